From an optimization exercise on the open Yosys and OpenROAD flow, aimed at small area; shortcuts taken in it are not production practice. At most, simulation tests tie the RTL to the original design; equivalence was not proved. The runs stand in the order in which they began. Some may have run side by side, so a run need not build on the results above it, and the first need not be the original design. Not every run is shown, and edits may drop behaviour that the tests do not exercise. The RTL of runs 3 to 7 was laid out without a check of its function. Power figures rest on the tool's default switching activity, not on a simulated workload.

<file path="config.mk">
export PLATFORM = sky130hd
export DESIGN_NAME = gpio_register_block_top
export DESIGN_NICKNAME = gpio_register_block_top
export VERILOG_FILES = /design/flow/design.v
export SDC_FILE = /design/flow/constraint.sdc
export NUM_CORES = 4
export LEC_CHECK = 0
export CAP_MARGIN = 20
export CORE_MARGIN = 2
export CORE_UTILIZATION = 40
export SLEW_MARGIN = 20
</file>
<file path="constraint.sdc">
create_clock -name core_clock -period 5.0 [get_ports {clk}]
set_input_delay 1.0000 -clock core_clock [delete_from_list [all_inputs] [get_ports {clk}]]
set_output_delay 1.0000 -clock core_clock [all_outputs]
set_load 0.01 [all_outputs]
</file>
<file path="design.v">
`timescale 1ns / 1ps
`default_nettype none
package grb_pkg;
  localparam int unsigned PAD_W    = 54;
  localparam int unsigned DATA_W   = 32;
  localparam int unsigned IDX_W    = 4;
  localparam int unsigned BANK_W   = 32;
  localparam int unsigned WIDE_W   = 2 * BANK_W;
  localparam int unsigned FSEL_WORDS         = 6;
  localparam int unsigned FSEL_PINS_PER_WORD = 10;
  localparam int unsigned FSEL_CODE_W        = 3;
  localparam int unsigned FSEL_WORD_W        = FSEL_PINS_PER_WORD * FSEL_CODE_W;
  localparam int unsigned FSEL_IDX_W         = $clog2(FSEL_WORDS);
  localparam int unsigned FSEL_PIN_LIMIT     = FSEL_WORDS * FSEL_PINS_PER_WORD;
  localparam logic [FSEL_CODE_W-1:0] FSEL_OUTPUT = 3'd1;
  localparam int unsigned PULL_W = 2;
  localparam logic [PULL_W-1:0] PULL_NONE = 2'd0;
  localparam logic [PULL_W-1:0] PULL_DOWN = 2'd1;
  localparam logic [PULL_W-1:0] PULL_UP   = 2'd2;
  localparam logic MODE_READ  = 1'b0;
  localparam logic MODE_WRITE = 1'b1;
  localparam int unsigned DEFAULT_PIN_COUNT = 54;
  typedef enum logic [IDX_W-1:0] {
    REG_FSEL0   = 4'd0,
    REG_FSEL1   = 4'd1,
    REG_FSEL2   = 4'd2,
    REG_FSEL3   = 4'd3,
    REG_FSEL4   = 4'd4,
    REG_FSEL5   = 4'd5,
    REG_SET0    = 4'd6,
    REG_SET1    = 4'd7,
    REG_CLR0    = 4'd8,
    REG_CLR1    = 4'd9,
    REG_LEV0    = 4'd10,
    REG_LEV1    = 4'd11,
    REG_PULL    = 4'd12,
    REG_PCLK0   = 4'd13,
    REG_PCLK1   = 4'd14,
    REG_INVALID = 4'd15
  } grb_reg_e;
  typedef struct packed {
    logic              mode;
    logic [IDX_W-1:0]  reg_index;
    logic [DATA_W-1:0] write_data;
    logic [PAD_W-1:0]  pad_levels;
  } grb_in_t;
  typedef struct packed {
    logic [DATA_W-1:0] read_data;
    logic              access_error;
    logic [PAD_W-1:0]  pad_drive;
    logic [PAD_W-1:0]  pad_drive_enable;
    logic [PAD_W-1:0]  pad_pull_up;
    logic [PAD_W-1:0]  pad_pull_down;
  } grb_out_t;
  typedef struct packed {
    logic              fire;
    logic              write;
    grb_reg_e          reg_index;
    logic [DATA_W-1:0] write_data;
  } grb_access_t;
endpackage
`default_nettype wire
`timescale 1ns / 1ps
`default_nettype none
module grb_regfile #(
  parameter int unsigned PIN_COUNT = grb_pkg::DEFAULT_PIN_COUNT
) (
  input  wire logic                          clk,
  input  wire logic                          rst_n,
  input  wire grb_pkg::grb_access_t          acc,
  input  wire logic [grb_pkg::PAD_W-1:0]     pad_levels,
  output logic      [grb_pkg::DATA_W-1:0]    rd_data,
  output logic                               acc_err,
  output logic      [grb_pkg::PAD_W-1:0]     pad_drive,
  output logic      [grb_pkg::PAD_W-1:0]     pad_drive_enable,
  output logic      [grb_pkg::PAD_W-1:0]     pad_pull_up,
  output logic      [grb_pkg::PAD_W-1:0]     pad_pull_down
);
  localparam int unsigned PW = PIN_COUNT;
  logic [grb_pkg::FSEL_WORDS-1:0][grb_pkg::FSEL_WORD_W-1:0] fsel_r;
  logic [grb_pkg::FSEL_WORDS-1:0][grb_pkg::FSEL_WORD_W-1:0] fsel_nxt;
  logic [PW-1:0]                   latch_r, latch_nxt;
  logic [PW-1:0]                   pclk_r, pclk_nxt;
  logic [grb_pkg::PULL_W-1:0]      pctl_r, pctl_nxt;
  logic [PW-1:0][grb_pkg::PULL_W-1:0] pstate_r;
  logic [PW-1:0][grb_pkg::PULL_W-1:0] pstate_nxt;
  logic                            bank_a;
  logic                            bank_p;
  logic [PW-1:0]                   pads_pw;
  logic [grb_pkg::WIDE_W-1:0]      pads_w;
  logic [grb_pkg::WIDE_W-1:0]      pclk_w;
  logic [PW-1:0]                   wbits_a;
  logic [PW-1:0]                   wbits_p;
  logic [PW-1:0]                   pmask_p;
  logic [PW-1:0]                   pclk_new;
  logic [PW-1:0]                   rise;
  logic                            pclk_wr;
  logic [PW-1:0]                   en_pw;
  logic [PW-1:0]                   up_pw;
  logic [PW-1:0]                   dn_pw;
  assign bank_a = acc.reg_index[0];
  assign bank_p = !acc.reg_index[0];
  assign pads_pw = PW'(pad_levels);
  assign pads_w  = grb_pkg::WIDE_W'(pads_pw);
  assign pclk_w  = grb_pkg::WIDE_W'(pclk_r);
  assign wbits_a = PW'(bank_a ? {acc.write_data, grb_pkg::BANK_W'(0)}
                              : {grb_pkg::BANK_W'(0), acc.write_data});
  assign wbits_p = PW'(bank_p ? {acc.write_data, grb_pkg::BANK_W'(0)}
                              : {grb_pkg::BANK_W'(0), acc.write_data});
  assign pmask_p = PW'(bank_p ? {{grb_pkg::BANK_W{1'b1}}, grb_pkg::BANK_W'(0)}
                              : {grb_pkg::BANK_W'(0), {grb_pkg::BANK_W{1'b1}}});
  assign pclk_new = (pclk_r & ~pmask_p) | wbits_p;
  assign rise     = pclk_new & ~pclk_r;
  assign pclk_wr  = acc.fire && acc.write &&
                    (acc.reg_index == grb_pkg::REG_PCLK0 ||
                     acc.reg_index == grb_pkg::REG_PCLK1);
  always_comb begin
    fsel_nxt  = fsel_r;
    latch_nxt = latch_r;
    pclk_nxt  = pclk_r;
    pctl_nxt  = pctl_r;
    rd_data   = '0;
    acc_err   = 1'b0;
    unique case (acc.reg_index)
      grb_pkg::REG_FSEL0, grb_pkg::REG_FSEL1, grb_pkg::REG_FSEL2,
      grb_pkg::REG_FSEL3, grb_pkg::REG_FSEL4, grb_pkg::REG_FSEL5: begin
        if (acc.write) begin
          fsel_nxt[acc.reg_index[grb_pkg::FSEL_IDX_W-1:0]] =
            acc.write_data[grb_pkg::FSEL_WORD_W-1:0];
        end else begin
          rd_data = grb_pkg::DATA_W'(fsel_r[acc.reg_index[grb_pkg::FSEL_IDX_W-1:0]]);
        end
      end
      grb_pkg::REG_SET0, grb_pkg::REG_SET1: begin
        if (acc.write) begin
          latch_nxt = latch_r | wbits_a;
        end
      end
      grb_pkg::REG_CLR0, grb_pkg::REG_CLR1: begin
        if (acc.write) begin
          latch_nxt = latch_r & ~wbits_a;
        end
      end
      grb_pkg::REG_LEV0, grb_pkg::REG_LEV1: begin
        if (!acc.write) begin
          rd_data = bank_a ? pads_w[grb_pkg::WIDE_W-1:grb_pkg::BANK_W]
                           : pads_w[grb_pkg::BANK_W-1:0];
        end
      end
      grb_pkg::REG_PULL: begin
        if (acc.write) begin
          pctl_nxt = acc.write_data[grb_pkg::PULL_W-1:0];
        end else begin
          rd_data = grb_pkg::DATA_W'(pctl_r);
        end
      end
      grb_pkg::REG_PCLK0, grb_pkg::REG_PCLK1: begin
        if (acc.write) begin
          pclk_nxt = pclk_new;
        end else begin
          rd_data = bank_p ? pclk_w[grb_pkg::WIDE_W-1:grb_pkg::BANK_W]
                           : pclk_w[grb_pkg::BANK_W-1:0];
        end
      end
      grb_pkg::REG_INVALID: begin
        acc_err = 1'b1;
      end
      default: begin
        acc_err = 1'b1;
      end
    endcase
  end
  always_comb begin
    for (int unsigned p = 0; p < PW; p++) begin
      pstate_nxt[p] = (pclk_wr && rise[p]) ? pctl_r : pstate_r[p];
    end
  end
  always_ff @(posedge clk) begin
    if (!rst_n) begin
      for (int unsigned w = 0; w < grb_pkg::FSEL_WORDS; w++) begin
        fsel_r[w] <= '0;
      end
      for (int unsigned p = 0; p < PW; p++) begin
        pstate_r[p] <= grb_pkg::PULL_NONE;
      end
      latch_r <= '0;
      pclk_r  <= '0;
      pctl_r  <= grb_pkg::PULL_NONE;
    end else if (acc.fire) begin
      fsel_r   <= fsel_nxt;
      pstate_r <= pstate_nxt;
      latch_r  <= latch_nxt;
      pclk_r   <= pclk_nxt;
      pctl_r   <= pctl_nxt;
    end
  end
  for (genvar p = 0; p < PW; p++) begin : g_pin
    if (p < grb_pkg::FSEL_PIN_LIMIT) begin : g_fsel
      assign en_pw[p] =
        fsel_r[p / grb_pkg::FSEL_PINS_PER_WORD]
              [(p % grb_pkg::FSEL_PINS_PER_WORD) * grb_pkg::FSEL_CODE_W +:
               grb_pkg::FSEL_CODE_W] == grb_pkg::FSEL_OUTPUT;
    end else begin : g_nofsel
      assign en_pw[p] = 1'b0;
    end
    assign up_pw[p] = (pstate_r[p] == grb_pkg::PULL_UP);
    assign dn_pw[p] = (pstate_r[p] == grb_pkg::PULL_DOWN);
  end
  assign pad_drive        = grb_pkg::PAD_W'(latch_r);
  assign pad_drive_enable = grb_pkg::PAD_W'(en_pw);
  assign pad_pull_up      = grb_pkg::PAD_W'(up_pw);
  assign pad_pull_down    = grb_pkg::PAD_W'(dn_pw);
endmodule
`default_nettype wire
`timescale 1ns / 1ps
`default_nettype none
module gpio_register_block_top #(
  parameter int unsigned PIN_COUNT = grb_pkg::DEFAULT_PIN_COUNT
) (
  input  wire logic                        clk,
  input  wire logic                        rst_n,
  input  wire logic                        in_valid,
  output logic                             in_stall,
  input  wire logic                        in_mode,
  input  wire logic [grb_pkg::IDX_W-1:0]   in_reg_index,
  input  wire logic [grb_pkg::DATA_W-1:0]  in_write_data,
  input  wire logic [grb_pkg::PAD_W-1:0]   in_pad_levels,
  output logic                             out_valid,
  input  wire logic                        out_stall,
  output logic      [grb_pkg::DATA_W-1:0]  out_read_data,
  output logic                             out_access_error,
  output logic      [grb_pkg::PAD_W-1:0]   out_pad_drive,
  output logic      [grb_pkg::PAD_W-1:0]   out_pad_drive_enable,
  output logic      [grb_pkg::PAD_W-1:0]   out_pad_pull_up,
  output logic      [grb_pkg::PAD_W-1:0]   out_pad_pull_down
);
  grb_pkg::grb_access_t         acc;
  logic                         fire;
  logic                         out_valid_r, out_valid_nxt;
  logic [grb_pkg::DATA_W-1:0]   rd_data;
  logic                         acc_err;
  logic [grb_pkg::DATA_W-1:0]   rd_r;
  logic                         err_r;
  logic [grb_pkg::PAD_W-1:0]    pad_drive;
  logic [grb_pkg::PAD_W-1:0]    pad_drive_enable;
  logic [grb_pkg::PAD_W-1:0]    pad_pull_up;
  logic [grb_pkg::PAD_W-1:0]    pad_pull_down;
  assign in_stall = out_valid_r && out_stall;
  assign fire     = in_valid && !in_stall;
  assign acc.fire       = fire;
  assign acc.write      = (in_mode == grb_pkg::MODE_WRITE);
  assign acc.reg_index  = grb_pkg::grb_reg_e'(in_reg_index);
  assign acc.write_data = in_write_data;
  grb_regfile #(
    .PIN_COUNT (PIN_COUNT)
  ) u_regfile (
    .clk              (clk),
    .rst_n            (rst_n),
    .acc              (acc),
    .pad_levels       (in_pad_levels),
    .rd_data          (rd_data),
    .acc_err          (acc_err),
    .pad_drive        (pad_drive),
    .pad_drive_enable (pad_drive_enable),
    .pad_pull_up      (pad_pull_up),
    .pad_pull_down    (pad_pull_down)
  );
  assign out_valid_nxt = fire || (out_valid_r && out_stall);
  always_ff @(posedge clk) begin
    if (!rst_n) begin
      out_valid_r <= 1'b0;
    end else begin
      out_valid_r <= out_valid_nxt;
    end
  end
  always_ff @(posedge clk) begin
    if (fire) begin
      rd_r  <= rd_data;
      err_r <= acc_err;
    end
  end
  assign out_valid            = out_valid_r;
  assign out_read_data        = rd_r;
  assign out_access_error     = err_r;
  assign out_pad_drive        = pad_drive;
  assign out_pad_drive_enable = pad_drive_enable;
  assign out_pad_pull_up      = pad_pull_up;
  assign out_pad_pull_down    = pad_pull_down;
endmodule
`default_nettype wire
</file>
<file path="run.sh">
#!/bin/bash
# synth_recipe.tcl (not shown) runs the flow's synth.tcl, then flattens the netlist and writes it again
# the make line also repeats each setting of config.mk as NAME=value (left out here)
make -C /OpenROAD-flow-scripts/flow DESIGN_CONFIG=/design/flow/config.mk WORK_HOME=/design/flow/orfs CLKGATE_MAP_FILE= SYNTH_SCRIPT=/design/flow/synth_recipe.tcl finish
</file>
==> qor_table.md, run 1 <==
| Step | Parameter | This run |
|---|---|---|
| placement | Routability congestion estimate from global placement | 1.03 |
| clock network | CTS clk-pin slew, worst paths | 60 ps |
| pwr | Pleak | 12.4 nW |
| synthesis | Post-Syn Instances | 2,722 |
| timing | Total setup violations reported at the end of the flow | 0 |
| clock network | Insertion delay to the later sink of the worst-skew pair | 610 ps |
| synthesis | Post-synth cell types | 87 |
| grt | Antenna violations before repair | 4 |
| finish | Final non-filler cell area | 32,300 um^2 |
| critical path | Type of the worst setup path | in2reg |
| die | Overall die width | 248 um |
| timing | Min Tclk post-route | 4870 ps |
| critical path | Capturing element type of the critical path | flop |
| critical path | Crit path max fanout | 11 |
| critical path | Worst EP required | 5520 ps |
| pwr | Switching power as a share of total power | 35.9% |
| timing | Count of endpoints failing hold in the final timing report | 0 |
| pwr | Power Density | 363 nW/um^2 |
| critical path | Setup slack on the worst flop-to-flop path | 1690 ps |
| clock network | Number of clock buffers inserted by TritonCTS | 49 |
| grt | Maximum number of pins on one net before global-route repair | 137 |
| timing | Max-slew violation count | 0 |
| route | Number of DRC violations after detailed routing | 0 |
| finish | Final cell count without fillers | 4,083 |
| pwr | Internal power | 7.50 mW |
| synthesis | Number of flip-flops and latches in the synthesized netlist | 432 |
| clock network | Count of hold buffers inserted by post-cts repair | 0 |
| die | FP Rows | 89 |
| synthesis | Post-Synthesis Net Count | 2,831 |
| pwr | Sw power | 4.20 mW |
| critical path | Number of cells on the worst reg-to-reg path | 9 |
| hold path | Worst Hold Path Cells | 2 |
| clock network | Setup bufs post-CTS | 0 |
| die | Top-level I/O count | 346 |
| synthesis | Share of async-settable or async-resettable flops after synthesis | 0% |
| route | Routed length per instance | 31.2 um |
| route | Iteration-0 DRC Markers | 2,950 |
| route | Total via count in the routed design | 25.6k |
| synthesis | Number of flops mapped to enable cells by yosys | 33 |
| hold path | End of the worst hold path | u_regfile.fsel_r[91] |
| timing | Slew at the pin closest to its max-slew limit | 1180 ps |
| placement | Final HPWL DP | 99,600 um |
| hold path | Worst min-delay path class | reg2reg |
| die | Total die area | 61,400 um^2 |
| timing | Final critical-path share of the clock period | 97.5% |
| clock network | Clock Tree Buf Depth | 3 |
| flow run | Max cap viols | 0 |
| finish | Share of final-layout standard cells stronger than drive strength 1 | 17.3% |
| finish | Final-layout fill cell count | 5,399 |
| run status | Status | timing/DRC/antenna clean |
| finish | Total area of multi-input combinational cells | 13,800 um^2 |
| route | Routed WL | 127,000 um |
| pwr | Sequential cell fraction of total power | 31.6% |
| hold path | Min-Delay Startpoint | u_regfile.fsel_r[91] |
| pwr | Peak supply drop | 294 uV |
| clock network | Clock tree from TritonCTS | done |
| pwr | Share of power burned in combinational logic | 35.1% |
| timing | Unrepaired setup endpoints after global routing | false |
| placement | Port-buffer cells | 345 |
| route | Number of antenna-violating nets in the routed design | 0 |
| clock network | Count of H-tree levels built during CTS | 2 |
| die | Y dimension of the die | 248 um |
| route | Via density | 6.27 |
| timing | Rel. slew slack | 21.1% |
| placement | Placed standard-cell area | 30,500 um^2 |
| finish | Final Net Count | 3,380 |
| synthesis | Post-synthesis instance area | 23,800 um^2 |
| finish | Antenna diode count | 0 |
| grt | First-pass GRT wire length | 177,000 um |
| critical path | Launching element of the worst setup path | in_reg_index[2] |
| clock network | Number of clock sinks | 432 |
| timing | F_max | 205 MHz |
| critical path | Startpoint type of the worst setup path | input pin |
| clock network | Number of cells upsized or downsized after cts | 0 |
| critical path | Worst Path Arrival | 5400 ps |
| synthesis | Mean Syn Cell Area | 8.73 um^2 |
| pwr | Portion of total power attributed to the clock network | 33.3% |
| grt | Number of global-route vias before repair | 24.4k |
| route | Iteration count of the initial detailed-routing pass | 8 |
| die | Starting density of the core | 40.3% |
| grt | Total global routing overflow | 0 |
| critical path | RR Endpoint | u_regfile.fsel_r[62] |
| critical path | Launch instance of the worst register-to-register path | out_valid_r |
| synthesis | Portion of the post-synthesis area used by sequential elements | 37.8% |
| finish | Register cell area after layout | 8980 um^2 |
| die | Core ar. | 58,900 um^2 |
| finish | Growth of design area from synthesis to finish | 35.8% |
| grt | Global-route total usage across every layer | 40.3% |
| clock network | Root Driver | sky130_fd_sc_hd__clkbuf_16 |
| timing | Clk_skew | 21.3 ps |
| synthesis | Count of yosys warnings during synthesis | 2 |
| synthesis | Flip-flop cell with the highest count after synthesis | sky130_fd_sc_hd__dfxtp_1 |
| placement | Number of placed instances, taps included | 3,993 |
-- synth_stat cells (8+ instances only) --
master                        n  area (um^2)
sky130_fd_sc_hd__dfxtp_1    399         7990
sky130_fd_sc_hd__nor2_1     367         1380
sky130_fd_sc_hd__mux2i_1    302         3020
sky130_fd_sc_hd__nand2_1    195          732
sky130_fd_sc_hd__clkbuf_1   173          649
sky130_fd_sc_hd__a21oi_1    146          731
sky130_fd_sc_hd__nor2b_1    116          726
sky130_fd_sc_hd__nor3b_1     95          713
sky130_fd_sc_hd__o22ai_1     92          576
sky130_fd_sc_hd__a22oi_1     81          608
sky130_fd_sc_hd__o21ai_0     81          405
sky130_fd_sc_hd__nand3_1     54          270
sky130_fd_sc_hd__buf_2       50          250
sky130_fd_sc_hd__a311oi_1    48          420
sky130_fd_sc_hd__a31oi_1     46          288
sky130_fd_sc_hd__nor3_1      35          175
sky130_fd_sc_hd__edfxtp_1    33          991
sky130_fd_sc_hd__mux4_2      32          721
sky130_fd_sc_hd__a32o_1      28          280
sky130_fd_sc_hd__a22o_1      23          201
sky130_fd_sc_hd__inv_1       22         82.6
sky130_fd_sc_hd__a211oi_1    19          143
sky130_fd_sc_hd__and3_1      18          113
sky130_fd_sc_hd__a32oi_1     17          149
sky130_fd_sc_hd__o2bb2ai_1   17          149
sky130_fd_sc_hd__o211ai_1    15          113
sky130_fd_sc_hd__or3_1       13         81.3
sky130_fd_sc_hd__and2_1      12         75.1
sky130_fd_sc_hd__buf_1       12         45.0
sky130_fd_sc_hd__mux2_2      12          135
sky130_fd_sc_hd__nor4_1      12         75.1
sky130_fd_sc_hd__ha_1        11          138
sky130_fd_sc_hd__a222oi_1    10          100
sky130_fd_sc_hd__nand2b_1    10         62.6
sky130_fd_sc_hd__nand4_1      9         56.3
sky130_fd_sc_hd__o31ai_1      9         67.6
sky130_fd_sc_hd__buf_4        8         60.1
-- cells by family (layout without fill, tap and decap cells) --
logic type | Yosys count | after routing | synth area share [%]
buf+inv | 268 | 856 | 4.66
xor+xnor | 10 | 10 | 0.611
mux | 346 | 346 | 16.3
flops | 432 | 432 | 37.8
compound gates | 688 | 688 | 19.9
fa+ha+maj | 14 | 14 | 0.832
simple gates | 964 | 964 | 19.8
-- metrics by stage --
stage | utilization (%) | hold slack (ps) | power (mW) | setup slack, ps | TNS (ps)
floorplan | - | 438 | 5.39 | 261 | 0
global route | 54.8 | 491 | 12.0 | 46.2 | 0
detailed placement | 51.8 | 467 | 7.70 | -528 | -37630
global placement | 51.8 | 454 | 7.71 | -442 | -31200
finish | 54.8 | 475 | 11.7 | 127 | 0
CTS | 54.7 | 474 | 11.6 | 82.4 | 0
-- layer usage --
layer	vias to the layer above	part of all wire (%)	wire, um	GRT usage [%]
met5	-	0.010	13	0
met4	2	5.4	6870	18.5
met3	300	9.0	11400	7.74
met2	1531	44	56100	62.9
met1	12600	41	52800	53.9
li1	11100	-	-	-
-- worst max path at each step --
stage,depth (start not counted),slack [ps],endpoint
global placement,17,-440,u_regfile.fsel_r[135]
finish,15,130,u_regfile.fsel_r[62]
detailed placement,16,-530,u_regfile.fsel_r[135]
CTS,16,80,u_regfile.fsel_r[135]
floorplan,9,260,u_regfile.fsel_r[19]
global route,16,50,u_regfile.fsel_r[4]
-- critical path: stages --
cell	delay [ps]
sky130_fd_sc_hd__clkdlybuf4s50_1	450
sky130_fd_sc_hd__fa_1	540
sky130_fd_sc_hd__ha_1	170
sky130_fd_sc_hd__inv_1	70
sky130_fd_sc_hd__fa_1	560
sky130_fd_sc_hd__or4b_4	510
sky130_fd_sc_hd__nor2_4	150
sky130_fd_sc_hd__xor3_2	390
sky130_fd_sc_hd__buf_4	270
sky130_fd_sc_hd__nand3_2	310
sky130_fd_sc_hd__buf_4	310
sky130_fd_sc_hd__nor2_1	250
sky130_fd_sc_hd__buf_4	190
sky130_fd_sc_hd__nand2_1	50
sky130_fd_sc_hd__a21oi_1	150
-- final cells by class --
type | count | share of cell area [%]
repair buffers | 743 | 20.8
flip-flops and latches | 432 | 27.8
well taps | 773 | 3.00
multi-input cells | 2022 | 42.7
clock inverters | 25 | 1.02
inverters | 23 | 0.291
clock buffers | 65 | 4.34
-- power groups by stage --
stage                     sequential [mW]  clock (mW)  combinational (mW)
after CTS                            3.69        3.91                3.95
after detailed placement             3.77           0                3.93
final                                3.70        3.89                4.11
after global routing                 3.70        4.06                4.19
after floorplan                      3.74           0                1.65
after global placement               3.76           0                3.95
-- placed cells by master, fill, tap and decap left out, types with 9 or more instances in the layout --
cell type | Yosys | routed
sky130_fd_sc_hd__dfxtp_1 | 399 | 397
sky130_fd_sc_hd__buf_4 | 8 | 377
sky130_fd_sc_hd__nor2_1 | 367 | 362
sky130_fd_sc_hd__clkdlybuf4s50_1 | 0 | 342
sky130_fd_sc_hd__mux2i_1 | 302 | 302
sky130_fd_sc_hd__nand2_1 | 195 | 195
sky130_fd_sc_hd__a21oi_1 | 146 | 145
sky130_fd_sc_hd__nor2b_1 | 116 | 116
sky130_fd_sc_hd__nor3b_1 | 95 | 95
sky130_fd_sc_hd__o22ai_1 | 92 | 92
sky130_fd_sc_hd__a22oi_1 | 81 | 81
sky130_fd_sc_hd__o21ai_0 | 81 | 81
sky130_fd_sc_hd__nand3_1 | 54 | 54
sky130_fd_sc_hd__clkbuf_16 | 0 | 51
sky130_fd_sc_hd__a311oi_1 | 48 | 48
sky130_fd_sc_hd__a31oi_1 | 46 | 46
sky130_fd_sc_hd__nor3_1 | 35 | 34
sky130_fd_sc_hd__edfxtp_1 | 33 | 33
sky130_fd_sc_hd__mux4_2 | 32 | 32
sky130_fd_sc_hd__a32o_1 | 28 | 28
sky130_fd_sc_hd__a22o_1 | 23 | 23
sky130_fd_sc_hd__buf_12 | 0 | 22
sky130_fd_sc_hd__inv_1 | 22 | 21
sky130_fd_sc_hd__and3_1 | 18 | 18
sky130_fd_sc_hd__a211oi_1 | 19 | 18
sky130_fd_sc_hd__o2bb2ai_1 | 17 | 17
sky130_fd_sc_hd__a32oi_1 | 17 | 17
sky130_fd_sc_hd__o211ai_1 | 15 | 15
sky130_fd_sc_hd__or3_1 | 13 | 13
sky130_fd_sc_hd__and2_1 | 12 | 12
sky130_fd_sc_hd__mux2_2 | 12 | 12
sky130_fd_sc_hd__nor4_1 | 12 | 11
sky130_fd_sc_hd__a222oi_1 | 10 | 10
sky130_fd_sc_hd__nand2b_1 | 10 | 10
sky130_fd_sc_hd__ha_1 | 11 | 10
sky130_fd_sc_hd__clkinv_2 | 0 | 10
sky130_fd_sc_hd__o31ai_1 | 9 | 9
sky130_fd_sc_hd__nand4_1 | 9 | 9
==> run 2, diff against run 1 <==
==> design.v (replaced) <==
`timescale 1ns / 1ps
`default_nettype none
package grb_pkg;
  localparam int unsigned PAD_W  = 54;
  localparam int unsigned DATA_W = 32;
  localparam int unsigned IDX_W  = 4;
endpackage
`default_nettype wire
`timescale 1ns / 1ps
`default_nettype none
module grb_regfile (
  input  wire logic         clk,
  input  wire logic         rst_n,
  input  wire logic         fire,
  input  wire logic         mode,
  input  wire logic [3:0]   idx,
  input  wire logic [31:0]  wd,
  input  wire logic [53:0]  pads,
  output logic      [31:0]  rd_data,
  output logic              acc_err,
  output logic      [53:0]  pad_drive,
  output logic      [53:0]  pad_drive_enable,
  output logic      [53:0]  pad_pull_up,
  output logic      [53:0]  pad_pull_down
);
  logic [5:0][29:0] fsel_r;
  logic [53:0]      latch_r;
  logic [53:0]      pclk_r;
  logic [1:0]       pctl_r;
  logic [53:0]      up_r;
  logic [53:0]      dn_r;
  logic        we;
  logic [15:0] sel;
  logic [31:0] wd_r;      
  logic        rst;
  assign rst = !rst_n;
  assign we  = fire && mode;
  assign wd_r = wd & {32{rst_n}};
  always_comb begin
    sel = '0;
    sel[idx] = 1'b1;
  end
  for (genvar w = 0; w < 6; w++) begin : g_fsel
    logic ld;
    assign ld = rst || (we && sel[w]);
    always_ff @(posedge clk) if (ld) fsel_r[w] <= wd_r[29:0];
  end
  logic [53:0] wbits_set, wbits_clr;
  assign wbits_set = {wd[21:0] & {22{sel[7]}}, wd & {32{sel[6]}}};
  assign wbits_clr = {wd[21:0] & {22{sel[9]}}, wd & {32{sel[8]}}};
  for (genvar p = 0; p < 54; p++) begin : g_latch
    logic ld;
    assign ld = rst || (we && (wbits_set[p] || wbits_clr[p]));
    always_ff @(posedge clk) if (ld) latch_r[p] <= rst_n && !sel[8] && !sel[9];
  end
  always_ff @(posedge clk) if (rst || (we && sel[12])) pctl_r <= wd_r[1:0];
  logic [53:0] pwd;       
  logic [53:0] pbank;     
  assign pwd   = {wd[21:0], wd};
  assign pbank = {{22{sel[14]}}, {32{sel[13]}}};
  logic up_d, dn_d;
  assign up_d = rst_n && pctl_r == 2'd2;
  assign dn_d = rst_n && pctl_r == 2'd1;
  for (genvar p = 0; p < 54; p++) begin : g_pin
    logic ldc, lds;
    assign ldc = rst || (we && pbank[p]);
    assign lds = rst || (we && pbank[p] && pwd[p] && !pclk_r[p]);
    always_ff @(posedge clk) if (ldc) pclk_r[p] <= rst_n && pwd[p];
    always_ff @(posedge clk) if (lds) begin
      up_r[p] <= up_d;
      dn_r[p] <= dn_d;
    end
  end
  logic rd;
  assign rd = !mode;
  always_comb begin
    rd_data = '0;
    for (int w = 0; w < 6; w++)
      rd_data |= {2'b00, fsel_r[w]} & {32{rd && sel[w]}};
    rd_data |= pads[31:0] & {32{rd && sel[10]}};
    rd_data |= {10'd0, pads[53:32]} & {32{rd && sel[11]}};
    rd_data |= {30'd0, pctl_r} & {32{rd && sel[12]}};
    rd_data |= pclk_r[31:0] & {32{rd && sel[13]}};
    rd_data |= {10'd0, pclk_r[53:32]} & {32{rd && sel[14]}};
  end
  assign acc_err = sel[15];
  for (genvar p = 0; p < 54; p++) begin : g_en
    assign pad_drive_enable[p] = fsel_r[p / 10][(p % 10) * 3 +: 3] == 3'd1;
  end
  assign pad_drive     = latch_r;
  assign pad_pull_up   = up_r;
  assign pad_pull_down = dn_r;
endmodule
`default_nettype wire
`timescale 1ns / 1ps
`default_nettype none
module gpio_register_block_top (
  input  wire logic         clk,
  input  wire logic         rst_n,
  input  wire logic         in_valid,
  output logic              in_stall,
  input  wire logic         in_mode,
  input  wire logic [3:0]   in_reg_index,
  input  wire logic [31:0]  in_write_data,
  input  wire logic [53:0]  in_pad_levels,
  output logic              out_valid,
  input  wire logic         out_stall,
  output logic      [31:0]  out_read_data,
  output logic              out_access_error,
  output logic      [53:0]  out_pad_drive,
  output logic      [53:0]  out_pad_drive_enable,
  output logic      [53:0]  out_pad_pull_up,
  output logic      [53:0]  out_pad_pull_down
);
  logic        valid_r;
  logic        fire;
  logic [31:0] rd_data;
  logic        acc_err;
  logic [31:0] rd_r;
  logic        err_r;
  assign in_stall = valid_r && out_stall;
  assign fire     = in_valid && !in_stall;
  grb_regfile u_regfile (
    .clk              (clk),
    .rst_n            (rst_n),
    .fire             (fire),
    .mode             (in_mode),
    .idx              (in_reg_index),
    .wd               (in_write_data),
    .pads             (in_pad_levels),
    .rd_data          (rd_data),
    .acc_err          (acc_err),
    .pad_drive        (out_pad_drive),
    .pad_drive_enable (out_pad_drive_enable),
    .pad_pull_up      (out_pad_pull_up),
    .pad_pull_down    (out_pad_pull_down)
  );
  always_ff @(posedge clk) begin
    if (!rst_n) valid_r <= 1'b0;
    else        valid_r <= fire || in_stall;
  end
  always_ff @(posedge clk) begin
    if (fire) begin
      rd_r  <= rd_data;
      err_r <= acc_err;
    end
  end
  assign out_valid        = valid_r;
  assign out_read_data    = rd_r;
  assign out_access_error = err_r;
endmodule
`default_nettype wire
==> run 2 against run 1 <==
  * Still clean on timing, DRC and antenna
  * Combinational power is 75% lower
  * Critical path depth fell by 6
  * Sequential power up 21%
  * Register-to-register slack improved by 1000 ps
  * Non-clock buffer count is 362 lower
==> qor_table.md, run 2 <==
| Step | Parameter | This run | Change |
|---|---|---|---|
| route | Iteration-0 DRC Markers | 1,179 | -60% |
| synthesis | Number of flops mapped to enable cells by yosys | 431 | +1200% |
| timing | Min Tclk post-route | 3860 ps | -1010 ps |
| finish | Largest register FFs | 180 |  |
| flow run | Max cap viols | 0 | unchanged |
| synthesis | Library cell with the highest instance count after synthesis | sky130_fd_sc_hd__edfxtp_1 |  |
| clock network | Clock tree from TritonCTS | done |  |
| clock network | CTS clk-pin slew, worst paths | 60 ps | about the same |
| critical path | Number of cells on the worst reg-to-reg path | 6 | -3 |
| critical path | Peak per-stage delay on the critical path | 720 ps | +160 ps |
| synthesis | Number of flip-flops and latches in the synthesized netlist | 432 | unchanged |
| critical path | Worst EP required | 5320 ps | -200 ps |
| finish | Largest register by flop count | u_regfile.fsel_r |  |
| synthesis | Fraction of post-synthesis cell area in the top cell type by area | 76.3% | +43 points |
| placement | Final HPWL DP | 39,200 um | -61% |
| timing | Unrepaired setup endpoints after global routing | false |  |
| pwr | Peak supply drop | 178 uV | -39% |
| timing | Post-Route Setup TNS | 0 ps | unchanged |
| grt | Global-route total usage across every layer | 24.6% | -16 points |
| synthesis | Share of async-settable or async-resettable flops after synthesis | 0% | unchanged |
| finish | Final-layout fill cell count | 3,389 | -37% |
| clock network | Root Driver | sky130_fd_sc_hd__clkbuf_16 |  |
| grt | Total global routing overflow | 0 | unchanged |
| synthesis | Portion of the post-synthesis area used by sequential elements | 76.4% | +39 points |
| synthesis | Leading area contributor after synthesis | sky130_fd_sc_hd__edfxtp_1 |  |
| grt | First-pass GRT wire length | 78,000 um | -56% |
| die | FP Rows | 75 | -16% |
| die | Total die area | 44,100 um^2 | -28% |
| timing | Clk_skew | 27.6 ps | +6.34 ps |
| timing | Slew at the pin closest to its max-slew limit | 1020 ps | -162 ps |
| placement | Port-buffer cells | 345 | unchanged |
| clock network | Number of clock sinks | 432 | unchanged |
| clock network | Count of hold buffers inserted by post-cts repair | 0 | unchanged |
| critical path | Startpoint type of the worst setup path | input pin |  |
| grt | Maximum number of pins on one net before global-route repair | 86 | -37% |
| finish | Share of final-layout standard cells stronger than drive strength 1 | 9.03% | -8.2 points |
| timing | F_max | 259 MHz | +26% |
| synthesis | Top cells by area, synth | sky130_fd_sc_hd__edfxtp_1, sky130_fd_sc_hd__nor3b_1, sky130_fd_sc_hd__o31ai_1 |  |
| placement | Routability congestion estimate from global placement | 0.875 | -15% |
| critical path | Crit path max fanout | 39 | +28 |
| critical path | Capturing element type of the critical path | flop |  |
| route | Number of DRC violations after detailed routing | 0 | unchanged |
| hold path | Min-Delay Startpoint | u_regfile.fsel_r[20] |  |
| clock network | Setup bufs post-CTS | 0 | unchanged |
| timing | Rel. slew slack | 32.1% | +11 points |
| hold path | Worst min-delay path class | reg2reg |  |
| pwr | Share of power burned in combinational logic | 11.3% | -24 points |
| pwr | Pleak | 7.73 nW | -37% |
| finish | Commonest cells after routing, fill and taps aside | sky130_fd_sc_hd__edfxtp_1, sky130_fd_sc_hd__clkdlybuf4s50_1, sky130_fd_sc_hd__o21ai_0, sky130_fd_sc_hd__nor3b_1, sky130_fd_sc_hd__o31ai_1 |  |
| pwr | Power Density | 392 nW/um^2 | +8.2% |
| grt | Antenna violations before repair | 4 | unchanged |
| clock network | Number of cells upsized or downsized after cts | 0 | unchanged |
| finish | Final Net Count | 1,514 | -55% |
| route | Number of antenna-violating nets in the routed design | 0 | unchanged |
| critical path | Cell-by-cell listing of the critical path | clkdlybuf4s50_1, inv_1, ha_1, xor2_4, buf_4, mux2_2, a22oi_1, o22ai_1, a221o_1 |  |
| synthesis | Post-Syn Instances | 1,061 | -61% |
| route | Routed length per instance | 27.4 um | -12% |
| pwr | Internal power | 6.83 mW | -8.9% |
| pwr | Switching power as a share of total power | 23.3% | -13 points |
| die | Overall die width | 210 um | -15% |
| critical path | Type of the worst setup path | in2reg |  |
| synthesis | Post-synthesis instance area | 17,000 um^2 | -29% |
| synthesis | Mean Syn Cell Area | 16.0 um^2 | +83% |
| timing | Total setup violations reported at the end of the flow | 0 | unchanged |
| synthesis | Count of yosys warnings during synthesis | 2 | unchanged |
| hold path | Worst Hold Path Cells | 1 | -1 |
| clock network | Insertion delay to the later sink of the worst-skew pair | 580 ps | -30 ps |
| synthesis | Commonest cells post-synth | sky130_fd_sc_hd__edfxtp_1, sky130_fd_sc_hd__o21ai_0, sky130_fd_sc_hd__nor3b_1, sky130_fd_sc_hd__o31ai_1, sky130_fd_sc_hd__clkbuf_1 |  |
| die | Core ar. | 41,900 um^2 | -29% |
| route | Total via count in the routed design | 11.5k | -55% |
| pwr | Sw power | 2.08 mW | -50% |
| finish | Most common cell after layout, fill and taps aside | sky130_fd_sc_hd__edfxtp_1 |  |
| finish | Core occupancy in the finished layout | 54.2% | -0.60 points |
| grt | Number of global-route vias before repair | 11.2k | -54% |
| timing | Final critical-path share of the clock period | 77.2% | -20 points |
| critical path | Critical path's slowest cell | sky130_fd_sc_hd__clkdlybuf4s50_1 |  |
| critical path | Launch instance of the worst register-to-register path | valid_r |  |
| die | Y dimension of the die | 210 um | -15% |
| die | Top-level I/O count | 346 | unchanged |
| run status | Status | timing/DRC/antenna clean |  |
| timing | Count of endpoints failing hold in the final timing report | 0 | unchanged |
| route | Via density | 5.75 | -8.2% |
| route | Routed WL | 54,700 um | -57% |
| clock network | Clock Tree Buf Depth | 3 | unchanged |
| pwr | Sequential cell fraction of total power | 50.2% | +19 points |
| critical path | Launching element of the worst setup path | in_reg_index[0] |  |
| route | Iteration count of the initial detailed-routing pass | 5 | -3 |
| synthesis | Post-synth cell types | 58 | -33% |
| finish | Growth of design area from synthesis to finish | 33.9% |  |
| synthesis | Post-Synthesis Net Count | 1,160 | -59% |
| synthesis | Flip-flop cell with the highest count after synthesis | sky130_fd_sc_hd__edfxtp_1 |  |
| timing | Max-slew violation count | 0 | unchanged |
| die | Starting density of the core | 40.4% | +0.11 points |
| pwr | Portion of total power attributed to the clock network | 38.5% | +5.2 points |
| critical path | Worst Path Arrival | 4180 ps | -1220 ps |
| clock network | Number of clock buffers inserted by TritonCTS | 45 | -8.2% |
| clock network | Count of H-tree levels built during CTS | 2 | unchanged |
[run 2: logic make-up (layout without fill, tap and decap cells)]
group / count (synthesis) / after routing / synth area share [%]
AO/OA/AOI/OAI: 283 / 283 / 11.9
adder cells (fa/ha/maj): 4 / 4 / 0.295
multiplexers: 20 / 20 / 1.22
buffers and inverters: 110 / 499 / 2.69
flip-flops: 432 / 432 / 76.4
other: 0 / 4 / 0
XOR/XNOR: 4 / 4 / 0.251
AND/OR/NAND/NOR: 208 / 208 / 7.25
[run 2: area by class of cell]
type	count	area [um^2]	area share, %
diodes	4	10.0	0.0441
flip-flops and latches	432	13000	57.1
clock buffers	56	1230	5.41
inverters	36	135	0.595
clock inverters	26	278	1.22
multi-input cells	519	3630	16.0
repair buffers	381	3800	16.7
well taps	539	674	2.97
[run 2: final timing paths]
path                          endpoint  slack, ps
hold / removal                rd_r[20]        590
setup reg to reg  u_regfile.pclk_r[21]       2690
setup / recovery               rd_r[4]       1140
hold reg to reg               rd_r[20]        590
[run 2: power groups by stage]
stage | registers (mW) | clock network [mW] | logic, mW
global placement | 4.55 | 0 | 0.987
global route | 4.50 | 3.61 | 1.07
detailed placement | 4.55 | 0 | 1.00
floorplan | 4.55 | 0 | 0.362
finish | 4.47 | 3.43 | 1.01
CTS | 4.47 | 3.47 | 1.01
[run 2: critical path: cells and delay by family]
kind                     cells  cell delay, ps
AO/OA/AOI/OAI                3             550
XOR/XNOR                     1             470
adder cells (fa/ha/maj)      1             350
buffers and inverters        3            1390
multiplexers                 1             390
[run 2: routing by layer]
layer,routed length (um),global-route usage [%]
met1,23600,35.6
met2,24900,37.0
met3,4720,5.06
met4,1520,8.51
met5,13,0
[run 2: stage by stage]
step                      instances  power [mW]  worst slack [ps]  hold WS [ps]  area, um^2
after floorplan                1061        4.91               275           521       17000
after global placement         1903        5.53               709           572       21100
after detailed placement       1906        5.55               611           566       21200
after CTS                      1988        8.95              1210           580       22700
after global routing           1991        9.18               990           614       22700
final                          1993        8.91              1140           586       22700
==> run 3, diff against run 2 <==
--- a/design.v
+++ b/design.v
@@ -18,4 +18,4 @@
   input  wire logic [53:0]  pads,
-  output logic      [31:0]  rd_data,
-  output logic              acc_err,
+  output logic      [31:0]  rd_r,
+  output logic              err_r,
   output logic      [53:0]  pad_drive,
@@ -35,4 +35,4 @@
   logic        rst;
-  assign rst = !rst_n;
-  assign we  = fire && mode;
+  assign rst  = !rst_n;
+  assign we   = fire && mode;
   assign wd_r = wd & {32{rst_n}};
@@ -45,3 +45,4 @@
     assign ld = rst || (we && sel[w]);
-    always_ff @(posedge clk) if (ld) fsel_r[w] <= wd_r[29:0];
+    always_ff @(posedge clk)
+      fsel_r[w] <= (fsel_r[w] & {30{!ld}}) | (wd_r[29:0] & {30{ld}});
   end
@@ -55,3 +56,5 @@
   end
-  always_ff @(posedge clk) if (rst || (we && sel[12])) pctl_r <= wd_r[1:0];
+  logic ldp;
+  assign ldp = rst || (we && sel[12]);
+  always_ff @(posedge clk) pctl_r <= (pctl_r & {2{!ldp}}) | (wd_r[1:0] & {2{ldp}});
   logic [53:0] pwd;       
@@ -67,3 +70,4 @@
     assign lds = rst || (we && pbank[p] && pwd[p] && !pclk_r[p]);
-    always_ff @(posedge clk) if (ldc) pclk_r[p] <= rst_n && pwd[p];
+    always_ff @(posedge clk)
+      pclk_r[p] <= (pclk_r[p] && !ldc) || (wd_r[p % 32] && ldc);
     always_ff @(posedge clk) if (lds) begin
@@ -73,15 +77,21 @@
   end
-  logic rd;
-  assign rd = !mode;
+  logic        rd;
+  logic        hold;
+  logic [31:0] rd_n;
+  assign rd   = fire && !mode;
+  assign hold = !fire;
   always_comb begin
-    rd_data = '0;
+    rd_n = rd_r & {32{hold}};
     for (int w = 0; w < 6; w++)
-      rd_data |= {2'b00, fsel_r[w]} & {32{rd && sel[w]}};
-    rd_data |= pads[31:0] & {32{rd && sel[10]}};
-    rd_data |= {10'd0, pads[53:32]} & {32{rd && sel[11]}};
-    rd_data |= {30'd0, pctl_r} & {32{rd && sel[12]}};
-    rd_data |= pclk_r[31:0] & {32{rd && sel[13]}};
-    rd_data |= {10'd0, pclk_r[53:32]} & {32{rd && sel[14]}};
+      rd_n |= {2'b00, fsel_r[w]} & {32{rd && sel[w]}};
+    rd_n |= pads[31:0] & {32{rd && sel[10]}};
+    rd_n |= {10'd0, pads[53:32]} & {32{rd && sel[11]}};
+    rd_n |= {30'd0, pctl_r} & {32{rd && sel[12]}};
+    rd_n |= pclk_r[31:0] & {32{rd && sel[13]}};
+    rd_n |= {10'd0, pclk_r[53:32]} & {32{rd && sel[14]}};
   end
-  assign acc_err = sel[15];
+  always_ff @(posedge clk) begin
+    rd_r  <= rd_n;
+    err_r <= (err_r && hold) || (fire && sel[15]);
+  end
   for (genvar p = 0; p < 54; p++) begin : g_en
@@ -114,10 +124,10 @@
 );
-  logic        valid_r;
-  logic        fire;
-  logic [31:0] rd_data;
-  logic        acc_err;
-  logic [31:0] rd_r;
-  logic        err_r;
+  logic valid_r;
+  logic fire;
   assign in_stall = valid_r && out_stall;
   assign fire     = in_valid && !in_stall;
+  always_ff @(posedge clk) begin
+    if (!rst_n) valid_r <= 1'b0;
+    else        valid_r <= fire || in_stall;
+  end
   grb_regfile u_regfile (
@@ -130,4 +140,4 @@
     .pads             (in_pad_levels),
-    .rd_data          (rd_data),
-    .acc_err          (acc_err),
+    .rd_r             (out_read_data),
+    .err_r            (out_access_error),
     .pad_drive        (out_pad_drive),
@@ -137,15 +147,3 @@
   );
-  always_ff @(posedge clk) begin
-    if (!rst_n) valid_r <= 1'b0;
-    else        valid_r <= fire || in_stall;
-  end
-  always_ff @(posedge clk) begin
-    if (fire) begin
-      rd_r  <= rd_data;
-      err_r <= acc_err;
-    end
-  end
-  assign out_valid        = valid_r;
-  assign out_read_data    = rd_r;
-  assign out_access_error = err_r;
+  assign out_valid = valid_r;
 endmodule
==> flow/run.sh (new file) <==
#!/bin/bash
# Standard ORFS layout with two changes: ports are buffered with the smallest
# buffer, and the clock tree uses small clock buffers without dummy loads.
set -euo pipefail
export BUFFER_PORTS_ARGS="-buffer_cell sky130_fd_sc_hd__buf_1"
export CTS_ARGS="-sink_clustering_enable -repair_clock_nets -buf_list {sky130_fd_sc_hd__clkbuf_4 sky130_fd_sc_hd__clkbuf_8} -dont_use_dummy_load"
bash standard.sh > flow_make.log 2>&1
==> standard.sh (new file) <==
#!/bin/bash
# synth_recipe.tcl (not shown) runs the flow's synth.tcl, then flattens the netlist and writes it again
# the make line also repeats each setting of config.mk as NAME=value (left out here)
make -C /OpenROAD-flow-scripts/flow DESIGN_CONFIG=/design/flow/config.mk WORK_HOME=/design/flow/orfs CLKGATE_MAP_FILE= SYNTH_SCRIPT=/design/flow/synth_recipe.tcl "${@:-finish}"
--- a/config.mk
+++ b/config.mk
@@ -9,3 +9,3 @@
 export CORE_MARGIN = 2
-export CORE_UTILIZATION = 40
+export CORE_UTILIZATION = 60
 export SLEW_MARGIN = 20
removed: run.sh
==> run 3 against run 2 <==
  * Wire length is 6.6% lower
  * Highest routed layer is now met4
  * Global-route usage is 9.8 points higher
  * Register-to-register slack worse by 940 ps
  * Still clean
  * Fmax is 4.9% higher
  * Synthesized area is 0.95% lower
  * Critical endpoint is now u_regfile.latch_r[49]
  * Critical path depth stayed put
==> qor_table.md, run 3 <==
| Step | Parameter | This run | Change |
|---|---|---|---|
| grt | First-pass GRT wire length | 71,800 um | -7.9% |
| clock network | Insertion delay to the later sink of the worst-skew pair | 590 ps | about the same |
| pwr | Sequential cell fraction of total power | 59.3% | +9.1 points |
| critical path | Buffers & Inverters on Critical Path | 2 | -1 |
| synthesis | Post-synth cell types | 59 | +1.7% |
| clock network | Root Driver | sky130_fd_sc_hd__clkbuf_8 |  |
| die | Overall die width | 171 um | -18% |
| pwr | Internal power | 5.68 mW | -17% |
| finish | Growth of design area from synthesis to finish | 16.3% |  |
| synthesis | Mean Syn Cell Area | 15.4 um^2 | -3.5% |
| critical path | Peak per-stage delay on the critical path | 530 ps | -190 ps |
| synthesis | Library cell with the highest instance count after synthesis | sky130_fd_sc_hd__edfxtp_1 |  |
| critical path | Worst Path Arrival | 3920 ps | -260 ps |
| finish | Core occupancy in the finished layout | 70.6% | +16 points |
| grt | Number of global-route vias before repair | 11.3k | +0.76% |
| die | FP Rows | 61 | -19% |
| timing | Clk_skew | 45.5 ps | +17.8 ps |
| synthesis | Post-Synthesis Net Count | 1,188 | +2.4% |
| critical path | Gate family responsible for the most delay along the worst path | compound AO/OA/AOI/OAI gates |  |
| clock network | Count of H-tree levels built during CTS | 3 | +1 |
| pwr | Peak supply drop | 240 uV | +35% |
| clock network | Clock Tree Buf Depth | 3 | unchanged |
| synthesis | Leading area contributor after synthesis | sky130_fd_sc_hd__edfxtp_1 |  |
| synthesis | Commonest cells post-synth | sky130_fd_sc_hd__edfxtp_1, sky130_fd_sc_hd__o21ai_0, sky130_fd_sc_hd__nor3b_1, sky130_fd_sc_hd__o31ai_1, sky130_fd_sc_hd__a22oi_1 |  |
| timing | Max-slew violation count | 0 | unchanged |
| timing | Final critical-path share of the clock period | 73.6% | -3.6 points |
| finish | Share of final-layout standard cells stronger than drive strength 1 | 8.76% | -0.27 points |
| synthesis | Share of async-settable or async-resettable flops after synthesis | 0% | unchanged |
| clock network | Number of cells upsized or downsized after cts | 0 | unchanged |
| grt | Antenna violations before repair | 1 | -3 |
| synthesis | Portion of the post-synthesis area used by sequential elements | 75.2% | -1.2 points |
| route | Iteration count of the initial detailed-routing pass | 6 | +1 |
| pwr | Share of power burned in combinational logic | 8.8% | -2.5 points |
| pwr | Pleak | 6.52 nW | -16% |
| synthesis | Post-synthesis instance area | 16,800 um^2 | -0.95% |
| run status | Status | timing/DRC/antenna clean |  |
| route | Iteration-0 DRC Markers | 1,887 | +60% |
| grt | Global-route total usage across every layer | 34.3% | +9.8 points |
| die | Top-level I/O count | 346 | unchanged |
| critical path | Startpoint type of the worst setup path | input pin |  |
| finish | Register cell area after layout | 12,600 um^2 | -2.5% |
| die | Core ar. | 27,700 um^2 | -34% |
| synthesis | Top cells by area, synth | sky130_fd_sc_hd__edfxtp_1, sky130_fd_sc_hd__dfxtp_1, sky130_fd_sc_hd__nor3b_1 |  |
| placement | Routability congestion estimate from global placement | 0.953 | +8.9% |
| synthesis | Number of flip-flops and latches in the synthesized netlist | 432 | unchanged |
| critical path | Setup slack on the worst flop-to-flop path | 1750 ps | -940 ps |
| clock network | Setup bufs post-CTS | 0 | unchanged |
| critical path | Capturing element type of the critical path | flop |  |
| route | Number of antenna-violating nets in the routed design | 0 | unchanged |
| route | Routed length per instance | 27.6 um | +0.51% |
| critical path | Crit path max fanout | 22 | -44% |
| timing | Min Tclk post-route | 3680 ps | -181 ps |
| pwr | Power Density | 385 nW/um^2 | -1.9% |
| flow run | Max cap viols | 0 | unchanged |
| placement | Final HPWL DP | 35,900 um | -8.5% |
| route | Total via count in the routed design | 12.2k | +6.3% |
| die | Y dimension of the die | 171 um | -18% |
| timing | Count of endpoints failing hold in the final timing report | 0 | unchanged |
| route | Via density | 6.58 | +14% |
| finish | Final-layout fill cell count | 1,990 | -41% |
| clock network | Number of clock sinks | 432 | unchanged |
| synthesis | Count of yosys warnings during synthesis | 2 | unchanged |
| finish | Commonest cells after routing, fill and taps aside | sky130_fd_sc_hd__edfxtp_1, sky130_fd_sc_hd__buf_1, sky130_fd_sc_hd__clkbuf_8, sky130_fd_sc_hd__o21ai_0 |  |
| finish | Final non-filler cell area | 19,500 um^2 | -14% |
| timing | Slew at the pin closest to its max-slew limit | 1130 ps | +114 ps |
| timing | Rel. slew slack | 24.2% | -7.9 points |
| placement | Port-buffer cells | 345 | unchanged |
| grt | Total global routing overflow | 0 | unchanged |
| synthesis | Number of flops mapped to enable cells by yosys | 399 | -7.4% |
| critical path | Worst EP required | 5240 ps | -80 ps |
| clock network | Count of hold buffers inserted by post-cts repair | 0 | unchanged |
| timing | Total setup violations reported at the end of the flow | 0 | unchanged |
| pwr | Sw power | 1.85 mW | -11% |
| synthesis | Fraction of post-synthesis cell area in the top cell type by area | 71.3% | -5.0 points |
| timing | Post-Route Setup TNS | 0 ps | unchanged |
| route | Routed WL | 51,100 um | -6.6% |
| pwr | Total power of the final layout | 7.53 mW | -16% |
| grt | Maximum number of pins on one net before global-route repair | 110 | +28% |
| synthesis | Flip-flop cell with the highest count after synthesis | sky130_fd_sc_hd__edfxtp_1 |  |
| route | Number of DRC violations after detailed routing | 0 | unchanged |
| critical path | Critical path's slowest cell | sky130_fd_sc_hd__o21ai_2 |  |
| timing | Unrepaired setup endpoints after global routing | false |  |
| placement | Placed standard-cell area | 18,600 um^2 | -12% |
| hold path | Worst min-delay path class | reg2reg |  |
| die | Total die area | 29,400 um^2 | -33% |
| critical path | Type of the worst setup path | in2reg |  |
| clock network | Clock tree from TritonCTS | done |  |
| critical path | Cell-by-cell listing of the critical path | buf_1, inv_1, ha_1, or2_1, o21ai_2, a21o_2, a32o_1, nand2_1, o21ai_0 |  |
| die | Starting density of the core | 60.6% | +20 points |
| finish | Most common cell after layout, fill and taps aside | sky130_fd_sc_hd__edfxtp_1 |  |
| clock network | CTS clk-pin slew, worst paths | 60 ps | about the same |
| timing | F_max | 272 MHz | +4.9% |
| finish | Final Net Count | 1,573 | +3.9% |
| clock network | Number of clock buffers inserted by TritonCTS | 68 | +51% |
| finish | Total area of multi-input combinational cells | 3740 um^2 | +3.2% |
| pwr | Portion of total power attributed to the clock network | 32.0% | -6.5 points |
| synthesis | Post-Syn Instances | 1,089 | +2.6% |
| pwr | Switching power as a share of total power | 24.5% | +1.2 points |
[run 3: changes by cell type in the layout (fill, tap and decap cells not counted), sizes merged, moves of 12 or more]
cell | before | now
nor2 | 9 | 37
buf | 37 | 379
a21oi | 25 | 37
clkbuf | 56 | 69
clkinv | 18 | 0
clkdlybuf4s50 | 344 | 0
edfxtp | 431 | 399
mux2i | 14 | 1
dfxtp | 1 | 33
a22o | 1 | 19
a22oi | 23 | 53
a31oi | 20 | 1
[run 3: area by class of cell]
cell class	instances	area share, %
flip-flops and latches	432	64.7
multi-input cells	551	19.1
repair buffers	380	8.16
clock buffers	68	4.79
well taps	378	2.42
inverters	41	0.787
diodes	2	0.0256
[run 3: worst paths after layout]
kind	start	endpoint	depth (start not counted)
worst max register to register	valid_r	u_regfile.rd_r[16]	7
worst min-delay path	flop	u_regfile.rd_r[27]	2
worst max-delay path	in_reg_index[1]	u_regfile.latch_r[49]	9
worst min register to register	flop	u_regfile.rd_r[27]	2
[run 3: per-stage QoR]
stage / instances / hold slack (ps) / setup WS, ps
after detailed placement: 1781 / 457 / 827
after CTS: 1849 / 453 / 1430
after global placement: 1781 / 447 / 973
after global routing: 1851 / 474 / 1070
final: 1852 / 447 / 1320
after floorplan: 1089 / 430 / 9.54
[run 3: kinds of logic (layout without fill, tap and decap cells)]
family,count (synthesis),count (layout),synth area share (%)
flops,432,432,75.2
compound gates,323,323,13.9
simple gates,221,221,7.56
buf+inv,106,489,2.82
fa+ha+maj,4,4,0.298
xor+xnor,2,2,0.104
mux,1,1,0.0596
other cells,0,2,0
[run 3: power groups by stage]
stage	logic (mW)	clock network [mW]	registers, mW
2_1_floorplan	0.290	0	4.52
3_3_place_gp	0.640	0	4.52
3_5_place_dp	0.647	0	4.52
4_1_cts	0.650	2.42	4.45
5_1_grt	0.708	2.57	4.48
6_report	0.660	2.41	4.46
[run 3: metal layers]
metal / track usage [%] / vias to the layer above / routed length (um)
met2: 49.1 / 1018 / 22100
met3: 8.05 / 121 / 6810
met1: 51.3 / 5943 / 20400
met5: 0 / - / 0
met4: 14.1 / 0 / 1870
li1: - / 5108 / -
[run 3: tightest hold or removal path: cells and delay by family, from the launching register on]
family             cells  cell delay [ps]
AOI/OAI and AO/OA      1               60
DFF                    1              310
and+or+nand+nor        1               60
==> run 4, diff against run 3 <==
==> run.sh (new file) <==
#!/bin/bash
# synth_recipe.tcl (not shown) runs the flow's synth.tcl, then flattens the netlist and writes it again
# the make line also repeats each setting of config.mk as NAME=value (left out here)
make -C /OpenROAD-flow-scripts/flow DESIGN_CONFIG=/design/flow/config.mk WORK_HOME=/design/flow/orfs CLKGATE_MAP_FILE= SYNTH_SCRIPT=/design/flow/synth_recipe.tcl finish
--- a/config.mk
+++ b/config.mk
@@ -10,2 +10,3 @@
 export CORE_UTILIZATION = 60
+export CTS_BUF_LIST = sky130_fd_sc_hd__clkbuf_4 sky130_fd_sc_hd__clkbuf_8
 export SLEW_MARGIN = 20
removed: flow/run.sh
removed: standard.sh
==> run 4 against run 3 <==
  * Fmax decreased by 3.2%
  * Critical path depth up 1
  * Hold slack gained 16 ps
  * Final cell count up 3.3%
  * Non-clock buffer count is 11 higher
  * Synthesized cell count unchanged
  * Cell area increased by 14%
  * Flip-flop and latch count stayed put
  * Core utilization rose by 9.6 points
  * Count of clock-buffer cells in the layout rose by 26
==> qor_table.md, run 4 <==
| Step | Parameter | This run | Change |
|---|---|---|---|
| run status | Status | timing/DRC/antenna clean |  |
| finish | Growth of design area from synthesis to finish | 32.1% |  |
| critical path | Launching element of the worst setup path | in_reg_index[0] |  |
| grt | First-pass GRT wire length | 75,800 um | +5.5% |
| synthesis | Number of flip-flops and latches in the synthesized netlist | 432 | unchanged |
| synthesis | Top cells by area, synth | sky130_fd_sc_hd__edfxtp_1, sky130_fd_sc_hd__dfxtp_1, sky130_fd_sc_hd__nor3b_1 |  |
| critical path | Type of the worst setup path | in2reg |  |
| clock network | CTS clk-pin slew, worst paths | 60 ps | about the same |
| timing | Final critical-path share of the clock period | 76.0% | +2.5 points |
| critical path | Startpoint type of the worst setup path | input pin |  |
| timing | Slew at the pin closest to its max-slew limit | 903 ps | -229 ps |
| clock network | Root Driver | sky130_fd_sc_hd__clkbuf_8 |  |
| die | Core ar. | 27,700 um^2 | unchanged |
| timing | Setup ws final | 1200 ps | -124 ps |
| die | Overall die width | 171 um | unchanged |
| placement | Final HPWL DP | 37,400 um | +4.3% |
| clock network | Insertion delay to the later sink of the worst-skew pair | 590 ps | about the same |
| synthesis | Fraction of post-synthesis cell area in the top cell type by area | 71.3% | unchanged |
| route | Routed length per instance | 28.2 um | +2.3% |
| timing | F_max | 263 MHz | -3.2% |
| clock network | Clock Tree Buf Depth | 3 | unchanged |
| clock network | Count of hold buffers inserted by post-cts repair | 0 | unchanged |
| finish | Most common cell after layout, fill and taps aside | sky130_fd_sc_hd__edfxtp_1 |  |
| synthesis | Library cell with the highest instance count after synthesis | sky130_fd_sc_hd__edfxtp_1 |  |
| synthesis | Portion of the post-synthesis area used by sequential elements | 75.2% | unchanged |
| clock network | Count of H-tree levels built during CTS | 3 | unchanged |
| synthesis | Flip-flop cell with the highest count after synthesis | sky130_fd_sc_hd__edfxtp_1 |  |
| placement | Routability congestion estimate from global placement | 0.952 | -0.13% |
| critical path | Launch instance of the worst register-to-register path | valid_r |  |
| hold path | Worst min-delay path class | reg2reg |  |
| grt | Number of global-route vias before repair | 11.8k | +4.6% |
| clock network | Setup bufs post-CTS | 0 | unchanged |
| die | Total die area | 29,400 um^2 | unchanged |
| placement | Worst slack after detailed placement | 692 ps | -135 ps |
| finish | Share of final-layout standard cells stronger than drive strength 1 | 11.6% | +2.8 points |
| route | Iteration-0 DRC Markers | 2,201 | +17% |
| route | Via density | 6.53 | -0.81% |
| synthesis | Post-Syn Instances | 1,089 | unchanged |
| timing | Count of endpoints failing hold in the final timing report | 0 | unchanged |
| route | Total via count in the routed design | 12.5k | +2.5% |
| finish | Commonest cells after routing, fill and taps aside | sky130_fd_sc_hd__edfxtp_1, sky130_fd_sc_hd__clkdlybuf4s50_1, sky130_fd_sc_hd__clkbuf_8, sky130_fd_sc_hd__o21ai_0 |  |
| synthesis | Mean Syn Cell Area | 15.4 um^2 | unchanged |
| grt | Antenna violations before repair | 1 | unchanged |
| critical path | Gate family responsible for the most delay along the worst path | buffers and inverters |  |
| synthesis | Count of yosys warnings during synthesis | 2 | unchanged |
| synthesis | Post-synth cell types | 59 | unchanged |
| synthesis | Post-synthesis instance area | 16,800 um^2 | unchanged |
| critical path | Crit path max fanout | 22 | unchanged |
| synthesis | Number of flops mapped to enable cells by yosys | 399 | unchanged |
| route | Iteration count of the initial detailed-routing pass | 7 | +1 |
| critical path | Worst EP required | 5240 ps | about the same |
| timing | Post-Route Setup TNS | 0 ps | unchanged |
| critical path | Buffers & Inverters on Critical Path | 3 | +1 |
| grt | Maximum number of pins on one net before global-route repair | 80 | -27% |
| route | Routed WL | 54,000 um | +5.7% |
| synthesis | Commonest cells post-synth | sky130_fd_sc_hd__edfxtp_1, sky130_fd_sc_hd__o21ai_0, sky130_fd_sc_hd__nor3b_1, sky130_fd_sc_hd__o31ai_1, sky130_fd_sc_hd__a22oi_1 |  |
| clock network | Number of clock sinks | 432 | unchanged |
| clock network | Number of clock buffers inserted by TritonCTS | 66 | -2.9% |
| flow run | Max cap viols | 0 | unchanged |
| placement | Port-buffer cells | 345 | unchanged |
| critical path | Peak per-stage delay on the critical path | 670 ps | +140 ps |
| grt | Global-route total usage across every layer | 36.2% | +1.9 points |
| die | Top-level I/O count | 346 | unchanged |
| synthesis | Share of async-settable or async-resettable flops after synthesis | 0% | unchanged |
| critical path | Capturing element type of the critical path | flop |  |
| pwr | Peak supply drop | 234 uV | -2.4% |
| clock network | Number of cells upsized or downsized after cts | 0 | unchanged |
| timing | Unrepaired setup endpoints after global routing | false |  |
| route | Number of DRC violations after detailed routing | 0 | unchanged |
| timing | Max-slew violation count | 0 | unchanged |
| critical path | Worst Path Arrival | 4040 ps | +120 ps |
| synthesis | Leading area contributor after synthesis | sky130_fd_sc_hd__edfxtp_1 |  |
| timing | Clk_skew | 24.8 ps | -20.7 ps |
| timing | Total setup violations reported at the end of the flow | 0 | unchanged |
| clock network | Clock tree from TritonCTS | done |  |
| synthesis | Post-Synthesis Net Count | 1,188 | unchanged |
| timing | Final hold slack | 463 ps | +16.3 ps |
| die | Starting density of the core | 60.6% | unchanged |
| die | FP Rows | 61 | unchanged |
| critical path | Cell-by-cell listing of the critical path | clkdlybuf4s50_1, inv_1, ha_1, or2_1, nor2_1, buf_4, a21o_2, a32o_1, nand2_1, o21ai_0 |  |
| finish | Final Net Count | 1,582 | +0.57% |
| route | Number of antenna-violating nets in the routed design | 0 | unchanged |
| finish | Antenna diode count | 0 | -2 |
| die | Y dimension of the die | 171 um | unchanged |
| grt | Total global routing overflow | 0 | unchanged |
| pwr | Power Density | 375 nW/um^2 | -2.7% |
| timing | Min Tclk post-route | 3800 ps | +124 ps |
| timing | Rel. slew slack | 39.6% | +15 points |
| critical path | Critical path's slowest cell | sky130_fd_sc_hd__clkdlybuf4s50_1 |  |
| pwr | Pleak | 7.68 nW | +18% |
run 4: layer usage:
layer / global-route usage [%] / part of all wire, % / vias to the layer above / routed length [um]
met4: 13.8 / 3.1 / 0 / 1700
met5: 0 / 0 / - / 0
met1: 52.0 / 38 / 6104 / 20600
met2: 53.6 / 45 / 1097 / 24000
li1: - / - / 5172 / -
met3: 9.83 / 14 / 123 / 7730
run 4: final timing paths:
path / to / cells after the start / slack [ps]
worst max-delay path: u_regfile.latch_r[43] / 10 / 1200
worst min-delay path: u_regfile.rd_r[14] / 2 / 460
worst max register to register: u_regfile.latch_r[43] / 4 / 2360
worst min register to register: u_regfile.rd_r[14] / 2 / 460
run 4: kinds of logic (layout without fill, tap and decap cells):
family / Yosys count / count (layout) / synth area share (%)
compound gates: 323 / 323 / 13.9
xor+xnor: 2 / 2 / 0.104
fa+ha+maj: 4 / 4 / 0.298
buf+inv: 106 / 553 / 2.82
flops: 432 / 432 / 75.2
mux: 1 / 1 / 0.0596
simple gates: 221 / 221 / 7.56
run 4: cell type report:
| cell class | count | area, um^2 |
|---|---|---|
| clock buffer | 94 | 1140 |
| inverter | 41 | 154 |
| multi-input combinational | 551 | 3740 |
| timing repair buffer | 391 | 3850 |
| tap | 378 | 473 |
| fill | 1600 | 5510 |
| sequential | 432 | 12600 |
| clock inverter | 27 | 189 |
run 4: report_power, final:
part           leakage [nW]  internal, mW  switching [mW]
combinational          2.75         0.426           0.481
clock                 0.697          1.59            1.36
sequential             4.23          4.28           0.181
run 4: worst reg2reg max path, stage by stage, from the launching register on:
cell and delay, ps:
sky130_fd_sc_hd__dfxtp_1 320, sky130_fd_sc_hd__a21bo_2 360, sky130_fd_sc_hd__nor2_2 500, sky130_fd_sc_hd__nand2_1 640
sky130_fd_sc_hd__o21ai_0 500
run 4: through the flow:
step	instance area [um^2]	instances	util [%]	total power, mW
2_1_floorplan	16800	1089	-	4.81
3_3_place_gp	20800	1791	75.1	5.39
3_5_place_dp	20800	1791	75.1	5.42
4_1_cts	22200	1912	79.9	8.30
5_1_grt	22200	1914	80.1	8.54
6_report	22200	1914	80.1	8.32
==> run 5, diff against run 4 <==
==> flow/run.sh (new file) <==
#!/bin/bash
# Standard ORFS layout with two changes: ports are buffered with the smallest
# buffer, and the clock tree uses clkbuf_8 leaf clusters without dummy loads.
set -euo pipefail
export BUFFER_PORTS_ARGS="-buffer_cell sky130_fd_sc_hd__buf_1"
export CTS_ARGS="-sink_clustering_enable -repair_clock_nets -buf_list sky130_fd_sc_hd__clkbuf_8 -sink_clustering_size 16 -sink_clustering_max_diameter 80 -dont_use_dummy_load"
bash standard.sh > flow_make.log 2>&1
==> standard.sh (new file) <==
#!/bin/bash
# synth_recipe.tcl (not shown) runs the flow's synth.tcl, then flattens the netlist and writes it again
# the make line also repeats each setting of config.mk as NAME=value (left out here)
make -C /OpenROAD-flow-scripts/flow DESIGN_CONFIG=/design/flow/config.mk WORK_HOME=/design/flow/orfs CLKGATE_MAP_FILE= SYNTH_SCRIPT=/design/flow/synth_recipe.tcl "${@:-finish}"
--- a/config.mk
+++ b/config.mk
@@ -7,6 +7,5 @@
 export LEC_CHECK = 0
-export CAP_MARGIN = 20
+export CAP_MARGIN = 10
 export CORE_MARGIN = 2
-export CORE_UTILIZATION = 60
-export CTS_BUF_LIST = sky130_fd_sc_hd__clkbuf_4 sky130_fd_sc_hd__clkbuf_8
-export SLEW_MARGIN = 20
+export CORE_UTILIZATION = 70
+export SLEW_MARGIN = 10
removed: run.sh
==> run 5 against run 4 <==
  * Global-route usage rose by 3.5 points
  * Cell area fell by 15%
  * Still clean
  * Core utilization rose by 0.10 points
  * Sequential share of layout area rose by 10 points
==> qor_table.md, run 5 <==
| Step | Parameter | This run | Change |
|---|---|---|---|
| run status | Status | timing/DRC/antenna clean |  |
| clock network | Insertion delay to the later sink of the worst-skew pair | 640 ps | +50 ps |
| pwr | Pleak | 6.21 nW | -19% |
| critical path | Type of the worst setup path | in2reg |  |
| finish | Core occupancy in the finished layout | 80.2% | +0.10 points |
| clock network | Clock Tree Buf Depth | 3 | unchanged |
| clock network | Root Driver | sky130_fd_sc_hd__clkbuf_8 |  |
| grt | Antenna violations before repair | 1 | unchanged |
| timing | Max-slew violation count | 0 | unchanged |
| clock network | Number of cells upsized or downsized after cts | 0 | unchanged |
| route | Via density | 6.97 | +6.7% |
| pwr | Peak supply drop | 281 uV | +20% |
| clock network | Number of clock sinks | 432 | unchanged |
| synthesis | Flip-flop cell with the highest count after synthesis | sky130_fd_sc_hd__edfxtp_1 |  |
| timing | Min Tclk post-route | 3710 ps | -87.6 ps |
| critical path | Peak per-stage delay on the critical path | 500 ps | -170 ps |
| finish | Share of final-layout standard cells stronger than drive strength 1 | 5.89% | -5.7 points |
| critical path | Launch instance of the worst register-to-register path | valid_r |  |
| route | Iteration-0 DRC Markers | 2,091 | -5.0% |
| synthesis | Post-synth cell types | 59 | unchanged |
| synthesis | Post-synthesis instance area | 16,800 um^2 | unchanged |
| synthesis | Top cells by area, synth | sky130_fd_sc_hd__edfxtp_1, sky130_fd_sc_hd__dfxtp_1, sky130_fd_sc_hd__nor3b_1 |  |
| timing | F_max | 269 MHz | +2.4% |
| clock network | CTS clk-pin slew, worst paths | 100 ps | +40 ps |
| route | Total via count in the routed design | 12.2k | -2.6% |
| critical path | Startpoint type of the worst setup path | input pin |  |
| die | Top-level I/O count | 346 | unchanged |
| synthesis | Fraction of post-synthesis cell area in the top cell type by area | 71.3% | unchanged |
| synthesis | Mean Syn Cell Area | 15.4 um^2 | unchanged |
| pwr | Total power of the final layout | 6.68 mW | -20% |
| critical path | Worst Path Arrival | 4010 ps | -30 ps |
| synthesis | Count of yosys warnings during synthesis | 2 | unchanged |
| synthesis | Leading area contributor after synthesis | sky130_fd_sc_hd__edfxtp_1 |  |
| critical path | Gate family responsible for the most delay along the worst path | compound AO/OA/AOI/OAI gates |  |
| timing | Post-Route Setup TNS | 0 ps | unchanged |
| hold path | Worst min-delay path class | reg2reg |  |
| critical path | Buffers & Inverters on Critical Path | 2 | -1 |
| clock network | Count of hold buffers inserted by post-cts repair | 0 | unchanged |
| timing | Final critical-path share of the clock period | 74.3% | -1.8 points |
| placement | Final HPWL DP | 35,600 um | -4.9% |
| finish | Growth of design area from synthesis to finish | 12.4% |  |
| synthesis | Number of flip-flops and latches in the synthesized netlist | 432 | unchanged |
| finish | Most common cell after layout, fill and taps aside | sky130_fd_sc_hd__edfxtp_1 |  |
| clock network | Clock tree from TritonCTS | done |  |
| die | Y dimension of the die | 159 um | -7.2% |
| route | Routed WL | 51,100 um | -5.5% |
| critical path | Capturing element type of the critical path | flop |  |
| placement | Port-buffer cells | 345 | unchanged |
| die | Starting density of the core | 71.4% | +11 points |
| finish | Final Net Count | 1,528 | -3.4% |
| route | Length of routed met2 wiring | 23,400 um | -2.8% |
| die | Overall die width | 159 um | -7.2% |
| synthesis | Number of flops mapped to enable cells by yosys | 399 | unchanged |
| route | Detail Route met3 WL | 7800 um | +0.91% |
| route | Iteration count of the initial detailed-routing pass | 8 | +1 |
| grt | Number of global-route vias before repair | 11.5k | -2.9% |
| timing | Total setup violations reported at the end of the flow | 0 | unchanged |
| die | FP Rows | 56 | -8.2% |
| synthesis | Post-Synthesis Net Count | 1,188 | unchanged |
| synthesis | Share of async-settable or async-resettable flops after synthesis | 0% | unchanged |
| timing | Rel. slew slack | 24.3% | -15 points |
| timing | Unrepaired setup endpoints after global routing | false |  |
| finish | Commonest cells after routing, fill and taps aside | sky130_fd_sc_hd__edfxtp_1, sky130_fd_sc_hd__buf_1, sky130_fd_sc_hd__o21ai_0, sky130_fd_sc_hd__nor3b_1, sky130_fd_sc_hd__o31ai_1 |  |
| flow run | Max cap viols | 0 | unchanged |
| clock network | Setup bufs post-CTS | 0 | unchanged |
| die | Core ar. | 23,500 um^2 | -15% |
| critical path | Worst EP required | 5300 ps | +60 ps |
| synthesis | Post-Syn Instances | 1,089 | unchanged |
| route | Length of routed wiring on met1 | 18,000 um | -13% |
| grt | Global-route total usage across every layer | 39.7% | +3.5 points |
| timing | Clk_skew | 29.3 ps | +4.47 ps |
| clock network | Count of H-tree levels built during CTS | 1 | -2 |
| synthesis | Commonest cells post-synth | sky130_fd_sc_hd__edfxtp_1, sky130_fd_sc_hd__o21ai_0, sky130_fd_sc_hd__nor3b_1, sky130_fd_sc_hd__o31ai_1, sky130_fd_sc_hd__a22oi_1 |  |
| critical path | Critical path's slowest cell | sky130_fd_sc_hd__nand2_1 |  |
| grt | Maximum number of pins on one net before global-route repair | 79 | -1.3% |
| timing | Slew at the pin closest to its max-slew limit | 1140 ps | +233 ps |
| grt | First-pass GRT wire length | 73,700 um | -2.8% |
| die | Total die area | 25,300 um^2 | -14% |
| placement | Routability congestion estimate from global placement | 0.957 | +0.56% |
| route | Routed length per instance | 29.2 um | +3.5% |
| route | Number of DRC violations after detailed routing | 0 | unchanged |
| grt | Total global routing overflow | 0 | unchanged |
| critical path | Launching element of the worst setup path | in_reg_index[1] |  |
| route | Number of antenna-violating nets in the routed design | 0 | unchanged |
| route | Highest metal layer with signal wires | met4 |  |
| synthesis | Portion of the post-synthesis area used by sequential elements | 75.2% | unchanged |
| critical path | Cell-by-cell listing of the critical path | buf_1, inv_1, ha_1, or2_1, o21ai_2, a21o_2, a32o_1, nand2_1, o21ai_0 |  |
| critical path | Crit path max fanout | 22 | unchanged |
| timing | Count of endpoints failing hold in the final timing report | 0 | unchanged |
| synthesis | Library cell with the highest instance count after synthesis | sky130_fd_sc_hd__edfxtp_1 |  |
| clock network | Number of clock buffers inserted by TritonCTS | 30 | -55% |
| pwr | Power Density | 354 nW/um^2 | -5.6% |
run 5: cell count changes in the layout (fill, tap and decap cells not counted), sizes merged:
cell,previous run,this run
bufinv,2,0
diode,0,1
inv,42,41
clkbuf,94,31
clkinv,21,0
buf,47,372
clkinvlp,3,0
clkdlybuf4s50,344,0
run 5: through the flow:
step                instances  hold slack (ps)  setup slack [ps]  area, um^2
finish                   1747              472              1290       18900
global route             1747              505              1170       18900
CTS                      1746              457              1400       18900
detailed placement       1716              454               747       18500
global placement         1716              443              1030       18500
floorplan                1089              430              9.54       16800
run 5: layout make-up:
cell class	count	area, um^2
Antenna cell	1	2.50
Clock buffer	30	413
Fill cell	1325	4660
Inverter	41	154
Multi-Input combinational cell	551	3740
Sequential cell	432	12600
Tap cell	319	399
Timing Repair Buffer	373	1530
run 5: path summary, 6_finish.rpt:
check	endpoint	slack, ps	cells after the start
max	u_regfile.latch_r[50]	1290	9
min	u_regfile.rd_r[14]	470	2
max reg2reg	u_regfile.latch_r[23]	2240	5
min reg2reg	u_regfile.rd_r[14]	470	2
run 5: worst min-delay path, cell delays in order, from the launching register on:
cell,delay [ps]
sky130_fd_sc_hd__edfxtp_1,340
sky130_fd_sc_hd__a21oi_1,60
sky130_fd_sc_hd__nand3_1,60
run 5: cell families after synthesis:
group / synth area share (%)
DFF: 75.2
AOI/OAI and AO/OA: 13.9
and+or+nand+nor: 7.56
buffers and inverters: 2.82
adders and majority gates: 0.298
xor gates and xnor gates: 0.104
muxes: 0.0596
run 5: power breakdown:
group	leakage, nW	switching [mW]	total (mW)	internal [mW]
combinational	1.77	0.476	0.668	0.192
clock	0.216	1.02	1.56	0.535
sequential	4.23	0.180	4.46	4.28
run 5: layer usage:
metal | track usage [%] | vias to the layer above
met5 | 0 | -
met4 | 11.4 | 0
met1 | 56.2 | 5818
met2 | 62.3 | 1197
met3 | 10.5 | 154
li1 | - | 5002
==> run 6, diff against run 5 <==
--- a/design.v
+++ b/design.v
@@ -10,2 +10,119 @@
 `default_nettype none
+module grb_dec (
+  input  wire logic        rst_n,
+  input  wire logic        valid,
+  input  wire logic        stall,
+  input  wire logic        mode,
+  input  wire logic [3:0]  idx,
+  output logic      [5:0]  ld_fsel,    
+  output logic             ld_pctl,    
+  output logic      [1:0]  ld_pclk,    
+  output logic      [1:0]  we_pclk,    
+  output logic      [1:0]  we_set,     
+  output logic      [1:0]  we_any,     
+  output logic             lat_d,      
+  output logic      [10:0] rsel,       
+  output logic      [1:0]  hold,       
+  output logic             err_d       
+);
+  logic fire, we, rd, rst;
+  assign fire = valid && !stall;
+  logic [15:0] sel;
+  assign rst = !rst_n;
+  assign we  = fire && mode;
+  assign rd  = fire && !mode;
+  for (genvar k = 0; k < 16; k++) begin : g_sel
+    assign sel[k] = (idx == 4'(k));
+  end
+  for (genvar w = 0; w < 6; w++) begin : g_fs
+    assign ld_fsel[w] = rst || (we && sel[w]);
+  end
+  assign ld_pctl    = rst || (we && sel[12]);
+  assign we_pclk[0] = we && sel[13];
+  assign we_pclk[1] = we && sel[14];
+  assign ld_pclk    = we_pclk | {2{rst}};
+  assign we_set[0]  = we && sel[6];
+  assign we_set[1]  = we && sel[7];
+  assign we_any[0]  = we && (sel[6] || sel[8]);
+  assign we_any[1]  = we && (sel[7] || sel[9]);
+  assign lat_d      = rst_n && !idx[3];
+  for (genvar w = 0; w < 6; w++) begin : g_rs
+    assign rsel[w] = rd && sel[w];
+  end
+  assign rsel[6]  = rd && sel[10];
+  assign rsel[7]  = rd && sel[11];
+  assign rsel[8]  = rd && sel[12];
+  assign rsel[9]  = rd && sel[13];
+  assign rsel[10] = rd && sel[14];
+  assign hold  = {stall, !valid};
+  assign err_d = sel[15];
+endmodule
+module grb_aoi222 (
+  input  wire logic a1, a2, b1, b2, c1, c2,
+  output logic      y
+);
+  assign y = !((a1 && a2) || (b1 && b2) || (c1 && c2));
+endmodule
+module grb_aoi22 (
+  input  wire logic a1, a2, b1, b2,
+  output logic      y
+);
+  assign y = !((a1 && a2) || (b1 && b2));
+endmodule
+module grb_nand #(
+  parameter int unsigned N = 4
+) (
+  input  wire logic [N-1:0] a,
+  output logic              y
+);
+  assign y = !(&a);
+endmodule
+module grb_rmux (
+  input  wire logic [10:0]      rsel,
+  input  wire logic [1:0]       hold,    
+  input  wire logic [31:0]      rd_q,
+  input  wire logic [5:0][29:0] fsel,
+  input  wire logic [53:0]      pads,
+  input  wire logic [1:0]       pctl,
+  input  wire logic [53:0]      pclk,
+  output logic      [31:0]      rd_n
+);
+  logic hold_any;
+  assign hold_any = |hold;
+  for (genvar i = 0; i < 32; i++) begin : g_bit
+    localparam int unsigned NP = (i < 2) ? 12 : (i < 22) ? 12 : (i < 30) ? 9 : 3;
+    localparam int unsigned NG = (NP + 2) / 3;
+    logic [NP-1:0] s, d;
+    logic [NG-1:0] g;
+    if (i < 30) begin : g_f
+      assign s[5:0] = rsel[5:0];
+      assign d[5:0] = {fsel[5][i], fsel[4][i], fsel[3][i], fsel[2][i], fsel[1][i], fsel[0][i]};
+      assign s[6] = rsel[6];  assign d[6] = pads[i];
+      assign s[7] = rsel[9];  assign d[7] = pclk[i];
+      assign s[8] = (i < 2 || i >= 22) ? hold_any : hold[0];  assign d[8] = rd_q[i];
+      if (i < 22) begin : g_b1
+        assign s[9]  = rsel[7];  assign d[9]  = pads[32 + i];
+        assign s[10] = rsel[10]; assign d[10] = pclk[32 + i];
+      end
+      if (i < 2) begin : g_p
+        assign s[11] = rsel[8];  assign d[11] = pctl[i];
+      end else if (i < 22) begin : g_h1
+        assign s[11] = hold[1];  assign d[11] = rd_q[i];
+      end
+    end else begin : g_h
+      assign s = {hold_any, rsel[9], rsel[6]};
+      assign d = {rd_q[i], pclk[i], pads[i]};
+    end
+    for (genvar k = 0; k < NG; k++) begin : g_grp
+      if (3 * k + 2 < NP) begin : g3
+        grb_aoi222 u_aoi (.a1(s[3*k]), .a2(d[3*k]), .b1(s[3*k+1]), .b2(d[3*k+1]),
+                          .c1(s[3*k+2]), .c2(d[3*k+2]), .y(g[k]));
+      end else begin : g2
+        grb_aoi22 u_aoi (.a1(s[3*k]), .a2(d[3*k]), .b1(s[3*k+1]), .b2(d[3*k+1]),
+                         .y(g[k]));
+      end
+    end
+    grb_nand #(.N(NG)) u_or (.a(g), .y(rd_n[i]));
+  end
+endmodule
 module grb_regfile (
@@ -13,3 +130,4 @@
   input  wire logic         rst_n,
-  input  wire logic         fire,
+  input  wire logic         valid,     
+  input  wire logic         stall,     
   input  wire logic         mode,
@@ -31,34 +149,27 @@
   logic [53:0]      dn_r;
-  logic        we;
-  logic [15:0] sel;
+  logic [5:0]  ld_fsel;
+  logic        ld_pctl;
+  logic [1:0]  ld_pclk, we_pclk, we_set, we_any;
+  logic        lat_d;
+  logic [10:0] rsel;
+  logic [1:0]  hold;
+  logic        err_d;
+  logic [31:0] rd_n;
   logic [31:0] wd_r;      
-  logic        rst;
-  assign rst  = !rst_n;
-  assign we   = fire && mode;
+  grb_dec u_dec (
+    .rst_n (rst_n), .valid (valid), .stall (stall), .mode (mode), .idx (idx),
+    .ld_fsel (ld_fsel), .ld_pctl (ld_pctl), .ld_pclk (ld_pclk),
+    .we_pclk (we_pclk), .we_set (we_set), .we_any (we_any), .lat_d (lat_d),
+    .rsel (rsel), .hold (hold), .err_d (err_d)
+  );
   assign wd_r = wd & {32{rst_n}};
-  always_comb begin
-    sel = '0;
-    sel[idx] = 1'b1;
-  end
   for (genvar w = 0; w < 6; w++) begin : g_fsel
-    logic ld;
-    assign ld = rst || (we && sel[w]);
-    always_ff @(posedge clk)
-      fsel_r[w] <= (fsel_r[w] & {30{!ld}}) | (wd_r[29:0] & {30{ld}});
-  end
-  logic [53:0] wbits_set, wbits_clr;
-  assign wbits_set = {wd[21:0] & {22{sel[7]}}, wd & {32{sel[6]}}};
-  assign wbits_clr = {wd[21:0] & {22{sel[9]}}, wd & {32{sel[8]}}};
+    always_ff @(posedge clk) if (ld_fsel[w]) fsel_r[w] <= wd_r[29:0];
+  end
   for (genvar p = 0; p < 54; p++) begin : g_latch
     logic ld;
-    assign ld = rst || (we && (wbits_set[p] || wbits_clr[p]));
-    always_ff @(posedge clk) if (ld) latch_r[p] <= rst_n && !sel[8] && !sel[9];
-  end
-  logic ldp;
-  assign ldp = rst || (we && sel[12]);
-  always_ff @(posedge clk) pctl_r <= (pctl_r & {2{!ldp}}) | (wd_r[1:0] & {2{ldp}});
-  logic [53:0] pwd;       
-  logic [53:0] pbank;     
-  assign pwd   = {wd[21:0], wd};
-  assign pbank = {{22{sel[14]}}, {32{sel[13]}}};
+    assign ld = !rst_n || (wd[p % 32] && we_any[p / 32]);
+    always_ff @(posedge clk) if (ld) latch_r[p] <= lat_d;
+  end
+  always_ff @(posedge clk) if (ld_pctl) pctl_r <= wd_r[1:0];
   logic up_d, dn_d;
@@ -67,7 +178,5 @@
   for (genvar p = 0; p < 54; p++) begin : g_pin
-    logic ldc, lds;
-    assign ldc = rst || (we && pbank[p]);
-    assign lds = rst || (we && pbank[p] && pwd[p] && !pclk_r[p]);
-    always_ff @(posedge clk)
-      pclk_r[p] <= (pclk_r[p] && !ldc) || (wd_r[p % 32] && ldc);
+    logic lds;
+    assign lds = !rst_n || (we_pclk[p / 32] && wd[p % 32] && !pclk_r[p]);
+    always_ff @(posedge clk) if (ld_pclk[p / 32]) pclk_r[p] <= wd_r[p % 32];
     always_ff @(posedge clk) if (lds) begin
@@ -77,20 +186,9 @@
   end
-  logic        rd;
-  logic        hold;
-  logic [31:0] rd_n;
-  assign rd   = fire && !mode;
-  assign hold = !fire;
-  always_comb begin
-    rd_n = rd_r & {32{hold}};
-    for (int w = 0; w < 6; w++)
-      rd_n |= {2'b00, fsel_r[w]} & {32{rd && sel[w]}};
-    rd_n |= pads[31:0] & {32{rd && sel[10]}};
-    rd_n |= {10'd0, pads[53:32]} & {32{rd && sel[11]}};
-    rd_n |= {30'd0, pctl_r} & {32{rd && sel[12]}};
-    rd_n |= pclk_r[31:0] & {32{rd && sel[13]}};
-    rd_n |= {10'd0, pclk_r[53:32]} & {32{rd && sel[14]}};
-  end
+  grb_rmux u_rmux (
+    .rsel (rsel), .hold (hold), .rd_q (rd_r), .fsel (fsel_r), .pads (pads),
+    .pctl (pctl_r), .pclk (pclk_r), .rd_n (rd_n)
+  );
   always_ff @(posedge clk) begin
     rd_r  <= rd_n;
-    err_r <= (err_r && hold) || (fire && sel[15]);
+    err_r <= (|hold) ? err_r : err_d;
   end
@@ -135,3 +233,4 @@
     .rst_n            (rst_n),
-    .fire             (fire),
+    .valid            (in_valid),
+    .stall            (in_stall),
     .mode             (in_mode),
--- a/config.mk
+++ b/config.mk
@@ -7,5 +7,7 @@
 export LEC_CHECK = 0
-export CAP_MARGIN = 10
+export CAP_MARGIN = 20
 export CORE_MARGIN = 2
-export CORE_UTILIZATION = 70
-export SLEW_MARGIN = 10
+export CORE_UTILIZATION = 65
+export SLEW_MARGIN = 20
+export SYNTH_HIERARCHICAL = 1
+export SYNTH_MINIMUM_KEEP_SIZE = 0
==> run 6 against run 5 <==
  * Worst setup slack gained 400 ps
  * Via count shrank 9.7%
  * Combinational power fell by 15%
  * Flip-flop and latch count unchanged
  * Core utilization down 4.2 points
  * Synthesized cell count down 12%
  * Die area increased by 2.4%
  * Critical path depth is 3 lower
  * Largest cell class unchanged
==> qor_table.md, run 6 <==
| Step | Parameter | This run | Change |
|---|---|---|---|
| run status | Status | timing/DRC/antenna clean |  |
| die | Starting density of the core | 65.9% | -5.4 points |
| timing | Final critical-path share of the clock period | 66.3% | -7.9 points |
| grt | Number of global-route vias before repair | 10.4k | -9.5% |
| grt | Global-route total usage across every layer | 31.8% | -7.8 points |
| timing | F_max | 301 MHz | +12% |
| critical path | Capturing element type of the critical path | flop |  |
| clock network | Clock tree from TritonCTS | done |  |
| finish | Final cell count without fillers | 1,664 | -4.8% |
| finish | Final-layout fill cell count | 1,509 | +14% |
| critical path | Startpoint type of the worst setup path | input pin |  |
| finish | Commonest cells after routing, fill and taps aside | sky130_fd_sc_hd__edfxtp_1, sky130_fd_sc_hd__buf_1, sky130_fd_sc_hd__nand2_1, sky130_fd_sc_hd__a222oi_1, sky130_fd_sc_hd__nor3b_1 |  |
| timing | Slew at the pin closest to its max-slew limit | 1110 ps | -21.2 ps |
| finish | Share of final-layout standard cells stronger than drive strength 1 | 7.03% | +1.1 points |
| grt | Maximum number of pins on one net before global-route repair | 86 | +8.9% |
| clock network | Setup bufs post-CTS | 0 | unchanged |
| placement | Routability congestion estimate from global placement | 0.888 | -7.2% |
| die | FP Rows | 57 | +1.8% |
| placement | Port-buffer cells | 345 | unchanged |
| die | Total die area | 25,900 um^2 | +2.4% |
| timing | Total setup violations reported at the end of the flow | 0 | unchanged |
| clock network | Count of hold buffers inserted by post-cts repair | 0 | unchanged |
| clock network | Insertion delay to the later sink of the worst-skew pair | 620 ps | -20 ps |
| synthesis | Post-Synthesis Net Count | 1,053 | -11% |
| clock network | Number of cells upsized or downsized after cts | 0 | unchanged |
| hold path | Worst min-delay path class | reg2reg |  |
| timing | Clk_skew | 24.4 ps | -4.90 ps |
| finish | Register cell area after layout | 12,600 um^2 | unchanged |
| finish | Total area of multi-input combinational cells | 3330 um^2 | -11% |
| clock network | CTS clk-pin slew, worst paths | 100 ps | about the same |
| die | Core ar. | 24,200 um^2 | +3.0% |
| route | Total via count in the routed design | 11.0k | -9.7% |
| route | Via density | 6.60 | -5.2% |
| grt | First-pass GRT wire length | 61,200 um | -17% |
| die | Overall die width | 161 um | +1.2% |
| pwr | Peak supply drop | 290 uV | +3.2% |
| route | Number of DRC violations after detailed routing | 0 | unchanged |
| synthesis | Post-Syn Instances | 958 | -12% |
| clock network | Count of H-tree levels built during CTS | 1 | unchanged |
| synthesis | Count of yosys warnings during synthesis | 8 | +6 |
| route | Iteration count of the initial detailed-routing pass | 10 | +2 |
| synthesis | Post-synthesis instance area | 16,000 um^2 | -4.8% |
| synthesis | Mean Syn Cell Area | 16.7 um^2 | +8.2% |
| clock network | Clock Tree Buf Depth | 3 | unchanged |
| critical path | Type of the worst setup path | in2reg |  |
| finish | Final Net Count | 1,434 | -6.2% |
| finish | Largest register by flop count | u_regfile.fsel_r |  |
| placement | Number of placed instances, taps included | 1,630 | -5.0% |
| route | Routed WL | 42,300 um | -17% |
| timing | Rel. slew slack | 25.3% | +1.0 points |
| route | Routed length per instance | 25.4 um | -13% |
| die | Y dimension of the die | 161 um | +1.2% |
| critical path | Crit path max fanout | 15 | -32% |
| clock network | Number of clock sinks | 432 | unchanged |
| timing | Count of endpoints failing hold in the final timing report | 0 | unchanged |
| finish | Largest register FFs | 180 |  |
| flow run | Max cap viols | 0 | unchanged |
| clock network | Root Driver | sky130_fd_sc_hd__clkbuf_8 |  |
| clock network | Number of clock buffers inserted by TritonCTS | 30 | unchanged |
| critical path | Worst Path Arrival | 3880 ps | -130 ps |
| timing | Min Tclk post-route | 3320 ps | -396 ps |
| grt | Antenna violations before repair | 3 | +2 |
| placement | Final HPWL DP | 28,800 um | -19% |
| route | Iteration-0 DRC Markers | 1,993 | -4.7% |
| die | Top-level I/O count | 346 | unchanged |
| finish | Growth of design area from synthesis to finish | 15.3% |  |
| timing | Max-slew violation count | 0 | unchanged |
| grt | Total global routing overflow | 0 | unchanged |
| pwr | Total power of the final layout | 6.50 mW | -2.7% |
| finish | Core occupancy in the finished layout | 76.0% | -4.2 points |
| timing | Unrepaired setup endpoints after global routing | false |  |
| critical path | Worst EP required | 5560 ps | +260 ps |
| pwr | Power Density | 352 nW/um^2 | -0.36% |
| pwr | Pleak | 5.97 nW | -3.9% |
| finish | Most common cell after layout, fill and taps aside | sky130_fd_sc_hd__edfxtp_1 |  |
| route | Number of antenna-violating nets in the routed design | 0 | unchanged |
## run 6: where the power goes
group,internal (mW),total (mW),switching [mW]
sequential,4.27,4.41,0.141
combinational,0.169,0.569,0.400
clock,0.535,1.52,0.989
## run 6: final timing paths
kind / start / to / slack [ps] / cells past startpoint
setup / recovery: in_reg_index[2] / u_regfile.rd_r[6] / 1680 / 6
hold / removal: u_regfile.pclk_r[31] / u_regfile.rd_r[31] / 490 / 2
setup reg to reg: valid_r / u_regfile.rd_r[3] / 1900 / 6
hold reg to reg: u_regfile.pclk_r[31] / u_regfile.rd_r[31] / 490 / 2
## run 6: area by class of cell
cell class / count / area share [%]
flip-flops and latches: 432 / 68.6
well taps: 324 / 2.20
diodes: 3 / 0.0407
multi-input cells: 489 / 18.1
inverters: 4 / 0.0814
repair buffers: 382 / 8.80
clock buffers: 30 / 2.24
## run 6: per-stage QoR
| step | cell area [um^2] | setup WS (ps) | hold WS (ps) | TNS, ps |
|---|---|---|---|---|
| after floorplan | 16000 | -81.8 | 446 | -9810 |
| after global placement | 18000 | 1180 | 461 | 0 |
| after detailed placement | 18000 | 1150 | 468 | 0 |
| after CTS | 18400 | 1790 | 492 | 0 |
| after global routing | 18400 | 1570 | 515 | 0 |
| final | 18400 | 1680 | 491 | 0 |
## run 6: metal layers
metal	GRT usage, %	vias to the layer above	wire, um
li1	-	4680	-
met1	44.0	5383	15600
met2	51.9	831	20500
met3	6.10	91	4850
met4	11.2	2	1300
met5	0	-	13
## run 6: worst max-delay path, cell delays in order
cell	delay [ps]
sky130_fd_sc_hd__buf_1	750
sky130_fd_sc_hd__nand2_1	560
sky130_fd_sc_hd__nor3_2	860
sky130_fd_sc_hd__buf_4	390
sky130_fd_sc_hd__a222oi_1	130
sky130_fd_sc_hd__nand4_1	150
==> run 7, diff against run 6 <==
--- a/design.v
+++ b/design.v
@@ -22,2 +22,6 @@
   output logic      [1:0]  we_any,     
+  output logic      [5:0]  hd_fsel,    
+  output logic             hd_pctl,    
+  output logic      [1:0]  hd_pclk,    
+  output logic      [1:0]  nwe_any,    
   output logic             lat_d,      
@@ -47,2 +51,6 @@
   assign we_any[1]  = we && (sel[7] || sel[9]);
+  assign nwe_any    = ~we_any;
+  assign hd_fsel    = ~ld_fsel;
+  assign hd_pctl    = !ld_pctl;
+  assign hd_pclk    = ~ld_pclk;
   assign lat_d      = rst_n && !idx[3];
@@ -58,2 +66,19 @@
   assign err_d = sel[15];
+endmodule
+module grb_hold #(
+  parameter int unsigned W = 1
+) (
+  input  wire logic [W-1:0] q,
+  input  wire logic [W-1:0] d,
+  input  wire logic         ld,
+  input  wire logic         hd,
+  output logic      [W-1:0] y
+);
+  assign y = (q & {W{hd}}) | (d & {W{ld}});
+endmodule
+module grb_oai21 (
+  input  wire logic a1, a2, b1,
+  output logic      y
+);
+  assign y = !((a1 || a2) && b1);
 endmodule
@@ -152,2 +177,6 @@
   logic [1:0]  ld_pclk, we_pclk, we_set, we_any;
+  logic [5:0]  hd_fsel;
+  logic        hd_pctl;
+  logic [1:0]  hd_pclk, nwe_any;
+  logic [31:0] nwd;
   logic        lat_d;
@@ -162,2 +191,3 @@
     .we_pclk (we_pclk), .we_set (we_set), .we_any (we_any), .lat_d (lat_d),
+    .hd_fsel (hd_fsel), .hd_pctl (hd_pctl), .hd_pclk (hd_pclk), .nwe_any (nwe_any),
     .rsel (rsel), .hold (hold), .err_d (err_d)
@@ -165,4 +195,7 @@
   assign wd_r = wd & {32{rst_n}};
+  assign nwd  = ~wd;
   for (genvar w = 0; w < 6; w++) begin : g_fsel
-    always_ff @(posedge clk) if (ld_fsel[w]) fsel_r[w] <= wd_r[29:0];
+    logic [29:0] nx;
+    grb_hold #(.W(30)) u_hold (.q(fsel_r[w]), .d(wd_r[29:0]), .ld(ld_fsel[w]), .hd(hd_fsel[w]), .y(nx));
+    always_ff @(posedge clk) fsel_r[w] <= nx;
   end
@@ -170,6 +203,13 @@
     logic ld;
-    assign ld = !rst_n || (wd[p % 32] && we_any[p / 32]);
+    grb_oai21 u_ld (.a1(nwd[p % 32]), .a2(nwe_any[p / 32]), .b1(rst_n), .y(ld));
     always_ff @(posedge clk) if (ld) latch_r[p] <= lat_d;
   end
-  always_ff @(posedge clk) if (ld_pctl) pctl_r <= wd_r[1:0];
+  logic [1:0] pctl_nx;
+  grb_hold #(.W(2)) u_pctl (.q(pctl_r), .d(wd_r[1:0]), .ld(ld_pctl), .hd(hd_pctl), .y(pctl_nx));
+  always_ff @(posedge clk) pctl_r <= pctl_nx;
+  logic [53:0] pclk_nx;
+  grb_hold #(.W(32)) u_pclk0 (.q(pclk_r[31:0]), .d(wd_r), .ld(ld_pclk[0]), .hd(hd_pclk[0]),
+                             .y(pclk_nx[31:0]));
+  grb_hold #(.W(22)) u_pclk1 (.q(pclk_r[53:32]), .d(wd_r[21:0]), .ld(ld_pclk[1]), .hd(hd_pclk[1]),
+                             .y(pclk_nx[53:32]));
   logic up_d, dn_d;
@@ -180,3 +220,3 @@
     assign lds = !rst_n || (we_pclk[p / 32] && wd[p % 32] && !pclk_r[p]);
-    always_ff @(posedge clk) if (ld_pclk[p / 32]) pclk_r[p] <= wd_r[p % 32];
+    always_ff @(posedge clk) pclk_r[p] <= pclk_nx[p];
     always_ff @(posedge clk) if (lds) begin
==> flow/run.sh (replaced) <==
#!/bin/bash
# Standard ORFS layout with two changes: ports are buffered with the smallest
# buffer, and the clock tree uses clkbuf_8 leaf clusters without dummy loads.
# The make output goes to flow_make.log; each ORFS step keeps its own log
# under orfs/logs/.
set -euo pipefail
export BUFFER_PORTS_ARGS="-buffer_cell sky130_fd_sc_hd__buf_1"
export CTS_ARGS="-sink_clustering_enable -repair_clock_nets -buf_list sky130_fd_sc_hd__clkbuf_8 -sink_clustering_size 14 -sink_clustering_max_diameter 60 -dont_use_dummy_load"
bash standard.sh > flow_make.log 2>&1
--- a/config.mk
+++ b/config.mk
@@ -9,3 +9,3 @@
 export CORE_MARGIN = 2
-export CORE_UTILIZATION = 65
+export CORE_UTILIZATION = 60
 export SLEW_MARGIN = 20
==> run 7 against run 6 <==
  * Wire length up 16%
  * Combinational power up 32%
  * Die area up 9.3%
  * Total power up 1.2%
  * Hold slack better by 3.2 ps
  * Sequential share of layout area down 12 points
  * Largest power group unchanged
  * Highest routed layer is now met4
==> qor_table.md, run 7 <==
| Step | Parameter | This run | Change |
|---|---|---|---|
| route | Number of antenna-violating nets in the routed design | 0 | unchanged |
| finish | Commonest cells after routing, fill and taps aside | sky130_fd_sc_hd__buf_1, sky130_fd_sc_hd__dfxtp_1, sky130_fd_sc_hd__a22o_1, sky130_fd_sc_hd__edfxtp_1, sky130_fd_sc_hd__a222oi_1 |  |
| die | Core ar. | 26,700 um^2 | +10% |
| route | Via density | 6.70 | +1.5% |
| timing | Slew at the pin closest to its max-slew limit | 1130 ps | +10.6 ps |
| die | Starting density of the core | 60.5% | -5.4 points |
| critical path | Buffers & Inverters on Critical Path | 2 | unchanged |
| critical path | Launching element of the worst setup path | out_stall |  |
| critical path | Type of the worst setup path | in2reg |  |
| timing | Min Tclk post-route | 3230 ps | -83.0 ps |
| flow run | Max cap viols | 0 | unchanged |
| hold path | Worst min-delay path class | reg2reg |  |
| grt | Global-route total usage across every layer | 33.4% | +1.6 points |
| finish | Largest register by flop count | u_regfile.fsel_r |  |
| route | Number of DRC violations after detailed routing | 0 | unchanged |
| critical path | Cell-by-cell listing of the critical path | buf_1, and2_4, or3b_1, nor3_2, buf_4, a222oi_1, nand4_1 |  |
| grt | Antenna violations before repair | 3 | unchanged |
| placement | Port-buffer cells | 345 | unchanged |
| pwr | Sequential cell fraction of total power | 62.6% | -5.2 points |
| timing | Clk_skew | 28.3 ps | +3.94 ps |
| critical path | Worst Path Arrival | 3710 ps | -170 ps |
| clock network | Count of hold buffers inserted by post-cts repair | 0 | unchanged |
| pwr | Switching power as a share of total power | 26.1% | +2.5 points |
| grt | Total global routing overflow | 0 | unchanged |
| synthesis | Count of yosys warnings during synthesis | 8 | unchanged |
| clock network | Root Driver | sky130_fd_sc_hd__clkbuf_8 |  |
| timing | Setup ws final | 1770 ps | +83.0 ps |
| route | Iteration-0 DRC Markers | 1,890 | -5.2% |
| run status | Status | timing/DRC/antenna clean |  |
| critical path | Launch instance of the worst register-to-register path | valid_r |  |
| pwr | Pleak | 6.56 nW | +10% |
| critical path | Critical path's slowest cell | sky130_fd_sc_hd__nor3_2 |  |
| timing | Unrepaired setup endpoints after global routing | false |  |
| grt | Met3 capacity usage during global routing | 7.33% | +1.2 points |
| placement | Routability congestion estimate from global placement | 0.893 | +0.57% |
| grt | Global routing usage on met1 | 46.6% | +2.6 points |
| timing | Final critical-path share of the clock period | 64.7% | -1.7 points |
| finish | Total area of multi-input combinational cells | 5390 um^2 | +62% |
| finish | Register cell area after layout | 10,300 um^2 | -19% |
| critical path | Number of cells on the worst reg-to-reg path | 6 | unchanged |
| die | FP Rows | 60 | +5.3% |
| pwr | Internal power | 4.86 mW | -2.1% |
| die | Total die area | 28,300 um^2 | +9.3% |
| timing | Total setup violations reported at the end of the flow | 0 | unchanged |
| clock network | Insertion delay to the later sink of the worst-skew pair | 560 ps | -60 ps |
| clock network | Setup bufs post-CTS | 0 | unchanged |
| finish | Final-layout fill cell count | 2,065 | +37% |
| pwr | Power Density | 360 nW/um^2 | +2.0% |
| route | Total via count in the routed design | 12.8k | +17% |
| finish | Final cell count without fillers | 1,912 | +15% |
| die | Y dimension of the die | 168 um | +4.5% |
| critical path | Capturing element type of the critical path | flop |  |
| synthesis | Post-Synthesis Net Count | 1,318 | +25% |
| timing | Post-Route Setup TNS | 0 ps | unchanged |
| grt | First-pass GRT wire length | 72,000 um | +18% |
| route | Routed length per instance | 25.7 um | +1.1% |
| clock network | Clock tree from TritonCTS | done |  |
| clock network | Number of clock sinks | 432 | unchanged |
| route | Routed WL | 49,100 um | +16% |
| grt | Number of global-route vias before repair | 12.1k | +17% |
| route | Iteration count of the initial detailed-routing pass | 9 | -1 |
| pwr | Total power of the final layout | 6.58 mW | +1.2% |
| timing | Max-slew violation count | 0 | unchanged |
| hold path | Worst Hold Path Cells | 1 | -1 |
| timing | Rel. slew slack | 24.6% | -0.71 points |
| critical path | Setup slack on the worst flop-to-flop path | 1950 ps | +50 ps |
| grt | Busiest layer in global routing | met2 |  |
| pwr | Share of power burned in combinational logic | 11.4% | +2.6 points |
| placement | Number of placed instances, taps included | 1,873 | +15% |
| clock network | Number of clock buffers inserted by TritonCTS | 36 | +20% |
| pwr | Portion of total power attributed to the clock network | 26.0% | +2.6 points |
| critical path | Levels on crit path | 7 | +1 |
| finish | Most common cell after layout, fill and taps aside | sky130_fd_sc_hd__buf_1 |  |
| clock network | Clock Tree Buf Depth | 3 | unchanged |
| finish | Growth of design area from synthesis to finish | 13.1% |  |
| placement | Final HPWL DP | 32,300 um | +12% |
| clock network | Count of H-tree levels built during CTS | 2 | +1 |
| critical path | Startpoint type of the worst setup path | input pin |  |
| clock network | Number of cells upsized or downsized after cts | 0 | unchanged |
| finish | Share of final-layout standard cells stronger than drive strength 1 | 8.16% | +1.1 points |
| synthesis | Post-synthesis instance area | 16,200 um^2 | +1.1% |
| critical path | Peak per-stage delay on the critical path | 990 ps | +130 ps |
| critical path | Critical path destination | u_regfile.rd_r[18] |  |
| finish | Final Net Count | 1,665 | +16% |
| finish | Largest register FFs | 180 | unchanged |
| timing | F_max | 309 MHz | +2.6% |
| synthesis | Mean Syn Cell Area | 13.2 um^2 | -21% |
| timing | Count of endpoints failing hold in the final timing report | 0 | unchanged |
| pwr | Peak supply drop | 247 uV | -15% |
| pwr | Sw power | 1.72 mW | +12% |
| critical path | Gate family responsible for the most delay along the worst path | simple AND/OR/NAND/NOR gates |  |
| critical path | RR Endpoint | u_regfile.rd_r[18] |  |
| grt | Maximum number of pins on one net before global-route repair | 66 | -23% |
| synthesis | Post-Syn Instances | 1,223 | +28% |
| grt | GR Layer Usage met2 | 52.1% | +0.24 points |
| placement | Worst slack after detailed placement | 1320 ps | +172 ps |
| clock network | CTS clk-pin slew, worst paths | 90 ps | about the same |
| die | Top-level I/O count | 346 | unchanged |
| critical path | Worst EP required | 5470 ps | -90 ps |
| die | Overall die width | 168 um | +4.5% |
| critical path | Crit path max fanout | 26 | +11 |
[run 7: worst register-to-register path: cells and delay by family (launching register included)]
family                 cells  cell delay, ps
AOI/OAI and AO/OA          1             120
and+or+nand+nor            4            2050
buffers and inverters      1             480
DFF                        1             320
[run 7: metal layers]
| metal | vias to the layer above | share of wire (%) |
|---|---|---|
| met5 | - | 0 |
| met2 | 783 | 46 |
| met4 | 0 | 2.9 |
| met1 | 6262 | 41 |
| met3 | 91 | 10 |
| li1 | 5675 | - |
[run 7: worst min-delay path by stage]
stage                     startpoint               endpoint  slack [ps]
6_report       u_regfile.fsel_r[165]  u_regfile.fsel_r[165]         490
5_1_grt        u_regfile.fsel_r[162]  u_regfile.fsel_r[162]         510
4_1_cts        u_regfile.fsel_r[173]  u_regfile.fsel_r[173]         500
3_5_place_dp   u_regfile.fsel_r[174]  u_regfile.fsel_r[174]         470
3_3_place_gp   u_regfile.fsel_r[167]  u_regfile.fsel_r[167]         470
2_1_floorplan   u_regfile.pclk_r[31]     u_regfile.rd_r[31]         450
[run 7: power groups by stage]
stage	Clock (mW)	Sequential (mW)	Combinational (mW)
after floorplan	0	4.20	0.409
after global placement	0	4.18	0.728
after detailed placement	0	4.19	0.741
after CTS	1.74	4.11	0.744
after global routing	1.85	4.14	0.802
final	1.71	4.12	0.751
[run 7: layout make-up]
cell class / instances / area share (%)
Tap cell: 341 / 2.33
Antenna cell: 3 / 0.0410
Timing Repair Buffer: 380 / 8.56
Clock buffer: 36 / 2.71
Sequential cell: 432 / 56.2
Inverter: 35 / 0.718
Multi-Input combinational cell: 685 / 29.4
[run 7: metrics by stage]
step	util, %	hold slack (ps)	area (um^2)
after CTS	68.4	495	18300
after global routing	68.4	509	18300
after global placement	66.5	470	17800
final	68.4	494	18300
after floorplan	-	453	16200
after detailed placement	66.5	474	17800
==> run 8, diff against run 7 <==
--- a/design.v
+++ b/design.v
@@ -26,2 +26,3 @@
   output logic      [1:0]  nwe_any,    
+  output logic      [1:0]  nwe_pclk,   
   output logic             lat_d,      
@@ -40,9 +41,13 @@
   end
+  logic [5:0] we_fsel;
+  logic       we_pctl;
   for (genvar w = 0; w < 6; w++) begin : g_fs
-    assign ld_fsel[w] = rst || (we && sel[w]);
-  end
-  assign ld_pctl    = rst || (we && sel[12]);
+    assign we_fsel[w] = we && sel[w];
+  end
+  assign we_pctl    = we && sel[12];
   assign we_pclk[0] = we && sel[13];
   assign we_pclk[1] = we && sel[14];
-  assign ld_pclk    = we_pclk | {2{rst}};
+  assign ld_fsel    = we_fsel & {6{rst_n}};
+  assign ld_pctl    = we_pctl && rst_n;
+  assign ld_pclk    = we_pclk & {2{rst_n}};
   assign we_set[0]  = we && sel[6];
@@ -52,5 +57,6 @@
   assign nwe_any    = ~we_any;
-  assign hd_fsel    = ~ld_fsel;
-  assign hd_pctl    = !ld_pctl;
-  assign hd_pclk    = ~ld_pclk;
+  assign nwe_pclk   = ~we_pclk;
+  assign hd_fsel    = ~we_fsel & {6{rst_n}};
+  assign hd_pctl    = !we_pctl && rst_n;
+  assign hd_pclk    = ~we_pclk & {2{rst_n}};
   assign lat_d      = rst_n && !idx[3];
@@ -83,2 +89,8 @@
   assign y = !((a1 || a2) && b1);
+endmodule
+module grb_oai31 (
+  input  wire logic a1, a2, a3, b1,
+  output logic      y
+);
+  assign y = !((a1 || a2 || a3) && b1);
 endmodule
@@ -179,3 +191,3 @@
   logic        hd_pctl;
-  logic [1:0]  hd_pclk, nwe_any;
+  logic [1:0]  hd_pclk, nwe_any, nwe_pclk;
   logic [31:0] nwd;
@@ -186,3 +198,2 @@
   logic [31:0] rd_n;
-  logic [31:0] wd_r;      
   grb_dec u_dec (
@@ -192,5 +203,5 @@
     .hd_fsel (hd_fsel), .hd_pctl (hd_pctl), .hd_pclk (hd_pclk), .nwe_any (nwe_any),
+    .nwe_pclk (nwe_pclk),
     .rsel (rsel), .hold (hold), .err_d (err_d)
   );
-  assign wd_r = wd & {32{rst_n}};
   assign nwd  = ~wd;
@@ -198,3 +209,3 @@
     logic [29:0] nx;
-    grb_hold #(.W(30)) u_hold (.q(fsel_r[w]), .d(wd_r[29:0]), .ld(ld_fsel[w]), .hd(hd_fsel[w]), .y(nx));
+    grb_hold #(.W(30)) u_hold (.q(fsel_r[w]), .d(wd[29:0]), .ld(ld_fsel[w]), .hd(hd_fsel[w]), .y(nx));
     always_ff @(posedge clk) fsel_r[w] <= nx;
@@ -207,8 +218,8 @@
   logic [1:0] pctl_nx;
-  grb_hold #(.W(2)) u_pctl (.q(pctl_r), .d(wd_r[1:0]), .ld(ld_pctl), .hd(hd_pctl), .y(pctl_nx));
+  grb_hold #(.W(2)) u_pctl (.q(pctl_r), .d(wd[1:0]), .ld(ld_pctl), .hd(hd_pctl), .y(pctl_nx));
   always_ff @(posedge clk) pctl_r <= pctl_nx;
   logic [53:0] pclk_nx;
-  grb_hold #(.W(32)) u_pclk0 (.q(pclk_r[31:0]), .d(wd_r), .ld(ld_pclk[0]), .hd(hd_pclk[0]),
+  grb_hold #(.W(32)) u_pclk0 (.q(pclk_r[31:0]), .d(wd), .ld(ld_pclk[0]), .hd(hd_pclk[0]),
                              .y(pclk_nx[31:0]));
-  grb_hold #(.W(22)) u_pclk1 (.q(pclk_r[53:32]), .d(wd_r[21:0]), .ld(ld_pclk[1]), .hd(hd_pclk[1]),
+  grb_hold #(.W(22)) u_pclk1 (.q(pclk_r[53:32]), .d(wd[21:0]), .ld(ld_pclk[1]), .hd(hd_pclk[1]),
                              .y(pclk_nx[53:32]));
@@ -219,3 +230,4 @@
     logic lds;
-    assign lds = !rst_n || (we_pclk[p / 32] && wd[p % 32] && !pclk_r[p]);
+    grb_oai31 u_lds (.a1(pclk_r[p]), .a2(nwd[p % 32]), .a3(nwe_pclk[p / 32]), .b1(rst_n),
+                     .y(lds));
     always_ff @(posedge clk) pclk_r[p] <= pclk_nx[p];
==> flow/run.sh (replaced) <==
#!/bin/bash
# Standard ORFS layout with three changes: ports are buffered with the
# smallest buffer; before repair_design, lightly loaded gates are set to their
# smallest drive strength (flow/downsize.tcl); and the clock tree uses
# clkbuf_8 leaf clusters without dummy loads.
# The make output goes to flow_make.log; each ORFS step keeps its own log
# under orfs/logs/.
set -euo pipefail
export BUFFER_PORTS_ARGS="-buffer_cell sky130_fd_sc_hd__buf_1"
export PRE_RESIZE_TCL="$PWD/flow/downsize.tcl"
export CTS_ARGS="-sink_clustering_enable -repair_clock_nets -buf_list sky130_fd_sc_hd__clkbuf_8 -sink_clustering_size 14 -sink_clustering_max_diameter 60 -dont_use_dummy_load"
bash standard.sh > flow_make.log 2>&1
==> flow/downsize.tcl (new file) <==
# Before repair_design: cells that drive few loads get the smallest drive
# strength of their function (synthesis sizes them without knowing their
# loads); repair_design and the later timing repair fix any slew, load or
# timing need this leaves.
set best {}
foreach lc [get_lib_cells sky130_fd_sc_hd__*] {
  set n [get_name $lc]
  if {![regexp {^(sky130_fd_sc_hd__[a-z0-9]+)_(\d+)$} $n -> base drv]} continue
  if {[string match *lpflow* $n] || [string match *probe* $n]} continue
  if {[get_property $lc is_buffer] || [get_property $lc is_inverter]} continue
  set a [get_property $lc area]
  if {![dict exists $best $base] || $a < [lindex [dict get $best $base] 1]} {
    dict set best $base [list $n $a]
  }
}
set cnt 0
foreach inst [get_cells *] {
  set m [get_property $inst ref_name]
  if {[string match *df* $m] || [string match *buf* $m] || [string match *tap* $m] ||
      [string match *clk* $m] || [string match *inv* $m] || [string match *dly* $m]} {
    continue
  }
  if {![regexp {^(sky130_fd_sc_hd__[a-z0-9]+)_(\d+)$} $m -> base drv]} { continue }
  if {![dict exists $best $base]} { continue }
  set fo 0
  foreach p [get_pins -of_objects $inst -filter "direction == output"] {
    set fo [expr {$fo + [llength [get_pins -of_objects [get_nets -of_objects $p] -filter "direction == input"]]}]
  }
  if {$fo > 8} { continue }
  set tgt [lindex [dict get $best $base] 0]
  if {$tgt ne $m} {
    replace_cell $inst $tgt
    incr cnt
  }
}
puts "downsize.tcl: resized $cnt cells"
estimate_parasitics -placement
--- a/config.mk
+++ b/config.mk
@@ -9,3 +9,3 @@
 export CORE_MARGIN = 2
-export CORE_UTILIZATION = 60
+export CORE_UTILIZATION = 50
 export SLEW_MARGIN = 20
==> run 8 against run 7 <==
  * Synthesized area increased by 0.67%
  * Clock skew is 14 ps higher
  * Global-route usage decreased by 4.4 points
  * Combinational power shrank 46%
  * Still clean
  * Sequential power down 8.3%
  * Flip-flop and latch count unchanged
  * Final cell count grew 1.6%
==> qor_table.md, run 8 <==
| Step | Parameter | This run | Change |
|---|---|---|---|
| run status | Status | timing/DRC/antenna clean |  |
| die | Top-level I/O count | 346 | unchanged |
| grt | Antenna violations before repair | 5 | +2 |
| finish | Final non-filler cell area | 18,000 um^2 | -1.3% |
| critical path | Crit path max fanout | 27 | +3.8% |
| pwr | Peak supply drop | 173 uV | -30% |
| critical path | Startpoint type of the worst setup path | input pin |  |
| timing | Final hold slack | 495 ps | +0.962 ps |
| route | Total via count in the routed design | 12.4k | -3.1% |
| pwr | Total power of the final layout | 5.95 mW | -9.5% |
| finish | Final cell count without fillers | 1,943 | +1.6% |
| critical path | Critical path's slowest cell | sky130_fd_sc_hd__nor3_4 |  |
| clock network | Number of clock sinks | 432 | unchanged |
| critical path | Peak per-stage delay on the critical path | 800 ps | -190 ps |
| grt | First-pass GRT wire length | 74,200 um | +3.1% |
| finish | Most common cell after layout, fill and taps aside | sky130_fd_sc_hd__buf_1 |  |
| route | Via density | 6.39 | -4.6% |
| route | Number of DRC violations after detailed routing | 0 | unchanged |
| clock network | Setup bufs post-CTS | 0 | unchanged |
| clock network | Clock Tree Buf Depth | 3 | unchanged |
| critical path | Cell-by-cell listing of the critical path | buf_1, and2_4, or3b_1, nor3_4, buf_4, a222oi_1, nand3_1 |  |
| synthesis | Post-synthesis instance area | 16,300 um^2 | +0.67% |
| route | Number of antenna-violating nets in the routed design | 0 | unchanged |
| placement | Routability congestion estimate from global placement | 0.881 | -1.3% |
| timing | Rel. slew slack | 27.7% | +3.2 points |
| timing | Clk_skew | 42.5 ps | +14.2 ps |
| synthesis | Post-Syn Instances | 1,125 | -8.0% |
| die | Core ar. | 32,300 um^2 | +21% |
| die | Starting density of the core | 50.4% | -10 points |
| clock network | Insertion delay to the later sink of the worst-skew pair | 550 ps | about the same |
| clock network | Number of clock buffers inserted by TritonCTS | 38 | +5.6% |
| die | Overall die width | 184 um | +9.7% |
| critical path | Capturing element type of the critical path | flop |  |
| flow run | Max cap viols | 0 | unchanged |
| clock network | Count of H-tree levels built during CTS | 2 | unchanged |
| route | Iteration-0 DRC Markers | 1,756 | -7.1% |
| critical path | Type of the worst setup path | in2reg |  |
| finish | Share of final-layout standard cells stronger than drive strength 1 | 6.54% | -1.6 points |
| synthesis | Mean Syn Cell Area | 14.5 um^2 | +9.4% |
| pwr | Pleak | 6.34 nW | -3.4% |
| grt | Global-route total usage across every layer | 29.0% | -4.4 points |
| finish | Largest register by flop count | u_regfile.fsel_r |  |
| placement | Number of placed instances, taps included | 1,902 | +1.5% |
| pwr | Power Density | 330 nW/um^2 | -8.3% |
| route | Iteration count of the initial detailed-routing pass | 8 | -1 |
| critical path | Worst EP required | 5500 ps | +30 ps |
| clock network | Root Driver | sky130_fd_sc_hd__clkbuf_8 |  |
| clock network | Count of hold buffers inserted by post-cts repair | 0 | unchanged |
| grt | Maximum number of pins on one net before global-route repair | 89 | +35% |
| synthesis | Count of yosys warnings during synthesis | 8 | unchanged |
| finish | Commonest cells after routing, fill and taps aside | sky130_fd_sc_hd__buf_1, sky130_fd_sc_hd__dfxtp_1, sky130_fd_sc_hd__a22o_1, sky130_fd_sc_hd__edfxtp_1, sky130_fd_sc_hd__a222oi_1 |  |
| timing | Count of endpoints failing hold in the final timing report | 0 | unchanged |
| grt | Number of global-route vias before repair | 11.4k | -5.6% |
| critical path | Setup slack on the worst flop-to-flop path | 2270 ps | +320 ps |
| timing | Min Tclk post-route | 2910 ps | -324 ps |
| timing | Final critical-path share of the clock period | 58.2% | -6.5 points |
| finish | Largest register FFs | 180 | unchanged |
| clock network | Number of cells upsized or downsized after cts | 0 | unchanged |
| die | Y dimension of the die | 184 um | +9.7% |
| timing | Max-slew violation count | 0 | unchanged |
| die | Total die area | 34,000 um^2 | +20% |
| finish | Growth of design area from synthesis to finish | 10.9% |  |
| grt | Total global routing overflow | 0 | unchanged |
| clock network | Clock tree from TritonCTS | done |  |
| hold path | Worst min-delay path class | reg2reg |  |
| critical path | Worst Path Arrival | 3410 ps | -300 ps |
| timing | Post-Route Setup TNS | 0 ps | unchanged |
| die | FP Rows | 66 | +10% |
| placement | Placed standard-cell area | 17,500 um^2 | -1.5% |
| timing | F_max | 344 MHz | +11% |
| timing | Slew at the pin closest to its max-slew limit | 1080 ps | -41.7 ps |
| placement | Final HPWL DP | 35,800 um | +11% |
| synthesis | Post-Synthesis Net Count | 1,220 | -7.4% |
| timing | Unrepaired setup endpoints after global routing | false |  |
| route | Routed WL | 51,500 um | +4.9% |
| route | Routed length per instance | 26.5 um | +3.3% |
| clock network | CTS clk-pin slew, worst paths | 90 ps | about the same |
| finish | Final Net Count | 1,595 | -4.2% |
| timing | Total setup violations reported at the end of the flow | 0 | unchanged |
| placement | Port-buffer cells | 345 | unchanged |
run 8: worst paths after layout:
check                           cells after the start                     to                  start
worst max-delay path                                7     u_regfile.rd_r[27]              out_stall
worst min register to register                      1  u_regfile.fsel_r[172]  u_regfile.fsel_r[172]
worst min-delay path                                1  u_regfile.fsel_r[172]  u_regfile.fsel_r[172]
worst max register to register                      6     u_regfile.rd_r[27]                valid_r
run 8: metal layers:
metal	up-vias	track usage, %	wire, um
met5	-	0	33
met4	6	7.14	1110
met3	73	6.18	4990
met2	693	42.1	22000
met1	6156	44.0	23400
li1	5490	-	-
run 8: critical path, delay by kind of cell:
kind	cells	cell delay (ps)
buffers and inverters	2	450
AO/OA/AOI/OAI	1	160
AND/OR/NAND/NOR	4	1770
run 8: area by class of cell:
class                      count  area, um^2
fill                        2811       14200
inverter                      36         135
timing repair buffer         393        1670
antenna                        3        7.51
tap                          442         553
clock buffer                  38         523
multi-input combinational    599        4880
sequential                   432       10300
run 8: per-stage QoR:
stage,setup WS [ps],utilization [%]
after floorplan,1250,-
after global placement,1560,56.2
after detailed placement,1550,54.3
after CTS,2150,55.9
after global routing,1990,55.9
final,2090,55.9
run 8: power breakdown:
group	internal (mW)	leakage (nW)	switching, mW
Sequential	3.74	3.82	0.0410
Combinational	0.112	2.25	0.290
Clock	0.682	0.273	1.09
==> run 9, diff against run 8 <==
--- a/config.mk
+++ b/config.mk
@@ -7,6 +7,6 @@
 export LEC_CHECK = 0
-export CAP_MARGIN = 20
+export CAP_MARGIN = 5
 export CORE_MARGIN = 2
-export CORE_UTILIZATION = 50
-export SLEW_MARGIN = 20
+export CORE_UTILIZATION = 60
+export SLEW_MARGIN = 5
 export SYNTH_HIERARCHICAL = 1
==> run 9 against run 8 <==
  * Still clean on timing, DRC and antenna
  * Register-to-register slack lost 70 ps
  * Cell area shrank 0.91%
  * Wire length down 6.8%
  * Global-route usage increased by 3.5 points
  * Clock skew decreased by 2.9 ps
  * Critical endpoint is now u_regfile.dn_r[31]
==> qor_table.md, run 9 <==
| Step | Parameter | This run | Change |
|---|---|---|---|
| die | Starting density of the core | 60.7% | +10 points |
| timing | Rel. slew slack | 26.3% | -1.4 points |
| route | Total via count in the routed design | 12.5k | +1.0% |
| route | Iteration count of the initial detailed-routing pass | 8 | unchanged |
| clock network | CTS clk-pin slew, worst paths | 80 ps | about the same |
| clock network | Number of clock sinks | 432 | unchanged |
| timing | Total setup violations reported at the end of the flow | 0 | unchanged |
| die | Total die area | 28,500 um^2 | -16% |
| critical path | Startpoint type of the worst setup path | input pin |  |
| timing | Post-Route Setup TNS | 0 ps | unchanged |
| critical path | Type of the worst setup path | in2reg |  |
| timing | Slew at the pin closest to its max-slew limit | 1110 ps | +21.1 ps |
| die | Top-level I/O count | 346 | unchanged |
| route | Routed length per instance | 26.1 um | -1.4% |
| grt | First-pass GRT wire length | 71,000 um | -4.3% |
| synthesis | Post-synthesis instance area | 16,300 um^2 | unchanged |
| finish | Total area of multi-input combinational cells | 4890 um^2 | +0.21% |
| critical path | Worst Path Arrival | 3180 ps | -230 ps |
| clock network | Insertion delay to the later sink of the worst-skew pair | 550 ps | about the same |
| route | Routed WL | 48,000 um | -6.8% |
| placement | Final HPWL DP | 33,400 um | -6.7% |
| critical path | Worst EP required | 5180 ps | -320 ps |
| clock network | Root Driver | sky130_fd_sc_hd__clkbuf_8 |  |
| finish | Final-layout fill cell count | 2,106 | -25% |
| timing | Max-slew violation count | 0 | unchanged |
| synthesis | Post-Synthesis Net Count | 1,220 | unchanged |
| synthesis | Count of yosys warnings during synthesis | 8 | unchanged |
| finish | Final Net Count | 1,591 | -0.25% |
| synthesis | Post-Syn Instances | 1,125 | unchanged |
| route | Via density | 6.83 | +6.9% |
| hold path | Worst min-delay path class | reg2reg |  |
| run status | Status | timing/DRC/antenna clean |  |
| pwr | Pleak | 6.32 nW | -0.37% |
| grt | Global-route total usage across every layer | 32.5% | +3.5 points |
| finish | Register cell area after layout | 10,300 um^2 | unchanged |
| finish | Growth of design area from synthesis to finish | 9.89% |  |
| grt | Antenna violations before repair | 2 | -3 |
| die | FP Rows | 60 | -9.1% |
| route | Number of DRC violations after detailed routing | 0 | unchanged |
| die | Core ar. | 26,800 um^2 | -17% |
| timing | Unrepaired setup endpoints after global routing | false |  |
| grt | Number of global-route vias before repair | 11.5k | +0.50% |
| clock network | Count of H-tree levels built during CTS | 2 | unchanged |
| clock network | Number of clock buffers inserted by TritonCTS | 38 | unchanged |
| critical path | Setup slack on the worst flop-to-flop path | 2200 ps | -70 ps |
| pwr | Power Density | 331 nW/um^2 | +0.29% |
| timing | F_max | 334 MHz | -2.9% |
| finish | Share of final-layout standard cells stronger than drive strength 1 | 6.43% | -0.12 points |
| flow run | Max cap viols | 0 | unchanged |
| grt | Total global routing overflow | 0 | unchanged |
| pwr | Internal power | 4.53 mW | about the same |
| finish | Largest register by flop count | u_regfile.fsel_r |  |
| clock network | Clock Tree Buf Depth | 3 | unchanged |
| pwr | Sequential cell fraction of total power | 63.8% | +0.3 points |
| timing | Final critical-path share of the clock period | 59.9% | +1.7 points |
| pwr | Portion of total power attributed to the clock network | 29.5% | -0.2 points |
| die | Y dimension of the die | 169 um | -8.5% |
| critical path | Crit path max fanout | 32 | +19% |
| timing | Clk_skew | 39.5 ps | -2.94 ps |
| timing | Count of endpoints failing hold in the final timing report | 0 | unchanged |
| pwr | Peak supply drop | 218 uV | +26% |
| pwr | Share of power burned in combinational logic | 6.7% | about the same |
| timing | Min Tclk post-route | 3000 ps | +85.9 ps |
| placement | Port-buffer cells | 345 | unchanged |
| clock network | Clock tree from TritonCTS | done |  |
| synthesis | Mean Syn Cell Area | 14.5 um^2 | unchanged |
| route | Number of antenna-violating nets in the routed design | 0 | unchanged |
| clock network | Count of hold buffers inserted by post-cts repair | 0 | unchanged |
| clock network | Number of cells upsized or downsized after cts | 0 | unchanged |
| placement | Routability congestion estimate from global placement | 0.891 | +1.1% |
| pwr | Sw power | 1.39 mW | -2.4% |
| finish | Most common cell after layout, fill and taps aside | sky130_fd_sc_hd__buf_1 |  |
| finish | Core occupancy in the finished layout | 66.7% | +11 points |
| clock network | Setup bufs post-CTS | 0 | unchanged |
| finish | Commonest cells after routing, fill and taps aside | sky130_fd_sc_hd__buf_1, sky130_fd_sc_hd__dfxtp_1, sky130_fd_sc_hd__a22o_1, sky130_fd_sc_hd__edfxtp_1, sky130_fd_sc_hd__a222oi_1 |  |
| finish | Largest register FFs | 180 | unchanged |
| pwr | Switching power as a share of total power | 23.4% | -0.42 points |
| critical path | Capturing element type of the critical path | flop |  |
| die | Overall die width | 169 um | -8.5% |
| route | Iteration-0 DRC Markers | 2,166 | +23% |
| grt | Maximum number of pins on one net before global-route repair | 69 | -22% |
## run 9: changes by cell type in the layout (fill, tap and decap cells not counted), sizes merged
cell / change
buf: -4
diode: -2
## run 9: worst max-delay path, cell delays in order
cell and delay, ps:
sky130_fd_sc_hd__buf_1 70, sky130_fd_sc_hd__and2_4 230, sky130_fd_sc_hd__nand3b_1 190, sky130_fd_sc_hd__buf_4 220, sky130_fd_sc_hd__or3_2 850, sky130_fd_sc_hd__o31ai_1 570
## run 9: metrics by stage
| stage | cell area, um^2 | cells | total power [mW] | hold WS (ps) | setup WS (ps) |
|---|---|---|---|---|---|
| detailed placement | 17400 | 1797 | 4.25 | 470 | 1510 |
| CTS | 17900 | 1835 | 5.93 | 493 | 2080 |
| finish | 17900 | 1836 | 5.92 | 494 | 2000 |
| global route | 17900 | 1835 | 6.10 | 511 | 1970 |
| floorplan | 16300 | 1125 | 4.07 | 455 | 1250 |
| global placement | 18000 | 1797 | 4.26 | 466 | 1550 |
## run 9: power groups by stage
stage	Sequential [mW]	Combinational, mW	Clock (mW)
3_5_place_dp	3.86	0.389	0
2_1_floorplan	3.90	0.171	0
4_1_cts	3.78	0.390	1.77
3_3_place_gp	3.86	0.406	0
6_report	3.78	0.394	1.74
5_1_grt	3.79	0.422	1.89
## run 9: layer usage
layer / up-vias / share of wire (%) / global-route usage, %
li1: 5484 / - / -
met4: 2 / 2.2 / 7.57
met3: 74 / 11 / 6.85
met5: - / 0.027 / 0
met1: 6216 / 43 / 48.4
met2: 770 / 44 / 49.0
## run 9: worst paths after layout
check / from / endpoint / cells past startpoint
worst min register to register: u_regfile.fsel_r[164] / u_regfile.fsel_r[164] / 1
worst min-delay path: u_regfile.fsel_r[164] / u_regfile.fsel_r[164] / 1
worst max register to register: valid_r / u_regfile.dn_r[31] / 5
worst max-delay path: out_stall / u_regfile.dn_r[31] / 6
## run 9: area by class of cell
class | count | share of cell area (%)
Antenna cell | 1 | 0.0140
Clock buffer | 38 | 2.92
Inverter | 36 | 0.756
Multi-Input combinational cell | 599 | 27.3
Sequential cell | 432 | 57.5
Tap cell | 341 | 2.39
Timing Repair Buffer | 389 | 9.11
==> run 10, diff against run 9 <==
==> flow/run.sh (replaced) <==
#!/bin/bash
# Standard ORFS layout with three changes: ports are buffered with the
# smallest buffer; before repair_design, lightly loaded gates are set to their
# smallest drive strength and large buffers become buf_2 (flow/downsize.tcl); and the clock tree uses
# clkbuf_8 leaf clusters without dummy loads.
# The make output goes to flow_make.log; each ORFS step keeps its own log
# under orfs/logs/.
set -euo pipefail
export BUFFER_PORTS_ARGS="-buffer_cell sky130_fd_sc_hd__buf_1"
export PRE_RESIZE_TCL="$PWD/flow/downsize.tcl"
export CTS_ARGS="-sink_clustering_enable -repair_clock_nets -buf_list sky130_fd_sc_hd__clkbuf_8 -sink_clustering_size 16 -sink_clustering_max_diameter 70 -dont_use_dummy_load"
bash standard.sh > flow_make.log 2>&1
--- a/flow/downsize.tcl
+++ b/flow/downsize.tcl
@@ -37 +37,14 @@
 estimate_parasitics -placement
+
+# Buffers that synthesis or timing-driven placement sized up go back to
+# buf_2; repair_design below adds or sizes buffers where a load needs more.
+set nbuf 0
+foreach inst [get_cells *] {
+  set m [get_property $inst ref_name]
+  if {[regexp {^sky130_fd_sc_hd__buf_(\d+)$} $m -> d] && $d > 2} {
+    replace_cell $inst sky130_fd_sc_hd__buf_2
+    incr nbuf
+  }
+}
+puts "downsize.tcl: resized $nbuf buffers"
+estimate_parasitics -placement
==> run 10 against run 9 <==
  * Total power fell by 2.8%
  * Clock power fell by 9%
  * Flip-flop and latch count did not move
  * Count of clock-buffer cells in the layout fell by 7
  * Critical path type unchanged
  * Largest cell class unchanged
==> qor_table.md, run 10 <==
| Step | Parameter | This run | Change |
|---|---|---|---|
| timing | Min Tclk post-route | 2930 ps | -66.9 ps |
| timing | Final critical-path share of the clock period | 58.6% | -1.3 points |
| grt | Maximum number of pins on one net before global-route repair | 69 | unchanged |
| route | Number of antenna-violating nets in the routed design | 0 | unchanged |
| clock network | Count of H-tree levels built during CTS | 1 | -1 |
| finish | Largest register by flop count | u_regfile.fsel_r |  |
| timing | Unrepaired setup endpoints after global routing | false |  |
| clock network | Insertion delay to the later sink of the worst-skew pair | 600 ps | +50 ps |
| timing | Rel. slew slack | 19.8% | -6.6 points |
| route | Routed length per instance | 26.0 um | -0.39% |
| timing | Setup ws final | 2070 ps | +66.9 ps |
| placement | Port-buffer cells | 345 | unchanged |
| die | Top-level I/O count | 346 | unchanged |
| finish | Core occupancy in the finished layout | 66.0% | -0.78 points |
| timing | Post-Route Setup TNS | 0 ps | unchanged |
| grt | Antenna violations before repair | 1 | -1 |
| timing | Clk_skew | 65.9 ps | +26.4 ps |
| grt | Number of global-route vias before repair | 11.4k | -0.55% |
| clock network | Number of cells upsized or downsized after cts | 0 | unchanged |
| die | Total die area | 28,500 um^2 | unchanged |
| critical path | Startpoint type of the worst setup path | input pin |  |
| route | Total via count in the routed design | 12.3k | -1.7% |
| die | Y dimension of the die | 169 um | unchanged |
| synthesis | Post-synthesis instance area | 16,300 um^2 | unchanged |
| timing | Count of endpoints failing hold in the final timing report | 0 | unchanged |
| critical path | Worst Path Arrival | 3190 ps | about the same |
| finish | Most common cell after layout, fill and taps aside | sky130_fd_sc_hd__buf_1 |  |
| grt | Total global routing overflow | 0 | unchanged |
| route | Via density | 6.75 | -1.3% |
| timing | Max-slew violation count | 0 | unchanged |
| critical path | Capturing element type of the critical path | flop |  |
| finish | Final-layout fill cell count | 2,126 | +0.95% |
| clock network | Clock tree from TritonCTS | done |  |
| clock network | Count of hold buffers inserted by post-cts repair | 0 | unchanged |
| critical path | Cell-by-cell listing of the critical path | buf_1, and2_4, nand3b_1, buf_2, or3_2, o31ai_1 |  |
| route | Routed WL | 47,600 um | -0.83% |
| die | Overall die width | 169 um | unchanged |
| placement | Worst slack after detailed placement | 1470 ps | -36.6 ps |
| finish | Share of final-layout standard cells stronger than drive strength 1 | 5.99% | -0.44 points |
| finish | Commonest cells after routing, fill and taps aside | sky130_fd_sc_hd__buf_1, sky130_fd_sc_hd__dfxtp_1, sky130_fd_sc_hd__a22o_1, sky130_fd_sc_hd__edfxtp_1, sky130_fd_sc_hd__a222oi_1 |  |
| finish | Register cell area after layout | 10,300 um^2 | unchanged |
| synthesis | Count of yosys warnings during synthesis | 8 | unchanged |
| critical path | Worst EP required | 5260 ps | +80 ps |
| flow run | Max cap viols | 0 | unchanged |
| clock network | CTS clk-pin slew, worst paths | 100 ps | +20 ps |
| finish | Antenna diode count | 0 | -1 |
| die | Core ar. | 26,800 um^2 | unchanged |
| timing | Total setup violations reported at the end of the flow | 0 | unchanged |
| timing | Slew at the pin closest to its max-slew limit | 1200 ps | +98.7 ps |
| finish | Total area of multi-input combinational cells | 4890 um^2 | unchanged |
| route | Number of DRC violations after detailed routing | 0 | unchanged |
| critical path | Critical path's slowest cell | sky130_fd_sc_hd__or3_2 |  |
| finish | Growth of design area from synthesis to finish | 8.60% |  |
| clock network | Clock Tree Buf Depth | 3 | unchanged |
| timing | Final hold slack | 500 ps | +5.78 ps |
| clock network | Number of clock buffers inserted by TritonCTS | 31 | -18% |
| die | Starting density of the core | 60.7% | unchanged |
| timing | F_max | 341 MHz | +2.3% |
| pwr | Pleak | 6.25 nW | -1.2% |
| critical path | Type of the worst setup path | in2reg |  |
| placement | Routability congestion estimate from global placement | 0.891 | unchanged |
| route | Iteration count of the initial detailed-routing pass | 6 | -2 |
| grt | First-pass GRT wire length | 70,800 um | -0.34% |
| clock network | Setup bufs post-CTS | 0 | unchanged |
| critical path | Crit path max fanout | 32 | unchanged |
| pwr | Power Density | 325 nW/um^2 | -1.6% |
| pwr | Peak supply drop | 235 uV | +7.7% |
| hold path | Worst min-delay path class | reg2reg |  |
| finish | Final Net Count | 1,584 | -0.44% |
| grt | Global-route total usage across every layer | 32.2% | -0.22 points |
| synthesis | Post-Synthesis Net Count | 1,220 | unchanged |
| placement | Final HPWL DP | 33,300 um | -0.21% |
| clock network | Number of clock sinks | 432 | unchanged |
| synthesis | Mean Syn Cell Area | 14.5 um^2 | unchanged |
| synthesis | Post-Syn Instances | 1,125 | unchanged |
| route | Iteration-0 DRC Markers | 1,878 | -13% |
| finish | Largest register FFs | 180 | unchanged |
| die | FP Rows | 60 | unchanged |
| run status | Status | timing/DRC/antenna clean |  |
| clock network | Root Driver | sky130_fd_sc_hd__clkbuf_8 |  |
| critical path | Peak per-stage delay on the critical path | 870 ps | +20 ps |
==> run 10: final timing paths <==
kind | cells after the start | slack [ps] | from | end
hold / removal | 1 | 500 | u_regfile.fsel_r[172] | u_regfile.fsel_r[172]
setup reg to reg | 5 | 2180 | valid_r | u_regfile.up_r[31]
setup / recovery | 6 | 2070 | out_stall | u_regfile.up_r[31]
hold reg to reg | 1 | 500 | u_regfile.fsel_r[172] | u_regfile.fsel_r[172]
==> run 10: final cells by class <==
class                   instances  area share (%)
clock buffers                  31            2.41
flip-flops and latches        432            58.2
inverters                      36           0.764
repair buffers                389            8.59
well taps                     341            2.41
multi-input cells             599            27.7
==> run 10: report_power, final <==
group / leakage (nW) / internal (mW) / switching [mW] / total [mW]
Combinational: 2.21 / 0.103 / 0.283 / 0.386
Clock: 0.223 / 0.553 / 1.04 / 1.59
Sequential: 3.82 / 3.74 / 0.0385 / 3.78
==> run 10: critical path: cells and delay by family <==
kind	cells	cell delay, ps
AOI/OAI and AO/OA	1	530
and+or+nand+nor	3	1290
buffers and inverters	2	320
==> run 10: metal layers <==
layer | GRT usage [%] | wire [um] | share of wire, %
met1 | 48.2 | 21100 | 44
met2 | 49.4 | 21300 | 45
met3 | 6.08 | 4290 | 9.0
met4 | 6.60 | 959 | 2.0
met5 | 0 | 13 | 0.027
==> run 10: through the flow <==
| stage | total power, mW | cells | area, um^2 |
|---|---|---|---|
| after floorplan | 4.07 | 1125 | 16300 |
| after global placement | 4.26 | 1797 | 18000 |
| after detailed placement | 4.24 | 1797 | 17200 |
| after CTS | 5.77 | 1828 | 17700 |
| after global routing | 5.92 | 1828 | 17700 |
| final | 5.75 | 1828 | 17700 |
==> run 11, diff against run 10 <==
--- a/design.v
+++ b/design.v
@@ -29,3 +29,3 @@
   output logic      [10:0] rsel,       
-  output logic      [1:0]  hold,       
+  output logic             hold,       
   output logic             err_d       
@@ -70,3 +70,3 @@
   assign rsel[10] = rd && sel[14];
-  assign hold  = {stall, !valid};
+  assign hold  = stall;
   assign err_d = sel[15];
@@ -118,3 +118,3 @@
   input  wire logic [10:0]      rsel,
-  input  wire logic [1:0]       hold,    
+  input  wire logic             hold,    
   input  wire logic [31:0]      rd_q,
@@ -126,6 +126,4 @@
 );
-  logic hold_any;
-  assign hold_any = |hold;
   for (genvar i = 0; i < 32; i++) begin : g_bit
-    localparam int unsigned NP = (i < 2) ? 12 : (i < 22) ? 12 : (i < 30) ? 9 : 3;
+    localparam int unsigned NP = (i < 2) ? 12 : (i < 22) ? 11 : (i < 30) ? 9 : 3;
     localparam int unsigned NG = (NP + 2) / 3;
@@ -138,3 +136,3 @@
       assign s[7] = rsel[9];  assign d[7] = pclk[i];
-      assign s[8] = (i < 2 || i >= 22) ? hold_any : hold[0];  assign d[8] = rd_q[i];
+      assign s[8] = hold;     assign d[8] = rd_q[i];
       if (i < 22) begin : g_b1
@@ -145,7 +143,5 @@
         assign s[11] = rsel[8];  assign d[11] = pctl[i];
-      end else if (i < 22) begin : g_h1
-        assign s[11] = hold[1];  assign d[11] = rd_q[i];
       end
     end else begin : g_h
-      assign s = {hold_any, rsel[9], rsel[6]};
+      assign s = {hold, rsel[9], rsel[6]};
       assign d = {rd_q[i], pclk[i], pads[i]};
@@ -195,3 +191,3 @@
   logic [10:0] rsel;
-  logic [1:0]  hold;
+  logic        hold;
   logic        err_d;
@@ -244,3 +240,3 @@
     rd_r  <= rd_n;
-    err_r <= (|hold) ? err_r : err_d;
+    err_r <= hold ? err_r : err_d;
   end
==> run 11 against run 10 <==
  * Synthesized area up 0.32%
  * Highest routed layer is now met4
  * Core utilization down 0.13 points
  * Synthesized cell count down 0.18%
  * Via count up 0.43%
  * Critical path type unchanged
  * First-iteration DRC count up 13%
  * Register-to-register slack worse by 200 ps
  * Largest power group unchanged
  * Final cell count unchanged
==> qor_table.md, run 11 <==
| Step | Parameter | This run | Change |
|---|---|---|---|
| finish | Largest register by flop count | u_regfile.fsel_r |  |
| pwr | Switching power as a share of total power | 23.8% | +0.18 points |
| timing | Max-slew violation count | 0 | unchanged |
| critical path | Startpoint type of the worst setup path | input pin |  |
| clock network | Number of clock buffers inserted by TritonCTS | 30 | -3.2% |
| finish | Final non-filler cell area | 17,600 um^2 | -0.20% |
| clock network | Root Driver | sky130_fd_sc_hd__clkbuf_8 |  |
| pwr | Portion of total power attributed to the clock network | 27.6% | about the same |
| clock network | Number of clock sinks | 432 | unchanged |
| grt | Busiest layer in global routing | met2 |  |
| route | Number of antenna-violating nets in the routed design | 0 | unchanged |
| pwr | Sequential cell fraction of total power | 65.8% | about the same |
| synthesis | Count of yosys warnings during synthesis | 8 | unchanged |
| critical path | Worst Path Arrival | 3690 ps | +500 ps |
| grt | Met3 capacity usage during global routing | 6.10% | +0.023 points |
| synthesis | Post-Synthesis Net Count | 1,218 | -0.16% |
| timing | Post-Route Setup TNS | 0 ps | unchanged |
| critical path | Worst EP required | 5570 ps | +310 ps |
| timing | Total setup violations reported at the end of the flow | 0 | unchanged |
| clock network | CTS clk-pin slew, worst paths | 100 ps | about the same |
| synthesis | Mean Syn Cell Area | 14.5 um^2 | +0.49% |
| timing | Min Tclk post-route | 3120 ps | +191 ps |
| die | Y dimension of the die | 169 um | +0.15% |
| critical path | Crit path max fanout | 38 | +19% |
| clock network | Insertion delay to the later sink of the worst-skew pair | 630 ps | +30 ps |
| critical path | Capturing element type of the critical path | flop |  |
| die | Starting density of the core | 60.9% | +0.19 points |
| clock network | Setup bufs post-CTS | 0 | unchanged |
| route | Iteration-0 DRC Markers | 2,124 | +13% |
| grt | Maximum number of pins on one net before global-route repair | 84 | +22% |
| clock network | Count of hold buffers inserted by post-cts repair | 0 | unchanged |
| finish | Commonest cells after routing, fill and taps aside | sky130_fd_sc_hd__buf_1, sky130_fd_sc_hd__dfxtp_1, sky130_fd_sc_hd__a22o_1, sky130_fd_sc_hd__edfxtp_1, sky130_fd_sc_hd__a222oi_1 |  |
| grt | Global routing usage on met1 | 48.4% | +0.16 points |
| run status | Status | timing/DRC/antenna clean |  |
| route | Number of DRC violations after detailed routing | 0 | unchanged |
| finish | Share of final-layout standard cells stronger than drive strength 1 | 6.20% | +0.22 points |
| timing | Slew at the pin closest to its max-slew limit | 1160 ps | -46.4 ps |
| die | Core ar. | 26,800 um^2 | unchanged |
| die | Total die area | 28,500 um^2 | +0.31% |
| timing | Rel. slew slack | 22.8% | +3.1 points |
| finish | Final Net Count | 1,580 | -0.25% |
| critical path | Type of the worst setup path | in2reg |  |
| pwr | Power Density | 325 nW/um^2 | -0.23% |
| finish | Largest register FFs | 180 | unchanged |
| placement | Port-buffer cells | 345 | unchanged |
| grt | Antenna violations before repair | 3 | +2 |
| finish | Most common cell after layout, fill and taps aside | sky130_fd_sc_hd__buf_1 |  |
| timing | Final critical-path share of the clock period | 62.4% | +3.8 points |
| timing | F_max | 320 MHz | -6.1% |
| flow run | Max cap viols | 0 | unchanged |
| pwr | Peak supply drop | 307 uV | +31% |
| clock network | Clock tree from TritonCTS | done |  |
| timing | Count of endpoints failing hold in the final timing report | 0 | unchanged |
| placement | Routability congestion estimate from global placement | 0.892 | +0.12% |
| pwr | Internal power | 4.36 mW | -0.67% |
| pwr | Pleak | 6.23 nW | -0.23% |
| grt | Global-route total usage across every layer | 32.6% | +0.37 points |
| synthesis | Post-Syn Instances | 1,123 | -0.18% |
| route | Routed WL | 49,000 um | +3.0% |
| grt | First-pass GRT wire length | 70,900 um | +0.15% |
| die | FP Rows | 60 | unchanged |
| finish | Growth of design area from synthesis to finish | 8.05% |  |
| die | Top-level I/O count | 346 | unchanged |
| clock network | Count of H-tree levels built during CTS | 1 | unchanged |
| route | Via density | 6.78 | +0.43% |
| placement | Placed standard-cell area | 17,200 um^2 | -0.20% |
| placement | Final HPWL DP | 33,400 um | +0.22% |
| clock network | Number of cells upsized or downsized after cts | 0 | unchanged |
| route | Total via count in the routed design | 12.4k | +0.43% |
| grt | GR Layer Usage met2 | 49.9% | +0.48 points |
| die | Overall die width | 169 um | +0.15% |
| hold path | Worst min-delay path class | reg2reg |  |
| pwr | Sw power | 1.36 mW | +0.34% |
| clock network | Clock Tree Buf Depth | 3 | unchanged |
| timing | Clk_skew | 32.5 ps | -33.4 ps |
| route | Routed length per instance | 26.8 um | +3.0% |
| grt | Number of global-route vias before repair | 11.2k | -2.3% |
| finish | Core occupancy in the finished layout | 65.8% | -0.13 points |
| route | Iteration count of the initial detailed-routing pass | 8 | +2 |
| timing | Unrepaired setup endpoints after global routing | false |  |
| pwr | Share of power burned in combinational logic | 6.5% | -0.2 points |
| synthesis | Post-synthesis instance area | 16,300 um^2 | +0.32% |
| grt | Total global routing overflow | 0 | unchanged |
-- run 11: metal layers --
layer	wire length [um]	vias to the layer above
met5	0	-
met4	958	0
met3	5380	58
met2	22200	792
met1	20500	6126
li1	-	5412
-- run 11: path summary, 6_finish.rpt --
| path | startpoint | end | slack (ps) | cells after the start |
|---|---|---|---|---|
| setup / recovery | out_stall | u_regfile.rd_r[21] | 1880 | 7 |
| hold / removal | u_regfile.fsel_r[162] | u_regfile.fsel_r[162] | 500 | 1 |
| setup reg to reg | valid_r | u_regfile.rd_r[21] | 1980 | 6 |
| hold reg to reg | u_regfile.fsel_r[162] | u_regfile.fsel_r[162] | 500 | 1 |
-- run 11: area by class of cell --
cell class,count,area (um^2)
flip-flops and latches,432,10300
clock buffers,30,413
multi-input cells,597,4860
fillers,2104,9160
repair buffers,388,1520
well taps,341,427
diodes,4,10.0
inverters,36,135
-- run 11: power groups by stage --
stage                     sequential [mW]  combinational, mW  clock, mW
after floorplan                      3.89              0.164          0
after global placement               3.85              0.393          0
after detailed placement             3.85              0.367          0
after CTS                            3.77              0.368       1.59
after global routing                 3.78              0.398       1.71
final                                3.77              0.373       1.58
-- run 11: stage by stage --
step | std cells | hold slack, ps | worst slack (ps) | power [mW]
final | 1828 | 496 | 1880 | 5.73
after global placement | 1794 | 467 | 1490 | 4.24
after detailed placement | 1794 | 470 | 1370 | 4.22
after global routing | 1827 | 509 | 1830 | 5.89
after floorplan | 1123 | 455 | 742 | 4.05
after CTS | 1824 | 496 | 2030 | 5.73
-- run 11: worst max-delay path, stage by stage --
cell and delay, ps:
sky130_fd_sc_hd__buf_1 70, sky130_fd_sc_hd__and2_4 260, sky130_fd_sc_hd__or3b_1 660, sky130_fd_sc_hd__nor3_4 990, sky130_fd_sc_hd__buf_2 410, sky130_fd_sc_hd__a222oi_1 160, sky130_fd_sc_hd__nand4_1 120
==> run 12, diff against run 11 <==
--- a/config.mk
+++ b/config.mk
@@ -9,3 +9,3 @@
 export CORE_MARGIN = 2
-export CORE_UTILIZATION = 60
+export CORE_UTILIZATION = 72
 export SLEW_MARGIN = 5
==> run 12 against run 11 <==
  * Core utilization is 12 points higher
  * Sequential share of layout area is 0.25 points higher
  * Synthesized cell count stayed put
  * Largest cell class unchanged
  * Highest routed layer unchanged
==> qor_table.md, run 12 <==
| Step | Parameter | This run | Change |
|---|---|---|---|
| run status | Status | timing/DRC/antenna clean |  |
| route | Number of DRC violations after detailed routing | 0 | unchanged |
| clock network | Count of hold buffers inserted by post-cts repair | 0 | unchanged |
| clock network | CTS clk-pin slew, worst paths | 110 ps | about the same |
| hold path | Worst Hold Path Cells | 1 | unchanged |
| clock network | Insertion delay to the later sink of the worst-skew pair | 620 ps | about the same |
| die | FP Rows | 55 | -8.3% |
| pwr | Peak supply drop | 286 uV | -6.9% |
| timing | Total setup violations reported at the end of the flow | 0 | unchanged |
| route | Number of antenna-violating nets in the routed design | 0 | unchanged |
| placement | Port-buffer cells | 345 | unchanged |
| die | Total die area | 23,900 um^2 | -16% |
| grt | Maximum number of pins on one net before global-route repair | 90 | +7.1% |
| placement | Placed standard-cell area | 17,100 um^2 | -0.42% |
| critical path | Crit path max fanout | 38 | unchanged |
| clock network | Root Driver | sky130_fd_sc_hd__clkbuf_8 |  |
| finish | Register cell area after layout | 10,300 um^2 | unchanged |
| critical path | Buffers & Inverters on Critical Path | 2 | unchanged |
| grt | Number of global-route vias before repair | 11.6k | +3.4% |
| timing | Clk_skew | 33.3 ps | +0.861 ps |
| finish | Most common cell after layout, fill and taps aside | sky130_fd_sc_hd__buf_1 |  |
| grt | Global-route total usage across every layer | 38.5% | +5.8 points |
| timing | F_max | 315 MHz | -1.8% |
| pwr | Pleak | 6.21 nW | -0.36% |
| clock network | Clock tree from TritonCTS | done |  |
| finish | Final non-filler cell area | 17,600 um^2 | -0.43% |
| route | Iteration-0 DRC Markers | 2,007 | -5.5% |
| finish | Largest register by flop count | u_regfile.fsel_r |  |
| finish | Growth of design area from synthesis to finish | 7.59% |  |
| route | Iteration count of the initial detailed-routing pass | 6 | -2 |
| clock network | Number of cells upsized or downsized after cts | 0 | unchanged |
| die | Y dimension of the die | 155 um | -8.5% |
| critical path | Gate family responsible for the most delay along the worst path | simple AND/OR/NAND/NOR gates |  |
| timing | Slew at the pin closest to its max-slew limit | 1230 ps | +75.6 ps |
| critical path | Capturing element type of the critical path | flop |  |
| pwr | Power Density | 325 nW/um^2 | about the same |
| critical path | Peak per-stage delay on the critical path | 790 ps | -200 ps |
| critical path | Type of the worst setup path | in2reg |  |
| placement | Routability congestion estimate from global placement | 0.949 | +6.3% |
| finish | Share of final-layout standard cells stronger than drive strength 1 | 6.16% | -0.043 points |
| synthesis | Post-synthesis instance area | 16,300 um^2 | unchanged |
| die | Overall die width | 155 um | -8.5% |
| die | Starting density of the core | 72.8% | +12 points |
| finish | Total area of multi-input combinational cells | 4890 um^2 | +0.57% |
| hold path | Worst min-delay path class | reg2reg |  |
| grt | First-pass GRT wire length | 70,800 um | about the same |
| grt | Antenna violations before repair | 2 | -1 |
| critical path | Worst Path Arrival | 3710 ps | +20 ps |
| route | Total via count in the routed design | 12.6k | +1.8% |
| timing | Unrepaired setup endpoints after global routing | false |  |
| synthesis | Mean Syn Cell Area | 14.5 um^2 | unchanged |
| clock network | Number of clock sinks | 432 | unchanged |
| timing | Min Tclk post-route | 3180 ps | +57.0 ps |
| route | Routed WL | 47,600 um | -2.9% |
| finish | Final-layout fill cell count | 1,460 | -31% |
| timing | Count of endpoints failing hold in the final timing report | 0 | unchanged |
| critical path | Worst EP required | 5530 ps | -40 ps |
| clock network | Clock Tree Buf Depth | 3 | unchanged |
| synthesis | Count of yosys warnings during synthesis | 8 | unchanged |
| critical path | Critical path's slowest cell | sky130_fd_sc_hd__nor3_2 |  |
| critical path | Levels on crit path | 7 | unchanged |
| route | Routed length per instance | 27.0 um | +0.55% |
| synthesis | Post-Syn Instances | 1,123 | unchanged |
| finish | Final Net Count | 1,574 | -0.38% |
| critical path | Number of cells on the worst reg-to-reg path | 6 | unchanged |
| timing | Post-Route Setup TNS | 0 ps | unchanged |
| die | Top-level I/O count | 346 | unchanged |
| finish | Largest register FFs | 180 | unchanged |
| synthesis | Post-Synthesis Net Count | 1,218 | unchanged |
| placement | Final HPWL DP | 33,600 um | +0.61% |
| grt | Total global routing overflow | 0 | unchanged |
| critical path | Setup slack on the worst flop-to-flop path | 1940 ps | -40 ps |
| clock network | Count of H-tree levels built during CTS | 1 | unchanged |
| clock network | Setup bufs post-CTS | 0 | unchanged |
| die | Core ar. | 22,400 um^2 | -16% |
| timing | Final critical-path share of the clock period | 63.5% | +1.1 points |
| flow run | Max cap viols | 0 | unchanged |
| timing | Rel. slew slack | 17.6% | -5.2 points |
| timing | Max-slew violation count | 0 | unchanged |
| finish | Commonest cells after routing, fill and taps aside | sky130_fd_sc_hd__buf_1, sky130_fd_sc_hd__dfxtp_1, sky130_fd_sc_hd__a22o_1, sky130_fd_sc_hd__edfxtp_1, sky130_fd_sc_hd__a222oi_1 |  |
| clock network | Number of clock buffers inserted by TritonCTS | 30 | unchanged |
| critical path | Cell-by-cell listing of the critical path | buf_1, and2_4, or3b_1, nor3_2, buf_2, a222oi_1, nand3_1 |  |
| route | Via density | 7.15 | +5.5% |
| critical path | Startpoint type of the worst setup path | input pin |  |
-- run 12: cell types whose count changed in the layout (fill, tap and decap cells not counted) --
cell,change
sky130_fd_sc_hd__buf_2,-6
sky130_fd_sc_hd__diode_2,-1
sky130_fd_sc_hd__nor3_1,-7
sky130_fd_sc_hd__nor3_2,+7
sky130_fd_sc_hd__nor4_1,+1
sky130_fd_sc_hd__nor4_2,-1
sky130_fd_sc_hd__o31a_1,+1
sky130_fd_sc_hd__o31a_2,-1
-- run 12: layout make-up --
cell class / instances / share of cell area, %
clock buffer: 30 / 2.35
antenna: 3 / 0.0427
timing repair buffer: 382 / 8.46
inverter: 36 / 0.769
sequential: 432 / 58.5
multi-input combinational: 597 / 27.8
tap: 285 / 2.03
-- run 12: worst reg2reg max path: cells and delay by family, from the launching register on --
kind / cells / cell delay, ps
and+or+nand+nor: 4 / 1910
AOI/OAI and AO/OA: 1 / 240
buffers and inverters: 1 / 520
DFF: 1 / 330
-- run 12: per-layer routing --
metal,up-vias,track usage [%],wire (um)
met5,-,0,0
met4,0,10.4,1500
met3,99,6.95,5610
met1,6176,55.0,18400
met2,936,61.4,22100
li1,5402,-,-
-- run 12: power by group --
group | total (mW) | switching (mW) | internal (mW)
Combinational | 0.373 | 0.279 | 0.0938
Sequential | 3.77 | 0.0372 | 3.73
Clock | 1.56 | 1.03 | 0.536
Total | 5.71 | 1.34 | 4.36
-- run 12: path summary, 6_finish.rpt --
path / startpoint / to
max: out_stall / u_regfile.rd_r[28]
min reg2reg: u_regfile.fsel_r[164] / u_regfile.fsel_r[164]
max reg2reg: valid_r / u_regfile.rd_r[28]
min: u_regfile.fsel_r[164] / u_regfile.fsel_r[164]
-- run 12: through the flow --
| step | total power, mW | setup WS, ps | util [%] | hold WS [ps] | instances |
|---|---|---|---|---|---|
| 2_1_floorplan | 4.05 | 742 | - | 455 | 1123 |
| 3_3_place_gp | 4.23 | 1540 | 79.8 | 457 | 1732 |
| 3_5_place_dp | 4.22 | 1360 | 76.4 | 470 | 1732 |
| 4_1_cts | 5.69 | 1960 | 78.3 | 496 | 1762 |
| 5_1_grt | 5.85 | 1760 | 78.3 | 509 | 1764 |
| 6_report | 5.71 | 1820 | 78.3 | 491 | 1765 |

==> port drivers added, routing unchanged <==
The flow's constraints put no driver on any port. The routed layouts listed below were extracted and timed again, unchanged, in two steps. Step 1 (the two cells are an assumption about what drives the block):
set clk [get_ports {clk}]
set_driving_cell -lib_cell sky130_fd_sc_hd__clkbuf_16 $clk
set_driving_cell -lib_cell sky130_fd_sc_hd__buf_2 [delete_from_list [all_inputs] $clk]
Step 2 also shifts input and output timing later by t, the mid clock arrival at the registers, as if the neighbouring blocks saw the same clock. a / b / c = no drivers / after step 1 / after step 2; a / b = the first two.
run	t (ns)	setup slack, ns	worst hold slack (ns)	latest minus earliest clock arrival (ns)	worst slew at a driven data input, ns
run 1	0.663	0.127 / 0.171 / -0.492	0.475 / 0.475 / 0.475	0.030 / 0.029	0.08
run 2	0.621	1.141 / 1.145 / 0.524	0.586 / 0.586 / 0.586	0.028 / 0.027	0.12
run 3	0.603	1.322 / 1.331 / 0.728	0.447 / 0.447 / 0.447	0.063 / 0.064	0.08
run 4	0.623	1.199 / 1.219 / 0.596	0.463 / 0.463 / 0.463	0.025 / 0.025	0.07
run 5	0.665	1.286 / 1.286 / 0.621	0.472 / 0.472 / 0.472	0.037 / 0.037	0.10
run 6	0.657	1.683 / 1.654 / 0.997	0.491 / 0.491 / 0.491	0.034 / 0.033	0.08
run 7	0.599	1.766 / 1.793 / 1.194	0.494 / 0.494 / 0.494	0.037 / 0.036	0.08
run 8	0.585	2.089 / 2.115 / 1.531	0.495 / 0.495 / 0.495	0.057 / 0.057	0.12
run 9	0.577	2.004 / 2.027 / 1.450	0.494 / 0.494 / 0.494	0.046 / 0.046	0.11
run 10	0.621	2.070 / 2.096 / 1.475	0.500 / 0.500 / 0.500	0.084 / 0.084	0.11
run 11	0.659	1.880 / 1.907 / 1.247	0.496 / 0.496 / 0.496	0.033 / 0.033	0.10
run 12	0.644	1.823 / 1.845 / 1.201	0.491 / 0.491 / 0.491	0.035 / 0.036	0.09
With both steps, setup timing fails in run 1, where it was met with ideal ports. For run 6, which loses most, drivers alone change the setup slack by -0.029 ns; drivers and shift together by -0.686 ns.
